What follows belongs to an exercise in optimizing a design on an open flow for small area, a short achievable clock period and few clock cycles per item; a production flow would make more cautious choices. Where RTL was checked, it was by simulation tests only, not by an equivalence proof against the original. Order is by start time. A run may have started before the one above it ended, and the first run may already hold edits. Not every run is shown, and edits may drop behaviour that the tests do not exercise. Only the layout flow was run in run 2; the RTL was not checked for function there.

==> flow/design.v <==
package gvcm_pkg;
    localparam int AXIS_W    = 16;
    localparam int BUTTON_W  = 6;
    localparam int FSTATE_W  = 4;
    localparam int HEADING_W = 16;
    localparam int VEL_W     = 17;
    localparam int YAW_W     = 16;
    localparam int DZ_W      = 17;
    localparam int IN_DATA_W  = 112;
    localparam int OUT_DATA_W = 72;
    localparam int XBITS   = 12;
    localparam int VAL_W   = 32;
    localparam int ANG_W   = 25;
    localparam int MUL_B_W = 21;
    localparam int MUL_P_W = VAL_W + MUL_B_W;
    localparam int STEP_W  = 5;
    localparam int SPEED_W = 4;
    localparam int CORDIC_STEPS = 18;
    localparam int GAIN_SPLIT   = 15;
    localparam int GAIN_SHIFT   = 30;
    localparam logic [MUL_B_W-1:0] INV_GAIN_HI = MUL_B_W'(19898);
    localparam logic [MUL_B_W-1:0] INV_GAIN_LO = MUL_B_W'(15210);
    localparam int DIV10_IN_W  = 20;
    localparam int DIV10_SHIFT = 23;
    localparam logic [MUL_B_W-1:0] DIV10_MUL = MUL_B_W'(838861);
    localparam logic [SPEED_W-1:0] SPEED_RESET = 4'd5;
    localparam logic [SPEED_W-1:0] SPEED_MIN   = 4'd1;
    localparam logic [SPEED_W-1:0] SPEED_MAX   = 4'd10;
    localparam logic [FSTATE_W-1:0] VSTATE_NEEDS_RESET = 4'd1;
    localparam logic [FSTATE_W-1:0] VSTATE_FLY_LO      = 4'd3;
    localparam logic [FSTATE_W-1:0] VSTATE_FLY_HI      = 4'd8;
    localparam int BTN_TAKEOFF = 0;
    localparam int BTN_TRIM    = 1;
    localparam int BTN_CAMERA  = 2;
    localparam int BTN_MODE    = 3;
    localparam int BTN_FASTER  = 4;
    localparam int BTN_SLOWER  = 5;
    typedef struct packed {
        logic camera;
        logic trim;
        logic land;
        logic takeoff;
        logic reset;
    } req_t;
    function automatic logic [ANG_W-1:0] atan_step(input logic [STEP_W-1:0] i);
        logic [ANG_W-1:0] r;
        begin
            case (i)
                5'd0:    r = ANG_W'(2097152);
                5'd1:    r = ANG_W'(1238021);
                5'd2:    r = ANG_W'(654136);
                5'd3:    r = ANG_W'(332050);
                5'd4:    r = ANG_W'(166669);
                5'd5:    r = ANG_W'(83416);
                5'd6:    r = ANG_W'(41718);
                5'd7:    r = ANG_W'(20860);
                5'd8:    r = ANG_W'(10430);
                5'd9:    r = ANG_W'(5215);
                5'd10:   r = ANG_W'(2608);
                5'd11:   r = ANG_W'(1304);
                5'd12:   r = ANG_W'(652);
                5'd13:   r = ANG_W'(326);
                5'd14:   r = ANG_W'(163);
                5'd15:   r = ANG_W'(81);
                5'd16:   r = ANG_W'(41);
                5'd17:   r = ANG_W'(20);
                default: r = '0;
            endcase
            atan_step = r;
        end
    endfunction
endpackage
module gamepad_velocity_command_mapper_top (
    input  logic                               clk,
    input  logic                               rst_n,
    input  logic                               cfg_wr_en,
    input  logic [gvcm_pkg::DZ_W-1:0]          cfg_wr_data,
    input  logic                               s_tvalid,
    output logic                               s_tready,
    input  logic [gvcm_pkg::IN_DATA_W-1:0]     s_tdata,
    input  logic                               s_tuser,
    output logic                               m_tvalid,
    input  logic                               m_tready,
    output logic [gvcm_pkg::OUT_DATA_W-1:0]    m_tdata,
    output logic                               m_tuser
);
    typedef enum logic [2:0] {
        ST_IDLE,
        ST_ROT,
        ST_GAIN,
        ST_SCALE,
        ST_FINISH
    } state_t;
    function automatic logic signed [16:0] dz17(input logic signed [16:0] v,
                                                input logic [16:0] th);
        logic signed [16:0] m;
        begin
            m = (v < 0) ? -v : v;
            dz17 = ($unsigned(m) < th) ? 17'sd0 : v;
        end
    endfunction
    state_t                             state_reg, state_next;
    logic [gvcm_pkg::STEP_W-1:0]        step_reg, step_next;
    logic [gvcm_pkg::DZ_W-1:0]          deadzone_reg, deadzone_next;
    logic [gvcm_pkg::SPEED_W-1:0]       speed_reg, speed_next;
    logic                               rel_mode_reg, rel_mode_next;
    logic [gvcm_pkg::BUTTON_W-1:0]      prev_btn_reg, prev_btn_next;
    logic [gvcm_pkg::FSTATE_W-1:0]      vstate_reg, vstate_next;
    logic [gvcm_pkg::HEADING_W-1:0]     heading_reg, heading_next;
    logic [gvcm_pkg::HEADING_W-1:0]     basis_reg, basis_next;
    logic signed [gvcm_pkg::VAL_W-1:0]   vx_reg, vx_next;
    logic signed [gvcm_pkg::VAL_W-1:0]   vy_reg, vy_next;
    logic signed [gvcm_pkg::VAL_W-1:0]   vz_reg, vz_next;
    logic signed [gvcm_pkg::VAL_W-1:0]   vw_reg, vw_next;
    logic signed [gvcm_pkg::ANG_W-1:0]   ang_reg, ang_next;
    logic signed [gvcm_pkg::MUL_P_W-1:0] acc_reg, acc_next;
    gvcm_pkg::req_t                      req_reg, req_next;
    logic                                fly_reg, fly_next;
    logic                                  m_tvalid_reg, m_tvalid_next;
    logic [gvcm_pkg::OUT_DATA_W-1:0]       m_tdata_reg, m_tdata_next;
    logic                                  m_tuser_reg, m_tuser_next;
    logic signed [gvcm_pkg::VAL_W-1:0]   mul_a;
    logic signed [gvcm_pkg::MUL_B_W-1:0] mul_b;
    logic signed [gvcm_pkg::MUL_P_W-1:0] mul_p;
    logic signed [15:0]                  in_ax, in_ay, in_up, in_down, in_yaw;
    logic [gvcm_pkg::BUTTON_W-1:0]       in_btn;
    logic [gvcm_pkg::FSTATE_W-1:0]       in_fstate;
    logic [gvcm_pkg::HEADING_W-1:0]      in_heading;
    logic signed [16:0]                  dx, dy, dzv, dw;
    logic [gvcm_pkg::BUTTON_W-1:0]       rise;
    logic                                flying;
    logic                                needs_reset;
    logic [gvcm_pkg::SPEED_W-1:0]        speed_up;
    logic signed [gvcm_pkg::VAL_W-1:0]   x0, y0;
    logic [gvcm_pkg::HEADING_W-1:0]      rot, rot_bias, resid;
    logic [1:0]                          quad;
    logic signed [gvcm_pkg::VAL_W-1:0]   sx, sy;
    logic signed [63:0]                  gain_sum;
    logic signed [gvcm_pkg::VAL_W-1:0]   sel, mag, scaled;
    logic [gvcm_pkg::DIV10_IN_W-1:0]     quot;
    logic                                out_free;
    assign in_ax      = s_tdata[15:0];
    assign in_ay      = s_tdata[31:16];
    assign in_up      = s_tdata[47:32];
    assign in_down    = s_tdata[63:48];
    assign in_yaw     = s_tdata[79:64];
    assign in_btn     = s_tdata[85:80];
    assign in_fstate  = s_tdata[89:86];
    assign in_heading = s_tdata[105:90];
    assign s_tready = (state_reg == ST_IDLE);
    assign m_tvalid = m_tvalid_reg;
    assign m_tdata  = m_tdata_reg;
    assign m_tuser  = m_tuser_reg;
    assign out_free = !m_tvalid_reg || m_tready;
    assign mul_p = mul_a * mul_b;
    always_comb
    begin
        dx  = dz17(17'(in_ax), deadzone_reg);
        dy  = dz17(17'(in_ay), deadzone_reg);
        dzv = dz17(17'(in_down) - 17'(in_up), deadzone_reg);
        dw  = dz17(17'(in_yaw), deadzone_reg);
        rise = in_btn & ~prev_btn_reg;
        flying = (vstate_reg >= gvcm_pkg::VSTATE_FLY_LO) &&
                 (vstate_reg <= gvcm_pkg::VSTATE_FLY_HI);
        needs_reset = (vstate_reg <= gvcm_pkg::VSTATE_NEEDS_RESET);
        speed_up = (rise[gvcm_pkg::BTN_FASTER] && (speed_reg < gvcm_pkg::SPEED_MAX)) ?
                   speed_reg + 4'd1 : speed_reg;
        rot      = heading_reg - basis_reg;
        rot_bias = rot + 16'd8192;
        quad     = rot_bias[15:14];
        resid    = rot - {quad, 14'b0};
        x0 = {{3{dx[16]}}, dx, 12'b0};
        y0 = {{3{dy[16]}}, dy, 12'b0};
    end
    always_comb
    begin
        state_next    = state_reg;
        step_next     = step_reg;
        deadzone_next = deadzone_reg;
        speed_next    = speed_reg;
        rel_mode_next = rel_mode_reg;
        prev_btn_next = prev_btn_reg;
        vstate_next   = vstate_reg;
        heading_next  = heading_reg;
        basis_next    = basis_reg;
        vx_next       = vx_reg;
        vy_next       = vy_reg;
        vz_next       = vz_reg;
        vw_next       = vw_reg;
        ang_next      = ang_reg;
        acc_next      = acc_reg;
        req_next      = req_reg;
        fly_next      = fly_reg;
        m_tvalid_next = m_tvalid_reg && !m_tready;
        m_tdata_next  = m_tdata_reg;
        m_tuser_next  = m_tuser_reg;
        mul_a         = '0;
        mul_b         = '0;
        sx            = vx_reg >>> step_reg;
        sy            = vy_reg >>> step_reg;
        gain_sum      = 64'(acc_reg) <<< gvcm_pkg::GAIN_SPLIT;
        quot          = '0;
        scaled        = '0;
        case (step_reg[2:1])
            2'd0:    sel = vx_reg;
            2'd1:    sel = vy_reg;
            2'd2:    sel = vz_reg;
            default: sel = vw_reg;
        endcase
        mag = sel[gvcm_pkg::VAL_W-1] ? -sel : sel;
        if (cfg_wr_en)
        begin
            deadzone_next = cfg_wr_data;
        end
        case (state_reg)
            ST_IDLE:
            begin
                if (s_tvalid)
                begin
                    if (s_tuser)
                    begin
                        vstate_next  = in_fstate;
                        heading_next = in_heading;
                    end
                    else
                    begin
                        req_next = '0;
                        if (rise[gvcm_pkg::BTN_TAKEOFF])
                        begin
                            if (needs_reset)
                                req_next.reset = 1'b1;
                            else if (flying)
                                req_next.land = 1'b1;
                            else
                                req_next.takeoff = 1'b1;
                        end
                        if (rise[gvcm_pkg::BTN_TRIM] && !flying)
                        begin
                            if (needs_reset)
                            begin
                                req_next.reset = 1'b1;
                            end
                            else
                            begin
                                req_next.trim = 1'b1;
                                basis_next    = heading_reg;
                            end
                        end
                        req_next.camera = rise[gvcm_pkg::BTN_CAMERA];
                        rel_mode_next = rel_mode_reg ^ rise[gvcm_pkg::BTN_MODE];
                        if (rise[gvcm_pkg::BTN_SLOWER])
                            speed_next = (speed_up > gvcm_pkg::SPEED_MIN) ?
                                         speed_up - 4'd1 : gvcm_pkg::SPEED_MIN;
                        else
                            speed_next = speed_up;
                        prev_btn_next = in_btn;
                        fly_next      = flying;
                        step_next     = '0;
                        vz_next = {{3{dzv[16]}}, dzv, 12'b0};
                        vw_next = {{3{dw[16]}}, dw, 12'b0};
                        if (!flying)
                        begin
                            vx_next    = '0;
                            vy_next    = '0;
                            vz_next    = '0;
                            vw_next    = '0;
                            state_next = ST_FINISH;
                        end
                        else if (rel_mode_next)
                        begin
                            case (quad)
                                2'd0:
                                begin
                                    vx_next = x0;
                                    vy_next = y0;
                                end
                                2'd1:
                                begin
                                    vx_next = y0;
                                    vy_next = -x0;
                                end
                                2'd2:
                                begin
                                    vx_next = -x0;
                                    vy_next = -y0;
                                end
                                default:
                                begin
                                    vx_next = -y0;
                                    vy_next = x0;
                                end
                            endcase
                            ang_next   = {resid[15], resid, 8'b0};
                            state_next = ST_ROT;
                        end
                        else
                        begin
                            vx_next    = x0;
                            vy_next    = y0;
                            state_next = ST_SCALE;
                        end
                    end
                end
            end
            ST_ROT:
            begin
                if (!ang_reg[gvcm_pkg::ANG_W-1])
                begin
                    vx_next  = vx_reg + sy;
                    vy_next  = vy_reg - sx;
                    ang_next = ang_reg - $signed(gvcm_pkg::atan_step(step_reg));
                end
                else
                begin
                    vx_next  = vx_reg - sy;
                    vy_next  = vy_reg + sx;
                    ang_next = ang_reg + $signed(gvcm_pkg::atan_step(step_reg));
                end
                if (step_reg == gvcm_pkg::STEP_W'(gvcm_pkg::CORDIC_STEPS - 1))
                begin
                    step_next  = '0;
                    state_next = ST_GAIN;
                end
                else
                begin
                    step_next = step_reg + 5'd1;
                end
            end
            ST_GAIN:
            begin
                mul_a = step_reg[1] ? vy_reg : vx_reg;
                mul_b = step_reg[0] ? $signed(gvcm_pkg::INV_GAIN_LO) :
                                      $signed(gvcm_pkg::INV_GAIN_HI);
                gain_sum = (64'(acc_reg) <<< gvcm_pkg::GAIN_SPLIT) + 64'(mul_p);
                if (!step_reg[0])
                    acc_next = mul_p;
                else if (step_reg[1])
                    vy_next = gain_sum[gvcm_pkg::GAIN_SHIFT +: gvcm_pkg::VAL_W];
                else
                    vx_next = gain_sum[gvcm_pkg::GAIN_SHIFT +: gvcm_pkg::VAL_W];
                if (step_reg[1:0] == 2'd3)
                begin
                    step_next  = '0;
                    state_next = ST_SCALE;
                end
                else
                begin
                    step_next = step_reg + 5'd1;
                end
            end
            ST_SCALE:
            begin
                if (!step_reg[0])
                begin
                    mul_a    = mag;
                    mul_b    = {{(gvcm_pkg::MUL_B_W - gvcm_pkg::SPEED_W){1'b0}}, speed_reg};
                    acc_next = mul_p;
                end
                else
                begin
                    mul_a  = {{(gvcm_pkg::VAL_W - gvcm_pkg::DIV10_IN_W){1'b0}},
                              acc_reg[gvcm_pkg::XBITS +: gvcm_pkg::DIV10_IN_W]};
                    mul_b  = $signed(gvcm_pkg::DIV10_MUL);
                    quot   = mul_p[gvcm_pkg::DIV10_SHIFT +: gvcm_pkg::DIV10_IN_W];
                    scaled = {{(gvcm_pkg::VAL_W - gvcm_pkg::DIV10_IN_W){1'b0}}, quot};
                    if (sel[gvcm_pkg::VAL_W-1])
                        scaled = -scaled;
                    case (step_reg[2:1])
                        2'd0:    vx_next = scaled;
                        2'd1:    vy_next = scaled;
                        2'd2:    vz_next = scaled;
                        default: vw_next = scaled;
                    endcase
                end
                if (step_reg[2:0] == 3'd7)
                begin
                    step_next  = '0;
                    state_next = ST_FINISH;
                end
                else
                begin
                    step_next = step_reg + 5'd1;
                end
            end
            ST_FINISH:
            begin
                if (out_free)
                begin
                    m_tvalid_next = 1'b1;
                    m_tuser_next  = fly_reg;
                    m_tdata_next  = {req_reg.camera, req_reg.trim, req_reg.land,
                                     req_reg.takeoff, req_reg.reset,
                                     vw_reg[gvcm_pkg::YAW_W-1:0],
                                     vz_reg[gvcm_pkg::VEL_W-1:0],
                                     vy_reg[gvcm_pkg::VEL_W-1:0],
                                     vx_reg[gvcm_pkg::VEL_W-1:0]};
                    state_next    = ST_IDLE;
                end
            end
            default:
            begin
                state_next = ST_IDLE;
            end
        endcase
    end
    always_ff @(posedge clk or negedge rst_n)
    begin
        if (!rst_n)
        begin
            state_reg    <= ST_IDLE;
            step_reg     <= '0;
            deadzone_reg <= '0;
            speed_reg    <= gvcm_pkg::SPEED_RESET;
            rel_mode_reg <= 1'b0;
            prev_btn_reg <= '0;
            vstate_reg   <= '0;
            heading_reg  <= '0;
            basis_reg    <= '0;
            m_tvalid_reg <= 1'b0;
        end
        else
        begin
            state_reg    <= state_next;
            step_reg     <= step_next;
            deadzone_reg <= deadzone_next;
            speed_reg    <= speed_next;
            rel_mode_reg <= rel_mode_next;
            prev_btn_reg <= prev_btn_next;
            vstate_reg   <= vstate_next;
            heading_reg  <= heading_next;
            basis_reg    <= basis_next;
            m_tvalid_reg <= m_tvalid_next;
        end
    end
    always_ff @(posedge clk)
    begin
        vx_reg      <= vx_next;
        vy_reg      <= vy_next;
        vz_reg      <= vz_next;
        vw_reg      <= vw_next;
        ang_reg     <= ang_next;
        acc_reg     <= acc_next;
        req_reg     <= req_next;
        fly_reg     <= fly_next;
        m_tdata_reg <= m_tdata_next;
        m_tuser_reg <= m_tuser_next;
    end
endmodule
==> flow/run.sh <==
#!/bin/bash
# synth_recipe.tcl (not shown) runs the flow's synth.tcl, then flattens the netlist and writes it again
# the make line also repeats each setting of config.mk as NAME=value (left out here)
make -C /OpenROAD-flow-scripts/flow DESIGN_CONFIG=/design/flow/config.mk WORK_HOME=/design/flow/orfs CLKGATE_MAP_FILE= SYNTH_SCRIPT=/design/flow/synth_recipe.tcl finish
==> flow/config.mk <==
export PLATFORM = sky130hd
export DESIGN_NAME = gamepad_velocity_command_mapper_top
export DESIGN_NICKNAME = gamepad_velocity_command_mapper_top
export VERILOG_FILES = /design/flow/design.v
export SDC_FILE = /design/flow/constraint.sdc
export NUM_CORES = 4
export LEC_CHECK = 0
export CAP_MARGIN = 20
export CORE_MARGIN = 2
export CORE_UTILIZATION = 40
export SLEW_MARGIN = 20
==> flow/constraint.sdc <==
create_clock -name core_clock -period 14.0 [get_ports {clk}]
set_input_delay 2.8000 -clock core_clock [delete_from_list [all_inputs] [get_ports {clk}]]
set_output_delay 2.8000 -clock core_clock [all_outputs]
set_load 0.01 [all_outputs]
==> results.json, run 1 <==
{
  "dr.pass1.iters": 8,
  "yosys-top-cells-count": "inv_1, nand2_1, fa_1",
  "root_buffer": "clkbuf_16",
  "dr.first_iter.drc_count": 4680,
  "die_h_um": 370,
  "num_rows": 134,
  "slowest_delay_ps": 630,
  "syn2layout_area_growth_pct": 12.7,
  "worstSetupStartpoint": "step_reg[1]",
  "final_nets": 7254,
  "cts.sinks": 352,
  "crit_type": "register to register",
  "final_cells": 7952,
  "track_usage_pct": 29.9,
  "finClkSkew_ps": 57.9,
  "yosysSeqAreaShare_pct": 19.0,
  "synth.most_common_cell": "inv_1",
  "synthXorXnorAreaFrac_pct": 6.11,
  "core_um2": 133000,
  "route.detailed.drc": 0,
  "ant_nets": 0,
  "worst_setup_path_start_kind": "register",
  "synth_compound_area_share_pct": 15.7,
  "cp.arrival_ps": 13980,
  "drive_gt1_share_pct": 9.02,
  "crit_required_ps": 14440,
  "grt_overflow_total": 0,
  "min_period_over_period_pct": 96.7,
  "viasPerCell": 5.83,
  "placed_area_um2": 58600,
  "antenna_found_initial": 7,
  "grt_pass1_wl_mm": 303,
  "synth_edf_count": 279,
  "synth_top_cell_by_area": "fa_1",
  "hold_viol": 0,
  "synth_area_leaders": "fa_1, edfxtp_1, ha_1, inv_1, nand2_1",
  "yosysUniqueCellTypes": 100,
  "hp-start": "req_reg[3]",
  "wl_per_cell_um": 26.1,
  "min_period_ps": 13540,
  "ctsHoldBuffers": 0,
  "timing.rr.start": "step_reg[1]",
  "whs_ps": 415,
  "portBuffers": 203,
  "fin_area_um2": 60400,
  "htreeDepth": 2,
  "clock_path_buffers": 3,
  "gp_congestion": 1.01,
  "routed_wl_mm": 207,
  "drv_slew": 0,
  "crit_slowest_cell": "dfrtp_4",
  "synthAdderAreaFrac_pct": 30.5,
  "worstMarginPinSlew_ps": 1090,
  "dp.cells": 7851,
  "grt_pass1_vias": 45900,
  "synthMuxAreaShare_pct": 7.37,
  "syn_inst": 5901,
  "cp-end-kind": "register",
  "worstPathMaxFanout": 13,
  "syn-cell-area_um2": 53600,
  "clk_pin_slew_ps": 60,
  "grt_start_max_net_pins": 68,
  "grtUsageMet3_pct": 5.45,
  "status": "no timing/DRC/antenna violations",
  "synth_comb_area_leader": "adder cells",
  "ys_ff_latch": 352,
  "die_area_um2": 137000,
  "finalWorstSetupSlack_ps": 462,
  "hold_path.class": "register to register",
  "place.detailed.hpwl_mm": 169,
  "vias": 46400,
  "grtUsageMet1_pct": 39.0,
  "clock_latency_ps": 690,
  "setup_violations": 0,
  "post-place-ws_ps": 274,
  "fmax_ghz": 0.0739,
  "io_pins": 210,
  "start_util_pct": 40.2,
  "top_usage_layer": "met2",
  "slew_headroom_pct": 26.3,
  "yosys_warnings": 1,
  "synthArstFlopShare_pct": 20.7,
  "largest_reg_flops": 72,
  "die_w_um": 370,
  "synthSimpleGateAreaFrac_pct": 13.2,
  "met2_usage_pct": 47.7,
  "synth_top_area_share_pct": 20.8,
  "synth.avg_cell_area_um2": 9.08,
  "ys.flop_type": "edfxtp_1",
  "cp_common_cell": "fa_1",
  "max-cap-violations": 0,
  "tritoncts": "built",
  "cts_buffers": 47
}
[placed cells by master, fill, tap and decap left out, drive strengths merged, types with 132 or more instances in the layout]
master | netlist | layout
nor2 | 352 | 352
buf | 68 | 207
clkdlybuf4s50 | 0 | 202
fa | 557 | 557
nand2 | 607 | 607
xnor2 | 241 | 241
ha | 416 | 416
a21o | 132 | 132
a21oi | 340 | 340
o21ai | 284 | 284
inv | 873 | 878
edfxtp | 279 | 279
[worst paths after layout]
path | end | slack, ps | depth (start not counted)
worst min register to register | m_tdata_reg[70] | 420 | 0
worst max-delay path | vx_reg[28] | 460 | 48
min in group asynchronous | heading_reg[1] | 2040 | 1
worst min-delay path | m_tdata_reg[70] | 420 | 0
worst max register to register | vx_reg[28] | 460 | 48
max in group asynchronous | step_reg[2] | 10820 | 2
[area by class of cell]
class	instances	area, µm²
repair buffers	409	3660
multi-input cells	4463	39400
flip-flops and latches	352	10200
well taps	1768	2210
clock buffers	54	1220
clock inverters	32	394
diodes	1	2.50
inverters	873	3280
fillers	13000	72900
[metrics by stage]
stage                     setup TNS [ps]  util [%]
after CTS                              0      45.1
after floorplan                        0         -
after global routing               -26.8      45.3
final                                  0      45.3
after global placement                 0      43.9
after detailed placement               0      43.9
[worst max-delay path, delay by kind of cell, from the launching register on]
| kind | cells | cell delay [ps] |
|---|---|---|
| XOR/XNOR | 3 | 680 |
| multiplexers | 1 | 560 |
| AND/OR/NAND/NOR | 10 | 2730 |
| AO/OA/AOI/OAI | 18 | 3660 |
| adder cells (fa/ha/maj) | 9 | 4310 |
| buffers and inverters | 7 | 730 |
| flip-flops | 1 | 630 |
[per-layer routing]
| layer | up-vias | part of all wire (%) |
|---|---|---|
| met5 | - | 0.0058 |
| met4 | 2 | 5.9 |
| met3 | 464 | 8.6 |
| met2 | 2174 | 45 |
| met1 | 23000 | 40 |
| li1 | 20800 | - |
[cells by family (layout without fill, tap and decap cells)]
group / count (synthesis) / after routing
AO/OA/AOI/OAI: 1290 / 1290
XOR/XNOR: 372 / 372
adder cells (fa/ha/maj): 973 / 973
buffers and inverters: 1125 / 1368
flip-flops: 352 / 352
multiplexers: 264 / 264
other: 2 / 42
AND/OR/NAND/NOR: 1523 / 1523
[what timing repair did]
| action | 4_1_cts | 5_1_grt |
|---|---|---|
| setup buffers | 0 | 11 |
| endpoints found under the setup margin | 0 | 19 |
| resized for setup | 0 | 7 |
Testbench counts, summed over its fixed seeds: cycles 41,340, items 2,400.
Power of run 1 is left out: the tool's default activity adds up to more than one toggle a clock period on the data nets, which glitch-free logic cannot reach.
==> run 2: changes to the inputs <==
==> flow/design.v (replaced) <==
package gvcm_pkg;
    localparam int DZ_W       = 17;
    localparam int IN_DATA_W  = 112;
    localparam int OUT_DATA_W = 72;
    localparam int CORDIC_STEPS = 18;
    localparam int XW = 30;
    localparam int AW = 23;
    function automatic logic [AW-1:0] atan_step(input int i);
        logic [AW-1:0] r;
        begin
            case (i)
                0:       r = AW'(2097152);
                1:       r = AW'(1238021);
                2:       r = AW'(654136);
                3:       r = AW'(332050);
                4:       r = AW'(166669);
                5:       r = AW'(83416);
                6:       r = AW'(41718);
                7:       r = AW'(20860);
                8:       r = AW'(10430);
                9:       r = AW'(5215);
                10:      r = AW'(2608);
                11:      r = AW'(1304);
                12:      r = AW'(652);
                13:      r = AW'(326);
                14:      r = AW'(163);
                15:      r = AW'(81);
                16:      r = AW'(41);
                17:      r = AW'(20);
                default: r = '0;
            endcase
            atan_step = r;
        end
    endfunction
    function automatic int ang_width(input int i);
        int r;
        begin
            case (i)
                0, 1, 2: r = 22;
                default: r = 24 - i;
            endcase
            ang_width = r;
        end
    endfunction
endpackage
module gvcm_addsub #(
    parameter int W = 30
) (
    input  logic [W-1:0] a,
    input  logic [W-1:0] b,
    input  logic         sub,
    output logic [W-1:0] s
);
    localparam int L = $clog2(W + 1);
    logic [W:0]   g [0:L];
    logic [W:0]   p [0:L];
    logic [W-1:0] bx;
    always_comb
    begin
        bx      = b ^ {W{sub}};
        g[0][0] = sub;
        p[0][0] = 1'b0;
        for (int i = 0; i < W; i++)
        begin
            g[0][i+1] = a[i] & bx[i];
            p[0][i+1] = a[i] ^ bx[i];
        end
        for (int l = 0; l < L; l++)
        begin
            for (int i = 0; i <= W; i++)
            begin
                if (((i >> l) & 1) != 0)
                begin
                    g[l+1][i] = g[l][i] | (p[l][i] & g[l][((i >> l) << l) - 1]);
                    p[l+1][i] = p[l][i] & p[l][((i >> l) << l) - 1];
                end
                else
                begin
                    g[l+1][i] = g[l][i];
                    p[l+1][i] = p[l][i];
                end
            end
        end
        for (int i = 0; i < W; i++)
            s[i] = a[i] ^ bx[i] ^ g[L][i];
    end
endmodule
module gamepad_velocity_command_mapper_top (
    input  logic                               clk,
    input  logic                               rst_n,
    input  logic                               cfg_wr_en,
    input  logic [gvcm_pkg::DZ_W-1:0]          cfg_wr_data,
    input  logic                               s_tvalid,
    output logic                               s_tready,
    input  logic [gvcm_pkg::IN_DATA_W-1:0]     s_tdata,
    input  logic                               s_tuser,
    output logic                               m_tvalid,
    input  logic                               m_tready,
    output logic [gvcm_pkg::OUT_DATA_W-1:0]    m_tdata,
    output logic                               m_tuser
);
    localparam int XW = gvcm_pkg::XW;
    localparam int AW = gvcm_pkg::AW;
    localparam int NS = gvcm_pkg::CORDIC_STEPS;
    localparam logic [NS-1:0] REG_AFTER = 18'b11_1111_1111_1111_1111;
    localparam int SB = 1 + 1 + 4 + 5 + 17 + 17;
    function automatic logic signed [16:0] dz17(input logic signed [16:0] v,
                                                input logic [16:0] th);
        logic signed [16:0] m;
        begin
            m = (v < 0) ? -v : v;
            dz17 = ($unsigned(m) < th) ? 17'sd0 : v;
        end
    endfunction
    function automatic logic signed [XW-1:0] inv_gain(input logic signed [XW-1:0] v);
        logic signed [63:0] e;
        logic signed [63:0] t;
        begin
            e = 64'(v);
            t = (e <<< 1) + (e <<< 3) - (e <<< 5) - (e <<< 7) - (e <<< 10) + (e <<< 14)
              + (e <<< 16) - (e <<< 18) - (e <<< 21) - (e <<< 24) + (e <<< 27) + (e <<< 29);
            inv_gain = t[30 +: XW];
        end
    endfunction
    logic        en_q;
    logic [16:0] th_q;
    logic [3:0]  spd_q;
    logic        rel_q;
    logic [5:0]  pbtn_q;
    logic        fly_q;
    logic        nr_q;
    logic [15:0] hd_q;
    logic [15:0] bs_q;
    logic        acc, acc_rep, acc_nav;
    logic [5:0]  in_btn, rise;
    logic [3:0]  in_fstate;
    logic [15:0] in_heading;
    logic [3:0]  spd_up, spd_new;
    logic        rel_new;
    logic        trim_ok;
    logic [4:0]  req;    
    assign s_tready   = en_q;
    assign acc        = s_tvalid && en_q;
    assign acc_rep    = acc && !s_tuser;
    assign acc_nav    = acc && s_tuser;
    assign in_btn     = s_tdata[85:80];
    assign in_fstate  = s_tdata[89:86];
    assign in_heading = s_tdata[105:90];
    always_comb
    begin
        rise    = in_btn & ~pbtn_q;
        spd_up  = (rise[4] && (spd_q < 4'd10)) ? spd_q + 4'd1 : spd_q;
        if (rise[5])
            spd_new = (spd_up > 4'd1) ? spd_up - 4'd1 : 4'd1;
        else
            spd_new = spd_up;
        rel_new = rel_q ^ rise[3];
        trim_ok = rise[1] && !fly_q && !nr_q;
        req[0]  = (rise[0] && nr_q) || (rise[1] && !fly_q && nr_q);
        req[1]  = rise[0] && !nr_q && !fly_q;
        req[2]  = rise[0] && !nr_q && fly_q;
        req[3]  = trim_ok;
        req[4]  = rise[2];
    end
    always_ff @(posedge clk or negedge rst_n)
    begin
        if (!rst_n)
        begin
            th_q   <= '0;
            spd_q  <= 4'd5;
            rel_q  <= 1'b0;
            pbtn_q <= '0;
            fly_q  <= 1'b0;
            nr_q   <= 1'b1;
            hd_q   <= '0;
            bs_q   <= '0;
        end
        else
        begin
            if (cfg_wr_en)
                th_q <= cfg_wr_data;
            if (acc_nav)
            begin
                fly_q <= (in_fstate >= 4'd3) && (in_fstate <= 4'd8);
                nr_q  <= (in_fstate <= 4'd1);
                hd_q  <= in_heading;
            end
            if (acc_rep)
            begin
                pbtn_q <= in_btn;
                rel_q  <= rel_new;
                spd_q  <= spd_new;
                if (trim_ok)
                    bs_q <= hd_q;
            end
        end
    end
    logic        a_v;
    logic        a_fly, a_rot;
    logic [3:0]  a_spd;
    logic [4:0]  a_req;
    logic [16:0] a_th;
    logic [15:0] a_x, a_y, a_up, a_dn, a_yw;
    logic [15:0] a_ang;
    always_ff @(posedge clk or negedge rst_n)
    begin
        if (!rst_n)
            a_v <= 1'b0;
        else if (en_q)
            a_v <= acc_rep;
    end
    always_ff @(posedge clk)
    begin
        if (en_q)
        begin
            a_fly <= fly_q;
            a_rot <= fly_q && rel_new;
            a_spd <= spd_new;
            a_req <= req;
            a_th  <= th_q;
            a_x   <= s_tdata[15:0];
            a_y   <= s_tdata[31:16];
            a_up  <= s_tdata[47:32];
            a_dn  <= s_tdata[63:48];
            a_yw  <= s_tdata[79:64];
            a_ang <= hd_q - bs_q;
        end
    end
    logic signed [16:0] dx, dy, dzv, dw, rx, ry;
    logic [1:0]         quad;
    always_comb
    begin
        dx  = a_fly ? dz17({a_x[15], a_x}, a_th) : 17'sd0;
        dy  = a_fly ? dz17({a_y[15], a_y}, a_th) : 17'sd0;
        dzv = a_fly ? dz17({a_dn[15], a_dn} - {a_up[15], a_up}, a_th) : 17'sd0;
        dw  = a_fly ? dz17({a_yw[15], a_yw}, a_th) : 17'sd0;
        quad = a_ang[15:14] + {1'b0, a_ang[13]};
        rx = dx;
        ry = dy;
        if (a_rot)
        begin
            case (quad)
                2'd0:    begin rx = dx;  ry = dy;  end
                2'd1:    begin rx = dy;  ry = -dx; end
                2'd2:    begin rx = -dx; ry = -dy; end
                default: begin rx = -dy; ry = dx;  end
            endcase
        end
    end
    logic                b_v;
    logic signed [16:0]  b_x, b_y;
    logic [13:0]         b_ang;
    logic [SB-1:0]       b_sb;
    always_ff @(posedge clk or negedge rst_n)
    begin
        if (!rst_n)
            b_v <= 1'b0;
        else if (en_q)
            b_v <= a_v;
    end
    always_ff @(posedge clk)
    begin
        if (en_q)
        begin
            b_x   <= rx;
            b_y   <= ry;
            b_ang <= a_ang[13:0];
            b_sb  <= {a_fly, a_rot, a_spd, a_req, dzv, dw};
        end
    end
    logic signed [XW-1:0] cx [0:NS];
    logic signed [XW-1:0] cy [0:NS];
    logic signed [AW-1:0] ca [0:NS];
    logic [SB-1:0]        cs [0:NS];
    logic                 cv [0:NS];
    assign cx[0] = {b_x[16], b_x, 12'b0};
    assign cy[0] = {b_y[16], b_y, 12'b0};
    assign ca[0] = {b_ang[13], b_ang, 8'b0};
    assign cs[0] = b_sb;
    assign cv[0] = b_v;
    genvar gi;
    generate
        for (gi = 0; gi < NS; gi++)
        begin : g_step
            logic signed [XW-1:0] hx, hy, sx, sy, nx, ny;
            logic signed [AW-1:0] na;
            logic                 rot, neg;
            assign rot = cs[gi][SB-2];
            assign neg = ca[gi][AW-1];
            assign hx  = cx[gi] >>> gi;
            assign hy  = cy[gi] >>> gi;
            assign sx  = rot ? hx : '0;
            assign sy  = rot ? hy : '0;
            gvcm_addsub #(.W(XW)) u_x (.a(cx[gi]), .b(sy), .sub(neg), .s(nx));
            gvcm_addsub #(.W(XW)) u_y (.a(cy[gi]), .b(sx), .sub(!neg), .s(ny));
            gvcm_addsub #(.W(AW)) u_a (.a(ca[gi]), .b(gvcm_pkg::atan_step(gi)), .sub(!neg),
                                       .s(na));
            if (REG_AFTER[gi])
            begin : g_reg
                localparam int NAW = (gi + 1 < NS) ? gvcm_pkg::ang_width(gi + 1) : 1;
                logic signed [XW-1:0]  rx_q, ry_q;
                logic signed [NAW-1:0] ra_q;
                logic [SB-1:0]         rs_q;
                logic                  rv_q;
                always_ff @(posedge clk or negedge rst_n)
                begin
                    if (!rst_n)
                        rv_q <= 1'b0;
                    else if (en_q)
                        rv_q <= cv[gi];
                end
                always_ff @(posedge clk)
                begin
                    if (en_q)
                    begin
                        rx_q <= nx;
                        ry_q <= ny;
                        ra_q <= na[NAW-1:0];
                        rs_q <= cs[gi];
                    end
                end
                assign cx[gi+1] = rx_q;
                assign cy[gi+1] = ry_q;
                assign ca[gi+1] = AW'(ra_q);
                assign cs[gi+1] = rs_q;
                assign cv[gi+1] = rv_q;
            end
            else
            begin : g_comb
                assign cx[gi+1] = nx;
                assign cy[gi+1] = ny;
                assign ca[gi+1] = na;
                assign cs[gi+1] = cs[gi];
                assign cv[gi+1] = cv[gi];
            end
        end
    endgenerate
    function automatic logic signed [59:0] gain_lo(input logic signed [XW-1:0] v);
        logic signed [59:0] e;
        begin
            e = 60'(v);
            gain_lo = (e <<< 1) + (e <<< 3) - (e <<< 5) - (e <<< 7) - (e <<< 10) + (e <<< 14);
        end
    endfunction
    function automatic logic signed [59:0] gain_hi(input logic signed [XW-1:0] v);
        logic signed [59:0] e;
        begin
            e = 60'(v);
            gain_hi = (e <<< 16) - (e <<< 18) - (e <<< 21) - (e <<< 24) + (e <<< 27) + (e <<< 29);
        end
    endfunction
    logic                 g1_v;
    logic signed [59:0]   g1_xa, g1_xb, g1_ya, g1_yb;
    logic [SB-1:0]        g1_sb;
    always_ff @(posedge clk or negedge rst_n)
    begin
        if (!rst_n)
            g1_v <= 1'b0;
        else if (en_q)
            g1_v <= cv[NS];
    end
    always_ff @(posedge clk)
    begin
        if (en_q)
        begin
            if (cs[NS][SB-2])
            begin
                g1_xa <= gain_lo(cx[NS]);
                g1_xb <= gain_hi(cx[NS]);
                g1_ya <= gain_lo(cy[NS]);
                g1_yb <= gain_hi(cy[NS]);
            end
            else
            begin
                g1_xa <= {cx[NS], 30'b0};
                g1_xb <= '0;
                g1_ya <= {cy[NS], 30'b0};
                g1_yb <= '0;
            end
            g1_sb <= cs[NS];
        end
    end
    logic                 g_v;
    logic signed [XW-1:0] g_x, g_y;
    logic [SB-1:0]        g_sb;
    logic signed [59:0]   g2_x, g2_y;
    assign g2_x = g1_xa + g1_xb;
    assign g2_y = g1_ya + g1_yb;
    always_ff @(posedge clk or negedge rst_n)
    begin
        if (!rst_n)
            g_v <= 1'b0;
        else if (en_q)
            g_v <= g1_v;
    end
    always_ff @(posedge clk)
    begin
        if (en_q)
        begin
            g_x  <= g2_x[30 +: XW];
            g_y  <= g2_y[30 +: XW];
            g_sb <= g1_sb;
        end
    end
    logic [3:0]  g_spd;
    logic        g_sx, g_sy, g_sz, g_sw;
    logic [32:0] px, py;
    logic [20:0] pz, pw;
    logic signed [16:0] g_z, g_w;
    always_comb
    begin
        g_spd = g_sb[SB-3 -: 4];
        g_z   = g_sb[33:17];
        g_w   = g_sb[16:0];
        g_sx  = g_x[XW-1];
        g_sy  = g_y[XW-1];
        g_sz  = g_z[16];
        g_sw  = g_w[16];
        px = 33'(g_x[XW-2:0] ^ {(XW-1){g_sx}}) * 33'(g_spd) + (g_sx ? 33'(g_spd) : 33'd0);
        py = 33'(g_y[XW-2:0] ^ {(XW-1){g_sy}}) * 33'(g_spd) + (g_sy ? 33'(g_spd) : 33'd0);
        pz = 21'(g_z[15:0] ^ {16{g_sz}}) * 21'(g_spd) + (g_sz ? 21'(g_spd) : 21'd0);
        pw = 21'(g_w[15:0] ^ {16{g_sw}}) * 21'(g_spd) + (g_sw ? 21'(g_spd) : 21'd0);
    end
    logic        p_v;
    logic [19:0] p_x, p_y, p_z, p_w;
    logic [3:0]  p_s;
    logic        p_fly;
    logic [4:0]  p_req;
    always_ff @(posedge clk or negedge rst_n)
    begin
        if (!rst_n)
            p_v <= 1'b0;
        else if (en_q)
            p_v <= g_v;
    end
    always_ff @(posedge clk)
    begin
        if (en_q)
        begin
            p_x   <= px[31:12];
            p_y   <= py[31:12];
            p_z   <= pz[19:0];
            p_w   <= pw[19:0];
            p_s   <= {g_sw, g_sz, g_sy, g_sx};
            p_fly <= g_sb[SB-1];
            p_req <= g_sb[SB-7 -: 5];
        end
    end
    logic        t_v;
    logic [20:0] t_x, t_y, t_z, t_w;
    logic [3:0]  t_s;
    logic        t_fly;
    logic [4:0]  t_req;
    always_ff @(posedge clk or negedge rst_n)
    begin
        if (!rst_n)
            t_v <= 1'b0;
        else if (en_q)
            t_v <= p_v;
    end
    always_ff @(posedge clk)
    begin
        if (en_q)
        begin
            t_x   <= 21'(p_x) + {p_x, 1'b0};
            t_y   <= 21'(p_y) + {p_y, 1'b0};
            t_z   <= 21'(p_z) + {p_z, 1'b0};
            t_w   <= 21'(p_w) + {p_w, 1'b0};
            t_s   <= p_s;
            t_fly <= p_fly;
            t_req <= p_req;
        end
    end
    function automatic logic [16:0] div10s(input logic [20:0] h3, input logic s);
        logic signed [21:0] hx;
        logic signed [43:0] t;
        begin
            hx = $signed({1'b0, h3} ^ {22{s}});
            t  = 44'(hx) * 44'sd69905
               + (s ? 44'sd69905 - 44'sd131072 + 44'sd2097151 : 44'sd131072);
            div10s = t[21 +: 17];
        end
    endfunction
    logic [71:0] res_data;
    logic        res_user;
    logic [16:0] q_x, q_y, q_z, q_w;
    always_comb
    begin
        q_x = div10s(t_x, t_s[0]);
        q_y = div10s(t_y, t_s[1]);
        q_z = div10s(t_z, t_s[2]);
        q_w = div10s(t_w, t_s[3]);
        res_data = {t_req[4], t_req[3], t_req[2], t_req[1], t_req[0],
                    q_w[15:0], q_z, q_y, q_x};
        res_user = t_fly;
    end
    logic        h_v, k_v;
    logic [71:0] h_data, k_data;
    logic        h_user, k_user;
    logic        take, res_in, h_keep;
    logic        h_v_n, k_v_n;
    always_comb
    begin
        take   = h_v && m_tready;
        res_in = en_q && t_v;
        h_keep = h_v && !take;
        if (h_keep)
        begin
            h_v_n = 1'b1;
            k_v_n = k_v || res_in;
        end
        else if (k_v)
        begin
            h_v_n = 1'b1;
            k_v_n = res_in;
        end
        else
        begin
            h_v_n = res_in;
            k_v_n = 1'b0;
        end
    end
    always_ff @(posedge clk or negedge rst_n)
    begin
        if (!rst_n)
        begin
            h_v  <= 1'b0;
            k_v  <= 1'b0;
            en_q <= 1'b1;
        end
        else
        begin
            h_v  <= h_v_n;
            k_v  <= k_v_n;
            en_q <= !(h_v_n && k_v_n);
        end
    end
    always_ff @(posedge clk)
    begin
        if (!h_keep)
        begin
            h_data <= k_v ? k_data : res_data;
            h_user <= k_v ? k_user : res_user;
        end
        if (res_in && (h_keep || k_v))
        begin
            k_data <= res_data;
            k_user <= res_user;
        end
    end
    assign m_tvalid = h_v;
    assign m_tdata  = h_data;
    assign m_tuser  = h_user;
endmodule
==> run 2 against run 1 <==
Against the previous run:
- synthesized area rose to 3.9 times the previous value
- critical path type unchanged
- clock skew down 1.2 ps
- sequential share of layout area rose by 22 points
- via count increased to 2.8 times the previous value
- non-clock buffer count is 23 lower
==> results.json, run 2 <==
{
  "syn2layout_area_growth_pct": 10.6,
  "min_period_over_period_pct": 53.9,
  "antenna_found_initial": 11,
  "worstPathCellList": "nor4_1 -> nand2_1 -> nor3_1 -> and2_1 -> nor3b_1 -> nand2b_1 -> xnor2_1 -> ha_1 -> a21o_1 -> a21o_1 -> a221oi_1 -> o221ai_1 -> and2_1 -> nand2_1 -> ha_1 -> inv_1 -> or3_1 -> o32ai_1 -> a21oi_1 -> o2111ai_1 -> o211ai_1",
  "layout_common_cells": "edfxtp_1, ha_1, inv_1",
  "wl_per_cell_um": 16.3,
  "hold_viol": 0,
  "min_period_ps": 7540,
  "track_usage_pct": 15.8,
  "syn-cell-area_um2": 207000,
  "io_pins": 210,
  "final_common_cell": "edfxtp_1",
  "postCtsSetupBuffers": 0,
  "cp.arrival_ps": 8240,
  "syn_inst": 17900,
  "drv_slew": 0,
  "dr.first_iter.drc_count": 7110,
  "whs_ps": 395,
  "route.detailed.drc": 0,
  "synth_comb_area_leader": "adder cells",
  "synth_compound_area_share_pct": 9.16,
  "portBuffers": 203,
  "tritoncts": "built",
  "yosysSeqAreaShare_pct": 43.0,
  "worst_setup_path_start_kind": "register",
  "worstMarginPinSlew_ps": 1070,
  "drive_gt1_share_pct": 5.37,
  "core_um2": 517000,
  "ys.flop_type": "edfxtp_1",
  "path_buf_inv": 1,
  "synth_edf_count": 2893,
  "start_util_pct": 40.1,
  "synthAdderAreaFrac_pct": 24.3,
  "n_fill_cell": 47700,
  "gp_congestion": 0.851,
  "cts.sinks": 2982,
  "utilization_pct": 44.4,
  "num_rows": 264,
  "yosys-top-cells-count": "edfxtp_1, ha_1, inv_1",
  "largest_reg_flops": 792,
  "synth.most_common_cell": "edfxtp_1",
  "vias": 128000,
  "crit_required_ps": 14690,
  "worstPathMaxFanout": 19,
  "hold_path.class": "register to register",
  "synth_area_leaders": "edfxtp_1, ha_1, fa_1, xnor2_1, inv_1",
  "place.detailed.hpwl_mm": 318,
  "synth_top_area_share_pct": 41.9,
  "ctsResizeCount": 0,
  "routed_wl_mm": 415,
  "yosys_warnings": 17,
  "die_h_um": 724,
  "cp-end-kind": "register",
  "clock_path_buffers": 4,
  "clk_pin_slew_ps": 60,
  "grt_overflow_total": 0,
  "dr.pass1.iters": 7,
  "setup_tns_ps": 0,
  "setup_violations": 0,
  "fin_area_um2": 229000,
  "slowest_delay_ps": 670,
  "hp-start": "g_step[14].g_reg.rs_q[25]",
  "ant_nets": 0,
  "rsz0062_at_grt": "false",
  "final_nets": 21800,
  "worstSetupStartpoint": "a_x[7]",
  "crit_slowest_cell": "and2_1",
  "yosysUniqueCellTypes": 90,
  "cp_top_family": "simple AND/OR/NAND/NOR gates",
  "synth.avg_cell_area_um2": 11.6,
  "placed_area_um2": 218000,
  "fmax_ghz": 0.133,
  "grt_start_max_net_pins": 151,
  "viasPerCell": 5.01,
  "crit_type": "register to register",
  "ctsHoldBuffers": 0,
  "synthArstFlopShare_pct": 2.98,
  "synthSimpleGateAreaFrac_pct": 9.17,
  "cts_buffers": 334,
  "ys_ff_latch": 2982,
  "clock_latency_ps": 960,
  "die_w_um": 724,
  "synthMuxAreaShare_pct": 1.01,
  "grt_pass1_vias": 129000,
  "max-cap-violations": 0,
  "htreeDepth": 5,
  "root_buffer": "clkbuf_16",
  "synth_top_cell_by_area": "edfxtp_1",
  "status": "no timing/DRC/antenna violations",
  "finClkSkew_ps": 56.6,
  "die_area_um2": 524000,
  "synthXorXnorAreaFrac_pct": 9.65,
  "timing.rr.start": "a_x[7]",
  "slew_headroom_pct": 28.6,
  "grt_pass1_wl_mm": 678
}
## run 2: cell types whose count changed after synthesis, sizes merged, moves of 228 or more
cell / previous run / this run
nor3: 94 / 322
nand2: 607 / 1535
a21o: 132 / 450
a21oi: 340 / 745
ha: 416 / 2391
inv: 873 / 1686
edfxtp: 279 / 2893
xor2: 130 / 683
xnor2: 241 / 1600
nor2: 352 / 991
fa: 557 / 1023
## run 2: kinds of logic after synthesis
| kind of cell | Yosys count |
|---|---|
| AND/OR/NAND/NOR | 4118 |
| adder cells (fa/ha/maj) | 3414 |
| flip-flops | 2982 |
| AO/OA/AOI/OAI | 2858 |
| XOR/XNOR | 2283 |
| buffers and inverters | 2042 |
| multiplexers | 190 |
| other | 2 |
## run 2: worst paths after layout
| check | to | slack (ps) | cells past startpoint |
|---|---|---|---|
| worst min-delay path | g_step[15].g_reg.rs_q[25] | 390 | 0 |
| worst max register to register | b_y[16] | 6460 | 21 |
| min in group asynchronous | h_v | 1850 | 1 |
| worst max-delay path | b_y[16] | 6460 | 21 |
| worst min register to register | g_step[15].g_reg.rs_q[25] | 390 | 0 |
| max in group asynchronous | hd_q[14] | 10960 | 2 |
## run 2: area by class of cell
cell class / count / area, µm² / share of cell area [%]
multi-input cells: 12900 / 111000 / 48.2
flip-flops and latches: 2982 / 89100 / 38.9
clock buffers: 400 / 8790 / 3.84
well taps: 6916 / 8650 / 3.77
inverters: 1689 / 6340 / 2.77
repair buffers: 386 / 3460 / 1.51
clock inverters: 201 / 2350 / 1.03
diodes: 6 / 15.0 / 0.00655
## run 2: through the flow
| step | instances | setup WS [ps] |
|---|---|---|
| after floorplan | 17900 | -5000 |
| after global placement | 24800 | 6810 |
| after detailed placement | 24800 | 6770 |
| after CTS | 25400 | 6730 |
| after global routing | 25400 | 6140 |
| final | 25400 | 6460 |
## run 2: worst reg2reg max path, cell delays in order (launching register included)
cell	delay, ps
edfxtp_1	520
nor4_1	590
nand2_1	230
nor3_1	540
and2_1	420
nor3b_1	390
nand2b_1	170
xnor2_1	80
ha_1	210
a21o_1	170
a21o_1	170
a221oi_1	260
o221ai_1	530
and2_1	670
nand2_1	250
ha_1	630
inv_1	360
or3_1	440
o32ai_1	270
a21oi_1	100
o2111ai_1	160
o211ai_1	120
## run 2: layer usage
metal	global-route usage (%)	wire [µm]
met1	20.7	187000
met2	27.7	204000
met3	1.81	13800
met4	3.80	10100
met5	0	27
Power of run 2 is left out for the same reason.
==> run 3: changes to the inputs <==
--- a/flow/design.v
+++ b/flow/design.v
@@ -45,3 +45,3 @@
 endpackage
-module gvcm_addsub #(
+module gvcm_add #(
     parameter int W = 30
@@ -50,13 +50,21 @@
     input  logic [W-1:0] b,
-    input  logic         sub,
-    output logic [W-1:0] s
+    input  logic         cin,
+    output logic [W-1:0] s,
+    output logic         cout
 );
-    localparam int L = $clog2(W + 1);
-    logic [W:0]   g [0:L];
-    logic [W:0]   p [0:L];
-    logic [W-1:0] bx;
+    function automatic int levels(input int n);
+        int r;
+        begin
+            r = 0;
+            while ((1 << r) <= n)
+                r = r + 1;
+            levels = r;
+        end
+    endfunction
+    localparam int L = levels(W);
+    logic [W:0] g [0:L];
+    logic [W:0] p [0:L];
     always_comb
     begin
-        bx      = b ^ {W{sub}};
-        g[0][0] = sub;
+        g[0][0] = cin;
         p[0][0] = 1'b0;
@@ -64,4 +72,4 @@
         begin
-            g[0][i+1] = a[i] & bx[i];
-            p[0][i+1] = a[i] ^ bx[i];
+            g[0][i+1] = a[i] & b[i];
+            p[0][i+1] = a[i] ^ b[i];
         end
@@ -84,3 +92,28 @@
         for (int i = 0; i < W; i++)
-            s[i] = a[i] ^ bx[i] ^ g[L][i];
+            s[i] = a[i] ^ b[i] ^ g[L][i];
+        cout = g[L][W];
+    end
+endmodule
+module gvcm_csa_tree #(
+    parameter int N = 3,
+    parameter int W = 30
+) (
+    input  logic [N*W-1:0] rows,
+    output logic [W-1:0]   s,
+    output logic [W-1:0]   c
+);
+    logic [(3*N+1)*W-1:0] t;
+    always_comb
+    begin
+        t = '0;
+        t[N*W-1:0] = rows;
+        for (int j = 0; j < N - 2; j++)
+        begin
+            t[(N + 2*j)*W +: W]     = t[(3*j)*W +: W] ^ t[(3*j+1)*W +: W] ^ t[(3*j+2)*W +: W];
+            t[(N + 2*j + 1)*W +: W] = {((t[(3*j)*W +: W] & t[(3*j+1)*W +: W]) |
+                                        (t[(3*j)*W +: W] & t[(3*j+2)*W +: W]) |
+                                        (t[(3*j+1)*W +: W] & t[(3*j+2)*W +: W])), 1'b0};
+        end
+        s = t[(3*N-6)*W +: W];
+        c = t[(3*N-5)*W +: W];
     end
@@ -104,23 +137,5 @@
     localparam int NS = gvcm_pkg::CORDIC_STEPS;
-    localparam logic [NS-1:0] REG_AFTER = 18'b11_1111_1111_1111_1111;
     localparam int SB = 1 + 1 + 4 + 5 + 17 + 17;
-    function automatic logic signed [16:0] dz17(input logic signed [16:0] v,
-                                                input logic [16:0] th);
-        logic signed [16:0] m;
-        begin
-            m = (v < 0) ? -v : v;
-            dz17 = ($unsigned(m) < th) ? 17'sd0 : v;
-        end
-    endfunction
-    function automatic logic signed [XW-1:0] inv_gain(input logic signed [XW-1:0] v);
-        logic signed [63:0] e;
-        logic signed [63:0] t;
-        begin
-            e = 64'(v);
-            t = (e <<< 1) + (e <<< 3) - (e <<< 5) - (e <<< 7) - (e <<< 10) + (e <<< 14)
-              + (e <<< 16) - (e <<< 18) - (e <<< 21) - (e <<< 24) + (e <<< 27) + (e <<< 29);
-            inv_gain = t[30 +: XW];
-        end
-    endfunction
     logic        en_q;
+    logic        h_v, k_v;
     logic [16:0] th_q;
@@ -141,3 +156,3 @@
     logic [4:0]  req;    
-    assign s_tready   = en_q;
+    assign s_tready   = !k_v;
     assign acc        = s_tvalid && en_q;
@@ -228,22 +243,26 @@
     end
-    logic signed [16:0] dx, dy, dzv, dw, rx, ry;
+    function automatic logic signed [16:0] dz17(input logic signed [16:0] v,
+                                                input logic [16:0] th,
+                                                input logic fly);
+        logic        is_small;
+        logic [17:0] sum;
+        begin
+            sum   = {v[16], v} + {1'b0, th};
+            is_small = v[16] ? (!sum[17] && (sum[16:0] != 17'd0)) : ({1'b0, v[15:0]} < th);
+            dz17  = (is_small || !fly) ? 17'sd0 : v;
+        end
+    endfunction
+    logic signed [16:0] dx, dy, dzv, dw;
     logic [1:0]         quad;
+    logic               swp, ngx, ngy;
     always_comb
     begin
-        dx  = a_fly ? dz17({a_x[15], a_x}, a_th) : 17'sd0;
-        dy  = a_fly ? dz17({a_y[15], a_y}, a_th) : 17'sd0;
-        dzv = a_fly ? dz17({a_dn[15], a_dn} - {a_up[15], a_up}, a_th) : 17'sd0;
-        dw  = a_fly ? dz17({a_yw[15], a_yw}, a_th) : 17'sd0;
+        dx  = dz17({a_x[15], a_x}, a_th, a_fly);
+        dy  = dz17({a_y[15], a_y}, a_th, a_fly);
+        dzv = dz17({a_dn[15], a_dn} - {a_up[15], a_up}, a_th, a_fly);
+        dw  = dz17({a_yw[15], a_yw}, a_th, a_fly);
         quad = a_ang[15:14] + {1'b0, a_ang[13]};
-        rx = dx;
-        ry = dy;
-        if (a_rot)
-        begin
-            case (quad)
-                2'd0:    begin rx = dx;  ry = dy;  end
-                2'd1:    begin rx = dy;  ry = -dx; end
-                2'd2:    begin rx = -dx; ry = -dy; end
-                default: begin rx = -dy; ry = dx;  end
-            endcase
-        end
+        swp  = a_rot && quad[0];
+        ngx  = a_rot && quad[1];
+        ngy  = a_rot && (quad[1] ^ quad[0]);
     end
@@ -251,2 +270,3 @@
     logic signed [16:0]  b_x, b_y;
+    logic                b_nx, b_ny;
     logic [13:0]         b_ang;
@@ -264,4 +284,6 @@
         begin
-            b_x   <= rx;
-            b_y   <= ry;
+            b_x   <= swp ? dy : dx;
+            b_y   <= swp ? dx : dy;
+            b_nx  <= ngx;
+            b_ny  <= ngy;
             b_ang <= a_ang[13:0];
@@ -270,19 +292,72 @@
     end
-    logic signed [XW-1:0] cx [0:NS];
-    logic signed [XW-1:0] cy [0:NS];
-    logic signed [AW-1:0] ca [0:NS];
-    logic [SB-1:0]        cs [0:NS];
-    logic                 cv [0:NS];
-    assign cx[0] = {b_x[16], b_x, 12'b0};
-    assign cy[0] = {b_y[16], b_y, 12'b0};
-    assign ca[0] = {b_ang[13], b_ang, 8'b0};
-    assign cs[0] = b_sb;
-    assign cv[0] = b_v;
+    logic               c0_rot, c0_d;
+    logic               sgn_xy, sgn_yx;
+    logic [17:0]        c0_xx, c0_xy, c0_yy, c0_yx;
+    logic [17:0]        c0_xs, c0_xc, c0_ys, c0_yc;
+    logic [17:0]        x1, y1;
+    logic signed [AW-1:0] a0, a1;
+    always_comb
+    begin
+        c0_rot = b_sb[SB-2];
+        c0_d   = !b_ang[13];
+        sgn_xy = b_ny ^ !c0_d;
+        sgn_yx = b_nx ^ c0_d;
+        c0_xx  = {b_x[16], b_x} ^ {18{b_nx}};
+        c0_yy  = {b_y[16], b_y} ^ {18{b_ny}};
+        c0_xy  = c0_rot ? ({b_y[16], b_y} ^ {18{sgn_xy}}) : 18'd0;
+        c0_yx  = c0_rot ? ({b_x[16], b_x} ^ {18{sgn_yx}}) : 18'd0;
+        a0     = {b_ang[13], b_ang, 8'b0};
+        a1     = c0_d ? a0 - $signed(gvcm_pkg::atan_step(0)) : a0 + $signed(gvcm_pkg::atan_step(0));
+    end
+    gvcm_csa_tree #(.N(3), .W(18)) u_c0x (
+        .rows({c0_xx, c0_xy, 18'({1'b0, c0_rot & sgn_xy} + {1'b0, b_nx})}),
+        .s(c0_xs), .c(c0_xc));
+    gvcm_csa_tree #(.N(3), .W(18)) u_c0y (
+        .rows({c0_yy, c0_yx, 18'({1'b0, c0_rot & sgn_yx} + {1'b0, b_ny})}),
+        .s(c0_ys), .c(c0_yc));
+    gvcm_add #(.W(18)) u_c0xa (.a(c0_xs), .b(c0_xc), .cin(1'b0), .s(x1), .cout());
+    gvcm_add #(.W(18)) u_c0ya (.a(c0_ys), .b(c0_yc), .cin(1'b0), .s(y1), .cout());
+    logic                 c1_v;
+    logic signed [17:0]   c1_x, c1_y;
+    logic [21:0]          c1_a;
+    logic [SB-1:0]        c1_sb;
+    always_ff @(posedge clk or negedge rst_n)
+    begin
+        if (!rst_n)
+            c1_v <= 1'b0;
+        else if (en_q)
+            c1_v <= b_v;
+    end
+    always_ff @(posedge clk)
+    begin
+        if (en_q)
+        begin
+            c1_x  <= x1;
+            c1_y  <= y1;
+            c1_a  <= a1[21:0];
+            c1_sb <= b_sb;
+        end
+    end
+    logic signed [XW-1:0] cx [1:NS];
+    logic signed [XW-1:0] cy [1:NS];
+    logic signed [AW-1:0] ca [1:NS];
+    logic [SB-1:0]        cs [1:NS];
+    logic                 cv [1:NS];
+    assign cx[1] = {c1_x, 12'b0};
+    assign cy[1] = {c1_y, 12'b0};
+    assign ca[1] = AW'($signed(c1_a));
+    assign cs[1] = c1_sb;
+    assign cv[1] = c1_v;
     genvar gi;
     generate
-        for (gi = 0; gi < NS; gi++)
+        for (gi = 1; gi < NS; gi++)
         begin : g_step
-            logic signed [XW-1:0] hx, hy, sx, sy, nx, ny;
-            logic signed [AW-1:0] na;
-            logic                 rot, neg;
+            localparam int NAW = (gi + 1 < NS) ? gvcm_pkg::ang_width(gi + 1) : 1;
+            logic signed [XW-1:0]  hx, hy, sx, sy, nx, ny;
+            logic signed [AW-1:0]  na;
+            logic                  rot, neg;
+            logic signed [XW-1:0]  rx_q, ry_q;
+            logic signed [NAW-1:0] ra_q;
+            logic [SB-1:0]         rs_q;
+            logic                  rv_q;
             assign rot = cs[gi][SB-2];
@@ -293,63 +368,66 @@
             assign sy  = rot ? hy : '0;
-            gvcm_addsub #(.W(XW)) u_x (.a(cx[gi]), .b(sy), .sub(neg), .s(nx));
-            gvcm_addsub #(.W(XW)) u_y (.a(cy[gi]), .b(sx), .sub(!neg), .s(ny));
-            gvcm_addsub #(.W(AW)) u_a (.a(ca[gi]), .b(gvcm_pkg::atan_step(gi)), .sub(!neg),
-                                       .s(na));
-            if (REG_AFTER[gi])
-            begin : g_reg
-                localparam int NAW = (gi + 1 < NS) ? gvcm_pkg::ang_width(gi + 1) : 1;
-                logic signed [XW-1:0]  rx_q, ry_q;
-                logic signed [NAW-1:0] ra_q;
-                logic [SB-1:0]         rs_q;
-                logic                  rv_q;
-                always_ff @(posedge clk or negedge rst_n)
-                begin
-                    if (!rst_n)
-                        rv_q <= 1'b0;
-                    else if (en_q)
-                        rv_q <= cv[gi];
-                end
-                always_ff @(posedge clk)
+            gvcm_add #(.W(XW)) u_x (.a(cx[gi]), .b(sy ^ {XW{neg}}), .cin(neg), .s(nx), .cout());
+            gvcm_add #(.W(XW)) u_y (.a(cy[gi]), .b(sx ^ {XW{!neg}}), .cin(!neg), .s(ny), .cout());
+            gvcm_add #(.W(AW)) u_a (.a(ca[gi]), .b(gvcm_pkg::atan_step(gi) ^ {AW{!neg}}),
+                                    .cin(!neg), .s(na), .cout());
+            always_ff @(posedge clk or negedge rst_n)
+            begin
+                if (!rst_n)
+                    rv_q <= 1'b0;
+                else if (en_q)
+                    rv_q <= cv[gi];
+            end
+            always_ff @(posedge clk)
+            begin
+                if (en_q)
                 begin
-                    if (en_q)
-                    begin
-                        rx_q <= nx;
-                        ry_q <= ny;
-                        ra_q <= na[NAW-1:0];
-                        rs_q <= cs[gi];
-                    end
+                    rx_q <= nx;
+                    ry_q <= ny;
+                    ra_q <= na[NAW-1:0];
+                    rs_q <= cs[gi];
                 end
-                assign cx[gi+1] = rx_q;
-                assign cy[gi+1] = ry_q;
-                assign ca[gi+1] = AW'(ra_q);
-                assign cs[gi+1] = rs_q;
-                assign cv[gi+1] = rv_q;
-            end
-            else
-            begin : g_comb
-                assign cx[gi+1] = nx;
-                assign cy[gi+1] = ny;
-                assign ca[gi+1] = na;
-                assign cs[gi+1] = cs[gi];
-                assign cv[gi+1] = cv[gi];
             end
+            assign cx[gi+1] = rx_q;
+            assign cy[gi+1] = ry_q;
+            assign ca[gi+1] = AW'(ra_q);
+            assign cs[gi+1] = rs_q;
+            assign cv[gi+1] = rv_q;
         end
     endgenerate
-    function automatic logic signed [59:0] gain_lo(input logic signed [XW-1:0] v);
-        logic signed [59:0] e;
-        begin
-            e = 60'(v);
-            gain_lo = (e <<< 1) + (e <<< 3) - (e <<< 5) - (e <<< 7) - (e <<< 10) + (e <<< 14);
-        end
-    endfunction
-    function automatic logic signed [59:0] gain_hi(input logic signed [XW-1:0] v);
-        logic signed [59:0] e;
-        begin
-            e = 60'(v);
-            gain_hi = (e <<< 16) - (e <<< 18) - (e <<< 21) - (e <<< 24) + (e <<< 27) + (e <<< 29);
-        end
-    endfunction
+    localparam logic [59:0] GAIN_K = 60'h0adb576ac12404a0;
     logic                 g1_v;
-    logic signed [59:0]   g1_xa, g1_xb, g1_ya, g1_yb;
+    logic [XW-1:0]        g1_xs, g1_xc, g1_ys, g1_yc;
+    logic                 g1_xk, g1_yk;
     logic [SB-1:0]        g1_sb;
+    logic [13*60-1:0]     gx_rows, gy_rows;
+    logic [59:0]          gx_s, gx_c, gy_s, gy_c;
+    logic                 gx_k, gy_k;
+    function automatic logic [13*60-1:0] gain_rows(input logic [XW-1:0] v);
+        logic [XW-1:0]     u, n;
+        logic [13*60-1:0]  r;
+        begin
+            u = v ^ (XW'(1) << (XW - 1));
+            n = ~u;
+            r[0*60 +: 60] = 60'(u) << 1;
+            r[1*60 +: 60] = 60'(u) << 3;
+            r[2*60 +: 60] = 60'(n) << 5;
+            r[3*60 +: 60] = 60'(n) << 7;
+            r[4*60 +: 60] = 60'(n) << 10;
+            r[5*60 +: 60] = 60'(u) << 14;
+            r[6*60 +: 60] = 60'(u) << 16;
+            r[7*60 +: 60] = 60'(n) << 18;
+            r[8*60 +: 60] = 60'(n) << 21;
+            r[9*60 +: 60] = 60'(n) << 24;
+            r[10*60 +: 60] = 60'(u) << 27;
+            r[11*60 +: 60] = 60'(u) << 29;
+            r[12*60 +: 60] = GAIN_K;
+            gain_rows = r;
+        end
+    endfunction
+    assign gx_rows = gain_rows(cx[NS]);
+    assign gy_rows = gain_rows(cy[NS]);
+    gvcm_csa_tree #(.N(13), .W(60)) u_gx (.rows(gx_rows), .s(gx_s), .c(gx_c));
+    gvcm_csa_tree #(.N(13), .W(60)) u_gy (.rows(gy_rows), .s(gy_s), .c(gy_c));
+    gvcm_add #(.W(30)) u_gxk (.a(gx_s[29:0]), .b(gx_c[29:0]), .cin(1'b0), .s(), .cout(gx_k));
+    gvcm_add #(.W(30)) u_gyk (.a(gy_s[29:0]), .b(gy_c[29:0]), .cin(1'b0), .s(), .cout(gy_k));
     always_ff @(posedge clk or negedge rst_n)
@@ -367,6 +445,8 @@
             begin
-                g1_xa <= gain_lo(cx[NS]);
-                g1_xb <= gain_hi(cx[NS]);
-                g1_ya <= gain_lo(cy[NS]);
-                g1_yb <= gain_hi(cy[NS]);
+                g1_xs <= gx_s[59:30];
+                g1_xc <= gx_c[59:30];
+                g1_xk <= gx_k;
+                g1_ys <= gy_s[59:30];
+                g1_yc <= gy_c[59:30];
+                g1_yk <= gy_k;
             end
@@ -374,6 +454,8 @@
             begin
-                g1_xa <= {cx[NS], 30'b0};
-                g1_xb <= '0;
-                g1_ya <= {cy[NS], 30'b0};
-                g1_yb <= '0;
+                g1_xs <= cx[NS];
+                g1_xc <= '0;
+                g1_xk <= 1'b0;
+                g1_ys <= cy[NS];
+                g1_yc <= '0;
+                g1_yk <= 1'b0;
             end
@@ -385,5 +467,5 @@
     logic [SB-1:0]        g_sb;
-    logic signed [59:0]   g2_x, g2_y;
-    assign g2_x = g1_xa + g1_xb;
-    assign g2_y = g1_ya + g1_yb;
+    logic [XW-1:0]        g2_x, g2_y;
+    gvcm_add #(.W(XW)) u_g2x (.a(g1_xs), .b(g1_xc), .cin(g1_xk), .s(g2_x), .cout());
+    gvcm_add #(.W(XW)) u_g2y (.a(g1_ys), .b(g1_yc), .cin(g1_yk), .s(g2_y), .cout());
     always_ff @(posedge clk or negedge rst_n)
@@ -399,4 +481,4 @@
         begin
-            g_x  <= g2_x[30 +: XW];
-            g_y  <= g2_y[30 +: XW];
+            g_x  <= g2_x;
+            g_y  <= g2_y;
             g_sb <= g1_sb;
@@ -406,5 +488,27 @@
     logic        g_sx, g_sy, g_sz, g_sw;
-    logic [32:0] px, py;
-    logic [20:0] pz, pw;
     logic signed [16:0] g_z, g_w;
+    logic [5*33-1:0] sx_rows, sy_rows;
+    logic [5*21-1:0] sz_rows, sw_rows;
+    logic [32:0] px_s, px_c, py_s, py_c, px, py;
+    logic [20:0] pz_s, pz_c, pw_s, pw_c, pz, pw;
+    function automatic logic [5*33-1:0] spd_rows33(input logic [28:0] m, input logic sg,
+                                                    input logic [3:0] s);
+        logic [5*33-1:0] r;
+        begin
+            for (int j = 0; j < 4; j++)
+                r[j*33 +: 33] = 33'(m & {29{s[j]}}) << j;
+            r[4*33 +: 33] = sg ? 33'(s) : 33'd0;
+            spd_rows33 = r;
+        end
+    endfunction
+    function automatic logic [5*21-1:0] spd_rows21(input logic [15:0] m, input logic sg,
+                                                    input logic [3:0] s);
+        logic [5*21-1:0] r;
+        begin
+            for (int j = 0; j < 4; j++)
+                r[j*21 +: 21] = 21'(m & {16{s[j]}}) << j;
+            r[4*21 +: 21] = sg ? 21'(s) : 21'd0;
+            spd_rows21 = r;
+        end
+    endfunction
     always_comb
@@ -418,7 +522,15 @@
         g_sw  = g_w[16];
-        px = 33'(g_x[XW-2:0] ^ {(XW-1){g_sx}}) * 33'(g_spd) + (g_sx ? 33'(g_spd) : 33'd0);
-        py = 33'(g_y[XW-2:0] ^ {(XW-1){g_sy}}) * 33'(g_spd) + (g_sy ? 33'(g_spd) : 33'd0);
-        pz = 21'(g_z[15:0] ^ {16{g_sz}}) * 21'(g_spd) + (g_sz ? 21'(g_spd) : 21'd0);
-        pw = 21'(g_w[15:0] ^ {16{g_sw}}) * 21'(g_spd) + (g_sw ? 21'(g_spd) : 21'd0);
-    end
+        sx_rows = spd_rows33(g_x[XW-2:0] ^ {(XW-1){g_sx}}, g_sx, g_spd);
+        sy_rows = spd_rows33(g_y[XW-2:0] ^ {(XW-1){g_sy}}, g_sy, g_spd);
+        sz_rows = spd_rows21(g_z[15:0] ^ {16{g_sz}}, g_sz, g_spd);
+        sw_rows = spd_rows21(g_w[15:0] ^ {16{g_sw}}, g_sw, g_spd);
+    end
+    gvcm_csa_tree #(.N(5), .W(33)) u_sx (.rows(sx_rows), .s(px_s), .c(px_c));
+    gvcm_csa_tree #(.N(5), .W(33)) u_sy (.rows(sy_rows), .s(py_s), .c(py_c));
+    gvcm_csa_tree #(.N(5), .W(21)) u_sz (.rows(sz_rows), .s(pz_s), .c(pz_c));
+    gvcm_csa_tree #(.N(5), .W(21)) u_sw (.rows(sw_rows), .s(pw_s), .c(pw_c));
+    gvcm_add #(.W(33)) u_pxa (.a(px_s), .b(px_c), .cin(1'b0), .s(px), .cout());
+    gvcm_add #(.W(33)) u_pya (.a(py_s), .b(py_c), .cin(1'b0), .s(py), .cout());
+    gvcm_add #(.W(21)) u_pza (.a(pz_s), .b(pz_c), .cin(1'b0), .s(pz), .cout());
+    gvcm_add #(.W(21)) u_pwa (.a(pw_s), .b(pw_c), .cin(1'b0), .s(pw), .cout());
     logic        p_v;
@@ -450,2 +562,3 @@
     logic [20:0] t_x, t_y, t_z, t_w;
+    logic [20:0] h3_x, h3_y, h3_z, h3_w;
     logic [3:0]  t_s;
@@ -453,2 +566,6 @@
     logic [4:0]  t_req;
+    gvcm_add #(.W(21)) u_h3x (.a({1'b0, p_x}), .b({p_x, 1'b0}), .cin(1'b0), .s(h3_x), .cout());
+    gvcm_add #(.W(21)) u_h3y (.a({1'b0, p_y}), .b({p_y, 1'b0}), .cin(1'b0), .s(h3_y), .cout());
+    gvcm_add #(.W(21)) u_h3z (.a({1'b0, p_z}), .b({p_z, 1'b0}), .cin(1'b0), .s(h3_z), .cout());
+    gvcm_add #(.W(21)) u_h3w (.a({1'b0, p_w}), .b({p_w, 1'b0}), .cin(1'b0), .s(h3_w), .cout());
     always_ff @(posedge clk or negedge rst_n)
@@ -464,6 +581,6 @@
         begin
-            t_x   <= 21'(p_x) + {p_x, 1'b0};
-            t_y   <= 21'(p_y) + {p_y, 1'b0};
-            t_z   <= 21'(p_z) + {p_z, 1'b0};
-            t_w   <= 21'(p_w) + {p_w, 1'b0};
+            t_x   <= h3_x;
+            t_y   <= h3_y;
+            t_z   <= h3_z;
+            t_w   <= h3_w;
             t_s   <= p_s;
@@ -473,26 +590,39 @@
     end
-    function automatic logic [16:0] div10s(input logic [20:0] h3, input logic s);
-        logic signed [21:0] hx;
-        logic signed [43:0] t;
-        begin
-            hx = $signed({1'b0, h3} ^ {22{s}});
-            t  = 44'(hx) * 44'sd69905
-               + (s ? 44'sd69905 - 44'sd131072 + 44'sd2097151 : 44'sd131072);
-            div10s = t[21 +: 17];
+    function automatic logic [6*42-1:0] div_rows(input logic [20:0] h3, input logic sg);
+        logic [20:0]      hx;
+        logic [6*42-1:0]  r;
+        begin
+            hx   = h3 ^ {21{sg}};
+            r[0*42 +: 42] = {{21{sg}}, hx};
+            r[1*42 +: 42] = {{21{sg}}, hx} << 4;
+            r[2*42 +: 42] = {{21{sg}}, hx} << 8;
+            r[3*42 +: 42] = {{21{sg}}, hx} << 12;
+            r[4*42 +: 42] = {{21{sg}}, hx} << 16;
+            r[5*42 +: 42] = sg ? 42'(69905 - 131072 + 2097151) : 42'd131072;
+            div_rows = r;
         end
     endfunction
+    logic [6*42-1:0] dx_rows, dy_rows, dz_rows, dw_rows;
+    logic [41:0]      qx_s, qx_c, qy_s, qy_c, qz_s, qz_c, qw_s, qw_c;
+    logic [41:0]      qx_t, qy_t, qz_t, qw_t;
+    assign dx_rows = div_rows(t_x, t_s[0]);
+    assign dy_rows = div_rows(t_y, t_s[1]);
+    assign dz_rows = div_rows(t_z, t_s[2]);
+    assign dw_rows = div_rows(t_w, t_s[3]);
+    gvcm_csa_tree #(.N(6), .W(42)) u_dx (.rows(dx_rows), .s(qx_s), .c(qx_c));
+    gvcm_csa_tree #(.N(6), .W(42)) u_dy (.rows(dy_rows), .s(qy_s), .c(qy_c));
+    gvcm_csa_tree #(.N(6), .W(42)) u_dz (.rows(dz_rows), .s(qz_s), .c(qz_c));
+    gvcm_csa_tree #(.N(6), .W(42)) u_dw (.rows(dw_rows), .s(qw_s), .c(qw_c));
+    gvcm_add #(.W(42)) u_qx (.a(qx_s), .b(qx_c), .cin(1'b0), .s(qx_t), .cout());
+    gvcm_add #(.W(42)) u_qy (.a(qy_s), .b(qy_c), .cin(1'b0), .s(qy_t), .cout());
+    gvcm_add #(.W(42)) u_qz (.a(qz_s), .b(qz_c), .cin(1'b0), .s(qz_t), .cout());
+    gvcm_add #(.W(42)) u_qw (.a(qw_s), .b(qw_c), .cin(1'b0), .s(qw_t), .cout());
     logic [71:0] res_data;
     logic        res_user;
-    logic [16:0] q_x, q_y, q_z, q_w;
     always_comb
     begin
-        q_x = div10s(t_x, t_s[0]);
-        q_y = div10s(t_y, t_s[1]);
-        q_z = div10s(t_z, t_s[2]);
-        q_w = div10s(t_w, t_s[3]);
         res_data = {t_req[4], t_req[3], t_req[2], t_req[1], t_req[0],
-                    q_w[15:0], q_z, q_y, q_x};
+                    qw_t[21 +: 16], qz_t[21 +: 17], qy_t[21 +: 17], qx_t[21 +: 17]};
         res_user = t_fly;
     end
-    logic        h_v, k_v;
     logic [71:0] h_data, k_data;
==> flow/flow/run.sh (new file) <==
#!/bin/bash
# The standard layout (standard.sh, with its standard synthesis), with the timing repair
# asked to over-fix setup: SETUP_SLACK_MARGIN makes repair_timing aim for slack of that many ns
# at the design's own clock period and constraints, which are left as they are.
set -euo pipefail
export SETUP_SLACK_MARGIN=9.5
bash standard.sh > standard.log 2>&1
==> flow/standard.sh (new file) <==
#!/bin/bash
# synth_recipe.tcl (not shown) runs the flow's synth.tcl, then flattens the netlist and writes it again
# the make line also repeats each setting of config.mk as NAME=value (left out here)
make -C /OpenROAD-flow-scripts/flow DESIGN_CONFIG=/design/flow/config.mk WORK_HOME=/design/flow/orfs CLKGATE_MAP_FILE= SYNTH_SCRIPT=/design/flow/synth_recipe.tcl "${@:-finish}"
--- a/flow/config.mk
+++ b/flow/config.mk
@@ -9,3 +9,3 @@
 export CORE_MARGIN = 2
-export CORE_UTILIZATION = 40
+export CORE_UTILIZATION = 55
 export SLEW_MARGIN = 20
removed: flow/run.sh
==> run 3 against run 2 <==
Against the previous run:
- still clean
- die area is 30% lower
- global-route usage is 7.2 points higher
- fmax is 46% higher
- via count is 5.9% lower
- clock-buffer cell count is 4 lower
- utilization is 19 points higher
- critical path depth stayed put
- clock skew is 8.2 ps higher
- synthesized cell count is 7.7% lower
- synthesized area is 4.2% lower
- design area is 1.0% lower
- sequential cell count is 54 lower
- critical path type unchanged
==> results.json, run 3 <==
{
  "status": "no timing/DRC/antenna violations",
  "io_pins": 210,
  "worstPathMaxFanout": 7,
  "whs_ps": 374,
  "synth_area_leaders": "edfxtp_1, ha_1, fa_1, xnor2_1, inv_1",
  "cts.sinks": 2928,
  "grt_overflow_total": 0,
  "timing.rr.start": "t_s[2]",
  "portBuffers": 203,
  "rsz0062_at_grt": "true",
  "drive_gt1_share_pct": 11.3,
  "core_um2": 359000,
  "regToRegEndpoint": "h_data[50]",
  "synth_top_area_share_pct": 42.9,
  "gp_congestion": 0.884,
  "grt_start_max_net_pins": 185,
  "final_cells": 22400,
  "die_w_um": 605,
  "hold_path.class": "register to register",
  "reg2reg_slack_ps": 8840,
  "fmax_ghz": 0.194,
  "slew_headroom_pct": 24.7,
  "route.detailed.drc": 0,
  "yosys_warnings": 34,
  "worstMarginPinSlew_ps": 1130,
  "final_common_cell": "edfxtp_1",
  "hold_viol": 0,
  "num_rows": 220,
  "ys_ff_latch": 2928,
  "root_buffer": "clkbuf_16",
  "setup_violations": 0,
  "synth.most_common_cell": "edfxtp_1",
  "synth.avg_cell_area_um2": 12.0,
  "place.detailed.hpwl_mm": 303,
  "cp.arrival_ps": 5860,
  "wl_per_cell_um": 18.7,
  "routed_wl_mm": 420,
  "yosysUniqueCellTypes": 93,
  "max-cap-violations": 0,
  "placed_area_um2": 207000,
  "cts_buffers": 328,
  "synth_top_cell_by_area": "edfxtp_1",
  "crit_required_ps": 14690,
  "drv_slew": 0,
  "yosysSeqAreaShare_pct": 44.0,
  "endpoint": "h_data[50]",
  "yosys-top-cells-count": "edfxtp_1, ha_1, inv_1",
  "synthArstFlopShare_pct": 3.04,
  "viasPerCell": 5.36,
  "crit_type": "register to register",
  "finClkSkew_ps": 64.8,
  "clk_pin_slew_ps": 60,
  "syn-cell-area_um2": 199000,
  "rr_worst_depth": 21,
  "layout_common_cells": "edfxtp_1, ha_1, inv_1",
  "grt_pass1_wl_mm": 664,
  "worstSetupStartpoint": "t_s[2]",
  "syn_inst": 16500,
  "dp.cells": 21300,
  "dr.first_iter.drc_count": 6318,
  "dr.pass1.iters": 7,
  "ant_nets": 0,
  "die_area_um2": 366000,
  "min_period_over_period_pct": 36.9,
  "track_usage_pct": 22.9,
  "clock_latency_ps": 940,
  "vias": 120000,
  "final_nets": 20800,
  "worst_setup_path_start_kind": "register",
  "largest_reg_flops": 748,
  "syn2layout_area_growth_pct": 14.3,
  "antenna_found_initial": 7,
  "min_period_ps": 5160,
  "start_util_pct": 55.3,
  "tritoncts": "built",
  "ys.flop_type": "edfxtp_1",
  "synth_edf_count": 2839,
  "cp-end-kind": "register",
  "fin_area_um2": 227000,
  "grt_pass1_vias": 121000,
  "die_h_um": 605,
  "clock_path_buffers": 4,
  "htreeDepth": 5
}
-- run 3: changes by cell type after synthesis, moves of 117 or more --
cell | before | now
nor3_1 | 322 | 205
ha_1 | 2391 | 2255
xnor2_1 | 1600 | 1458
and2_1 | 255 | 513
nand2_1 | 1535 | 1151
nor2_1 | 991 | 765
-- run 3: metal layers --
layer | up-vias | share of wire, % | GRT usage, %
met1 | 58300 | 43 | 29.7
met2 | 1751 | 50 | 40.3
met4 | 2 | 2.9 | 6.76
met3 | 628 | 3.5 | 2.77
met5 | - | 0.0031 | 0
li1 | 59400 | - | -
-- run 3: cell type report --
class	count	area, µm²
Fill cell	28300	132000
Multi-Input combinational cell	11600	108000
Sequential cell	2928	87500
Clock buffer	396	8530
Timing Repair Buffer	828	8140
Inverter	1644	6380
Tap cell	4773	5970
Clock inverter	207	2060
Timing Repair inverter	1	6.26
Antenna cell	1	2.50
-- run 3: worst min path at each step --
stage	from	end	slack [ps]	cells after the start
floorplan	a_ang[0]	b_ang[0]	400	0
CTS	g_step[8].rs_q[33]	g_step[9].rs_q[33]	360	0
global placement	g_step[16].rs_q[32]	g_step[17].rs_q[32]	400	0
finish	g_step[7].rs_q[22]	g_step[8].rs_q[22]	370	0
detailed placement	b_sb[10]	c1_sb[10]	400	0
global route	g_step[8].rs_q[33]	g_step[9].rs_q[33]	370	0
-- run 3: worst max-delay path, stage by stage (launching register included) --
cell	delay (ps)
edfxtp_1	440
buf_6	150
buf_12	150
buf_8	130
xor2_4	190
fa_1	540
fa_1	550
inv_2	40
fa_1	510
inv_2	50
ha_4	260
nand4_1	130
buf_4	170
a21oi_4	120
a2111o_1	240
a21oi_4	100
buf_6	130
o31ai_4	230
o221ai_2	150
o21ba_4	220
xnor2_2	130
mux2_2	270
-- run 3: kinds of logic (layout without fill, tap and decap cells) --
| logic type | count (synthesis) | in the layout | share of synthesized area [%] |
|---|---|---|---|
| AOI/OAI and AO/OA | 2453 | 2453 | 8.21 |
| DFF | 2928 | 2928 | 44.0 |
| muxes | 159 | 159 | 0.891 |
| other | 1 | 2 | 0.00189 |
| and+or+nand+nor | 3555 | 3555 | 8.64 |
| buffers and inverters | 1943 | 3076 | 3.68 |
| adders and majority gates | 3344 | 3344 | 25.2 |
| xor gates and xnor gates | 2120 | 2120 | 9.35 |
-- run 3: metrics by stage --
step / worst slack [ps] / TNS [ps] / utilization (%)
2_1_floorplan: -4190 / -8658480 / -
3_3_place_gp: 7630 / 0 / 57.5
3_5_place_dp: 7540 / 0 / 57.5
4_1_cts: 8840 / 0 / 62.6
5_1_grt: 8670 / 0 / 63.2
6_report: 8840 / 0 / 63.2
-- run 3: repair_timing --
action                     4_1_cts  5_1_grt
pin swaps                      331      200
hold buffers                     0        0
gates cloned                    27        3
resized for setup              877      299
setup buffers                  378       97
setup endpoints to repair     1137      914
Testbench counts for the RTL of run 3, summed over its fixed seeds: cycles 3,110, items 2,400.
Power of run 3 is left out for the same reason.
==> run 4: changes to the inputs <==
--- a/flow/design.v
+++ b/flow/design.v
@@ -120,2 +120,14 @@
 endmodule
+module gvcm_sum_neg #(
+    parameter int N = 3,
+    parameter int W = 19
+) (
+    input  logic [N*W-1:0] rows,
+    output logic           neg
+);
+    logic [W-1:0] s, c, t;
+    gvcm_csa_tree #(.N(N), .W(W)) u_csa (.rows(rows), .s(s), .c(c));
+    gvcm_add #(.W(W)) u_add (.a(s), .b(c), .cin(1'b0), .s(t), .cout());
+    assign neg = t[W-1];
+endmodule
 module gamepad_velocity_command_mapper_top (
@@ -212,57 +224,45 @@
     end
-    logic        a_v;
-    logic        a_fly, a_rot;
-    logic [3:0]  a_spd;
-    logic [4:0]  a_req;
-    logic [16:0] a_th;
-    logic [15:0] a_x, a_y, a_up, a_dn, a_yw;
-    logic [15:0] a_ang;
-    always_ff @(posedge clk or negedge rst_n)
-    begin
-        if (!rst_n)
-            a_v <= 1'b0;
-        else if (en_q)
-            a_v <= acc_rep;
-    end
-    always_ff @(posedge clk)
-    begin
-        if (en_q)
-        begin
-            a_fly <= fly_q;
-            a_rot <= fly_q && rel_new;
-            a_spd <= spd_new;
-            a_req <= req;
-            a_th  <= th_q;
-            a_x   <= s_tdata[15:0];
-            a_y   <= s_tdata[31:16];
-            a_up  <= s_tdata[47:32];
-            a_dn  <= s_tdata[63:48];
-            a_yw  <= s_tdata[79:64];
-            a_ang <= hd_q - bs_q;
-        end
-    end
-    function automatic logic signed [16:0] dz17(input logic signed [16:0] v,
-                                                input logic [16:0] th,
-                                                input logic fly);
-        logic        is_small;
-        logic [17:0] sum;
-        begin
-            sum   = {v[16], v} + {1'b0, th};
-            is_small = v[16] ? (!sum[17] && (sum[16:0] != 17'd0)) : ({1'b0, v[15:0]} < th);
-            dz17  = (is_small || !fly) ? 17'sd0 : v;
-        end
-    endfunction
+    logic [15:0]        in_x, in_y, in_up, in_dn, in_yw;
+    logic [18:0]        e_x, e_y, e_up, e_dn, e_yw, e_th;
+    logic [3:0]         lt_p, lt_n;
+    logic signed [16:0] vx, vy, vz, vw;
     logic signed [16:0] dx, dy, dzv, dw;
+    logic [15:0]        rot16;
     logic [1:0]         quad;
-    logic               swp, ngx, ngy;
+    logic               in_rot, swp, ngx, ngy;
+    assign in_x  = s_tdata[15:0];
+    assign in_y  = s_tdata[31:16];
+    assign in_up = s_tdata[47:32];
+    assign in_dn = s_tdata[63:48];
+    assign in_yw = s_tdata[79:64];
+    assign e_x   = {{3{in_x[15]}}, in_x};
+    assign e_y   = {{3{in_y[15]}}, in_y};
+    assign e_up  = {{3{in_up[15]}}, in_up};
+    assign e_dn  = {{3{in_dn[15]}}, in_dn};
+    assign e_yw  = {{3{in_yw[15]}}, in_yw};
+    assign e_th  = {2'b0, th_q};
+    gvcm_sum_neg #(.N(3), .W(19)) u_dzxp (.rows({e_x, ~e_th, 19'd1}), .neg(lt_p[0]));
+    gvcm_sum_neg #(.N(3), .W(19)) u_dzxn (.rows({~e_x, ~e_th, 19'd2}), .neg(lt_n[0]));
+    gvcm_sum_neg #(.N(3), .W(19)) u_dzyp (.rows({e_y, ~e_th, 19'd1}), .neg(lt_p[1]));
+    gvcm_sum_neg #(.N(3), .W(19)) u_dzyn (.rows({~e_y, ~e_th, 19'd2}), .neg(lt_n[1]));
+    gvcm_sum_neg #(.N(4), .W(19)) u_dzzp (.rows({e_dn, ~e_up, ~e_th, 19'd2}), .neg(lt_p[2]));
+    gvcm_sum_neg #(.N(4), .W(19)) u_dzzn (.rows({e_up, ~e_dn, ~e_th, 19'd2}), .neg(lt_n[2]));
+    gvcm_sum_neg #(.N(3), .W(19)) u_dzwp (.rows({e_yw, ~e_th, 19'd1}), .neg(lt_p[3]));
+    gvcm_sum_neg #(.N(3), .W(19)) u_dzwn (.rows({~e_yw, ~e_th, 19'd2}), .neg(lt_n[3]));
+    gvcm_add #(.W(17)) u_zd (.a(e_dn[16:0]), .b(~e_up[16:0]), .cin(1'b1), .s(vz), .cout());
+    assign vx = e_x[16:0];
+    assign vy = e_y[16:0];
+    assign vw = e_yw[16:0];
     always_comb
     begin
-        dx  = dz17({a_x[15], a_x}, a_th, a_fly);
-        dy  = dz17({a_y[15], a_y}, a_th, a_fly);
-        dzv = dz17({a_dn[15], a_dn} - {a_up[15], a_up}, a_th, a_fly);
-        dw  = dz17({a_yw[15], a_yw}, a_th, a_fly);
-        quad = a_ang[15:14] + {1'b0, a_ang[13]};
-        swp  = a_rot && quad[0];
-        ngx  = a_rot && quad[1];
-        ngy  = a_rot && (quad[1] ^ quad[0]);
+        dx     = (!fly_q || (lt_p[0] && lt_n[0])) ? 17'sd0 : vx;
+        dy     = (!fly_q || (lt_p[1] && lt_n[1])) ? 17'sd0 : vy;
+        dzv    = (!fly_q || (lt_p[2] && lt_n[2])) ? 17'sd0 : vz;
+        dw     = (!fly_q || (lt_p[3] && lt_n[3])) ? 17'sd0 : vw;
+        in_rot = fly_q && rel_new;
+        rot16  = hd_q - bs_q;
+        quad   = rot16[15:14] + {1'b0, rot16[13]};
+        swp    = in_rot && quad[0];
+        ngx    = in_rot && quad[1];
+        ngy    = in_rot && (quad[1] ^ quad[0]);
     end
@@ -278,3 +278,3 @@
         else if (en_q)
-            b_v <= a_v;
+            b_v <= acc_rep;
     end
@@ -288,4 +288,4 @@
             b_ny  <= ngy;
-            b_ang <= a_ang[13:0];
-            b_sb  <= {a_fly, a_rot, a_spd, a_req, dzv, dw};
+            b_ang <= rot16[13:0];
+            b_sb  <= {fly_q, in_rot, spd_new, req, dzv, dw};
         end
@@ -337,3 +337,5 @@
             c1_a  <= a1[21:0];
-            c1_sb <= b_sb;
+            c1_sb <= {b_sb[SB-1:34],
+                      b_sb[33], b_sb[32:17] ^ {16{b_sb[33]}},
+                      b_sb[16], b_sb[15:0] ^ {16{b_sb[16]}}};
         end
@@ -399,3 +401,3 @@
     logic [XW-1:0]        g1_xs, g1_xc, g1_ys, g1_yc;
-    logic                 g1_xk, g1_yk;
+    logic [15:0]          g1_xk, g1_yk;
     logic [SB-1:0]        g1_sb;
@@ -403,3 +405,2 @@
     logic [59:0]          gx_s, gx_c, gy_s, gy_c;
-    logic                 gx_k, gy_k;
     function automatic logic [13*60-1:0] gain_rows(input logic [XW-1:0] v);
@@ -430,4 +431,33 @@
     gvcm_csa_tree #(.N(13), .W(60)) u_gy (.rows(gy_rows), .s(gy_s), .c(gy_c));
-    gvcm_add #(.W(30)) u_gxk (.a(gx_s[29:0]), .b(gx_c[29:0]), .cin(1'b0), .s(), .cout(gx_k));
-    gvcm_add #(.W(30)) u_gyk (.a(gy_s[29:0]), .b(gy_c[29:0]), .cin(1'b0), .s(), .cout(gy_k));
+    function automatic logic [15:0] block_gp(input logic [29:0] a, input logic [29:0] b);
+        logic [29:0] g, p;
+        logic [7:0]  bg, bp;
+        begin
+            g = a & b;
+            p = a ^ b;
+            for (int j = 0; j < 8; j++)
+            begin
+                bg[j] = 1'b0;
+                bp[j] = 1'b1;
+                for (int k = 0; k < 4; k++)
+                begin
+                    if (4*j + k < 30)
+                    begin
+                        bg[j] = g[4*j+k] | (p[4*j+k] & bg[j]);
+                        bp[j] = bp[j] & p[4*j+k];
+                    end
+                end
+            end
+            block_gp = {bp, bg};
+        end
+    endfunction
+    function automatic logic block_carry(input logic [15:0] gp);
+        logic c;
+        begin
+            c = 1'b0;
+            for (int j = 0; j < 8; j++)
+                c = gp[j] | (gp[8+j] & c);
+            block_carry = c;
+        end
+    endfunction
     always_ff @(posedge clk or negedge rst_n)
@@ -447,6 +477,6 @@
                 g1_xc <= gx_c[59:30];
-                g1_xk <= gx_k;
+                g1_xk <= block_gp(gx_s[29:0], gx_c[29:0]);
                 g1_ys <= gy_s[59:30];
                 g1_yc <= gy_c[59:30];
-                g1_yk <= gy_k;
+                g1_yk <= block_gp(gy_s[29:0], gy_c[29:0]);
             end
@@ -456,6 +486,6 @@
                 g1_xc <= '0;
-                g1_xk <= 1'b0;
+                g1_xk <= '0;
                 g1_ys <= cy[NS];
                 g1_yc <= '0;
-                g1_yk <= 1'b0;
+                g1_yk <= '0;
             end
@@ -465,7 +495,29 @@
     logic                 g_v;
-    logic signed [XW-1:0] g_x, g_y;
+    logic [XW-2:0]        g_x, g_y;      
+    logic                 g_sx, g_sy;    
+    logic [1:0]           g_sa, g_sb2;   
+    function automatic logic [3:0] spd_terms(input logic [3:0] s);
+        logic [3:0] r;
+        begin
+            case (s)
+                4'd1:    r = {2'd0, 2'd0};
+                4'd2:    r = {2'd1, 2'd0};
+                4'd3:    r = {2'd1, 2'd1};
+                4'd4:    r = {2'd2, 2'd0};
+                4'd5:    r = {2'd2, 2'd1};
+                4'd6:    r = {2'd2, 2'd2};
+                4'd7:    r = {2'd3, 2'd3};
+                4'd8:    r = {2'd3, 2'd0};
+                4'd9:    r = {2'd3, 2'd1};
+                default: r = {2'd3, 2'd2};
+            endcase
+            spd_terms = r;
+        end
+    endfunction
     logic [SB-1:0]        g_sb;
     logic [XW-1:0]        g2_x, g2_y;
-    gvcm_add #(.W(XW)) u_g2x (.a(g1_xs), .b(g1_xc), .cin(g1_xk), .s(g2_x), .cout());
-    gvcm_add #(.W(XW)) u_g2y (.a(g1_ys), .b(g1_yc), .cin(g1_yk), .s(g2_y), .cout());
+    gvcm_add #(.W(XW)) u_g2x (.a(g1_xs), .b(g1_xc), .cin(block_carry(g1_xk)), .s(g2_x),
+                              .cout());
+    gvcm_add #(.W(XW)) u_g2y (.a(g1_ys), .b(g1_yc), .cin(block_carry(g1_yk)), .s(g2_y),
+                              .cout());
     always_ff @(posedge clk or negedge rst_n)
@@ -481,4 +533,7 @@
         begin
-            g_x  <= g2_x;
-            g_y  <= g2_y;
+            g_x  <= g2_x[XW-2:0] ^ {(XW-1){g2_x[XW-1]}};
+            g_y  <= g2_y[XW-2:0] ^ {(XW-1){g2_y[XW-1]}};
+            g_sx <= g2_x[XW-1];
+            g_sy <= g2_y[XW-1];
+            {g_sa, g_sb2} <= spd_terms(g1_sb[SB-3 -: 4]);
             g_sb <= g1_sb;
@@ -487,15 +542,21 @@
     logic [3:0]  g_spd;
-    logic        g_sx, g_sy, g_sz, g_sw;
+    logic        g_sz, g_sw;
     logic signed [16:0] g_z, g_w;
-    logic [5*33-1:0] sx_rows, sy_rows;
-    logic [5*21-1:0] sz_rows, sw_rows;
+    logic [3*33-1:0] sx_rows, sy_rows;
+    logic [3*21-1:0] sz_rows, sw_rows;
     logic [32:0] px_s, px_c, py_s, py_c, px, py;
     logic [20:0] pz_s, pz_c, pw_s, pw_c, pz, pw;
-    function automatic logic [5*33-1:0] spd_rows33(input logic [28:0] m, input logic sg,
-                                                    input logic [3:0] s);
-        logic [5*33-1:0] r;
-        begin
-            for (int j = 0; j < 4; j++)
-                r[j*33 +: 33] = 33'(m & {29{s[j]}}) << j;
-            r[4*33 +: 33] = sg ? 33'(s) : 33'd0;
+    function automatic logic [3*33-1:0] spd_rows33(input logic [28:0] m, input logic sg,
+                                                   input logic [3:0] s, input logic [1:0] sa,
+                                                   input logic [1:0] sb);
+        logic [3*33-1:0] r;
+        begin
+            r[0*33 +: 33] = 33'(m) << sa;
+            case (sb)
+                2'd0:    r[1*33 +: 33] = 33'd0;
+                2'd1:    r[1*33 +: 33] = 33'(m);
+                2'd2:    r[1*33 +: 33] = 33'(m) << 1;
+                default: r[1*33 +: 33] = ~(33'(m));
+            endcase
+            r[2*33 +: 33] = (sg ? 33'(s) : 33'd0) + ((sb == 2'd3) ? 33'd1 : 33'd0);
             spd_rows33 = r;
@@ -503,9 +564,15 @@
     endfunction
-    function automatic logic [5*21-1:0] spd_rows21(input logic [15:0] m, input logic sg,
-                                                    input logic [3:0] s);
-        logic [5*21-1:0] r;
-        begin
-            for (int j = 0; j < 4; j++)
-                r[j*21 +: 21] = 21'(m & {16{s[j]}}) << j;
-            r[4*21 +: 21] = sg ? 21'(s) : 21'd0;
+    function automatic logic [3*21-1:0] spd_rows21(input logic [15:0] m, input logic sg,
+                                                   input logic [3:0] s, input logic [1:0] sa,
+                                                   input logic [1:0] sb);
+        logic [3*21-1:0] r;
+        begin
+            r[0*21 +: 21] = 21'(m) << sa;
+            case (sb)
+                2'd0:    r[1*21 +: 21] = 21'd0;
+                2'd1:    r[1*21 +: 21] = 21'(m);
+                2'd2:    r[1*21 +: 21] = 21'(m) << 1;
+                default: r[1*21 +: 21] = ~(21'(m));
+            endcase
+            r[2*21 +: 21] = (sg ? 21'(s) : 21'd0) + ((sb == 2'd3) ? 21'd1 : 21'd0);
             spd_rows21 = r;
@@ -518,15 +585,13 @@
         g_w   = g_sb[16:0];
-        g_sx  = g_x[XW-1];
-        g_sy  = g_y[XW-1];
         g_sz  = g_z[16];
         g_sw  = g_w[16];
-        sx_rows = spd_rows33(g_x[XW-2:0] ^ {(XW-1){g_sx}}, g_sx, g_spd);
-        sy_rows = spd_rows33(g_y[XW-2:0] ^ {(XW-1){g_sy}}, g_sy, g_spd);
-        sz_rows = spd_rows21(g_z[15:0] ^ {16{g_sz}}, g_sz, g_spd);
-        sw_rows = spd_rows21(g_w[15:0] ^ {16{g_sw}}, g_sw, g_spd);
-    end
-    gvcm_csa_tree #(.N(5), .W(33)) u_sx (.rows(sx_rows), .s(px_s), .c(px_c));
-    gvcm_csa_tree #(.N(5), .W(33)) u_sy (.rows(sy_rows), .s(py_s), .c(py_c));
-    gvcm_csa_tree #(.N(5), .W(21)) u_sz (.rows(sz_rows), .s(pz_s), .c(pz_c));
-    gvcm_csa_tree #(.N(5), .W(21)) u_sw (.rows(sw_rows), .s(pw_s), .c(pw_c));
+        sx_rows = spd_rows33(g_x, g_sx, g_spd, g_sa, g_sb2);
+        sy_rows = spd_rows33(g_y, g_sy, g_spd, g_sa, g_sb2);
+        sz_rows = spd_rows21(g_z[15:0], g_sz, g_spd, g_sa, g_sb2);
+        sw_rows = spd_rows21(g_w[15:0], g_sw, g_spd, g_sa, g_sb2);
+    end
+    gvcm_csa_tree #(.N(3), .W(33)) u_sx (.rows(sx_rows), .s(px_s), .c(px_c));
+    gvcm_csa_tree #(.N(3), .W(33)) u_sy (.rows(sy_rows), .s(py_s), .c(py_c));
+    gvcm_csa_tree #(.N(3), .W(21)) u_sz (.rows(sz_rows), .s(pz_s), .c(pz_c));
+    gvcm_csa_tree #(.N(3), .W(21)) u_sw (.rows(sw_rows), .s(pw_s), .c(pw_c));
     gvcm_add #(.W(33)) u_pxa (.a(px_s), .b(px_c), .cin(1'b0), .s(px), .cout());
@@ -560,5 +625,16 @@
     end
+    function automatic logic [4*26-1:0] m33_rows(input logic [19:0] h);
+        logic [4*26-1:0] r;
+        begin
+            r[0*26 +: 26] = 26'(h);
+            r[1*26 +: 26] = 26'(h) << 1;
+            r[2*26 +: 26] = 26'(h) << 4;
+            r[3*26 +: 26] = 26'(h) << 5;
+            m33_rows = r;
+        end
+    endfunction
     logic        t_v;
-    logic [20:0] t_x, t_y, t_z, t_w;
-    logic [20:0] h3_x, h3_y, h3_z, h3_w;
+    logic [25:0] t_x, t_y, t_z, t_w;
+    logic [25:0] a_xs, a_xc, a_ys, a_yc, a_zs, a_zc, a_ws, a_wc;
+    logic [25:0] a_x, a_y, a_z, a_w;
     logic [3:0]  t_s;
@@ -566,6 +642,10 @@
     logic [4:0]  t_req;
-    gvcm_add #(.W(21)) u_h3x (.a({1'b0, p_x}), .b({p_x, 1'b0}), .cin(1'b0), .s(h3_x), .cout());
-    gvcm_add #(.W(21)) u_h3y (.a({1'b0, p_y}), .b({p_y, 1'b0}), .cin(1'b0), .s(h3_y), .cout());
-    gvcm_add #(.W(21)) u_h3z (.a({1'b0, p_z}), .b({p_z, 1'b0}), .cin(1'b0), .s(h3_z), .cout());
-    gvcm_add #(.W(21)) u_h3w (.a({1'b0, p_w}), .b({p_w, 1'b0}), .cin(1'b0), .s(h3_w), .cout());
+    gvcm_csa_tree #(.N(4), .W(26)) u_m33x (.rows(m33_rows(p_x)), .s(a_xs), .c(a_xc));
+    gvcm_csa_tree #(.N(4), .W(26)) u_m33y (.rows(m33_rows(p_y)), .s(a_ys), .c(a_yc));
+    gvcm_csa_tree #(.N(4), .W(26)) u_m33z (.rows(m33_rows(p_z)), .s(a_zs), .c(a_zc));
+    gvcm_csa_tree #(.N(4), .W(26)) u_m33w (.rows(m33_rows(p_w)), .s(a_ws), .c(a_wc));
+    gvcm_add #(.W(26)) u_ax (.a(a_xs), .b(a_xc), .cin(1'b0), .s(a_x), .cout());
+    gvcm_add #(.W(26)) u_ay (.a(a_ys), .b(a_yc), .cin(1'b0), .s(a_y), .cout());
+    gvcm_add #(.W(26)) u_az (.a(a_zs), .b(a_zc), .cin(1'b0), .s(a_z), .cout());
+    gvcm_add #(.W(26)) u_aw (.a(a_ws), .b(a_wc), .cin(1'b0), .s(a_w), .cout());
     always_ff @(posedge clk or negedge rst_n)
@@ -581,6 +661,6 @@
         begin
-            t_x   <= h3_x;
-            t_y   <= h3_y;
-            t_z   <= h3_z;
-            t_w   <= h3_w;
+            t_x   <= a_x;
+            t_y   <= a_y;
+            t_z   <= a_z;
+            t_w   <= a_w;
             t_s   <= p_s;
@@ -590,13 +670,11 @@
     end
-    function automatic logic [6*42-1:0] div_rows(input logic [20:0] h3, input logic sg);
-        logic [20:0]      hx;
-        logic [6*42-1:0]  r;
-        begin
-            hx   = h3 ^ {21{sg}};
-            r[0*42 +: 42] = {{21{sg}}, hx};
-            r[1*42 +: 42] = {{21{sg}}, hx} << 4;
-            r[2*42 +: 42] = {{21{sg}}, hx} << 8;
-            r[3*42 +: 42] = {{21{sg}}, hx} << 12;
-            r[4*42 +: 42] = {{21{sg}}, hx} << 16;
-            r[5*42 +: 42] = sg ? 42'(69905 - 131072 + 2097151) : 42'd131072;
+    function automatic logic [4*42-1:0] div_rows(input logic [25:0] a, input logic sg);
+        logic [25:0]     ax;
+        logic [4*42-1:0] r;
+        begin
+            ax = a ^ {26{sg}};
+            r[0*42 +: 42] = {{16{sg}}, ax};
+            r[1*42 +: 42] = {{16{sg}}, ax} << 8;
+            r[2*42 +: 42] = {{16{sg}}, ax} << 16;
+            r[3*42 +: 42] = sg ? 42'(65793 - 1048576 + 33554431) : 42'd1048576;
             div_rows = r;
@@ -604,13 +682,8 @@
     endfunction
-    logic [6*42-1:0] dx_rows, dy_rows, dz_rows, dw_rows;
-    logic [41:0]      qx_s, qx_c, qy_s, qy_c, qz_s, qz_c, qw_s, qw_c;
-    logic [41:0]      qx_t, qy_t, qz_t, qw_t;
-    assign dx_rows = div_rows(t_x, t_s[0]);
-    assign dy_rows = div_rows(t_y, t_s[1]);
-    assign dz_rows = div_rows(t_z, t_s[2]);
-    assign dw_rows = div_rows(t_w, t_s[3]);
-    gvcm_csa_tree #(.N(6), .W(42)) u_dx (.rows(dx_rows), .s(qx_s), .c(qx_c));
-    gvcm_csa_tree #(.N(6), .W(42)) u_dy (.rows(dy_rows), .s(qy_s), .c(qy_c));
-    gvcm_csa_tree #(.N(6), .W(42)) u_dz (.rows(dz_rows), .s(qz_s), .c(qz_c));
-    gvcm_csa_tree #(.N(6), .W(42)) u_dw (.rows(dw_rows), .s(qw_s), .c(qw_c));
+    logic [41:0] qx_s, qx_c, qy_s, qy_c, qz_s, qz_c, qw_s, qw_c;
+    logic [41:0] qx_t, qy_t, qz_t, qw_t;
+    gvcm_csa_tree #(.N(4), .W(42)) u_dx (.rows(div_rows(t_x, t_s[0])), .s(qx_s), .c(qx_c));
+    gvcm_csa_tree #(.N(4), .W(42)) u_dy (.rows(div_rows(t_y, t_s[1])), .s(qy_s), .c(qy_c));
+    gvcm_csa_tree #(.N(4), .W(42)) u_dz (.rows(div_rows(t_z, t_s[2])), .s(qz_s), .c(qz_c));
+    gvcm_csa_tree #(.N(4), .W(42)) u_dw (.rows(div_rows(t_w, t_s[3])), .s(qw_s), .c(qw_c));
     gvcm_add #(.W(42)) u_qx (.a(qx_s), .b(qx_c), .cin(1'b0), .s(qx_t), .cout());
@@ -624,3 +697,3 @@
         res_data = {t_req[4], t_req[3], t_req[2], t_req[1], t_req[0],
-                    qw_t[21 +: 16], qz_t[21 +: 17], qy_t[21 +: 17], qx_t[21 +: 17]};
+                    qw_t[25 +: 16], qz_t[25 +: 17], qy_t[25 +: 17], qx_t[25 +: 17]};
         res_user = t_fly;
==> run 4 against run 3 <==
Against the previous run:
- die area is 2.4% lower
- clock skew is 25 ps lower
- critical endpoint is now b_sb[22]
- sequential share of layout area is 0.18 points lower
- still clean on timing, DRC and antenna
==> results.json, run 4 <==
{
  "clk_pin_slew_ps": 60,
  "core_um2": 350000,
  "clock_latency_ps": 940,
  "path_buf_inv": 3,
  "utilization_pct": 63.4,
  "drive_gt1_share_pct": 12.0,
  "largest_reg_flops": 748,
  "portBuffers": 203,
  "synth.avg_cell_area_um2": 12.0,
  "die_h_um": 598,
  "yosys_warnings": 46,
  "syn2layout_area_growth_pct": 14.4,
  "cp_common_cell": "o21a_1",
  "start_util_pct": 55.4,
  "fin_area_um2": 222000,
  "status": "no timing/DRC/antenna violations",
  "dr.pass1.iters": 5,
  "gp_congestion": 0.866,
  "min_period_over_period_pct": 38.8,
  "io_pins": 210,
  "drv_slew": 0,
  "cts_buffers": 322,
  "yosysUniqueCellTypes": 100,
  "timing.rr.start": "g_sb2[0]",
  "final_common_cell": "edfxtp_1",
  "worst_setup_path_start_kind": "input pin",
  "dp.cells": 20700,
  "cts.sinks": 2847,
  "vias": 118000,
  "syn-cell-area_um2": 194000,
  "ys_ff_latch": 2847,
  "crit_slowest_cell": "fa_1",
  "die_area_um2": 357000,
  "synthArstFlopShare_pct": 3.09,
  "placed_area_um2": 201000,
  "slowest_delay_ps": 450,
  "final_cells": 21900,
  "num_rows": 217,
  "layout_common_cells": "edfxtp_1, ha_1, inv_1",
  "grt_pass1_vias": 119000,
  "worstPathMaxFanout": 7,
  "grt_pass1_wl_mm": 678,
  "route.detailed.drc": 0,
  "ys.flop_type": "edfxtp_1",
  "synth_area_leaders": "edfxtp_1, ha_1, fa_1, xnor2_1, inv_1",
  "grt_start_max_net_pins": 193,
  "fmax_ghz": 0.184,
  "ctsHoldBuffers": 0,
  "synth_top_cell_by_area": "edfxtp_1",
  "worstSetupStartpoint": "s_tdata[34]",
  "ant_nets": 0,
  "tritoncts": "built",
  "yosysSeqAreaShare_pct": 43.9,
  "root_buffer": "clkbuf_16",
  "final_nets": 20500,
  "setup_violations": 0,
  "max-cap-violations": 0,
  "finClkSkew_ps": 39.5,
  "yosys-top-cells-count": "edfxtp_1, ha_1, inv_1",
  "htreeDepth": 5,
  "syn_inst": 16100,
  "place.detailed.hpwl_mm": 324,
  "worstPathCellList": "buf_8 -> inv_6 -> ha_4 -> fa_1 -> ha_1 -> and4b_1 -> o21a_1 -> o21a_1 -> o21a_1 -> o21a_1 -> o21a_1 -> o211ai_1 -> a21boi_2 -> o31a_1 -> xnor2_2 -> o21ai_4 -> buf_8 -> nor3_2",
  "crit_type": "input pin to register",
  "min_period_ps": 5430,
  "worstMarginPinSlew_ps": 1090,
  "rsz0062_at_grt": "true",
  "antenna_found_initial": 9,
  "hp-start": "g_step[10].rs_q[2]",
  "grt_overflow_total": 0,
  "viasPerCell": 5.37,
  "synth.most_common_cell": "edfxtp_1",
  "slew_headroom_pct": 27.3,
  "cp_top_family": "compound AO/OA/AOI/OAI gates",
  "cp.arrival_ps": 6080,
  "synth_edf_count": 2759,
  "clock_path_buffers": 4,
  "track_usage_pct": 24.6,
  "routed_wl_mm": 444,
  "synth_top_area_share_pct": 42.8,
  "hold_viol": 0,
  "post-place-ws_ps": 6520,
  "dr.first_iter.drc_count": 6056,
  "crit_required_ps": 14660,
  "finalWorstSetupSlack_ps": 8570,
  "wl_per_cell_um": 20.3,
  "cp-end-kind": "register",
  "hold_path.class": "register to register",
  "die_w_um": 598
}
## run 4: cell types whose count changed after synthesis, moves of 68 or more
cell      delta
and2_1     -337
nor3_1      +92
nor2_1      +68
edfxtp_1    -80
ha_1       +111
fa_1       -106
## run 4: worst paths after layout
kind	endpoint	slack, ps	cells past startpoint
worst max-delay path	b_sb[22]	8570	18
worst min register to register	g_step[11].rs_q[2]	400	0
max in group asynchronous	hd_q[0]	10940	2
worst min-delay path	g_step[11].rs_q[2]	400	0
min in group asynchronous	h_v	1820	1
worst max register to register	p_w[18]	9030	24
## run 4: what timing repair did
| action | CTS | global route |
|---|---|---|
| cloned | 26 | 17 |
| setup endpoints to repair | 773 | 514 |
| gates resized for setup | 741 | 491 |
| setup buffers | 289 | 178 |
| pin swaps | 218 | 265 |
## run 4: metrics by stage
step | hold WS [ps] | TNS, ps
final | 396 | 0
after global routing | 399 | 0
after detailed placement | 405 | 0
after CTS | 383 | 0
after global placement | 400 | 0
after floorplan | 400 | -7094840
## run 4: area by class of cell
class | count | area [µm²]
antenna | 37 | 92.6
multi-input combinational | 11300 | 105000
fill | 27400 | 128000
tap | 4599 | 5750
timing repair buffer | 834 | 8460
clock inverter | 197 | 2130
clock buffer | 392 | 8520
sequential | 2847 | 85100
inverter | 1668 | 6510
## run 4: per-layer routing
layer	GRT usage, %	share of wire, %	up-vias	wire, µm
li1	-	-	58100	-
met1	29.3	40	57100	176000
met2	45.5	53	1574	235000
met3	2.52	2.9	703	13000
met4	9.22	4.4	0	19600
met5	0	0	-	0
## run 4: logic make-up after synthesis
family,Yosys count,synth area share (%)
AO/OA/AOI/OAI,2344,7.98
XOR/XNOR,2066,9.40
adder cells (fa/ha/maj),3349,25.4
buffers and inverters,1965,3.83
flip-flops,2847,43.9
multiplexers,215,1.56
other,1,0.00194
AND/OR/NAND/NOR,3325,7.88
Testbench counts for the RTL of run 4, summed over its fixed seeds: cycles 3,102, items 2,400.
Power of run 4 is left out for the same reason.
==> run 5: changes to the inputs <==
--- a/flow/design.v
+++ b/flow/design.v
@@ -125,2 +125,3 @@
     input  logic [N*W-1:0] rows,
+    input  logic           cin,
     output logic           neg
@@ -129,3 +130,3 @@
     gvcm_csa_tree #(.N(N), .W(W)) u_csa (.rows(rows), .s(s), .c(c));
-    gvcm_add #(.W(W)) u_add (.a(s), .b(c), .cin(1'b0), .s(t), .cout());
+    gvcm_add #(.W(W)) u_add (.a(s), .b(c), .cin(cin), .s(t), .cout());
     assign neg = t[W-1];
@@ -152,3 +153,3 @@
     logic        h_v, k_v;
-    logic [16:0] th_q;
+    logic [18:0] nth_q;    
     logic [3:0]  spd_q;
@@ -195,3 +196,3 @@
         begin
-            th_q   <= '0;
+            nth_q  <= '0;
             spd_q  <= 4'd5;
@@ -207,3 +208,3 @@
             if (cfg_wr_en)
-                th_q <= cfg_wr_data;
+                nth_q <= 19'd0 - {2'b0, cfg_wr_data};
             if (acc_nav)
@@ -224,4 +225,36 @@
     end
+    logic        a_v;
+    logic        a_fly, a_rot;
+    logic [3:0]  a_spd;
+    logic [4:0]  a_req;
+    logic [18:0] a_nth;
+    logic [15:0] a_x, a_y, a_up, a_dn, a_yw;
+    logic [15:0] a_ang;
+    always_ff @(posedge clk or negedge rst_n)
+    begin
+        if (!rst_n)
+            a_v <= 1'b0;
+        else if (en_q)
+            a_v <= acc_rep;
+    end
+    always_ff @(posedge clk)
+    begin
+        if (en_q)
+        begin
+            a_fly <= fly_q;
+            a_rot <= fly_q && rel_new;
+            a_spd <= spd_new;
+            a_req <= req;
+            a_nth <= nth_q;
+            a_x   <= s_tdata[15:0];
+            a_y   <= s_tdata[31:16];
+            a_up  <= s_tdata[47:32];
+            a_dn  <= s_tdata[63:48];
+            a_yw  <= s_tdata[79:64];
+            a_ang <= hd_q - bs_q;
+        end
+    end
     logic [15:0]        in_x, in_y, in_up, in_dn, in_yw;
-    logic [18:0]        e_x, e_y, e_up, e_dn, e_yw, e_th;
+    logic [18:0]        e_x, e_y, e_up, e_dn, e_yw;
+    logic [18:0]        sx_p, sx_n, sy_p, sy_n, sw_p, sw_n;
     logic [3:0]         lt_p, lt_n;
@@ -232,7 +265,7 @@
     logic               in_rot, swp, ngx, ngy;
-    assign in_x  = s_tdata[15:0];
-    assign in_y  = s_tdata[31:16];
-    assign in_up = s_tdata[47:32];
-    assign in_dn = s_tdata[63:48];
-    assign in_yw = s_tdata[79:64];
+    assign in_x  = a_x;
+    assign in_y  = a_y;
+    assign in_up = a_up;
+    assign in_dn = a_dn;
+    assign in_yw = a_yw;
     assign e_x   = {{3{in_x[15]}}, in_x};
@@ -242,12 +275,19 @@
     assign e_yw  = {{3{in_yw[15]}}, in_yw};
-    assign e_th  = {2'b0, th_q};
-    gvcm_sum_neg #(.N(3), .W(19)) u_dzxp (.rows({e_x, ~e_th, 19'd1}), .neg(lt_p[0]));
-    gvcm_sum_neg #(.N(3), .W(19)) u_dzxn (.rows({~e_x, ~e_th, 19'd2}), .neg(lt_n[0]));
-    gvcm_sum_neg #(.N(3), .W(19)) u_dzyp (.rows({e_y, ~e_th, 19'd1}), .neg(lt_p[1]));
-    gvcm_sum_neg #(.N(3), .W(19)) u_dzyn (.rows({~e_y, ~e_th, 19'd2}), .neg(lt_n[1]));
-    gvcm_sum_neg #(.N(4), .W(19)) u_dzzp (.rows({e_dn, ~e_up, ~e_th, 19'd2}), .neg(lt_p[2]));
-    gvcm_sum_neg #(.N(4), .W(19)) u_dzzn (.rows({e_up, ~e_dn, ~e_th, 19'd2}), .neg(lt_n[2]));
-    gvcm_sum_neg #(.N(3), .W(19)) u_dzwp (.rows({e_yw, ~e_th, 19'd1}), .neg(lt_p[3]));
-    gvcm_sum_neg #(.N(3), .W(19)) u_dzwn (.rows({~e_yw, ~e_th, 19'd2}), .neg(lt_n[3]));
+    gvcm_add #(.W(19)) u_dzxp (.a(e_x), .b(a_nth), .cin(1'b0), .s(sx_p), .cout());
+    gvcm_add #(.W(19)) u_dzxn (.a(~e_x), .b(a_nth), .cin(1'b1), .s(sx_n), .cout());
+    gvcm_add #(.W(19)) u_dzyp (.a(e_y), .b(a_nth), .cin(1'b0), .s(sy_p), .cout());
+    gvcm_add #(.W(19)) u_dzyn (.a(~e_y), .b(a_nth), .cin(1'b1), .s(sy_n), .cout());
+    gvcm_add #(.W(19)) u_dzwp (.a(e_yw), .b(a_nth), .cin(1'b0), .s(sw_p), .cout());
+    gvcm_add #(.W(19)) u_dzwn (.a(~e_yw), .b(a_nth), .cin(1'b1), .s(sw_n), .cout());
+    gvcm_sum_neg #(.N(3), .W(19)) u_dzzp (.rows({e_dn, ~e_up, a_nth}), .cin(1'b1),
+                                    .neg(lt_p[2]));
+    gvcm_sum_neg #(.N(3), .W(19)) u_dzzn (.rows({e_up, ~e_dn, a_nth}), .cin(1'b1),
+                                    .neg(lt_n[2]));
     gvcm_add #(.W(17)) u_zd (.a(e_dn[16:0]), .b(~e_up[16:0]), .cin(1'b1), .s(vz), .cout());
+    assign lt_p[0] = sx_p[18];
+    assign lt_n[0] = sx_n[18];
+    assign lt_p[1] = sy_p[18];
+    assign lt_n[1] = sy_n[18];
+    assign lt_p[3] = sw_p[18];
+    assign lt_n[3] = sw_n[18];
     assign vx = e_x[16:0];
@@ -257,8 +297,8 @@
     begin
-        dx     = (!fly_q || (lt_p[0] && lt_n[0])) ? 17'sd0 : vx;
-        dy     = (!fly_q || (lt_p[1] && lt_n[1])) ? 17'sd0 : vy;
-        dzv    = (!fly_q || (lt_p[2] && lt_n[2])) ? 17'sd0 : vz;
-        dw     = (!fly_q || (lt_p[3] && lt_n[3])) ? 17'sd0 : vw;
-        in_rot = fly_q && rel_new;
-        rot16  = hd_q - bs_q;
+        dx     = (!a_fly || (lt_p[0] && lt_n[0])) ? 17'sd0 : vx;
+        dy     = (!a_fly || (lt_p[1] && lt_n[1])) ? 17'sd0 : vy;
+        dzv    = (!a_fly || (lt_p[2] && lt_n[2])) ? 17'sd0 : vz;
+        dw     = (!a_fly || (lt_p[3] && lt_n[3])) ? 17'sd0 : vw;
+        in_rot = a_rot;
+        rot16  = a_ang;
         quad   = rot16[15:14] + {1'b0, rot16[13]};
@@ -278,3 +318,3 @@
         else if (en_q)
-            b_v <= acc_rep;
+            b_v <= a_v;
     end
@@ -289,3 +329,3 @@
             b_ang <= rot16[13:0];
-            b_sb  <= {fly_q, in_rot, spd_new, req, dzv, dw};
+            b_sb  <= {a_fly, a_rot, a_spd, a_req, dzv, dw};
         end
@@ -637,4 +677,4 @@
     logic [25:0] t_x, t_y, t_z, t_w;
-    logic [25:0] a_xs, a_xc, a_ys, a_yc, a_zs, a_zc, a_ws, a_wc;
-    logic [25:0] a_x, a_y, a_z, a_w;
+    logic [25:0] m_xs, m_xc, m_ys, m_yc, m_zs, m_zc, m_ws, m_wc;
+    logic [25:0] m_x, m_y, m_z, m_w;
     logic [3:0]  t_s;
@@ -642,10 +682,10 @@
     logic [4:0]  t_req;
-    gvcm_csa_tree #(.N(4), .W(26)) u_m33x (.rows(m33_rows(p_x)), .s(a_xs), .c(a_xc));
-    gvcm_csa_tree #(.N(4), .W(26)) u_m33y (.rows(m33_rows(p_y)), .s(a_ys), .c(a_yc));
-    gvcm_csa_tree #(.N(4), .W(26)) u_m33z (.rows(m33_rows(p_z)), .s(a_zs), .c(a_zc));
-    gvcm_csa_tree #(.N(4), .W(26)) u_m33w (.rows(m33_rows(p_w)), .s(a_ws), .c(a_wc));
-    gvcm_add #(.W(26)) u_ax (.a(a_xs), .b(a_xc), .cin(1'b0), .s(a_x), .cout());
-    gvcm_add #(.W(26)) u_ay (.a(a_ys), .b(a_yc), .cin(1'b0), .s(a_y), .cout());
-    gvcm_add #(.W(26)) u_az (.a(a_zs), .b(a_zc), .cin(1'b0), .s(a_z), .cout());
-    gvcm_add #(.W(26)) u_aw (.a(a_ws), .b(a_wc), .cin(1'b0), .s(a_w), .cout());
+    gvcm_csa_tree #(.N(4), .W(26)) u_m33x (.rows(m33_rows(p_x)), .s(m_xs), .c(m_xc));
+    gvcm_csa_tree #(.N(4), .W(26)) u_m33y (.rows(m33_rows(p_y)), .s(m_ys), .c(m_yc));
+    gvcm_csa_tree #(.N(4), .W(26)) u_m33z (.rows(m33_rows(p_z)), .s(m_zs), .c(m_zc));
+    gvcm_csa_tree #(.N(4), .W(26)) u_m33w (.rows(m33_rows(p_w)), .s(m_ws), .c(m_wc));
+    gvcm_add #(.W(26)) u_ax (.a(m_xs), .b(m_xc), .cin(1'b0), .s(m_x), .cout());
+    gvcm_add #(.W(26)) u_ay (.a(m_ys), .b(m_yc), .cin(1'b0), .s(m_y), .cout());
+    gvcm_add #(.W(26)) u_az (.a(m_zs), .b(m_zc), .cin(1'b0), .s(m_z), .cout());
+    gvcm_add #(.W(26)) u_aw (.a(m_ws), .b(m_wc), .cin(1'b0), .s(m_w), .cout());
     always_ff @(posedge clk or negedge rst_n)
@@ -661,6 +701,6 @@
         begin
-            t_x   <= a_x;
-            t_y   <= a_y;
-            t_z   <= a_z;
-            t_w   <= a_w;
+            t_x   <= m_x ^ {26{p_s[0]}};
+            t_y   <= m_y ^ {26{p_s[1]}};
+            t_z   <= m_z ^ {26{p_s[2]}};
+            t_w   <= m_w ^ {26{p_s[3]}};
             t_s   <= p_s;
@@ -670,11 +710,11 @@
     end
-    function automatic logic [4*42-1:0] div_rows(input logic [25:0] a, input logic sg);
-        logic [25:0]     ax;
+    localparam logic [41:0] DIV_KP = 42'd1048576;
+    localparam logic [41:0] DIV_KN = 42'(65793 - 1048576 + 33554431) - (42'h4000000 * 42'd65793);
+    function automatic logic [4*42-1:0] div_rows(input logic [25:0] ax, input logic sg);
         logic [4*42-1:0] r;
         begin
-            ax = a ^ {26{sg}};
-            r[0*42 +: 42] = {{16{sg}}, ax};
-            r[1*42 +: 42] = {{16{sg}}, ax} << 8;
-            r[2*42 +: 42] = {{16{sg}}, ax} << 16;
-            r[3*42 +: 42] = sg ? 42'(65793 - 1048576 + 33554431) : 42'd1048576;
+            r[0*42 +: 42] = 42'(ax);
+            r[1*42 +: 42] = 42'(ax) << 8;
+            r[2*42 +: 42] = 42'(ax) << 16;
+            r[3*42 +: 42] = sg ? DIV_KN : DIV_KP;
             div_rows = r;
==> run 5 against run 4 <==
Against the previous run:
- critical path depth is 4 higher
- highest routed layer unchanged
- critical endpoint is now p_z[19]
- non-clock buffer count is 133 lower
- die area is 1.6% higher
==> results.json, run 5 <==
{
  "rsz0062_at_grt": "true",
  "cp_common_cell": "o21a_1",
  "gp_congestion": 0.878,
  "dr.first_iter.drc_count": 6565,
  "viasPerCell": 5.37,
  "ant_nets": 0,
  "synth_compound_area_share_pct": 8.27,
  "yosysUniqueCellTypes": 108,
  "final_nets": 20200,
  "synthArstFlopShare_pct": 3.03,
  "tritoncts": "built",
  "die_area_um2": 363000,
  "syn-cell-area_um2": 197000,
  "yosys_warnings": 45,
  "num_rows": 219,
  "hp-start": "g_step[2].rs_q[38]",
  "cts_buffers": 341,
  "dr.pass1.iters": 6,
  "worstSetupStartpoint": "g_sb2[1]",
  "portBuffers": 203,
  "htreeDepth": 5,
  "ys.flop_type": "edfxtp_1",
  "grtUsageMet1_pct": 29.9,
  "crit_type": "register to register",
  "slowest_delay_ps": 490,
  "synth_comb_area_leader": "adder cells",
  "synth.avg_cell_area_um2": 12.3,
  "hold_viol": 0,
  "grt_overflow_total": 0,
  "synth_edf_count": 2884,
  "layout_common_cells": "edfxtp_1, ha_1, xnor2_1",
  "syn_inst": 16000,
  "min_period_ps": 4730,
  "worst_setup_path_start_kind": "register",
  "crit_required_ps": 14650,
  "ys_ff_latch": 2974,
  "worstMarginPinSlew_ps": 1130,
  "final_common_cell": "edfxtp_1",
  "place.detailed.hpwl_mm": 319,
  "largest_reg_flops": 748,
  "grt_pass1_vias": 119000,
  "cts.sinks": 2974,
  "drv_slew": 0,
  "vias": 117000,
  "antenna_found_initial": 4,
  "core_um2": 356000,
  "synth_area_leaders": "edfxtp_1, ha_1, fa_1, xnor2_1, inv_1",
  "clock_path_buffers": 4,
  "worstPathMaxFanout": 4,
  "n_fill_cell": 28400,
  "placed_area_um2": 205000,
  "worstPathCellList": "buf_12 -> nand2_8 -> clkinvlp_4 -> buf_6 -> ha_4 -> ha_4 -> fa_1 -> ha_2 -> inv_2 -> fa_2 -> nor2b_4 -> o21a_1 -> o21ai_2 -> a31oi_2 -> o21a_1 -> o31a_1 -> o211ai_1 -> buf_4 -> a21boi_2 -> o21a_1 -> o41ai_2 -> xnor2_1",
  "fmax_ghz": 0.212,
  "yosysSeqAreaShare_pct": 45.1,
  "yosys-top-cells-count": "edfxtp_1, ha_1, xnor2_1",
  "synthXorXnorAreaFrac_pct": 9.06,
  "fin_area_um2": 221000,
  "slew_headroom_pct": 24.8,
  "drive_gt1_share_pct": 9.54,
  "top_usage_layer": "met2",
  "grt_pass1_wl_mm": 676,
  "grtUsageMet3_pct": 2.80,
  "root_buffer": "clkbuf_16",
  "synthMuxAreaShare_pct": 1.72,
  "start_util_pct": 55.3,
  "met2_usage_pct": 43.3,
  "min_period_over_period_pct": 33.8,
  "clock_latency_ps": 950,
  "hold_path.class": "register to register",
  "route.detailed.drc": 0,
  "status": "no timing/DRC/antenna violations",
  "clk_pin_slew_ps": 60,
  "cp.arrival_ps": 5370,
  "finClkSkew_ps": 51.0,
  "synth_top_area_share_pct": 44.0,
  "syn2layout_area_growth_pct": 12.4,
  "synth.most_common_cell": "edfxtp_1",
  "max-cap-violations": 0,
  "synthSimpleGateAreaFrac_pct": 7.78,
  "wl_per_cell_um": 19.8,
  "die_h_um": 602,
  "cp-end-kind": "register",
  "synthAdderAreaFrac_pct": 24.6,
  "timing.rr.start": "g_sb2[1]",
  "die_w_um": 602,
  "setup_violations": 0,
  "ctsHoldBuffers": 0,
  "routed_wl_mm": 431,
  "track_usage_pct": 23.8,
  "grt_start_max_net_pins": 197,
  "io_pins": 210,
  "synth_top_cell_by_area": "edfxtp_1",
  "crit_slowest_cell": "fa_1"
}
[run 5: cell types whose count changed after synthesis, moves of 41 or more]
cell / delta
ha_1: -120
xnor2_1: +51
o21ai_1: -41
xor2_1: -74
a21o_1: +87
edfxtp_1: +125
nor2_1: -50
inv_1: -197
[run 5: area by class of cell]
cell class / count / area (µm²) / area share (%)
Multi-Input combinational cell: 11300 / 102000 / 46.3
Sequential cell: 2974 / 88900 / 40.2
Clock buffer: 413 / 8990 / 4.06
Timing Repair Buffer: 701 / 6750 / 3.05
Tap cell: 4751 / 5940 / 2.69
Inverter: 1470 / 5690 / 2.57
Clock inverter: 216 / 2530 / 1.14
Antenna cell: 13 / 32.5 / 0.0147
[run 5: layer usage]
layer / vias to the layer above / share of wire (%) / routed length, µm
met4: 0 / 3.2 / 13700
met5: - / 0 / 0
li1: 58000 / - / -
met2: 1707 / 52 / 222000
met1: 56800 / 42 / 180000
met3: 616 / 3.5 / 15200
[run 5: repair_timing]
action / CTS / global route
setup endpoints to repair: 463 / 513
pin swaps: 68 / 127
setup buffers: 234 / 105
gates resized for setup: 296 / 212
cloned: 13 / 2
endpoints found under the hold margin: 0 / 0
[run 5: final timing paths]
kind,slack (ps),cells after the start,end
setup / recovery,9270,22,p_z[19]
hold / removal,380,0,g_step[3].rs_q[38]
setup reg to reg,9270,22,p_z[19]
hold reg to reg,380,0,g_step[3].rs_q[38]
max in group asynchronous,10870,2,bs_q[2]
min in group asynchronous,1800,1,k_v
[run 5: worst max-delay path, delay by kind of cell (launching register included)]
kind / cells / cell delay, ps
AOI/OAI and AO/OA: 9 / 1790
xor gates and xnor gates: 1 / 120
adders and majority gates: 5 / 1310
buffers and inverters: 5 / 690
DFF: 1 / 430
and+or+nand+nor: 2 / 120
[run 5: cell families after synthesis]
group,Yosys count
muxes,252
xor gates and xnor gates,2032
buffers and inverters,1772
other,1
adders and majority gates,3263
DFF,2974
AOI/OAI and AO/OA,2418
and+or+nand+nor,3298
[run 5: metrics by stage]
| stage | hold WS [ps] | TNS [ps] | std cells | utilization [%] | worst slack (ps) |
|---|---|---|---|---|---|
| floorplan | 400 | -9564760 | 16000 | - | -4450 |
| global placement | 400 | 0 | 20800 | 57.5 | 7090 |
| detailed placement | 405 | 0 | 20800 | 57.5 | 7090 |
| CTS | 371 | 0 | 21700 | 61.6 | 9190 |
| global route | 378 | 0 | 21800 | 62.1 | 9040 |
| finish | 381 | 0 | 21800 | 62.1 | 9270 |
Testbench counts for the RTL of run 5, summed over its fixed seeds: cycles 3,110, items 2,400.
Power of run 5 is left out for the same reason.
==> run 6: changes to the inputs <==
--- a/flow/config.mk
+++ b/flow/config.mk
@@ -9,3 +9,3 @@
 export CORE_MARGIN = 2
-export CORE_UTILIZATION = 55
+export CORE_UTILIZATION = 68
 export SLEW_MARGIN = 20
==> run 6 against run 5 <==
Against the previous run:
- sequential share of layout area rose by 0.35 points
- hold slack improved by 16 ps
- largest cell class unchanged
- synthesized cell count stayed put
- still clean on timing, DRC and antenna
- routed wire length rose by 0.32%
- global-route usage is 5.7 points higher
- clock-buffer cell count fell by 15
==> results.json, run 6 <==
{
  "cts.sinks": 2974,
  "root_buffer": "clkbuf_16",
  "rsz0062_at_grt": "true",
  "dr.pass1.iters": 5,
  "worst_setup_path_start_kind": "register",
  "final-seq-area_um2": 88900,
  "finalWorstSetupSlack_ps": 9310,
  "status": "no timing/DRC/antenna violations",
  "antenna_found_initial": 20,
  "htreeDepth": 5,
  "wl_per_cell_um": 20.7,
  "grt_start_max_net_pins": 182,
  "cts_buffers": 319,
  "die_area_um2": 294000,
  "post-place-ws_ps": 7740,
  "io_pins": 210,
  "cp-end-kind": "register",
  "synth.avg_cell_area_um2": 12.3,
  "multi_input_area_um2": 102000,
  "die_w_um": 542,
  "clock_path_buffers": 4,
  "synth_top_cell_by_area": "edfxtp_1",
  "synth_edf_count": 2884,
  "worstPathMaxFanout": 4,
  "min_period_ps": 4690,
  "finClkSkew_ps": 42.7,
  "fmax_ghz": 0.213,
  "yosysSeqAreaShare_pct": 45.1,
  "setup_violations": 0,
  "hp-start": "g_step[15].rs_q[23]",
  "viasPerCell": 5.76,
  "layout_common_cells": "edfxtp_1, ha_1, xnor2_1",
  "hold_path_depth": 0,
  "timing.rr.start": "g_sb2[1]",
  "core_um2": 288000,
  "n_fill_cell": 18600,
  "route.detailed.drc": 0,
  "yosysUniqueCellTypes": 108,
  "yosys-top-cells-count": "edfxtp_1, ha_1, xnor2_1",
  "max-cap-violations": 0,
  "min_period_over_period_pct": 33.5,
  "tritoncts": "built",
  "ant_nets": 0,
  "utilization_pct": 76.1,
  "crit_required_ps": 14640,
  "hold_viol": 0,
  "final_nets": 20100,
  "regToRegEndpoint": "p_y[19]",
  "clock_latency_ps": 920,
  "worstMarginPinSlew_ps": 1190,
  "rr_worst_depth": 23,
  "whs_ps": 397,
  "syn_inst": 16000,
  "reg2reg_slack_ps": 9310,
  "syn-cell-area_um2": 197000,
  "grt_pass1_wl_mm": 674,
  "portBuffers": 203,
  "ys_ff_latch": 2974,
  "ys.flop_type": "edfxtp_1",
  "drv_slew": 0,
  "die_h_um": 542,
  "largest_reg_flops": 748,
  "vias": 120000,
  "place.detailed.hpwl_mm": 320,
  "crit_type": "register to register",
  "synth_top_area_share_pct": 44.0,
  "synth.most_common_cell": "edfxtp_1",
  "start_util_pct": 68.3,
  "dr.first_iter.drc_count": 7701,
  "setup_tns_ps": 0,
  "grt_pass1_vias": 122000,
  "gp_congestion": 0.925,
  "synth_area_leaders": "edfxtp_1, ha_1, fa_1, xnor2_1, inv_1",
  "min_to": "g_step[16].rs_q[23]",
  "slew_headroom_pct": 20.7,
  "clk_pin_slew_ps": 60,
  "num_rows": 197,
  "yosys_warnings": 45,
  "track_usage_pct": 29.6,
  "final_common_cell": "edfxtp_1",
  "grt_overflow_total": 0,
  "hold_path.class": "register to register",
  "synthArstFlopShare_pct": 3.03,
  "drive_gt1_share_pct": 9.43,
  "routed_wl_mm": 432,
  "syn2layout_area_growth_pct": 11.4,
  "cp.arrival_ps": 5330
}
[run 6: cell counts after synthesis]
Identical to the previous run, type by type.
[run 6: worst max-delay path, stage by stage, from the launching register on]
cell and delay [ps]:
edfxtp_1 420, buf_12 160, nand2_8 80, clkinvlp_4 180
buf_6 180, buf_6 110, ha_4 150, nand3_2 80
xnor2_2 110, nand2_1 100, fa_1 510, inv_2 50
ha_4 230, a21oi_2 140, nor2_1 50, or4_4 440
o211ai_4 230, o21ai_4 90, a211oi_4 290, a211o_1 230
nand3_2 120, a31oi_4 230, o21bai_1 100, xnor2_1 120
[run 6: final cells by class]
cell class,count,share of cell area (%)
Sequential cell,2974,40.5
Timing Repair Buffer,696,3.00
Clock buffer,398,3.90
Antenna cell,94,0.107
Inverter,1470,2.61
Clock inverter,190,1.00
Multi-Input combinational cell,11300,46.7
Tap cell,3781,2.16
[run 6: cell families after synthesis]
family,count (synthesis),synth area share [%]
DFF,2974,45.1
buffers and inverters,1772,3.42
xor gates and xnor gates,2032,9.06
and+or+nand+nor,3298,7.78
AOI/OAI and AO/OA,2418,8.27
other,1,0.00190
adders and majority gates,3263,24.6
muxes,252,1.72
[run 6: timing repair]
action	CTS	global route
setup endpoints to repair	700	636
cloned	12	2
endpoints found under the hold margin	0	0
gates resized for setup	319	195
pin swaps	73	116
hold buffers	0	0
setup buffers	235	110
[run 6: through the flow]
stage | std cells | instance area (µm²)
6_report | 20900 | 219000
5_1_grt | 20900 | 219000
4_1_cts | 20700 | 217000
3_5_place_dp | 19800 | 204000
3_3_place_gp | 19800 | 204000
2_1_floorplan | 16000 | 197000
[run 6: worst max-delay path by stage]
stage,start,end,slack (ps),cells past startpoint
2_1_floorplan,en_q,k_data[0],-4450,3
3_3_place_gp,g_sb2[1],p_y[19],7830,21
3_5_place_dp,g_sb2[1],p_y[19],7740,21
4_1_cts,g_sb2[1],p_x[19],9260,22
5_1_grt,g_sb2[1],p_x[19],9120,22
6_report,g_sb2[1],p_y[19],9310,23
[run 6: layer usage]
| layer | GRT usage [%] | wire (µm) |
|---|---|---|
| met4 | 18.5 | 32600 |
| met2 | 51.7 | 219000 |
| met5 | 0 | 0 |
| met3 | 3.62 | 16800 |
| met1 | 34.7 | 164000 |
Power of run 6 is left out for the same reason.
==> run 7: changes to the inputs <==
--- a/flow/design.v
+++ b/flow/design.v
@@ -538,2 +538,3 @@
     logic [1:0]           g_sa, g_sb2;   
+    logic                 g_neg;         
     function automatic logic [3:0] spd_terms(input logic [3:0] s);
@@ -578,2 +579,3 @@
             {g_sa, g_sb2} <= spd_terms(g1_sb[SB-3 -: 4]);
+            g_neg <= (g1_sb[SB-3 -: 4] == 4'd7);
             g_sb <= g1_sb;
@@ -600,3 +602,3 @@
             endcase
-            r[2*33 +: 33] = (sg ? 33'(s) : 33'd0) + ((sb == 2'd3) ? 33'd1 : 33'd0);
+            r[2*33 +: 33] = sg ? 33'(s) : 33'd0;
             spd_rows33 = r;
@@ -616,3 +618,3 @@
             endcase
-            r[2*21 +: 21] = (sg ? 21'(s) : 21'd0) + ((sb == 2'd3) ? 21'd1 : 21'd0);
+            r[2*21 +: 21] = sg ? 21'(s) : 21'd0;
             spd_rows21 = r;
@@ -636,6 +638,6 @@
     gvcm_csa_tree #(.N(3), .W(21)) u_sw (.rows(sw_rows), .s(pw_s), .c(pw_c));
-    gvcm_add #(.W(33)) u_pxa (.a(px_s), .b(px_c), .cin(1'b0), .s(px), .cout());
-    gvcm_add #(.W(33)) u_pya (.a(py_s), .b(py_c), .cin(1'b0), .s(py), .cout());
-    gvcm_add #(.W(21)) u_pza (.a(pz_s), .b(pz_c), .cin(1'b0), .s(pz), .cout());
-    gvcm_add #(.W(21)) u_pwa (.a(pw_s), .b(pw_c), .cin(1'b0), .s(pw), .cout());
+    gvcm_add #(.W(33)) u_pxa (.a(px_s), .b(px_c), .cin(g_neg), .s(px), .cout());
+    gvcm_add #(.W(33)) u_pya (.a(py_s), .b(py_c), .cin(g_neg), .s(py), .cout());
+    gvcm_add #(.W(21)) u_pza (.a(pz_s), .b(pz_c), .cin(g_neg), .s(pz), .cout());
+    gvcm_add #(.W(21)) u_pwa (.a(pw_s), .b(pw_c), .cin(g_neg), .s(pw), .cout());
     logic        p_v;
==> run 7 against run 6 <==
Against the previous run:
- still clean on timing, DRC and antenna
- global-route usage is 0.35 points higher
- cell count is 0.69% lower
- via count is 2.0% higher
- sequential cell count is 1 higher
- die area is 0.53% lower
- routed wire length is 2.5% higher
- utilization is 0.090 points higher
- clock-buffer cell count is 7 lower
- largest cell class unchanged
==> results.json, run 7 <==
{
  "synth_compound_area_share_pct": 7.93,
  "dr.pass1.iters": 7,
  "synthAdderAreaFrac_pct": 24.7,
  "rsz0062_at_grt": "true",
  "num_rows": 197,
  "min_period_over_period_pct": 32.4,
  "hold_path.class": "register to register",
  "hold_path_depth": 0,
  "grtUsageMet1_pct": 34.7,
  "die_area_um2": 292000,
  "hold_viol": 0,
  "routed_wl_mm": 443,
  "top_usage_layer": "met2",
  "clk_pin_slew_ps": 70,
  "synthArstFlopShare_pct": 3.03,
  "cp.arrival_ps": 1740,
  "dr.first_iter.drc_count": 8580,
  "synth_comb_area_leader": "adder cells",
  "worstMarginPinSlew_ps": 1170,
  "slew_headroom_pct": 22.1,
  "die_h_um": 541,
  "wl_per_cell_um": 21.4,
  "worstSetupStartpoint": "k_v",
  "syn-cell-area_um2": 196000,
  "setup_violations": 0,
  "start_util_pct": 68.1,
  "final_nets": 20100,
  "synth_top_cell_by_area": "edfxtp_1",
  "synth_top_area_share_pct": 44.2,
  "fmax_ghz": 0.220,
  "clock_latency_ps": 950,
  "crit_required_ps": 11200,
  "root_buffer": "clkbuf_16",
  "synth_area_leaders": "edfxtp_1, ha_1, fa_1, xnor2_1, inv_1",
  "vias": 123000,
  "largest_reg_flops": 748,
  "synth.most_common_cell": "edfxtp_1",
  "viasPerCell": 5.91,
  "core_um2": 287000,
  "clock_path_buffers": 4,
  "whs_ps": 374,
  "track_usage_pct": 29.9,
  "grt_pass1_vias": 129000,
  "rr_worst_depth": 23,
  "route.detailed.drc": 0,
  "crit_type": "register to output port",
  "utilization_pct": 76.2,
  "synthMuxAreaShare_pct": 1.73,
  "reg2reg_slack_ps": 9520,
  "gp_congestion": 0.945,
  "cts.sinks": 2975,
  "yosysSeqAreaShare_pct": 45.4,
  "worst_setup_path_start_kind": "register",
  "die_w_um": 541,
  "ys_ff_latch": 2975,
  "cts_buffers": 318,
  "min_period_ps": 4540,
  "synthXorXnorAreaFrac_pct": 9.16,
  "portBuffers": 203,
  "grt_start_max_net_pins": 209,
  "finClkSkew_ps": 75.7,
  "syn2layout_area_growth_pct": 11.9,
  "yosysUniqueCellTypes": 85,
  "ctsHoldBuffers": 0,
  "syn_inst": 15900,
  "yosys-top-cells-count": "edfxtp_1, ha_1, xnor2_1",
  "worstPathMaxFanout": 2,
  "grt_overflow_total": 0,
  "max-cap-violations": 0,
  "synth.avg_cell_area_um2": 12.3,
  "drive_gt1_share_pct": 9.34,
  "final_common_cell": "edfxtp_1",
  "layout_common_cells": "edfxtp_1, ha_1, xnor2_1",
  "synth_edf_count": 2885,
  "yosys_warnings": 45,
  "ant_nets": 0,
  "place.detailed.hpwl_mm": 311,
  "grtUsageMet3_pct": 3.58,
  "met2_usage_pct": 54.2,
  "synthSimpleGateAreaFrac_pct": 7.67,
  "io_pins": 210,
  "antenna_found_initial": 15,
  "drv_slew": 0,
  "tritoncts": "built",
  "regToRegEndpoint": "c1_y[15]",
  "grt_pass1_wl_mm": 689,
  "cp-end-kind": "output port",
  "timing.rr.start": "b_nx",
  "status": "no timing/DRC/antenna violations",
  "endpoint": "s_tready",
  "htreeDepth": 5,
  "ys.flop_type": "edfxtp_1"
}
-- run 7: changes by cell type after synthesis, moves of 20 or more --
| cell | change |
|---|---|
| a21o_1 | -82 |
| a311oi_1 | +22 |
| clkbuf_1 | +24 |
| nand2_1 | +41 |
| o21a_1 | +20 |
| o21ai_0 | +37 |
| or2_2 | -28 |
| xnor2_1 | +22 |
-- run 7: stage by stage --
step	worst slack [ps]	setup TNS (ps)	cell area (µm²)	std cells
after detailed placement	8270	0	203000	19700
after CTS	9190	0	216000	20500
after global routing	9280	0	219000	20700
after floorplan	-4450	-9580090	196000	15900
final	9460	0	219000	20700
after global placement	8010	0	203000	19700
-- run 7: cell families after synthesis --
| kind of cell | count (synthesis) |
|---|---|
| flops | 2975 |
| other cells | 1 |
| buf+inv | 1763 |
| xor+xnor | 2049 |
| simple gates | 3270 |
| compound gates | 2349 |
| fa+ha+maj | 3262 |
| mux | 248 |
-- run 7: layout make-up --
class,count,area [µm²]
Antenna cell,17,42.5
Clock buffer,391,8490
Clock inverter,185,2120
Fill cell,17800,68300
Inverter,1463,5710
Multi-Input combinational cell,11200,102000
Sequential cell,2975,88900
Tap cell,3781,4730
Timing Repair Buffer,733,7370
-- run 7: timing repair --
action,4_1_cts,5_1_grt
endpoints found under the setup margin,675,381
gates cloned,18,14
setup buffers,217,144
gates resized for setup,323,269
pin swaps,41,153
-- run 7: layer usage --
layer  up-vias  share of wire (%)
met5         -                  0
met4         0                6.1
li1      57600                  -
met3      1107                4.6
met1     60500                 37
met2      3297                 52
-- run 7: critical path, cell delays in order (launching register included) --
cell	delay [ps]
dfrtp_4	520
clkinv_8	60
buf_16	120
buf_6	100
-- run 7: worst min path at each step --
| stage | startpoint | end | slack (ps) |
|---|---|---|---|
| 4_1_cts | g_step[11].rs_q[0] | g_step[12].rs_q[0] | 380 |
| 6_report | g_step[11].rs_q[0] | g_step[12].rs_q[0] | 370 |
| 3_5_place_dp | g1_sb[44] | g_sb[44] | 400 |
| 2_1_floorplan | a_ang[0] | b_ang[0] | 400 |
| 5_1_grt | g_step[11].rs_q[0] | g_step[12].rs_q[0] | 390 |
| 3_3_place_gp | g_step[14].rs_q[44] | g_step[15].rs_q[44] | 400 |
Testbench counts for the RTL of run 7, summed over its fixed seeds: cycles 3,110, items 2,400.
Power of run 7 is left out for the same reason.
==> run 8: changes to the inputs <==
--- a/flow/design.v
+++ b/flow/design.v
@@ -352,9 +352,9 @@
     gvcm_csa_tree #(.N(3), .W(18)) u_c0x (
-        .rows({c0_xx, c0_xy, 18'({1'b0, c0_rot & sgn_xy} + {1'b0, b_nx})}),
+        .rows({c0_xx, c0_xy, {17'd0, c0_rot & sgn_xy}}),
         .s(c0_xs), .c(c0_xc));
     gvcm_csa_tree #(.N(3), .W(18)) u_c0y (
-        .rows({c0_yy, c0_yx, 18'({1'b0, c0_rot & sgn_yx} + {1'b0, b_ny})}),
+        .rows({c0_yy, c0_yx, {17'd0, c0_rot & sgn_yx}}),
         .s(c0_ys), .c(c0_yc));
-    gvcm_add #(.W(18)) u_c0xa (.a(c0_xs), .b(c0_xc), .cin(1'b0), .s(x1), .cout());
-    gvcm_add #(.W(18)) u_c0ya (.a(c0_ys), .b(c0_yc), .cin(1'b0), .s(y1), .cout());
+    gvcm_add #(.W(18)) u_c0xa (.a(c0_xs), .b(c0_xc), .cin(b_nx), .s(x1), .cout());
+    gvcm_add #(.W(18)) u_c0ya (.a(c0_ys), .b(c0_yc), .cin(b_ny), .s(y1), .cout());
     logic                 c1_v;
@@ -441,3 +441,3 @@
     logic [XW-1:0]        g1_xs, g1_xc, g1_ys, g1_yc;
-    logic [15:0]          g1_xk, g1_yk;
+    logic [29:0]          g1_xk, g1_yk;
     logic [SB-1:0]        g1_sb;
@@ -471,5 +471,5 @@
     gvcm_csa_tree #(.N(13), .W(60)) u_gy (.rows(gy_rows), .s(gy_s), .c(gy_c));
-    function automatic logic [15:0] block_gp(input logic [29:0] a, input logic [29:0] b);
+    function automatic logic [29:0] block_gp(input logic [29:0] a, input logic [29:0] b);
         logic [29:0] g, p;
-        logic [7:0]  bg, bp;
+        logic [14:0] bg, bp;
         begin
@@ -477,14 +477,6 @@
             p = a ^ b;
-            for (int j = 0; j < 8; j++)
+            for (int j = 0; j < 15; j++)
             begin
-                bg[j] = 1'b0;
-                bp[j] = 1'b1;
-                for (int k = 0; k < 4; k++)
-                begin
-                    if (4*j + k < 30)
-                    begin
-                        bg[j] = g[4*j+k] | (p[4*j+k] & bg[j]);
-                        bp[j] = bp[j] & p[4*j+k];
-                    end
-                end
+                bg[j] = g[2*j+1] | (p[2*j+1] & g[2*j]);
+                bp[j] = p[2*j+1] & p[2*j];
             end
@@ -493,3 +485,3 @@
     endfunction
-    function automatic logic block_carry(input logic [15:0] gp);
+    function automatic logic block_carry(input logic [29:0] gp);
         logic c;
@@ -497,4 +489,4 @@
             c = 1'b0;
-            for (int j = 0; j < 8; j++)
-                c = gp[j] | (gp[8+j] & c);
+            for (int j = 0; j < 15; j++)
+                c = gp[j] | (gp[15+j] & c);
             block_carry = c;
==> run 8 against run 7 <==
Against the previous run:
- hold slack better by 4.8 ps
- clock-buffer cell count decreased by 7
- die area grew 0.68%
- highest routed layer is now met5
==> results.json, run 8 <==
{
  "drive_gt1_share_pct": 10.3,
  "rr_worst_depth": 25,
  "max-cap-violations": 0,
  "syn-cell-area_um2": 197000,
  "grt_pass1_wl_mm": 703,
  "die_w_um": 543,
  "grt_start_max_net_pins": 184,
  "synth.avg_cell_area_um2": 12.4,
  "root_buffer": "clkbuf_16",
  "clock_latency_ps": 920,
  "place.detailed.hpwl_mm": 308,
  "rsz0062_at_grt": "true",
  "yosysSeqAreaShare_pct": 45.4,
  "clk_pin_slew_ps": 100,
  "min_period_ps": 5150,
  "min_period_over_period_pct": 36.8,
  "worstPathMaxFanout": 4,
  "met2_usage_pct": 53.3,
  "htreeDepth": 5,
  "synth_edf_count": 2905,
  "synth_top_area_share_pct": 44.2,
  "crit_slowest_cell": "a221o_2",
  "route.detailed.drc": 0,
  "finClkSkew_ps": 68.7,
  "min_to": "g_step[13].rs_q[19]",
  "antenna_found_initial": 9,
  "grtUsageMet3_pct": 3.97,
  "cp_top_family": "compound AO/OA/AOI/OAI gates",
  "syn2layout_area_growth_pct": 12.3,
  "status": "no timing/DRC/antenna violations",
  "grt_pass1_vias": 130000,
  "final_nets": 20200,
  "dp.cells": 19700,
  "layout_common_cells": "edfxtp_1, ha_1, xnor2_1",
  "whs_ps": 379,
  "dr.pass1.iters": 6,
  "post-place-ws_ps": 7820,
  "largest_reg_flops": 748,
  "setup_violations": 0,
  "synth_area_leaders": "edfxtp_1, ha_1, fa_1, xnor2_1, inv_1",
  "drv_slew": 0,
  "syn_inst": 16000,
  "yosys_warnings": 45,
  "die_h_um": 543,
  "regToRegEndpoint": "g_x[26]",
  "hold_path.class": "register to register",
  "crit_type": "register to register",
  "timing.rr.start": "g1_xk[4]",
  "ctsHoldBuffers": 0,
  "cp.arrival_ps": 5770,
  "synth.most_common_cell": "edfxtp_1",
  "hold_path_depth": 0,
  "worstMarginPinSlew_ps": 1100,
  "n_fill_cell": 17500,
  "hp-start": "g_step[12].rs_q[19]",
  "path_buf_inv": 2,
  "gp_congestion": 0.935,
  "slowest_delay_ps": 440,
  "vias": 125000,
  "ys_ff_latch": 2995,
  "synthArstFlopShare_pct": 3.01,
  "grt_overflow_total": 0,
  "crit_required_ps": 14620,
  "hold_viol": 0,
  "start_util_pct": 68.4,
  "top_usage_layer": "met2",
  "worst_setup_path_start_kind": "register",
  "track_usage_pct": 30.3,
  "yosys-top-cells-count": "edfxtp_1, ha_1, xnor2_1",
  "viasPerCell": 5.99,
  "ant_nets": 0,
  "clock_path_buffers": 4,
  "wl_per_cell_um": 21.7,
  "die_area_um2": 294000,
  "dr.first_iter.drc_count": 9364,
  "synth_top_cell_by_area": "edfxtp_1",
  "grtUsageMet1_pct": 37.6,
  "cts_buffers": 322,
  "portBuffers": 203,
  "finalWorstSetupSlack_ps": 8850,
  "cp-end-kind": "register",
  "slew_headroom_pct": 26.4,
  "cp_common_cell": "a21o_1",
  "tritoncts": "built",
  "final_common_cell": "edfxtp_1",
  "reg2reg_slack_ps": 8850,
  "core_um2": 288000,
  "yosysUniqueCellTypes": 116,
  "fmax_ghz": 0.194,
  "ys.flop_type": "edfxtp_1",
  "routed_wl_mm": 453,
  "final_cells": 20800,
  "cts.sinks": 2995,
  "num_rows": 197,
  "setup_tns_ps": 0,
  "io_pins": 210
}
-- run 8: repair_timing --
action,in CTS,in global routing
pin swaps,103,144
cloned,27,7
setup buffers,233,208
resized for setup,326,302
setup endpoints to repair,854,782
-- run 8: final cells by class --
cell class | instances | area, µm² | share of cell area (%)
timing repair buffer | 787 | 7820 | 3.53
sequential | 2995 | 89500 | 40.4
tap | 3781 | 4730 | 2.14
antenna | 6 | 15.0 | 0.00678
multi-input combinational | 11200 | 103000 | 46.5
clock buffer | 384 | 8540 | 3.86
clock inverter | 206 | 2100 | 0.947
inverter | 1467 | 5730 | 2.59
-- run 8: cells by family after synthesis --
family,count (synthesis),synth area share (%)
and+or+nand+nor,3327,7.92
muxes,269,1.85
other,1,0.00190
buffers and inverters,1767,3.40
adders and majority gates,3262,24.5
DFF,2995,45.4
AOI/OAI and AO/OA,2284,7.77
xor gates and xnor gates,2050,9.13
-- run 8: worst register-to-register path: stages (launching register included) --
cell      delay [ps]
edfxtp_1         380
a21o_1           190
a21o_1           170
a21o_1           170
a21o_1           150
a21o_1           150
a21o_1           160
a21oi_2          120
nor2b_1           60
o21ai_1          160
nand2b_1         110
a21oi_2          190
fa_2             270
nor2b_4           50
o31a_1           330
o41ai_4          360
a31oi_4          130
a221o_2          440
inv_2            100
o21a_4           140
o21ai_4           90
buf_4            170
a21o_2           250
nand2_1           70
o21ai_0          120
xnor3_1          380
-- run 8: per-stage QoR --
stage / cell area [µm²] / utilization [%]
after detailed placement: 204000 / 70.6
after global placement: 204000 / 70.6
after CTS: 218000 / 75.6
after floorplan: 197000 / -
after global routing: 221000 / 76.8
final: 221000 / 76.8
-- run 8: worst max path at each step --
stage / startpoint / end / slack, ps / cells after the start
2_1_floorplan: en_q / k_data[0] / -4570 / 3
3_3_place_gp: g1_xk[20] / g_x[26] / 7920 / 24
3_5_place_dp: g1_xk[20] / g_x[26] / 7820 / 24
4_1_cts: g1_xk[4] / g_x[27] / 8630 / 24
5_1_grt: g1_xk[4] / g_x[26] / 8630 / 25
6_report: g1_xk[4] / g_x[26] / 8850 / 25
-- run 8: layer usage --
metal	vias to the layer above	wire, µm
met2	3873	230000
li1	57900	-
met4	2	22100
met5	-	13
met3	1180	24100
met1	61600	176000
Testbench counts for the RTL of run 8, summed over its fixed seeds: cycles 3,110, items 2,400.
Power of run 8 is left out for the same reason.
==> run 9: changes to the inputs <==
--- a/flow/design.v
+++ b/flow/design.v
@@ -352,9 +352,9 @@
     gvcm_csa_tree #(.N(3), .W(18)) u_c0x (
-        .rows({c0_xx, c0_xy, {17'd0, c0_rot & sgn_xy}}),
+        .rows({c0_xx, c0_xy, 18'({1'b0, c0_rot & sgn_xy} + {1'b0, b_nx})}),
         .s(c0_xs), .c(c0_xc));
     gvcm_csa_tree #(.N(3), .W(18)) u_c0y (
-        .rows({c0_yy, c0_yx, {17'd0, c0_rot & sgn_yx}}),
+        .rows({c0_yy, c0_yx, 18'({1'b0, c0_rot & sgn_yx} + {1'b0, b_ny})}),
         .s(c0_ys), .c(c0_yc));
-    gvcm_add #(.W(18)) u_c0xa (.a(c0_xs), .b(c0_xc), .cin(b_nx), .s(x1), .cout());
-    gvcm_add #(.W(18)) u_c0ya (.a(c0_ys), .b(c0_yc), .cin(b_ny), .s(y1), .cout());
+    gvcm_add #(.W(18)) u_c0xa (.a(c0_xs), .b(c0_xc), .cin(1'b0), .s(x1), .cout());
+    gvcm_add #(.W(18)) u_c0ya (.a(c0_ys), .b(c0_yc), .cin(1'b0), .s(y1), .cout());
     logic                 c1_v;
@@ -441,3 +441,3 @@
     logic [XW-1:0]        g1_xs, g1_xc, g1_ys, g1_yc;
-    logic [29:0]          g1_xk, g1_yk;
+    logic [15:0]          g1_xk, g1_yk;
     logic [SB-1:0]        g1_sb;
@@ -471,5 +471,5 @@
     gvcm_csa_tree #(.N(13), .W(60)) u_gy (.rows(gy_rows), .s(gy_s), .c(gy_c));
-    function automatic logic [29:0] block_gp(input logic [29:0] a, input logic [29:0] b);
+    function automatic logic [15:0] block_gp(input logic [29:0] a, input logic [29:0] b);
         logic [29:0] g, p;
-        logic [14:0] bg, bp;
+        logic [7:0]  bg, bp;
         begin
@@ -477,6 +477,14 @@
             p = a ^ b;
-            for (int j = 0; j < 15; j++)
+            for (int j = 0; j < 8; j++)
             begin
-                bg[j] = g[2*j+1] | (p[2*j+1] & g[2*j]);
-                bp[j] = p[2*j+1] & p[2*j];
+                bg[j] = 1'b0;
+                bp[j] = 1'b1;
+                for (int k = 0; k < 4; k++)
+                begin
+                    if (4*j + k < 30)
+                    begin
+                        bg[j] = g[4*j+k] | (p[4*j+k] & bg[j]);
+                        bp[j] = bp[j] & p[4*j+k];
+                    end
+                end
             end
@@ -485,3 +493,3 @@
     endfunction
-    function automatic logic block_carry(input logic [29:0] gp);
+    function automatic logic block_carry(input logic [15:0] gp);
         logic c;
@@ -489,4 +497,4 @@
             c = 1'b0;
-            for (int j = 0; j < 15; j++)
-                c = gp[j] | (gp[15+j] & c);
+            for (int j = 0; j < 8; j++)
+                c = gp[j] | (gp[8+j] & c);
             block_carry = c;
--- a/flow/flow/run.sh
+++ b/flow/flow/run.sh
@@ -5,3 +5,3 @@
 set -euo pipefail
-export SETUP_SLACK_MARGIN=9.5
+export SETUP_SLACK_MARGIN=10.5
 bash standard.sh > standard.log 2>&1
==> run 9 against run 8 <==
Against the previous run:
- fmax rose by 6.8%
- cell count up 5.5%
- hold slack better by 2.9 ps
- global-route usage is 3.5 points higher
- worst setup slack gained 330 ps
- design area grew 10%
- die area is 0.68% lower
==> results.json, run 9 <==
{
  "status": "no timing/DRC/antenna violations",
  "crit_required_ps": 14650,
  "grt_start_max_net_pins": 209,
  "max-cap-violations": 0,
  "endpoint": "g1_xs[0]",
  "setup_violations": 0,
  "grt_pass1_wl_mm": 768,
  "tritoncts": "built",
  "core_um2": 287000,
  "fmax_ghz": 0.207,
  "grt_overflow_total": 0,
  "viasPerCell": 6.19,
  "route.detailed.drc": 0,
  "dr.first_iter.drc_count": 12100,
  "place.detailed.hpwl_mm": 311,
  "worstSetupStartpoint": "g_step[17].rx_q[16]",
  "slew_headroom_pct": 15.4,
  "dr.pass1.iters": 7,
  "yosysUniqueCellTypes": 85,
  "io_pins": 210,
  "cp-end-kind": "register",
  "layout_common_cells": "edfxtp_1, ha_1, inv_1",
  "final_cells": 22000,
  "timing.rr.start": "g_step[17].rx_q[16]",
  "whs_ps": 382,
  "synth_edf_count": 2885,
  "rr_worst_depth": 13,
  "ys.flop_type": "edfxtp_1",
  "worstPathMaxFanout": 3,
  "reg2reg_slack_ps": 9180,
  "gp_congestion": 0.945,
  "min_period_ps": 4820,
  "crit_type": "register to register",
  "regToRegEndpoint": "g1_xs[0]",
  "yosys_warnings": 45,
  "synth.most_common_cell": "edfxtp_1",
  "clk_pin_slew_ps": 70,
  "syn-cell-area_um2": 196000,
  "synth_area_leaders": "edfxtp_1, ha_1, fa_1, xnor2_1, inv_1",
  "portBuffers": 203,
  "clock_latency_ps": 960,
  "hold_path.class": "register to register",
  "final_nets": 21300,
  "synthArstFlopShare_pct": 3.03,
  "largest_reg_flops": 748,
  "synth_top_area_share_pct": 44.2,
  "syn2layout_area_growth_pct": 24.5,
  "grt_pass1_vias": 139000,
  "root_buffer": "clkbuf_16",
  "htreeDepth": 5,
  "yosys-top-cells-count": "edfxtp_1, ha_1, xnor2_1",
  "wl_per_cell_um": 25.1,
  "cts_buffers": 318,
  "finClkSkew_ps": 68.3,
  "placed_area_um2": 203000,
  "die_h_um": 541,
  "synth_top_cell_by_area": "edfxtp_1",
  "worstMarginPinSlew_ps": 1270,
  "start_util_pct": 68.1,
  "rsz0062_at_grt": "true",
  "ant_nets": 0,
  "yosysSeqAreaShare_pct": 45.4,
  "fin_area_um2": 244000,
  "vias": 136000,
  "syn_inst": 15900,
  "synth.avg_cell_area_um2": 12.3,
  "routed_wl_mm": 550,
  "clock_path_buffers": 4,
  "ctsHoldBuffers": 0,
  "min_period_over_period_pct": 34.4,
  "drive_gt1_share_pct": 24.7,
  "ys_ff_latch": 2975,
  "cp_common_cell": "fa_1",
  "track_usage_pct": 33.8,
  "dp.cells": 19700,
  "num_rows": 197,
  "antenna_found_initial": 18,
  "worstPathCellList": "clkinvlp_4 -> buf_4 -> buf_6 -> fa_1 -> fa_1 -> inv_1 -> fa_1 -> inv_2 -> fa_2 -> inv_2 -> fa_2 -> nand2_1 -> o21ai_2",
  "cts.sinks": 2975,
  "slowest_delay_ps": 720,
  "drv_slew": 0,
  "cp.arrival_ps": 5470,
  "die_area_um2": 292000,
  "crit_slowest_cell": "edfxtp_1",
  "final_common_cell": "edfxtp_1",
  "hold_viol": 0,
  "die_w_um": 541,
  "worst_setup_path_start_kind": "register"
}
==> run 9: cell count changes in the layout (fill, tap and decap cells not counted), moves of 102 or more <==
| cell | before | now |
|---|---|---|
| a21oi_2 | 28 | 229 |
| a21oi_1 | 588 | 347 |
| xnor2_2 | 39 | 169 |
| inv_1 | 1401 | 1284 |
| o21ai_0 | 348 | 224 |
| ha_4 | 23 | 218 |
| buf_6 | 48 | 360 |
| inv_2 | 8 | 110 |
| o21ai_2 | 11 | 116 |
| xnor2_1 | 1453 | 1271 |
| fa_2 | 9 | 132 |
| ha_1 | 2224 | 1994 |
| buf_4 | 457 | 1121 |
| fa_1 | 1002 | 882 |
==> run 9: what timing repair did <==
action | 4_1_cts | 5_1_grt
setup endpoints to repair | 2520 | 1358
gates resized for setup | 2216 | 1452
pin swaps | 1035 | 1006
hold endpoints to repair | 0 | 0
setup buffers | 923 | 600
gates cloned | 82 | 25
==> run 9: critical path: cells and delay by family (launching register included) <==
family | cells | cell delay (ps)
fa+ha+maj | 5 | 2650
buf+inv | 6 | 900
flops | 1 | 720
simple gates | 1 | 140
compound gates | 1 | 110
==> run 9: layout make-up <==
type / instances / area, µm²
Antenna cell: 19 / 47.5
Clock buffer: 391 / 8490
Clock inverter: 185 / 2120
Fill cell: 13600 / 43600
Inverter: 1463 / 5970
Multi-Input combinational cell: 11200 / 113000
Sequential cell: 2975 / 88900
Tap cell: 3781 / 4730
Timing Repair Buffer: 1955 / 20400
Timing Repair inverter: 8 / 85.1
==> run 9: cells by family after synthesis <==
group,after synthesis,synth area share (%)
AND/OR/NAND/NOR,3270,7.67
adder cells (fa/ha/maj),3262,24.7
flip-flops,2975,45.4
AO/OA/AOI/OAI,2349,7.93
XOR/XNOR,2049,9.16
buffers and inverters,1763,3.39
multiplexers,248,1.73
other,1,0.00191
==> run 9: metrics by stage <==
step           utilization [%]  setup WS [ps]  setup TNS, ps
6_report                  84.8           9180              0
5_1_grt                   84.8           9180              0
4_1_cts                   80.4           9390              0
3_5_place_dp              70.5           8270              0
3_3_place_gp              70.5           8010              0
2_1_floorplan                -          -4450       -9580090
==> run 9: how the worst min path moves through the flow <==
stage                        start                  end  cells past startpoint
6_report        g_step[11].rs_q[0]   g_step[12].rs_q[0]                      0
5_1_grt         g_step[11].rs_q[0]   g_step[12].rs_q[0]                      0
4_1_cts         g_step[11].rs_q[0]   g_step[12].rs_q[0]                      0
3_5_place_dp             g1_sb[44]             g_sb[44]                      0
3_3_place_gp   g_step[14].rs_q[44]  g_step[15].rs_q[44]                      0
2_1_floorplan             a_ang[0]             b_ang[0]                      0
==> run 9: per-layer routing <==
layer,vias up,global-route usage (%),part of all wire (%)
li1,60200,-,-
met1,67200,37.6,34
met2,6270,61.1,51
met3,2352,4.75,6.3
met4,8,21.2,8.4
met5,-,0,0.0094
Testbench counts for the RTL of run 9, summed over its fixed seeds: cycles 3,110, items 2,400.
Power of run 9 is left out for the same reason.
==> run 10: changes to the inputs <==
--- a/flow/flow/run.sh
+++ b/flow/flow/run.sh
@@ -5,3 +5,3 @@
 set -euo pipefail
-export SETUP_SLACK_MARGIN=10.5
+export SETUP_SLACK_MARGIN=10
 bash standard.sh > standard.log 2>&1
==> run 10 against run 9 <==
Against the previous run:
- routed wire length decreased by 13%
- synthesized cell count unchanged
- fmax increased by 4.6%
- first-iteration DRC count decreased by 21%
- design area decreased by 6.4%
- sequential cell count unchanged
- critical path type unchanged
- highest routed layer is now met4
==> results.json, run 10 <==
{
  "syn2layout_area_growth_pct": 16.5,
  "synthAdderAreaFrac_pct": 24.7,
  "drv_slew": 0,
  "layout_common_cells": "edfxtp_1, ha_1, xnor2_1",
  "grt_start_max_net_pins": 209,
  "synth_edf_count": 2885,
  "rr_worst_depth": 20,
  "final_nets": 20500,
  "vias": 127000,
  "synth_top_cell_by_area": "edfxtp_1",
  "cts_buffers": 318,
  "grt_overflow_total": 0,
  "tritoncts": "built",
  "synth_top_area_share_pct": 44.2,
  "min_period_ps": 4610,
  "cp-end-kind": "register",
  "fmax_ghz": 0.217,
  "slew_headroom_pct": 18.7,
  "clock_latency_ps": 960,
  "synth.most_common_cell": "edfxtp_1",
  "route.detailed.drc": 0,
  "min_to": "b_ang[0]",
  "num_rows": 197,
  "die_area_um2": 292000,
  "ys.flop_type": "edfxtp_1",
  "synth_area_leaders": "edfxtp_1, ha_1, fa_1, xnor2_1, inv_1",
  "hp-start": "a_ang[0]",
  "yosys-top-cells-count": "edfxtp_1, ha_1, xnor2_1",
  "hold_viol": 0,
  "viasPerCell": 6.01,
  "status": "no timing/DRC/antenna violations",
  "core_um2": 287000,
  "ys_ff_latch": 2975,
  "track_usage_pct": 31.5,
  "synth_comb_area_leader": "adder cells",
  "max-cap-violations": 0,
  "cts.sinks": 2975,
  "portBuffers": 203,
  "reg2reg_slack_ps": 9390,
  "placed_area_um2": 203000,
  "routed_wl_mm": 481,
  "drive_gt1_share_pct": 15.6,
  "fin_area_um2": 228000,
  "min_period_over_period_pct": 32.9,
  "yosys_warnings": 45,
  "synthSimpleGateAreaFrac_pct": 7.67,
  "setup_violations": 0,
  "cp.arrival_ps": 5290,
  "dr.first_iter.drc_count": 9551,
  "hold_path_depth": 0,
  "dr.pass1.iters": 6,
  "start_util_pct": 68.1,
  "dp.cells": 19700,
  "utilization_pct": 79.4,
  "syn_inst": 15900,
  "worst_setup_path_start_kind": "register",
  "largest_reg_flops": 748,
  "final_cells": 21200,
  "synth_compound_area_share_pct": 7.93,
  "crit_type": "register to register",
  "die_h_um": 541,
  "place.detailed.hpwl_mm": 311,
  "final_common_cell": "edfxtp_1",
  "wl_per_cell_um": 22.7,
  "worstMarginPinSlew_ps": 1220,
  "synthArstFlopShare_pct": 3.03,
  "ant_nets": 0,
  "hold_path.class": "register to register",
  "rsz0062_at_grt": "true",
  "root_buffer": "clkbuf_16",
  "setup_tns_ps": 0,
  "synth.avg_cell_area_um2": 12.3,
  "worstPathMaxFanout": 8,
  "gp_congestion": 0.945,
  "yosysUniqueCellTypes": 85,
  "synthXorXnorAreaFrac_pct": 9.16,
  "timing.rr.start": "g_sa[0]",
  "grt_pass1_vias": 133000,
  "clk_pin_slew_ps": 60,
  "crit_required_ps": 14680,
  "finClkSkew_ps": 71.5,
  "synthMuxAreaShare_pct": 1.73,
  "io_pins": 210,
  "yosysSeqAreaShare_pct": 45.4,
  "htreeDepth": 5,
  "regToRegEndpoint": "p_x[4]",
  "worstSetupStartpoint": "g_sa[0]",
  "die_w_um": 541,
  "antenna_found_initial": 12,
  "grt_pass1_wl_mm": 721,
  "clock_path_buffers": 4,
  "syn-cell-area_um2": 196000
}
-- run 10: final cells by class --
cell class                 instances  area [µm²]
multi-input combinational      11200      106000
sequential                      2975       88900
fill                           16300       59300
timing repair buffer            1204       12300
clock buffer                     391        8490
inverter                        1463        5850
tap                             3781        4730
clock inverter                   185        2120
antenna                           13        32.5
timing repair inverter             3        31.3
-- run 10: worst max path at each step --
stage,endpoint,slack (ps),cells past startpoint
2_1_floorplan,k_data[0],-4450,3
3_3_place_gp,bs_q[15],8010,5
3_5_place_dp,nth_q[14],8270,7
4_1_cts,s_tready,9390,3
5_1_grt,p_x[19],9300,19
6_report,p_x[4],9390,20
-- run 10: timing repair --
action / in CTS / in global routing
setup buffers: 504 / 305
pin swaps: 494 / 520
cloned: 43 / 17
hold buffers: 0 / 0
resized for setup: 1249 / 651
setup endpoints to repair: 1518 / 819
-- run 10: per-stage QoR --
stage	hold slack, ps	setup WS, ps
after floorplan	400	-4450
after detailed placement	405	8270
final	382	9390
after global placement	400	8010
after CTS	381	9390
after global routing	392	9300
-- run 10: worst max-delay path: stages (launching register included) --
cell	delay, ps
edfxtp_1	450
buf_4	170
buf_6	110
buf_12	120
buf_16	140
buf_4	150
mux4_2	470
ha_4	260
ha_1	240
a21o_1	220
a21oi_2	140
o31a_1	180
o21ai_2	80
a41o_1	220
buf_4	140
buf_6	110
o21a_1	190
o21a_1	190
or2_4	240
fa_2	380
xor2_1	150
-- run 10: metal layers --
| layer | track usage (%) | share of wire (%) | vias up |
|---|---|---|---|
| met3 | 3.97 | 5.2 | 1530 |
| met4 | 17.3 | 7.0 | 0 |
| met5 | 0 | 0 | - |
| li1 | - | - | 58600 |
| met1 | 36.0 | 36 | 62900 |
| met2 | 57.3 | 52 | 4236 |
-- run 10: logic make-up (layout without fill, tap and decap cells) --
logic type / after synthesis / count (layout)
AND/OR/NAND/NOR: 3270 / 3270
buffers and inverters: 1763 / 3246
XOR/XNOR: 2049 / 2049
flip-flops: 2975 / 2975
other: 1 / 14
AO/OA/AOI/OAI: 2349 / 2349
multiplexers: 248 / 248
adder cells (fa/ha/maj): 3262 / 3262
Power of run 10 is left out for the same reason.

## port drivers added, routing unchanged
How much do the figures lean on ideal ports? The routed layouts below were timed once more, with nothing changed but the port constraints.
Step 1 (the two cells are an assumption about what drives the block):
set clk [get_ports {clk}]
set_driving_cell -lib_cell sky130_fd_sc_hd__clkbuf_16 $clk
set_driving_cell -lib_cell sky130_fd_sc_hd__buf_2 [delete_from_list [all_inputs] $clk]
Step 2 moves the port delays by t, midway between the first and last clock arrival at a register: inputs arrive t later, outputs are due t later. That takes back most of the time a late clock gives input paths.
a / b / c = ideal / step 1 / step 2; a / b = the first two.
run | t (ns) | setup slack, ns | worst setup path after step 2 | worst slew at a driven data input, ns | cell pins on the clock port's net
run 1 | 0.739 | 0.462 / 0.462 / 0.462 | register to register | 0.08 | 1
run 2 | 1.066 | 6.457 / 6.457 / 6.457 | register to register | 0.30 | 1
run 3 | 1.015 | 8.838 / 8.838 / 8.669 | input to register | 0.10 | 1
run 4 | 1.021 | 8.574 / 8.629 / 7.608 | input to register | 0.10 | 1
run 5 | 1.035 | 9.274 / 9.274 / 8.629 | input to register | 0.51 | 1
run 6 | 1.004 | 9.308 / 9.308 / 8.615 | input to register | 0.42 | 1
run 7 | 1.020 | 9.462 / 9.360 / 8.598 | input to register | 0.44 | 1
run 8 | 1.006 | 8.848 / 8.848 / 8.585 | input to register | 0.15 | 1
run 9 | 1.051 | 9.178 / 9.178 / 9.171 | input to register | 0.50 | 1
run 10 | 1.030 | 9.391 / 9.345 / 9.040 | input to register | 0.51 | 1
After both steps setup and hold are still met in every run listed. The setup slack of run 4, which loses most, moves by +0.055 ns with the drivers and by -0.966 ns with both steps.
